Source: an optimization exercise on an open RTL-to-GDS flow (aim: small area and a short achievable clock period). Production flows keep margins and buffers that such runs may drop.
Where RTL was checked, it was by simulation tests only, not by an equivalence proof against the original.
Runs are listed by start time; runs that overlapped did not see each other's results, and the first one shown may already differ from the original design.
Not every run is shown, and edits may drop behaviour that the tests do not exercise.
For runs 2, 5, 7 and 9, only the layout was checked, not whether the RTL still works.
Power is estimated from default activity; no workload was simulated.

--- flow/config.mk ---
export PLATFORM = sky130hd
export DESIGN_NAME = wavegen_top
export DESIGN_NICKNAME = wavegen_top
export VERILOG_FILES = /design/flow/design.v
export SDC_FILE = /design/flow/constraint.sdc
export NUM_CORES = 4
export LEC_CHECK = 0
export CAP_MARGIN = 20
export CORE_MARGIN = 2
export CORE_UTILIZATION = 40
export SLEW_MARGIN = 20
--- flow/constraint.sdc ---
create_clock -name core_clock -period 7.0 [get_ports {clk}]
set_input_delay 1.4000 -clock core_clock [delete_from_list [all_inputs] [get_ports {clk}]]
set_output_delay 1.4000 -clock core_clock [all_outputs]
set_load 0.01 [all_outputs]
--- flow/design.v ---
package wavegen_pkg;
    typedef enum logic [2:0] {
        NOP    = 3'd0,   
        LINE   = 3'd1,   
        INCR   = 3'd2,
        DECR   = 3'd3,
        JUMP   = 3'd4,   
        X_RECT = 3'd5,   
        Y_RECT = 3'd6    
    } opcode_e;
    typedef struct packed {
        opcode_e                op;
        logic [8-1:0] a;
        logic [8-1:0] b;
    } instr_t;
    typedef enum logic [2:0] {
        FETCH,
        P0,
        P1,
        P2,
        P3
    } phase_e;
    typedef enum logic [1:0] {
        HOLD,
        UP,
        DOWN
    } step_e;
endpackage
module program_regs
(
    input  logic                    clk,
    input  logic                    reset,
    input  logic                    wb_cyc,
    input  logic                    wb_stb,
    input  logic                    wb_we,
    input  logic [5-1:0] wb_adr,
    input  logic [32-1:0] wb_dat_w,
    output logic [32-1:0] wb_dat_r,
    output logic                    wb_ack,
    output logic                    x_run,
    output wavegen_pkg::instr_t     x_instr,
    input  logic [3-1:0]    x_fetch_ptr,
    output logic                    y_run,
    output wavegen_pkg::instr_t     y_instr,
    input  logic [3-1:0]    y_fetch_ptr
);
    localparam int     INSTR_W   = 3 + 2 * 8;   
    localparam logic [INSTR_W-1:0] NOP_INSTR = {wavegen_pkg::NOP, {8{1'b0}}, {8{1'b0}}};
    logic                    run;
    logic [INSTR_W-1:0]      x_mem [0:8-1];
    logic [INSTR_W-1:0]      y_mem [0:8-1];
    logic                    accept;
    logic [5-1:0] base;
    logic [3-1:0]    idx;
    logic                    ctrl_hit;
    logic                    x_hit;
    logic                    y_hit;
    wavegen_pkg::instr_t     new_instr;
    logic [32-1:0] rd_data;
    assign accept = wb_cyc && wb_stb && !wb_ack;
    assign base     = {wb_adr[5-1:3], {3{1'b0}}};
    assign idx      = wb_adr[3-1:0];     
    assign ctrl_hit = (wb_adr == 5'd0);
    assign x_hit    = (base == 5'd16);
    assign y_hit    = (base == 5'd24);
    assign new_instr = wb_dat_w[INSTR_W-1:0];
    always_ff @(posedge clk) begin
        if (reset) begin
            run <= 1'b0;
            for (int i = 0; i < 8; i++) begin
                x_mem[i] <= NOP_INSTR;
                y_mem[i] <= NOP_INSTR;
            end
        end else if (accept && wb_we) begin
            if (ctrl_hit) begin
                run <= wb_dat_w[0];
            end
            if (x_hit) begin
                x_mem[idx] <= new_instr;
            end
            if (y_hit) begin
                y_mem[idx] <= new_instr;
            end
        end
    end
    always_comb begin
        rd_data = '0;
        if (ctrl_hit) begin
            rd_data[0] = run;
        end else if (x_hit) begin
            rd_data[INSTR_W-1:0] = x_mem[idx];
        end else if (y_hit) begin
            rd_data[INSTR_W-1:0] = y_mem[idx];
        end
    end
    always_ff @(posedge clk) begin
        if (reset) begin
            wb_ack <= 1'b0;
        end else begin
            wb_ack <= accept;    
        end
    end
    always_ff @(posedge clk) begin
        if (accept) begin
            wb_dat_r <= rd_data;
        end
    end
    assign x_run   = run;
    assign x_instr = x_mem[x_fetch_ptr];
    assign y_run   = run;
    assign y_instr = y_mem[y_fetch_ptr];
endmodule
module wave_sequencer
(
    input  logic                   clk,
    input  logic                   reset,
    input  logic                   prog_run,
    input  wavegen_pkg::instr_t    prog_instr,
    output logic [3-1:0]   prog_fetch_ptr,
    output logic [8-1:0] level
);
    logic [3-1:0]   ptr;
    logic [2:0]             phase;       
    logic [8-1:0] cnt;         
    wavegen_pkg::instr_t    held_instr;  
    wavegen_pkg::instr_t    cur_instr;
    logic [2:0]             cur_ph;
    logic [8-1:0] cur_cnt;
    logic [8-1:0] op_a;
    logic [8-1:0] op_b;
    wavegen_pkg::step_e     step;
    wavegen_pkg::step_e     dir;
    logic [8-1:0] len;         
    logic                   load;        
    logic                   last;        
    logic                   phase_end;
    assign cur_instr = (phase == wavegen_pkg::FETCH) ? prog_instr : held_instr;
    assign cur_ph    = (phase == wavegen_pkg::FETCH) ? wavegen_pkg::P0 : phase;
    assign cur_cnt   = (phase == wavegen_pkg::FETCH) ? '0 : cnt;
    assign op_a = cur_instr.a;
    assign op_b = cur_instr.b;
    always_ff @(posedge clk) begin
        held_instr <= cur_instr;
    end
    assign prog_fetch_ptr = ptr;
    always_comb begin
        step = wavegen_pkg::HOLD;
        len  = '0;
        load = 1'b0;
        last = 1'b1;
        case (cur_instr.op)
            wavegen_pkg::JUMP: begin
                load = 1'b1;
            end
            wavegen_pkg::LINE: begin
                if (cur_ph == wavegen_pkg::P0) begin
                    load = 1'b1;                 
                    last = (op_a == op_b);       
                end else if (op_b > op_a) begin
                    step = wavegen_pkg::UP;
                    len  = op_b - op_a;
                end else begin
                    step = wavegen_pkg::DOWN;
                    len  = op_a - op_b;
                end
            end
            wavegen_pkg::INCR: begin
                step = wavegen_pkg::UP;
                len  = op_a;
            end
            wavegen_pkg::DECR: begin
                step = wavegen_pkg::DOWN;
                len  = op_a;
            end
            wavegen_pkg::X_RECT: begin
                last = (cur_ph == wavegen_pkg::P3);
                case (cur_ph)
                    wavegen_pkg::P0: begin
                        step = wavegen_pkg::UP;
                        len  = op_a;
                    end
                    wavegen_pkg::P2: begin
                        step = wavegen_pkg::DOWN;
                        len  = op_a;
                    end
                    default: len = op_b;     
                endcase
            end
            wavegen_pkg::Y_RECT: begin
                last = (cur_ph == wavegen_pkg::P3);
                case (cur_ph)
                    wavegen_pkg::P1: begin
                        step = wavegen_pkg::UP;
                        len  = op_b;
                    end
                    wavegen_pkg::P3: begin
                        step = wavegen_pkg::DOWN;
                        len  = op_b;
                    end
                    default: len = op_a;
                endcase
            end
            default: ;   
        endcase
    end
    assign dir       = (len == '0) ? wavegen_pkg::HOLD : step;
    assign phase_end = (len == '0) || (cur_cnt == len - 1'b1);
    always_ff @(posedge clk) begin
        if (reset || !prog_run) begin
            ptr   <= '0;
            phase <= wavegen_pkg::FETCH;
            cnt   <= '0;
            level <= '0;
        end else begin
            if (load) begin
                level <= op_a;
            end else begin
                case (dir)
                    wavegen_pkg::UP:      level <= level + 1'b1;     
                    wavegen_pkg::DOWN:    level <= level - 1'b1;
                    default: level <= level;
                endcase
            end
            if (!phase_end) begin
                cnt   <= cur_cnt + 1'b1;
                phase <= cur_ph;
            end else if (last) begin
                cnt   <= '0;
                phase <= wavegen_pkg::FETCH;
                ptr   <= ptr + 1'b1;
            end else begin
                cnt   <= '0;
                phase <= cur_ph + 3'd1;
            end
        end
    end
endmodule
module wavegen_top (
    input  logic                    clk,
    input  logic                    reset,
    input  logic                    wb_cyc,
    input  logic                    wb_stb,
    input  logic                    wb_we,
    input  logic [5-1:0] wb_adr,
    input  logic [32-1:0] wb_dat_w,
    output logic [32-1:0] wb_dat_r,
    output logic                    wb_ack,
    output logic [8-1:0]  dac_x,
    output logic [8-1:0]  dac_y
);
    logic                      x_run, y_run;
    wavegen_pkg::instr_t       x_instr, y_instr;
    logic [3-1:0]      x_fetch_ptr, y_fetch_ptr;
    program_regs prog_regs (
        .clk      (clk),
        .reset    (reset),
        .wb_cyc   (wb_cyc),
        .wb_stb   (wb_stb),
        .wb_we    (wb_we),
        .wb_adr   (wb_adr),
        .wb_dat_w (wb_dat_w),
        .wb_dat_r (wb_dat_r),
        .wb_ack   (wb_ack),
        .x_run       (x_run),
        .x_instr     (x_instr),
        .x_fetch_ptr (x_fetch_ptr),
        .y_run       (y_run),
        .y_instr     (y_instr),
        .y_fetch_ptr (y_fetch_ptr)
    );
    wave_sequencer x_seq (
        .clk   (clk),
        .reset (reset),
        .prog_run       (x_run),
        .prog_instr     (x_instr),
        .prog_fetch_ptr (x_fetch_ptr),
        .level (dac_x)
    );
    wave_sequencer y_seq (
        .clk   (clk),
        .reset (reset),
        .prog_run       (y_run),
        .prog_instr     (y_instr),
        .prog_fetch_ptr (y_fetch_ptr),
        .level (dac_y)
    );
endmodule
--- flow/run.sh ---
#!/bin/bash
# synth_recipe.tcl (not shown) runs the flow's synth.tcl, then flattens the netlist and writes it again
# the make line also repeats each setting of config.mk as NAME=value (left out here)
make -C /OpenROAD-flow-scripts/flow DESIGN_CONFIG=/design/flow/config.mk WORK_HOME=/design/flow/orfs CLKGATE_MAP_FILE= SYNTH_SCRIPT=/design/flow/synth_recipe.tcl finish
==> impl_metrics.tcl, run 1 <==
set metrics [dict create \
    status "no timing/DRC/antenna violations" \
    vdd_drop_max_uv 175 \
    diodes 0 \
    worstSetupPathType "flip-flop to flip-flop" \
    postCtsHoldBufs 0 \
    drc 0 \
    p_per_area_nw_per_um2 214 \
    arrival_ns 7.14 \
    synth-adder-area-share_pct 3.47 \
    via_per_inst 6.02 \
    synth_ff_type "edfxtp_1" \
    power_switching_mw 1.47 \
    drtIter0Drc 1829 \
    drive_gt1_share_pct 15.9 \
    path_clk_slew_ns 0.06 \
    fillCellCount 5384 \
    finalMaxSlewViolations 0 \
    cts.sinks 413 \
    dieArea_um2 61100 \
    area_growth_pct 16.7 \
    synth_cell_types 82 \
    vias 18472 \
    tightest_slew_ns 1.13 \
    pwr-share-clk_pct 43.6 \
    seq_power_share_pct 47.0 \
    crit_path_end_kind "flip-flop" \
    synth-edff-count 323 \
    seqCellArea_um2 11500 \
    holdCritPathClass "flip-flop to flip-flop" \
    synth.cell_area_um2 23700 \
    placed_cells 2964 \
    grt_pass1_vias 18181 \
    hold_viol 0 \
    fin_crit_sh_pct 94.8 \
    portBuffers 64 \
    cts_buffers 46 \
    fin_tns_setup_ns 0 \
    fin_skew_ns 0.0436 \
    internal_power_mw 4.43 \
    switching_share_pct 24.9 \
    ant_nets 0 \
    ys_seq_area_share_pct 48.6 \
    setup_viol 0 \
    worstSetupEndpoint "x_seq.level[7]$_SDFFE_PP0P_" \
    p_leak_nw 10.2 \
    fin_crit_ns 6.64 \
    io_pins 91 \
    reg2reg_to "x_seq.level[7]$_SDFFE_PP0P_" \
    synthXorXnorAreaFrac_pct 1.95 \
    globalRouteOverflowTotal 0 \
    async_flop_share_pct 0 \
    nets 2362 \
    grt_pass1_wl_um 114000 \
    netlist_instances 2156 \
    place_congestion 0.901 \
    grt_max_degree 47 \
    drv_cap 0 \
    hpwl_um 49700 \
    muxShareOfSynthArea_pct 8.12 \
    yosys.area_share.simple_pct 17.6 \
    cts_root_buffer "clkbuf_16" \
    ys_warn_count 2 \
    syn_area_per_cell_um2 11.0 \
    start_kind "flip-flop" \
    total_power_mw 5.90 \
    path_max_fanout 11 \
    synth_comb_area_leader "simple AND/OR/NAND/NOR gates" \
    totalWireLength_um 77600 \
    die_w_um 247 \
    slew_headroom_pct 24.8 \
    antenna_found_initial 2 \
    synth_compound_area_share_pct 15.7 \
    htreeDepth 2 \
    cp_slowest_cell "dfxtp_4" \
    cpPeakStageDelay_ns 0.46 \
    die_h_um 247 \
    wl_per_cell_um 25.3 \
    initial_core_util_pct 40.2 \
    fmax_mhz 151 \
    fin_cells 3069 \
    cp.required_ns 7.50 \
    first_pass_iters 7 \
    row_count 89 \
    p_comb_share_pct 9.5 \
    max-clock-path-buffers 3 \
    clk_latency_ns 0.61 \
    coreArea_um2 58800 \
    grt_usage_pct 25.2 \
    synth_seq_cells 413 \
    multiInputGateArea_um2 11400 \
    r2r_cells 32 \
    r2r_slack_ns 0.36 \
    tritoncts "built" \
]
## layer usage
metal	part of all wire [%]	wire length, µm	GRT usage [%]
met4	2.9	2260	8.67
met5	0	0	0
met1	43	33000	33.9
met3	8.6	6650	5.02
met2	46	35600	40.4
## cell type report
cell class,instances,area share (%)
flip-flops and latches,413,41.7
multi-input cells,1507,41.2
repair buffers,221,6.87
clock buffers,58,4.70
well taps,773,3.50
clock inverters,28,1.14
inverters,69,0.938
## power groups by stage
| stage | Clock, mW | Combinational [mW] | Sequential, mW |
|---|---|---|---|
| after floorplan | 0 | 0.318 | 2.81 |
| after global placement | 0 | 0.529 | 2.82 |
| after detailed placement | 0 | 0.537 | 2.82 |
| after CTS | 2.60 | 0.540 | 2.77 |
| after global routing | 2.71 | 0.594 | 2.78 |
| final | 2.57 | 0.558 | 2.77 |
## cell usage after synthesis, types with 12 or more instances
master	number	area [µm²]
a211oi_1	25	188
a21o_1	18	135
a21oi_1	63	315
a221oi_1	35	307
a22o_1	39	342
a22oi_1	129	968
a31oi_1	17	106
and2_1	335	2100
and3_1	23	144
buf_2	16	80.1
buf_4	16	120
clkbuf_1	129	484
dfxtp_1	90	1800
edfxtp_1	323	9700
ha_1	56	701
inv_1	67	251
mux2i_1	121	1210
mux4_2	28	631
nand2_1	67	251
nand2b_1	16	100
nand3_1	42	210
nand4_1	36	225
nor2_1	86	323
nor2b_1	20	125
nor3_1	34	170
o211a_1	19	190
o211ai_1	15	113
o21ai_0	32	160
o31ai_1	14	105
or2_2	21	131
or3_1	12	75.1
xnor2_1	24	210
xor2_1	26	228
## worst min path at each step
stage / startpoint / to / slack [ns] / cells after the start
finish: y_seq.held_instr[7]$_DFF_P_ / y_seq.held_instr[7]$_DFF_P_ / 0.49 / 2
global placement: y_seq.held_instr[7]$_DFF_P_ / y_seq.held_instr[7]$_DFF_P_ / 0.46 / 2
CTS: y_seq.held_instr[7]$_DFF_P_ / y_seq.held_instr[7]$_DFF_P_ / 0.49 / 2
floorplan: y_seq.held_instr[7]$_DFF_P_ / y_seq.held_instr[7]$_DFF_P_ / 0.44 / 2
detailed placement: y_seq.held_instr[7]$_DFF_P_ / y_seq.held_instr[7]$_DFF_P_ / 0.47 / 2
global route: y_seq.held_instr[7]$_DFF_P_ / y_seq.held_instr[7]$_DFF_P_ / 0.52 / 2
## layout by cell type (no fill, tap or decap), types with 35 or more instances in the layout
cell	count
inv_1	67
a221oi_1	35
a22o_1	39
and2_1	334
a21oi_1	58
clkbuf_16	48
nand2_1	67
buf_4	148
edfxtp_1	323
clkdlybuf4s50_1	63
mux2i_1	119
a22oi_1	129
nand3_1	40
ha_1	51
nand4_1	36
dfxtp_1	85
nor2_1	83
## logic make-up after synthesis
kind of cell,after synthesis
AO/OA/AOI/OAI,493
XOR/XNOR,51
adder cells (fa/ha/maj),62
buffers and inverters,248
flip-flops,413
multiplexers,156
other,1
AND/OR/NAND/NOR,732
## worst max-delay path: cells and delay by family (launching register included)
| kind | cells | cell delay, ns |
|---|---|---|
| AOI/OAI and AO/OA | 12 | 2.42 |
| buffers and inverters | 5 | 0.69 |
| and+or+nand+nor | 6 | 0.79 |
| DFF | 1 | 0.46 |
| adders and majority gates | 5 | 1.46 |
| muxes | 2 | 0.39 |
| xor gates and xnor gates | 2 | 0.29 |
## sequential cells by signal, indices dropped and copies added (netlist names), named ones only
signal              flops
y_seq.cnt               8
prog_regs.x_mem       152
x_seq.level             8
x_seq.ptr               3
prog_regs.y_mem       152
prog_regs.wb_ack        1
x_seq.held_instr       19
y_seq.phase             3
y_seq.held_instr       19
y_seq.ptr               3
x_seq.cnt               8
prog_regs.wb_dat_r     19
prog_regs.run           1
x_seq.phase             3
y_seq.level             8
## metrics by stage
step	worst slack [ns]	utilization, %	hold WS, ns	cell area (µm²)
detailed placement	0.0588	43.6	0.470	25700
finish	0.364	47.0	0.487	27600
floorplan	0.0363	-	0.437	23700
global placement	0.157	43.6	0.458	25700
global route	-0.0231	47.0	0.517	27600
CTS	0.0321	46.4	0.488	27300
## timing repair
action                                  4_1_cts  5_1_grt
endpoints found under the hold margin         0        0
gates resized for setup                       0       44
endpoints found under the setup margin        0        9
setup buffers                                 0       19
==> run 2: changes to the inputs <==
==> flow/design.v (replaced) <==
package wavegen_pkg;
    typedef enum logic [2:0] {
        NOP    = 3'd0,   
        LINE   = 3'd1,   
        INCR   = 3'd2,
        DECR   = 3'd3,
        JUMP   = 3'd4,   
        X_RECT = 3'd5,   
        Y_RECT = 3'd6    
    } opcode_e;
    typedef struct packed {
        opcode_e                op;
        logic [8-1:0] a;
        logic [8-1:0] b;
    } instr_t;
    typedef enum logic [2:0] {
        FETCH,
        P0,
        P1,
        P2,
        P3
    } phase_e;
    typedef enum logic [1:0] {
        HOLD,
        UP,
        DOWN
    } step_e;
endpackage
module program_regs
(
    input  logic                    clk,
    input  logic                    reset,
    input  logic                    wb_cyc,
    input  logic                    wb_stb,
    input  logic                    wb_we,
    input  logic [5-1:0] wb_adr,
    input  logic [32-1:0] wb_dat_w,
    output logic [32-1:0] wb_dat_r,
    output logic                    wb_ack,
    output logic                    run,
    output logic [18:0]             x_instr,
    input  logic [3-1:0]    x_fetch_ptr,
    output logic [18:0]             y_instr,
    input  logic [3-1:0]    y_fetch_ptr
);
    localparam int INSTR_W = 3 + 2 * 8;   
    logic [INSTR_W-1:0] x_mem [0:8-1];
    logic [INSTR_W-1:0] y_mem [0:8-1];
    logic               accept;
    logic               wr;
    logic [3-1:0] idx;
    logic               ctrl_hit;
    logic [INSTR_W-1:0] wdata;
    logic [INSTR_W-1:0] rd_prog;
    logic [INSTR_W-1:0] rd_data;
    assign accept   = wb_cyc && wb_stb && !wb_ack;
    assign wr       = accept && wb_we;
    assign idx      = wb_adr[3-1:0];
    assign ctrl_hit = (wb_adr == 5'd0);
    assign wdata = reset ? '0 : wb_dat_w[INSTR_W-1:0];
    always_ff @(posedge clk) begin
        for (int i = 0; i < 8; i++) begin
            if (reset || (wr && wb_adr == (5'd16 + i))) begin
                x_mem[i] <= wdata;
            end
            if (reset || (wr && wb_adr == (5'd24 + i))) begin
                y_mem[i] <= wdata;
            end
        end
    end
    always_ff @(posedge clk) begin
        if (reset) begin
            run <= 1'b0;
        end else if (wr && ctrl_hit) begin
            run <= wb_dat_w[0];
        end
    end
    always_ff @(posedge clk) begin
        if (reset) begin
            wb_ack <= 1'b0;
        end else begin
            wb_ack <= accept;
        end
    end
    assign rd_prog = wb_adr[3] ? y_mem[idx] : x_mem[idx];
    always_comb begin
        rd_data = '0;
        if (wb_adr[4]) begin
            rd_data = rd_prog;
        end else if (ctrl_hit) begin
            rd_data[0] = run;
        end
    end
    always_ff @(posedge clk) begin
        wb_dat_r[INSTR_W-1:0] <= rd_data;
    end
    assign wb_dat_r[32-1:INSTR_W] = '0;
    assign x_instr = x_mem[x_fetch_ptr];
    assign y_instr = y_mem[y_fetch_ptr];
endmodule
module wave_sequencer
(
    input  logic                   clk,
    input  logic                   reset,
    input  logic                   run,
    input  logic [18:0]            instr,        
    output logic [3-1:0]   fetch_ptr,
    output logic [8-1:0] level
);
    logic                   fetch;
    logic [3-1:0]   ptr;
    logic                   up, dn;
    logic                   isline, isrect, isy;
    logic [1:0]             ph;
    logic [7:0]             rem;
    logic [7:0]             ra, rb;
    logic [2:0] op;
    logic [7:0] ia, ib;
    assign op = instr[18:16];
    assign ia = instr[15:8];
    assign ib = instr[7:0];
    assign fetch_ptr = ptr;
    logic [7:0] lvl_inc, lvl_dec;
    assign lvl_inc = level + 8'd1;
    assign lvl_dec = level - 8'd1;
    logic       n_fetch;
    logic       n_up, n_dn;
    logic [1:0] n_ph;
    logic [7:0] n_rem;
    logic [7:0] n_level;
    logic       ia_z, ia_le1, ib_z;
    logic [7:0] ib_max1;
    assign ia_z    = (ia == 8'd0);
    assign ia_le1  = (ia[7:1] == 7'd0);
    assign ib_z    = (ib == 8'd0);
    assign ib_max1 = {ib[7:1], ib[0] | ib_z};
    logic [1:0] nph;
    logic [7:0] nlen;
    logic       nlen_z;
    logic       last;
    assign nph    = ph + 2'd1;
    assign nlen   = nph[0] ? rb : ra;
    assign nlen_z = (nlen == 8'd0);
    always_comb begin
        n_fetch = 1'b0;
        n_up    = 1'b0;
        n_dn    = 1'b0;
        n_ph    = ph;
        n_rem   = rem - 8'd1;
        n_level = level;
        last    = 1'b0;
        if (fetch) begin
            n_ph  = 2'd0;
            n_rem = ia - 8'd1;
            case (op)
                3'd4: begin                          
                    n_level = ia;
                    n_fetch = 1'b1;
                end
                3'd1: begin                          
                    n_level = ia;
                    n_fetch = (ia == ib);
                    n_up    = (ib > ia);
                    n_dn    = !(ib > ia);
                end
                3'd2: begin                          
                    if (!ia_z) n_level = lvl_inc;
                    n_fetch = ia_le1;
                    n_up    = 1'b1;
                end
                3'd3: begin                          
                    if (!ia_z) n_level = lvl_dec;
                    n_fetch = ia_le1;
                    n_dn    = 1'b1;
                end
                3'd5: begin                          
                    if (!ia_z) n_level = lvl_inc;
                    if (ia_le1) begin
                        n_ph  = 2'd1;                
                        n_rem = ib_max1;
                    end else begin
                        n_up  = 1'b1;
                    end
                end
                3'd6: begin                          
                    if (ia_le1) begin
                        n_ph  = 2'd1;                
                        n_rem = ib_max1;
                        n_up  = !ib_z;
                    end
                end
                default: n_fetch = 1'b1;             
            endcase
        end else begin
            if (up) n_level = lvl_inc;
            if (dn) n_level = lvl_dec;
            n_up = up;
            n_dn = dn;
            if (isline) begin
                last = up ? (lvl_inc == rb) : (lvl_dec == rb);
                n_fetch = last;
            end else begin
                last = (rem[7:1] == 7'd0);
                if (last) begin
                    if (!isrect || ph == 2'd3) begin
                        n_fetch = 1'b1;
                    end else begin
                        n_ph  = nph;
                        n_rem = {nlen[7:1], nlen[0] | nlen_z};
                        n_up  = !nlen_z && (isy ? (nph == 2'd1) : 1'b0);
                        n_dn  = !nlen_z && (isy ? (nph == 2'd3) : (nph == 2'd2));
                    end
                end
            end
        end
    end
    always_ff @(posedge clk) begin
        if (reset || !run) begin
            fetch <= 1'b1;
            ptr   <= '0;
            level <= '0;
        end else begin
            fetch <= n_fetch;
            level <= n_level;
            if (n_fetch) ptr <= ptr + 1'b1;
        end
    end
    always_ff @(posedge clk) begin
        up  <= n_up;
        dn  <= n_dn;
        ph  <= n_ph;
        rem <= n_rem;
        if (fetch) begin
            ra     <= ia;
            rb     <= ib;
            isline <= (op == 3'd1);
            isrect <= (op == 3'd5) || (op == 3'd6);
            isy    <= (op == 3'd6);
        end
    end
endmodule
module wavegen_top (
    input  logic                    clk,
    input  logic                    reset,
    input  logic                    wb_cyc,
    input  logic                    wb_stb,
    input  logic                    wb_we,
    input  logic [5-1:0] wb_adr,
    input  logic [32-1:0] wb_dat_w,
    output logic [32-1:0] wb_dat_r,
    output logic                    wb_ack,
    output logic [8-1:0]  dac_x,
    output logic [8-1:0]  dac_y
);
    logic                      run;
    logic [18:0]               x_instr, y_instr;
    logic [3-1:0]      x_fetch_ptr, y_fetch_ptr;
    program_regs prog_regs (
        .clk         (clk),
        .reset       (reset),
        .wb_cyc      (wb_cyc),
        .wb_stb      (wb_stb),
        .wb_we       (wb_we),
        .wb_adr      (wb_adr),
        .wb_dat_w    (wb_dat_w),
        .wb_dat_r    (wb_dat_r),
        .wb_ack      (wb_ack),
        .run         (run),
        .x_instr     (x_instr),
        .x_fetch_ptr (x_fetch_ptr),
        .y_instr     (y_instr),
        .y_fetch_ptr (y_fetch_ptr)
    );
    wave_sequencer x_seq (
        .clk       (clk),
        .reset     (reset),
        .run       (run),
        .instr     (x_instr),
        .fetch_ptr (x_fetch_ptr),
        .level     (dac_x)
    );
    wave_sequencer y_seq (
        .clk       (clk),
        .reset     (reset),
        .run       (run),
        .instr     (y_instr),
        .fetch_ptr (y_fetch_ptr),
        .level     (dac_y)
    );
endmodule
==> run 2 against run 1 <==
  * Register-to-register slack improved by 1.5 ns
  * First-iteration DRC count rose by 29%
  * Sequential power rose by 8.3%
  * Synthesized area fell by 9.9%
  * Setup slack improved by 1.5 ns
  * Core utilization fell by 1.1 points
  * Still clean on timing, DRC and antenna
  * Worst hold slack got worse by 0.028 ns
  * Combinational power rose by 24%
  * Design area fell by 13%
  * Count of clock-buffer cells in the layout rose by 5
  * Highest routed layer unchanged
  * Critical path depth fell by 15
  * Cell count fell by 14%
==> impl_metrics.tcl, run 2 <==
set metrics [dict create \
    status "no timing/DRC/antenna violations" \
    dieArea_um2 55100 \
    synth_cell_types 88 \
    wl_per_cell_um 26.3 \
    fin_skew_ns 0.0394 \
    async_flop_share_pct 0 \
    tritoncts "built" \
    ys_seq_area_share_pct 55.1 \
    largestRegisters "prog_regs.x_mem (152), prog_regs.y_mem (152), prog_regs.wb_dat_r (19)" \
    grt_pass1_wl_um 102000 \
    p_per_area_nw_per_um2 251 \
    crit_path_end_kind "flip-flop" \
    yosys.area.top_type_share_pct 49.3 \
    drv_cap 0 \
    critPathTopFamily "compound AO/OA/AOI/OAI gates" \
    totalWireLength_um 68900 \
    cts_buffers 45 \
    cts-resized-gates 0 \
    syn_area_per_cell_um2 11.4 \
    die_w_um 235 \
    grt_max_degree 51 \
    synth_ff_type "edfxtp_1" \
    drive_gt1_share_pct 11.8 \
    synth_most_common_cell "edfxtp_1" \
    hpwl_um 43800 \
    place_congestion 0.863 \
    synthTopCellsByCount "edfxtp_1 (350), nand2_1 (125), nor2_1 (110)" \
    crit_chain "inv_1, ha_1, buf_4, or4_4, or2_1, buf_4, nor2_1, a21oi_1, ha_1, nor2b_1, o21ai_0, nand2b_1, a21oi_1, o21ai_0, o211ai_1, o21ai_0, a221o_1" \
    setup_viol 0 \
    clk_latency_ns 0.61 \
    synth_seq_cells 411 \
    slew_headroom_pct 24.3 \
    fin_crit_sh_pct 72.9 \
    fin_crit_ns 5.10 \
    ys_warn_count 5 \
    htreeDepth 2 \
    path_clk_slew_ns 0.07 \
    die_h_um 235 \
    rsz0062_at_grt "false" \
    crit_top_cell "o21ai_0" \
    portBuffers 64 \
    ant_nets 0 \
    drc 0 \
    path_max_fanout 20 \
    synth-edff-count 350 \
    worstSetupPathType "flip-flop to flip-flop" \
    max-clock-path-buffers 3 \
    fmax_mhz 196 \
    ys_top_cells_by_area "edfxtp_1 (49%), dfxtp_1 (5.7%), a21oi_1 (2.6%)" \
    row_count 84 \
    coreArea_um2 52700 \
    synth_area_leader_cell "edfxtp_1" \
    via_per_inst 6.35 \
    cts_setup_buffers 0 \
    p_leak_nw 8.33 \
    cp_slowest_cell "or2_1" \
    arrival_ns 5.43 \
    fillCellCount 4774 \
    first_pass_iters 6 \
    globalRouteOverflowTotal 0 \
    tightest_slew_ns 1.13 \
    drtIter0Drc 2351 \
    cpPeakStageDelay_ns 0.71 \
    grt_pass1_vias 16158 \
    nets 1980 \
    holdCritPathClass "flip-flop to flip-flop" \
    postCtsHoldBufs 0 \
    area_growth_pct 13.4 \
    initial_core_util_pct 40.5 \
    final_common_cell "edfxtp_1" \
    r2r_slack_ns 1.90 \
    grt_usage_pct 24.2 \
    start_kind "flip-flop" \
    seqCellArea_um2 11700 \
    cp.required_ns 7.32 \
    synth.cell_area_um2 21300 \
    final_util_pct 45.9 \
    antenna_found_initial 0 \
    cts.sinks 411 \
    finalMaxSlewViolations 0 \
    hold_viol 0 \
    final_cell_mix "edfxtp_1 (350), nand2_1 (125), a21oi_1 (109), nor2_1 (109), o21ai_0 (109)" \
    multiInputGateArea_um2 8820 \
    fin_tns_setup_ns 0 \
    vdd_drop_max_uv 186 \
    cts_root_buffer "clkbuf_16" \
    vias 16664 \
    io_pins 91 \
    netlist_instances 1873 \
    path_buf_inv 3 \
]
## run 2: layout make-up
cell class                      instances  share of cell area (%)
Sequential cell                       411                    48.6
Antenna cell                            1                  0.0104
Inverter                               65                    1.01
Clock inverter                         21                   0.823
Timing Repair Buffer                  113                    4.22
Clock buffer                           63                    5.31
Tap cell                              688                    3.56
Multi-Input combinational cell       1262                    36.5
## run 2: power breakdown
group          total [mW]  switching [mW]  internal, mW
Clock                2.38            1.02          1.36
Sequential           3.00           0.123          2.87
Combinational       0.692           0.430         0.262
Total                6.07            1.57          4.50
## run 2: worst reg2reg max path: stages, from the launching register on
cell and delay, ns:
dfxtp_1 0.31, inv_1 0.42, ha_1 0.25, buf_4 0.33, or4_4 0.36, or2_1 0.72, buf_4 0.34, nor2_1 0.06
a21oi_1 0.57, ha_1 0.36, nor2b_1 0.13, o21ai_0 0.14, nand2b_1 0.07, a21oi_1 0.14, o21ai_0 0.10, o211ai_1 0.14
o21ai_0 0.12, a221o_1 0.31
## run 2: per-layer routing
metal  track usage (%)  share of wire [%]  up-vias
li1                  -                  -     7349
met1              34.0                 42     8156
met4              9.32                3.5        0
met2              37.3                 45      986
met5                 0                  0        -
met3              4.57                 10      173
## run 2: through the flow
step	hold WS, ns	std cells	total power [mW]	setup WS, ns	area, µm²
finish	0.459	2624	6.07	1.90	24200
global placement	0.436	2538	3.70	2.03	22600
detailed placement	0.454	2538	3.72	2.02	22600
global route	0.469	2623	6.25	1.66	24200
floorplan	0.471	1885	3.44	2.57	21400
CTS	0.464	2622	6.08	2.01	24100
## run 2: final timing paths
kind                                                   from                          end  depth (start not counted)
worst max-delay path              y_seq.ptr[2]$_SDFFE_PP0P_           y_seq.up$_DFFE_PP_                         17
worst min-delay path            prog_regs.wb_ack$_SDFF_PP0_  prog_regs.wb_ack$_SDFF_PP0_                          1
worst max register to register    y_seq.ptr[2]$_SDFFE_PP0P_           y_seq.up$_DFFE_PP_                         17
worst min register to register  prog_regs.wb_ack$_SDFF_PP0_  prog_regs.wb_ack$_SDFF_PP0_                          1
## run 2: logic make-up after synthesis
group	share of synthesized area, %
adder cells (fa/ha/maj)	2.35
multiplexers	6.08
XOR/XNOR	2.70
other	0.0176
buffers and inverters	4.11
AND/OR/NAND/NOR	10.6
flip-flops	55.1
AO/OA/AOI/OAI	19.1
==> run 3: changes to the inputs <==
--- a/flow/design.v
+++ b/flow/design.v
@@ -41,15 +41,16 @@
     output logic [18:0]             x_instr,
-    input  logic [3-1:0]    x_fetch_ptr,
+    input  logic [8-1:0] x_sel,
     output logic [18:0]             y_instr,
-    input  logic [3-1:0]    y_fetch_ptr
+    input  logic [8-1:0] y_sel
 );
     localparam int INSTR_W = 3 + 2 * 8;   
-    logic [INSTR_W-1:0] x_mem [0:8-1];
-    logic [INSTR_W-1:0] y_mem [0:8-1];
+    localparam int DEPTH   = 8;
+    logic [INSTR_W-1:0] x_mem [0:DEPTH-1];
+    logic [INSTR_W-1:0] y_mem [0:DEPTH-1];
     logic               accept;
     logic               wr;
-    logic [3-1:0] idx;
     logic               ctrl_hit;
+    logic [DEPTH-1:0]   idx_hit;     
+    logic [DEPTH-1:0]   x_hit, y_hit;
     logic [INSTR_W-1:0] wdata;
-    logic [INSTR_W-1:0] rd_prog;
     logic [INSTR_W-1:0] rd_data;
@@ -57,11 +58,17 @@
     assign wr       = accept && wb_we;
-    assign idx      = wb_adr[3-1:0];
     assign ctrl_hit = (wb_adr == 5'd0);
+    always_comb begin
+        for (int i = 0; i < DEPTH; i++) begin
+            idx_hit[i] = (wb_adr[3-1:0] == i);
+            x_hit[i]   = idx_hit[i] && wb_adr[4] && !wb_adr[3];
+            y_hit[i]   = idx_hit[i] && wb_adr[4] &&  wb_adr[3];
+        end
+    end
     assign wdata = reset ? '0 : wb_dat_w[INSTR_W-1:0];
     always_ff @(posedge clk) begin
-        for (int i = 0; i < 8; i++) begin
-            if (reset || (wr && wb_adr == (5'd16 + i))) begin
+        for (int i = 0; i < DEPTH; i++) begin
+            if (reset || (wr && x_hit[i])) begin
                 x_mem[i] <= wdata;
             end
-            if (reset || (wr && wb_adr == (5'd24 + i))) begin
+            if (reset || (wr && y_hit[i])) begin
                 y_mem[i] <= wdata;
@@ -84,10 +91,9 @@
     end
-    assign rd_prog = wb_adr[3] ? y_mem[idx] : x_mem[idx];
     always_comb begin
         rd_data = '0;
-        if (wb_adr[4]) begin
-            rd_data = rd_prog;
-        end else if (ctrl_hit) begin
-            rd_data[0] = run;
-        end
+        for (int i = 0; i < DEPTH; i++) begin
+            rd_data = rd_data | ({INSTR_W{x_hit[i]}} & x_mem[i])
+                              | ({INSTR_W{y_hit[i]}} & y_mem[i]);
+        end
+        rd_data[0] = rd_data[0] | (ctrl_hit & run);
     end
@@ -97,4 +103,10 @@
     assign wb_dat_r[32-1:INSTR_W] = '0;
-    assign x_instr = x_mem[x_fetch_ptr];
-    assign y_instr = y_mem[y_fetch_ptr];
+    always_comb begin
+        x_instr = '0;
+        y_instr = '0;
+        for (int i = 0; i < DEPTH; i++) begin
+            x_instr = x_instr | ({INSTR_W{x_sel[i]}} & x_mem[i]);
+            y_instr = y_instr | ({INSTR_W{y_sel[i]}} & y_mem[i]);
+        end
+    end
 endmodule
@@ -106,3 +118,3 @@
     input  logic [18:0]            instr,        
-    output logic [3-1:0]   fetch_ptr,
+    output logic [8-1:0] fetch_sel,  
     output logic [8-1:0] level
@@ -110,5 +122,6 @@
     logic                   fetch;
-    logic [3-1:0]   ptr;
+    logic [8-1:0] sel;
+    logic                   ramp;
     logic                   up, dn;
-    logic                   isline, isrect, isy;
+    logic                   isrect, isy;
     logic [1:0]             ph;
@@ -121,3 +134,3 @@
     assign ib = instr[7:0];
-    assign fetch_ptr = ptr;
+    assign fetch_sel = sel;
     logic [7:0] lvl_inc, lvl_dec;
@@ -125,3 +138,6 @@
     assign lvl_dec = level - 8'd1;
+    logic f;
+    assign f = fetch || (ramp && level == rb);
     logic       n_fetch;
+    logic       n_ramp;
     logic       n_up, n_dn;
@@ -136,2 +152,3 @@
     assign ib_max1 = {ib[7:1], ib[0] | ib_z};
+    logic       last;
     logic [1:0] nph;
@@ -139,3 +156,3 @@
     logic       nlen_z;
-    logic       last;
+    assign last   = (rem[7:2] == 6'd0) && (rem[1:0] == ((ph == 2'd0) ? 2'd2 : 2'd1));
     assign nph    = ph + 2'd1;
@@ -145,4 +162,5 @@
         n_fetch = 1'b0;
-        n_up    = 1'b0;
-        n_dn    = 1'b0;
+        n_ramp  = 1'b0;
+        n_up    = up;
+        n_dn    = dn;
         n_ph    = ph;
@@ -150,6 +168,7 @@
         n_level = level;
-        last    = 1'b0;
-        if (fetch) begin
+        if (f) begin
+            n_up  = 1'b0;
+            n_dn  = 1'b0;
             n_ph  = 2'd0;
-            n_rem = ia - 8'd1;
+            n_rem = ia;
             case (op)
@@ -161,5 +180,3 @@
                     n_level = ia;
-                    n_fetch = (ia == ib);
-                    n_up    = (ib > ia);
-                    n_dn    = !(ib > ia);
+                    n_ramp  = 1'b1;
                 end
@@ -193,2 +210,5 @@
             endcase
+        end else if (ramp) begin
+            n_ramp  = 1'b1;
+            n_level = (rb > level) ? lvl_inc : lvl_dec;
         end else begin
@@ -196,18 +216,10 @@
             if (dn) n_level = lvl_dec;
-            n_up = up;
-            n_dn = dn;
-            if (isline) begin
-                last = up ? (lvl_inc == rb) : (lvl_dec == rb);
-                n_fetch = last;
-            end else begin
-                last = (rem[7:1] == 7'd0);
-                if (last) begin
-                    if (!isrect || ph == 2'd3) begin
-                        n_fetch = 1'b1;
-                    end else begin
-                        n_ph  = nph;
-                        n_rem = {nlen[7:1], nlen[0] | nlen_z};
-                        n_up  = !nlen_z && (isy ? (nph == 2'd1) : 1'b0);
-                        n_dn  = !nlen_z && (isy ? (nph == 2'd3) : (nph == 2'd2));
-                    end
+            if (last) begin
+                if (!isrect || ph == 2'd3) begin
+                    n_fetch = 1'b1;
+                end else begin
+                    n_ph  = nph;
+                    n_rem = {nlen[7:1], nlen[0] | nlen_z};
+                    n_up  = !nlen_z && isy && (nph == 2'd1);
+                    n_dn  = !nlen_z && (isy ? (nph == 2'd3) : (nph == 2'd2));
                 end
@@ -219,3 +231,3 @@
             fetch <= 1'b1;
-            ptr   <= '0;
+            sel   <= {{(8-1){1'b0}}, 1'b1};
             level <= '0;
@@ -224,14 +236,14 @@
             level <= n_level;
-            if (n_fetch) ptr <= ptr + 1'b1;
-        end
-    end
-    always_ff @(posedge clk) begin
-        up  <= n_up;
-        dn  <= n_dn;
-        ph  <= n_ph;
-        rem <= n_rem;
-        if (fetch) begin
+            if (f) sel <= {sel[8-2:0], sel[8-1]};
+        end
+    end
+    always_ff @(posedge clk) begin
+        ramp <= n_ramp;
+        up   <= n_up;
+        dn   <= n_dn;
+        ph   <= n_ph;
+        rem  <= n_rem;
+        if (f) begin
             ra     <= ia;
             rb     <= ib;
-            isline <= (op == 3'd1);
             isrect <= (op == 3'd5) || (op == 3'd6);
@@ -256,3 +268,3 @@
     logic [18:0]               x_instr, y_instr;
-    logic [3-1:0]      x_fetch_ptr, y_fetch_ptr;
+    logic [8-1:0] x_sel, y_sel;
     program_regs prog_regs (
@@ -269,5 +281,5 @@
         .x_instr     (x_instr),
-        .x_fetch_ptr (x_fetch_ptr),
+        .x_sel       (x_sel),
         .y_instr     (y_instr),
-        .y_fetch_ptr (y_fetch_ptr)
+        .y_sel       (y_sel)
     );
@@ -278,3 +290,3 @@
         .instr     (x_instr),
-        .fetch_ptr (x_fetch_ptr),
+        .fetch_sel (x_sel),
         .level     (dac_x)
@@ -286,3 +298,3 @@
         .instr     (y_instr),
-        .fetch_ptr (y_fetch_ptr),
+        .fetch_sel (y_sel),
         .level     (dac_y)
--- a/flow/config.mk
+++ b/flow/config.mk
@@ -9,3 +9,6 @@
 export CORE_MARGIN = 2
-export CORE_UTILIZATION = 40
+export CORE_UTILIZATION = 55
+export CTS_BUF_LIST = sky130_fd_sc_hd__clkbuf_8
+export CTS_CLUSTER_SIZE = 20
+export SETUP_SLACK_MARGIN = 4.6
 export SLEW_MARGIN = 20
==> run 3 against run 2 <==
  * Cell count shrank 9.5%
  * Sequential power up 2%
  * Die area down 33%
  * Sequential share of layout area decreased by 1.7 points
  * Critical path depth down 6
  * Fmax increased by 96%
  * Clock power shrank 9.2%
  * Largest cell class unchanged
==> impl_metrics.tcl, run 3 <==
set metrics [dict create \
    synth-edff-count 350 \
    cts_root_buffer "clkbuf_8" \
    ys_warn_count 5 \
    dieArea_um2 36700 \
    postCtsHoldBufs 0 \
    fin_skew_ns 0.0313 \
    hold-path-endpoint "x_seq.sel[7]$_SDFFE_PP0N_" \
    ys_top_cells_by_area "edfxtp_1 (54%), a22oi_1 (7.8%), dfxtp_1 (7.3%)" \
    worstHoldStart "x_seq.sel[7]$_SDFFE_PP0N_" \
    synth_seq_cells 421 \
    hold_viol 0 \
    drc 0 \
    synth_ff_type "edfxtp_1" \
    placed_cells 1974 \
    drtIter0Drc 2522 \
    htreeDepth 3 \
    grt_pass1_wl_um 102000 \
    diodes 0 \
    place_congestion 0.879 \
    final_common_cell "edfxtp_1" \
    r2r-start "x_seq.level[6]$_SDFFE_PP0P_" \
    tritoncts "built" \
    nets 1933 \
    cts_buffers 71 \
    wl_per_cell_um 31.6 \
    globalRouteOverflowTotal 0 \
    synth.cell_area_um2 19300 \
    ant_nets 0 \
    r2r_slack_ns 4.39 \
    path_buf_inv 3 \
    first_pass_iters 8 \
    max-clock-path-buffers 3 \
    area_growth_pct 32.7 \
    min_path_cells 2 \
    drv_cap 0 \
    coreArea_um2 34600 \
    via_per_inst 7.00 \
    setup_viol 0 \
    yosys.area.top_type_share_pct 54.3 \
    cts.sinks 421 \
    fillCellCount 2211 \
    io_pins 91 \
    totalWireLength_um 75100 \
    path_clk_slew_ns 0.06 \
    fmax_mhz 384 \
    path_max_fanout 5 \
    fin_tns_setup_ns 0 \
    rsz0062_at_grt "true" \
    synthTopCellsByCount "edfxtp_1 (350), a22oi_1 (200), nand2_1 (90)" \
    final_cell_mix "edfxtp_1 (350), buf_4 (200), a22oi_1 (186)" \
    grt_pass1_vias 15879 \
    grt_max_degree 37 \
    worstSetupPathType "flip-flop to flip-flop" \
    portBuffers 64 \
    cpPeakStageDelay_ns 0.46 \
    vias 16634 \
    ys_seq_area_share_pct 61.7 \
    tightest_slew_ns 1.01 \
    reg2reg_to "x_seq.level[1]$_SDFFE_PP0P_" \
    p_leak_nw 9.33 \
    initial_core_util_pct 55.9 \
    r2r_cells 11 \
    hpwl_um 39000 \
    syn_area_per_cell_um2 12.7 \
    clk_latency_ns 0.63 \
    start_kind "flip-flop" \
    finalMaxSlewViolations 0 \
    p_per_area_nw_per_um2 229 \
    largestRegisters "prog_regs.x_mem (152), prog_regs.y_mem (152), prog_regs.wb_dat_r (19)" \
    fin_worst_hold_slack_ns 0.482 \
    crit_chain "buf_6, inv_2, ha_4, nand4_1, buf_4, o31a_4, or4_4, o21ai_4, nor2_4, mux2_4, a31oi_1" \
    status "no timing/DRC/antenna violations" \
    critPathTopFamily "simple AND/OR/NAND/NOR gates" \
    fin_crit_ns 2.61 \
    antenna_found_initial 0 \
    fin_crit_sh_pct 37.2 \
    slew_headroom_pct 32.4 \
    fin_cells 2376 \
    holdCritPathClass "flip-flop to flip-flop" \
    arrival_ns 3.16 \
    synth_cell_types 77 \
    crit_path_end_kind "flip-flop" \
    die_h_um 192 \
    async_flop_share_pct 0 \
    drive_gt1_share_pct 35.7 \
    netlist_instances 1522 \
    cp_slowest_cell "or4_4" \
    row_count 68 \
    synth_most_common_cell "edfxtp_1" \
    vdd_drop_max_uv 192 \
    synth_area_leader_cell "edfxtp_1" \
    grt_usage_pct 39.2 \
    die_w_um 192 \
    cp.required_ns 7.55 \
]
## run 3: changes by cell type in the layout (fill, tap and decap cells not counted), moves of 31 or more
cell,before,now
buf_4,50,200
a22oi_1,37,186
o21ai_0,109,17
clkbuf_8,9,83
buf_6,0,67
nor2_1,109,48
a21oi_1,109,61
buf_12,0,46
nand4_1,11,54
clkdlybuf4s50_1,61,20
mux2_2,41,0
nand2_1,125,84
clkbuf_16,45,5
xnor2_1,48,17
## run 3: metrics by stage
| stage | util [%] | setup slack (ns) | cell area [µm²] | total power [mW] |
|---|---|---|---|---|
| detailed placement | 59.1 | 2.00 | 20400 | 3.53 |
| CTS | 70.3 | 4.47 | 24300 | 5.76 |
| global route | 74.1 | 4.34 | 25700 | 6.02 |
| floorplan | - | 4.09 | 19900 | 3.32 |
| global placement | 59.1 | 2.02 | 20400 | 3.52 |
| finish | 74.1 | 4.39 | 25700 | 5.87 |
## run 3: worst max path at each step
stage                                            from                               end  slack, ns  cells past startpoint
after detailed placement                    wb_adr[0]  prog_regs.x_mem[3][13]$_DFFE_PP_       2.00                      5
final                     x_seq.level[6]$_SDFFE_PP0P_       x_seq.level[1]$_SDFFE_PP0P_       4.39                     11
after CTS                 y_seq.level[0]$_SDFFE_PP0P_                          dac_y[0]       4.47                      1
after global routing            x_seq.rb[4]$_DFFE_PN_       x_seq.level[5]$_SDFFE_PP0P_       4.34                      9
after floorplan                             wb_adr[2]   prog_regs.x_mem[4][0]$_DFFE_PP_       4.09                      7
after global placement                      wb_adr[0]   prog_regs.x_mem[3][5]$_DFFE_PP_       2.02                      5
## run 3: cells by family (layout without fill, tap and decap cells)
group	count (synthesis)	after routing	share of synthesized area (%)
compound gates	478	480	18.5
xor+xnor	24	24	1.09
fa+ha+maj	28	28	1.81
buf+inv	147	528	4.22
flops	421	421	61.7
mux	38	38	1.99
other cells	1	13	0.0194
simple gates	385	389	10.7
## run 3: final cells by class
cell class / count / area, µm² / share of cell area (%)
flip-flops and latches: 421 / 12000 / 46.8
multi-input cells: 972 / 7750 / 30.2
repair buffers: 359 / 3760 / 14.7
clock buffers: 83 / 1140 / 4.45
well taps: 455 / 569 / 2.22
clock inverters: 48 / 233 / 0.907
inverters: 38 / 189 / 0.736
## run 3: routing by layer
| layer | track usage [%] | routed length [µm] | vias to the layer above |
|---|---|---|---|
| met3 | 11.5 | 10000 | 343 |
| met5 | 0 | 0 | - |
| met4 | 23.2 | 5000 | 0 |
| met2 | 59.6 | 33700 | 1458 |
| li1 | - | - | 6802 |
| met1 | 49.7 | 26400 | 8031 |
## run 3: tightest hold or removal path, cell delays in order, from the launching register on
cell	delay [ns]
dfxtp_1	0.32
nand2_1	0.05
a21oi_1	0.06
## run 3: power breakdown
| group | switching, mW | internal (mW) | total [mW] |
|---|---|---|---|
| Clock | 1.04 | 1.12 | 2.16 |
| Sequential | 0.131 | 2.92 | 3.06 |
| Combinational | 0.366 | 0.289 | 0.655 |
| Total | 1.54 | 4.33 | 5.87 |
## run 3: timing repair
item                                    4_1_cts  5_1_grt
endpoints found under the hold margin         0        0
cloned                                        6        6
setup buffers                               189       70
pin swaps                                    80       77
gates resized for setup                     366      150
endpoints found under the setup margin      517      460
==> run 4: changes to the inputs <==
--- a/flow/config.mk
+++ b/flow/config.mk
@@ -10,4 +10,2 @@
 export CORE_UTILIZATION = 55
-export CTS_BUF_LIST = sky130_fd_sc_hd__clkbuf_8
-export CTS_CLUSTER_SIZE = 20
 export SETUP_SLACK_MARGIN = 4.6
==> run 4 against run 3 <==
  * Synthesized area stayed put
  * Clock skew fell by 0.0050 ns
  * Fmax increased by 0.36%
  * Largest cell class unchanged
  * Largest power group unchanged
==> impl_metrics.tcl, run 4 <==
set metrics [dict create \
    fin_skew_ns 0.0263 \
    via_per_inst 7.15 \
    drive_gt1_share_pct 35.2 \
    final_cell_mix "edfxtp_1 (350), buf_4 (198), a22oi_1 (180)" \
    placed_cells 1974 \
    path_clk_slew_ns 0.07 \
    hold_viol 0 \
    cp.required_ns 7.44 \
    pre_cts_slack_ns 2.00 \
    coreArea_um2 34600 \
    path_max_fanout 8 \
    globalRouteOverflowTotal 0 \
    syn_area_per_cell_um2 12.7 \
    cts_buffers 44 \
    clk_latency_ns 0.58 \
    nets 1917 \
    synth-edff-count 350 \
    start_kind "flip-flop" \
    drc 0 \
    diodes 0 \
    ant_nets 0 \
    synth.cell_area_um2 19300 \
    antenna_found_initial 0 \
    ys_warn_count 5 \
    tightest_slew_ns 1.11 \
    place_congestion 0.879 \
    fin_tns_setup_ns 0 \
    htreeDepth 2 \
    io_pins 91 \
    netlist_instances 1522 \
    fin_cells 2338 \
    ys_seq_area_share_pct 61.7 \
    largestRegisters "prog_regs.x_mem (152), prog_regs.y_mem (152), prog_regs.wb_dat_r (19)" \
    initial_core_util_pct 55.9 \
    postCtsHoldBufs 0 \
    ys_top_cells_by_area "edfxtp_1 (54%), a22oi_1 (7.8%), dfxtp_1 (7.3%)" \
    setup_viol 0 \
    portBuffers 64 \
    slew_headroom_pct 26.0 \
    internal_power_mw 4.55 \
    cts.sinks 421 \
    area_growth_pct 33.3 \
    first_pass_iters 8 \
    crit_path_end_kind "flip-flop" \
    wl_per_cell_um 32.4 \
    final_util_pct 74.4 \
    die_w_um 192 \
    fin_crit_sh_pct 37.1 \
    final_common_cell "edfxtp_1" \
    yosys.area.top_type_share_pct 54.3 \
    p_per_area_nw_per_um2 235 \
    grt_pass1_wl_um 103000 \
    p_comb_share_pct 10.8 \
    status "no timing/DRC/antenna violations" \
    totalWireLength_um 75700 \
    fin_crit_ns 2.60 \
    p_leak_nw 9.26 \
    row_count 68 \
    grt_max_degree 49 \
    worstSetupPathType "flip-flop to flip-flop" \
    synth_seq_cells 421 \
    drv_cap 0 \
    vias 16721 \
    drtIter0Drc 2802 \
    tritoncts "built" \
    hpwl_um 39000 \
    die_h_um 192 \
    holdCritPathClass "flip-flop to flip-flop" \
    arrival_ns 3.03 \
    max-clock-path-buffers 3 \
    postLayoutSetupSlackWorst_ns 4.40 \
    power_switching_mw 1.51 \
    total_power_mw 6.07 \
    grt_pass1_vias 15916 \
    switching_share_pct 24.9 \
    vdd_drop_max_uv 242 \
    cts_root_buffer "clkbuf_16" \
    grt_usage_pct 39.3 \
    rsz0062_at_grt "true" \
    dieArea_um2 36700 \
    synth_cell_types 77 \
    pwr-share-clk_pct 38.8 \
    finalMaxSlewViolations 0 \
    synthTopCellsByCount "edfxtp_1 (350), a22oi_1 (200), nand2_1 (90)" \
    synth_ff_type "edfxtp_1" \
    synth_area_leader_cell "edfxtp_1" \
    async_flop_share_pct 0 \
    seq_power_share_pct 50.4 \
    synth_most_common_cell "edfxtp_1" \
    fmax_mhz 385 \
]
-- run 4: cell count changes in the layout (fill, tap and decap cells not counted), sizes merged --
| cell | before | now |
|---|---|---|
| dlymetal6s2s | 2 | 0 |
| clkdlybuf4s50 | 20 | 19 |
| buf | 331 | 345 |
| bufbuf | 1 | 0 |
| inv | 58 | 37 |
| bufinv | 1 | 3 |
| clkinv | 24 | 18 |
| clkbuf | 88 | 62 |
| dlygate4sd2 | 0 | 1 |
| clkinvlp | 3 | 5 |
-- run 4: path summary, 6_finish.rpt --
kind / from / end / slack, ns / cells past startpoint
worst min register to register: x_seq.sel[7]$_SDFFE_PP0N_ / x_seq.sel[7]$_SDFFE_PP0N_ / 0.49 / 2
worst min-delay path: x_seq.sel[7]$_SDFFE_PP0N_ / x_seq.sel[7]$_SDFFE_PP0N_ / 0.49 / 2
worst max register to register: y_seq.level[0]$_SDFFE_PP0P_ / y_seq.level[5]$_SDFFE_PP0P_ / 4.40 / 11
worst max-delay path: y_seq.level[0]$_SDFFE_PP0P_ / y_seq.level[5]$_SDFFE_PP0P_ / 4.40 / 11
-- run 4: layout make-up --
cell class | count | area (µm²)
clock inverter | 25 | 208
multi-input combinational | 972 | 7700
sequential | 421 | 12000
clock buffer | 57 | 1220
inverter | 38 | 175
fill | 2108 | 8850
timing repair buffer | 370 | 3890
tap | 455 | 569
-- run 4: kinds of logic after synthesis --
logic type / count (synthesis) / synth area share [%]
AO/OA/AOI/OAI: 478 / 18.5
AND/OR/NAND/NOR: 385 / 10.7
buffers and inverters: 147 / 4.22
adder cells (fa/ha/maj): 28 / 1.81
other: 1 / 0.0194
XOR/XNOR: 24 / 1.09
flip-flops: 421 / 61.7
multiplexers: 38 / 1.99
-- run 4: metal layers --
metal / up-vias / GRT usage, % / wire length [µm]
met5: - / 0 / 0
met4: 0 / 19.7 / 4870
met3: 364 / 9.99 / 9890
met2: 1480 / 62.1 / 34400
met1: 8112 / 50.6 / 26600
li1: 6765 / - / -
-- run 4: power groups by stage --
| stage | Sequential [mW] | Clock (mW) | Combinational [mW] |
|---|---|---|---|
| global placement | 3.09 | 0 | 0.433 |
| detailed placement | 3.09 | 0 | 0.438 |
| CTS | 3.04 | 2.34 | 0.568 |
| global route | 3.07 | 2.45 | 0.679 |
| finish | 3.06 | 2.35 | 0.654 |
| floorplan | 3.06 | 0 | 0.266 |
-- run 4: through the flow --
stage,cell area [µm²],hold WS (ns)
global placement,20400,0.438
CTS,24500,0.490
floorplan,19900,0.462
finish,25800,0.490
global route,25800,0.512
detailed placement,20400,0.460
-- run 4: worst max-delay path, cell delays in order, from the launching register on --
cell and delay (ns):
dfxtp_4 0.36, buf_6 0.14, ha_1 0.32, nand4_1 0.16
buf_4 0.18, o31a_4 0.31, buf_12 0.15, clkinv_8 0.06
mux2i_4 0.29, buf_4 0.17, a21oi_1 0.06, o32ai_1 0.27
-- run 4: what timing repair did --
action,in CTS,in global routing
cloned,7,4
setup buffers,207,64
hold endpoints to repair,0,0
setup endpoints to repair,541,448
pin swaps,79,73
resized for setup,366,144
==> run 5: changes to the inputs <==
--- a/flow/design.v
+++ b/flow/design.v
@@ -49,2 +49,3 @@
     logic [INSTR_W-1:0] y_mem [0:DEPTH-1];
+    logic               ack_q;
     logic               accept;
@@ -54,5 +55,4 @@
     logic [DEPTH-1:0]   x_hit, y_hit;
-    logic [INSTR_W-1:0] wdata;
     logic [INSTR_W-1:0] rd_data;
-    assign accept   = wb_cyc && wb_stb && !wb_ack;
+    assign accept   = wb_cyc && wb_stb && !ack_q;
     assign wr       = accept && wb_we;
@@ -66,9 +66,22 @@
     end
-    assign wdata = reset ? '0 : wb_dat_w[INSTR_W-1:0];
+    logic [DEPTH-1:0]   x_pend, y_pend;
+    logic [INSTR_W-1:0] p_data;
+    logic [INSTR_W-1:0] wdata;
+    always_ff @(posedge clk) begin
+        if (reset) begin
+            x_pend <= '0;
+            y_pend <= '0;
+        end else begin
+            x_pend <= x_hit & {DEPTH{wr}};
+            y_pend <= y_hit & {DEPTH{wr}};
+        end
+        p_data <= wb_dat_w[INSTR_W-1:0];
+    end
+    assign wdata = reset ? '0 : p_data;
     always_ff @(posedge clk) begin
         for (int i = 0; i < DEPTH; i++) begin
-            if (reset || (wr && x_hit[i])) begin
+            if (reset || x_pend[i]) begin
                 x_mem[i] <= wdata;
             end
-            if (reset || (wr && y_hit[i])) begin
+            if (reset || y_pend[i]) begin
                 y_mem[i] <= wdata;
@@ -86,6 +99,7 @@
         if (reset) begin
-            wb_ack <= 1'b0;
+            ack_q <= 1'b0;
         end else begin
-            wb_ack <= accept;
+            ack_q <= accept;
         end
+        wb_ack <= accept & !reset;
     end
@@ -103,8 +117,14 @@
     assign wb_dat_r[32-1:INSTR_W] = '0;
+    logic [DEPTH-1:0] x_sel_m, y_sel_m;
+    logic             x_byp, y_byp;
+    assign x_sel_m = x_sel & ~x_pend;
+    assign y_sel_m = y_sel & ~y_pend;
+    assign x_byp   = |(x_sel & x_pend);
+    assign y_byp   = |(y_sel & y_pend);
     always_comb begin
-        x_instr = '0;
-        y_instr = '0;
+        x_instr = {INSTR_W{x_byp}} & p_data;
+        y_instr = {INSTR_W{y_byp}} & p_data;
         for (int i = 0; i < DEPTH; i++) begin
-            x_instr = x_instr | ({INSTR_W{x_sel[i]}} & x_mem[i]);
-            y_instr = y_instr | ({INSTR_W{y_sel[i]}} & y_mem[i]);
+            x_instr = x_instr | ({INSTR_W{x_sel_m[i]}} & x_mem[i]);
+            y_instr = y_instr | ({INSTR_W{y_sel_m[i]}} & y_mem[i]);
         end
@@ -160,2 +180,12 @@
     assign nlen_z = (nlen == 8'd0);
+    logic       f_ld, f_inc, f_dec, hold;
+    logic [7:0] lv_f, lv_n;
+    assign f_ld  = (op == 3'd1) || (op == 3'd4);
+    assign f_inc = (op == 3'd2) || (op == 3'd5);
+    assign f_dec = (op == 3'd3);
+    assign lv_f  = f_ld ? ia : f_inc ? lvl_inc : f_dec ? lvl_dec : level;
+    assign lv_n  = ramp ? ((rb > level) ? lvl_inc : lvl_dec) :
+                   up   ? lvl_inc : dn ? lvl_dec : level;
+    assign hold  = f && (f_inc || f_dec) && ia_z;
+    assign n_level = hold ? level : f ? lv_f : lv_n;
     always_comb begin
@@ -167,3 +197,2 @@
         n_rem   = rem - 8'd1;
-        n_level = level;
         if (f) begin
@@ -175,3 +204,2 @@
                 3'd4: begin                          
-                    n_level = ia;
                     n_fetch = 1'b1;
@@ -179,3 +207,2 @@
                 3'd1: begin                          
-                    n_level = ia;
                     n_ramp  = 1'b1;
@@ -183,3 +210,2 @@
                 3'd2: begin                          
-                    if (!ia_z) n_level = lvl_inc;
                     n_fetch = ia_le1;
@@ -188,3 +214,2 @@
                 3'd3: begin                          
-                    if (!ia_z) n_level = lvl_dec;
                     n_fetch = ia_le1;
@@ -193,3 +218,2 @@
                 3'd5: begin                          
-                    if (!ia_z) n_level = lvl_inc;
                     if (ia_le1) begin
@@ -212,6 +236,3 @@
             n_ramp  = 1'b1;
-            n_level = (rb > level) ? lvl_inc : lvl_dec;
         end else begin
-            if (up) n_level = lvl_inc;
-            if (dn) n_level = lvl_dec;
             if (last) begin
==> run 5 against run 4 <==
  * Clock skew fell by 0.0089 ns
  * Setup slack got worse by 0.46 ns
  * Core utilization fell by 1.4 points
  * Clock power rose by 12%
  * Routed wire length rose by 10%
==> impl_metrics.tcl, run 5 <==
set metrics [dict create \
    status "no timing/DRC/antenna violations" \
    place_congestion 0.945 \
    multiInputGateArea_um2 9030 \
    path_buf_inv 2 \
    cpPeakStageDelay_ns 0.43 \
    ys_warn_count 5 \
    internal_power_mw 4.82 \
    fin_cells 2606 \
    placed_cells 2268 \
    die_h_um 200 \
    p_leak_nw 10.3 \
    tightest_slew_ns 1.06 \
    power_switching_mw 1.52 \
    finalMaxSlewViolations 0 \
    initial_core_util_pct 55.9 \
    synth_most_common_cell "edfxtp_1" \
    seqCellArea_um2 12800 \
    synth-edff-count 350 \
    synth_seq_cells 457 \
    switching_share_pct 23.9 \
    synth_cell_types 83 \
    die_w_um 200 \
    worstSetupPathType "flip-flop to flip-flop" \
    via_per_inst 7.05 \
    synth_ff_type "edfxtp_1" \
    totalWireLength_um 83300 \
    crit_path_end_kind "flip-flop" \
    row_count 71 \
    nets 2124 \
    vias 18370 \
    hpwl_um 48400 \
    fin_crit_sh_pct 43.6 \
    globalRouteOverflowTotal 0 \
    final_util_pct 73.1 \
    syn_area_per_cell_um2 12.0 \
    ys_seq_area_share_pct 60.0 \
    synth_area_leader_cell "edfxtp_1" \
    r2r_slack_ns 3.95 \
    vdd_drop_max_uv 238 \
    first_pass_iters 9 \
    cp.required_ns 7.52 \
    cts_buffers 48 \
    dieArea_um2 39900 \
    fin_tns_setup_ns 0 \
    antenna_found_initial 3 \
    max-clock-path-buffers 3 \
    total_power_mw 6.34 \
    drive_gt1_share_pct 31.9 \
    fin_crit_ns 3.05 \
    rsz0062_at_grt "true" \
    tritoncts "built" \
    synth.cell_area_um2 21100 \
    cts_root_buffer "clkbuf_16" \
    cp_slowest_cell "dfxtp_2" \
    setup_viol 0 \
    fillCellCount 2575 \
    path_clk_slew_ns 0.06 \
    drv_cap 0 \
    holdCritPathClass "flip-flop to flip-flop" \
    final_common_cell "edfxtp_1" \
    synthTopCellsByCount "edfxtp_1 (350), nand2_1 (148), a22oi_1 (136)" \
    portBuffers 64 \
    seq_power_share_pct 50.0 \
    fin_skew_ns 0.0174 \
    slew_headroom_pct 29.1 \
    async_flop_share_pct 0 \
    fmax_mhz 328 \
    arrival_ns 3.57 \
    wl_per_cell_um 32.0 \
    htreeDepth 2 \
    ys_top_cells_by_area "edfxtp_1 (50%), dfxtp_1 (10%), a22oi_1 (4.8%)" \
    cts.sinks 457 \
    p_comb_share_pct 8.4 \
    pwr-share-clk_pct 41.6 \
    drc 0 \
    hold_viol 0 \
    coreArea_um2 37800 \
    crit_chain "a22oi_2, nand4_4, buf_12, a2111oi_4, buf_6, nand2_4, o22ai_4, mux2_4, and3_4, or4_4, a21oi_2" \
    yosys.area.top_type_share_pct 49.8 \
    p_per_area_nw_per_um2 230 \
    critPathTopFamily "compound AO/OA/AOI/OAI gates" \
    final_cell_mix "edfxtp_1 (350), buf_4 (205), nand2_1 (128)" \
    start_kind "flip-flop" \
    drtIter0Drc 2555 \
    grt_max_degree 56 \
    path_max_fanout 12 \
    ant_nets 0 \
    grt_pass1_wl_um 118000 \
    netlist_instances 1756 \
    grt_usage_pct 41.7 \
    io_pins 91 \
    area_growth_pct 30.8 \
    clk_latency_ns 0.60 \
    largestRegisters "prog_regs.x_mem (152), prog_regs.y_mem (152)" \
    grt_pass1_vias 17572 \
]
## run 5: changes by cell type in the layout (fill, tap and decap cells not counted), moves of 13 or more
| cell | delta |
|---|---|
| a21o_4 | -16 |
| a22o_1 | +14 |
| a22oi_1 | -60 |
| and3_1 | +13 |
| buf_12 | -28 |
| dfxtp_4 | +18 |
| inv_1 | +14 |
| nand2_1 | +44 |
| nand3_1 | -14 |
| nand3b_1 | +84 |
| nor2b_1 | +25 |
| or2_4 | +15 |
## run 5: path summary, 6_finish.rpt
check | start | endpoint | depth (start not counted)
setup reg to reg | prog_regs.x_pend[6]$_SDFF_PP0_ | x_seq.level[6]$_SDFFE_PP0P_ | 11
hold reg to reg | prog_regs.ack_q$_SDFF_PP0_ | prog_regs.ack_q$_SDFF_PP0_ | 1
hold / removal | prog_regs.ack_q$_SDFF_PP0_ | prog_regs.ack_q$_SDFF_PP0_ | 1
setup / recovery | prog_regs.x_pend[6]$_SDFF_PP0_ | x_seq.level[6]$_SDFFE_PP0P_ | 11
## run 5: power by group through the flow
stage | Combinational, mW | Clock, mW | Sequential (mW)
6_report | 0.535 | 2.64 | 3.17
5_1_grt | 0.557 | 2.74 | 3.18
4_1_cts | 0.490 | 2.64 | 3.16
3_5_place_dp | 0.414 | 0 | 3.23
3_3_place_gp | 0.410 | 0 | 3.22
2_1_floorplan | 0.256 | 0 | 3.19
## run 5: what timing repair did
action,4_1_cts,5_1_grt
gates cloned,9,0
pin swaps,115,57
setup buffers,195,43
resized for setup,480,76
endpoints found under the hold margin,0,0
hold buffers,0,0
setup endpoints to repair,724,153
## run 5: worst reg2reg max path: cells and delay by family (launching register included)
kind	cells	cell delay (ns)
buffers and inverters	2	0.37
AO/OA/AOI/OAI	4	1.03
flip-flops	1	0.43
multiplexers	1	0.34
AND/OR/NAND/NOR	4	0.80
## run 5: stage by stage
stage,area [µm²],hold slack [ns],worst slack (ns)
after floorplan,21900,0.425,4.22
after global placement,22600,0.436,2.59
after detailed placement,22600,0.454,2.54
after CTS,26900,0.464,4.04
after global routing,27600,0.482,3.92
final,27600,0.467,3.95
## run 5: logic make-up (layout without fill, tap and decap cells)
logic type               Yosys count  count (layout)  share of synthesized area (%)
adder cells (fa/ha/maj)           28              28                           1.66
AO/OA/AOI/OAI                    446             447                           16.2
buffers and inverters            156             477                           3.16
AND/OR/NAND/NOR                  599             603                           15.8
XOR/XNOR                          23              23                          0.955
flip-flops                       457             457                           60.0
other                              1              14                         0.0178
multiplexers                      46              46                           2.24
## run 5: cell type report
type / instances / area share, %
antenna: 1 / 0.00907
clock buffer: 71 / 5.12
clock inverter: 19 / 0.771
inverter: 46 / 0.821
multi-input combinational: 1160 / 32.7
sequential: 457 / 46.5
tap: 511 / 2.32
timing repair buffer: 340 / 11.7
timing repair inverter: 1 / 0.0590
## run 5: per-layer routing
layer	vias to the layer above	share of wire (%)	track usage [%]
met5	-	0.020	0
met2	1575	45	64.2
met1	8947	36	53.8
met4	2	5.9	22.5
li1	7504	-	-
met3	342	14	11.6
==> run 6: changes to the inputs <==
==> flow/design.v: back to that of run 3 <==
--- a/flow/config.mk
+++ b/flow/config.mk
@@ -9,4 +9,4 @@
 export CORE_MARGIN = 2
-export CORE_UTILIZATION = 55
-export SETUP_SLACK_MARGIN = 4.6
+export CORE_UTILIZATION = 40
+export SETUP_SLACK_MARGIN = 4.2
 export SLEW_MARGIN = 20
==> run 6 against run 5 <==
  * Clock power shrank 8.3%
  * Global-route usage decreased by 15 points
  * First-iteration DRC count fell by 6.9%
  * Sequential power fell by 4%
  * Worst hold slack improved by 0.0041 ns
  * Fmax increased by 7.6%
  * Design area decreased by 14%
  * Via count decreased by 16%
  * Critical path type is now primary input to flip-flop
  * Largest power group unchanged
  * Highest routed layer is now met4
==> impl_metrics.tcl, run 6 <==
set metrics [dict create \
    status "no timing/DRC/antenna violations" \
    antenna_found_initial 0 \
    die_w_um 224 \
    holdCritPathClass "flip-flop to flip-flop" \
    portBuffers 64 \
    synthTopCellsByCount "edfxtp_1 (350), a22oi_1 (200), nand2_1 (90)" \
    largestRegisters "prog_regs.x_mem (152), prog_regs.y_mem (152), prog_regs.wb_dat_r (19)" \
    cts_buffers 46 \
    totalWireLength_um 69100 \
    fin_crit_ns 2.84 \
    synth_ff_type "edfxtp_1" \
    final_common_cell "edfxtp_1" \
    cpPeakStageDelay_ns 0.45 \
    path_clk_slew_ns 0.06 \
    arrival_ns 3.05 \
    grt_pass1_vias 14777 \
    grt_usage_pct 27.1 \
    cp.required_ns 7.22 \
    synth.cell_area_um2 19300 \
    wl_per_cell_um 29.5 \
    drtIter0Drc 2379 \
    syn_area_per_cell_um2 12.7 \
    synth_cell_types 77 \
    crit_top_cell "buf_4" \
    grt_max_degree 40 \
    nets 1762 \
    synth_most_common_cell "edfxtp_1" \
    via_per_inst 6.61 \
    critPathTopFamily "buffers and inverters" \
    multiInputGateArea_um2 7110 \
    p_leak_nw 8.27 \
    coreArea_um2 47700 \
    globalRouteOverflowTotal 0 \
    vias 15492 \
    area_growth_pct 22.4 \
    hold_viol 0 \
    route.met2.wl_um 29500 \
    htreeDepth 2 \
    fin_crit_sh_pct 40.5 \
    rsz0062_at_grt "true" \
    finalMaxSlewViolations 0 \
    tightest_slew_ns 1.09 \
    clk_latency_ns 0.59 \
    fmax_mhz 352 \
    vdd_drop_max_uv 189 \
    wl_met1_um 27200 \
    path_buf_inv 3 \
    die_h_um 224 \
    worstSetupPathType "primary input to flip-flop" \
    io_pins 91 \
    cts_root_buffer "clkbuf_16" \
    drc 0 \
    cts.sinks 421 \
    fin_worst_hold_slack_ns 0.471 \
    crit_chain "dlygate4sd2_1, nand2b_4, buf_4, nor3_2, buf_4, a21o_4" \
    setup_viol 0 \
    hpwl_um 39500 \
    fillCellCount 3989 \
    drive_gt1_share_pct 19.7 \
    slew_headroom_pct 27.2 \
    max-clock-path-buffers 3 \
    yosys.area.top_type_share_pct 54.3 \
    ys_top_cells_by_area "edfxtp_1 (54%), a22oi_1 (7.8%), dfxtp_1 (7.3%)" \
    synth-edff-count 350 \
    ys_warn_count 5 \
    ys_seq_area_share_pct 61.7 \
    seqCellArea_um2 12000 \
    p_per_area_nw_per_um2 253 \
    cp_slowest_cell "a21o_4" \
    tritoncts "built" \
    initial_core_util_pct 40.5 \
    postCtsHoldBufs 0 \
    ant_nets 0 \
    row_count 80 \
    netlist_instances 1522 \
    path_max_fanout 19 \
    crit_path_end_kind "flip-flop" \
    dieArea_um2 50100 \
    first_pass_iters 6 \
    drv_cap 0 \
    place_congestion 0.868 \
    final_cell_mix "edfxtp_1 (350), a22oi_1 (200), buf_4 (110)" \
    fin_tns_setup_ns 0 \
    async_flop_share_pct 0 \
    wl_met3_um 9160 \
    fin_skew_ns 0.0206 \
    synth_area_leader_cell "edfxtp_1" \
    synth_seq_cells 421 \
    grt_pass1_wl_um 99000 \
    dr.max_layer_used "met4" \
    start_kind "primary input" \
]
==> run 6: cell types whose count changed after synthesis, sizes merged, moves of 15 or more <==
cell	previous run	this run
nand3b	85	1
buf	30	68
clkbuf	80	41
a2111oi	15	0
or2	20	5
nand2	149	90
nor2b	47	24
dfxtp	107	71
a22oi	140	212
a22o	46	31
==> run 6: final timing paths <==
check             cells after the start                      start  slack [ns]                               to
setup / recovery                      6                  wb_adr[1]        4.16  prog_regs.y_mem[0][0]$_DFFE_PP_
hold / removal                        2  y_seq.sel[0]$_SDFFE_PP1N_        0.47        y_seq.sel[0]$_SDFFE_PP1N_
setup reg to reg                      9  x_seq.sel[1]$_SDFFE_PP0N_        4.22      x_seq.level[6]$_SDFFE_PP0P_
hold reg to reg                       2  y_seq.sel[0]$_SDFFE_PP1N_        0.47        y_seq.sel[0]$_SDFFE_PP1N_
==> run 6: report_power, final <==
part	switching, mW	internal [mW]	total (mW)
combinational	0.321	0.207	0.528
sequential	0.121	2.93	3.05
clock	1.02	1.40	2.42
total	1.46	4.53	5.99
==> run 6: worst register-to-register path, delay by kind of cell, from the launching register on <==
kind / cells / cell delay [ns]
flops: 1 / 0.30
simple gates: 3 / 1.15
buf+inv: 2 / 0.43
compound gates: 4 / 0.79
==> run 6: cells by family (layout without fill, tap and decap cells) <==
family,count (synthesis),count (layout),share of synthesized area [%]
adder cells (fa/ha/maj),28,28,1.81
buffers and inverters,147,335,4.22
AO/OA/AOI/OAI,478,479,18.5
AND/OR/NAND/NOR,385,389,10.7
other,1,14,0.0194
flip-flops,421,421,61.7
XOR/XNOR,24,24,1.09
multiplexers,38,38,1.99
==> run 6: routing by layer <==
metal | track usage (%) | vias up
met5 | 0 | -
met4 | 11.6 | 0
li1 | - | 6445
met1 | 37.4 | 7624
met2 | 39.8 | 1212
met3 | 7.53 | 211
==> run 6: metrics by stage <==
stage | cell area, µm² | utilization, % | std cells | setup slack [ns] | total power [mW]
finish | 23700 | 49.6 | 2343 | 4.16 | 5.99
global route | 23700 | 49.6 | 2342 | 4.16 | 6.14
CTS | 23400 | 49.0 | 2320 | 4.21 | 5.97
detailed placement | 20600 | 43.1 | 2133 | 2.26 | 3.53
global placement | 20600 | 43.1 | 2133 | 2.31 | 3.52
floorplan | 19800 | - | 1534 | 4.07 | 3.32
==> run 6: final cells by class <==
class	instances	share of cell area, %
multi-input cells	971	30.0
repair buffers	214	9.27
well taps	615	3.25
clock buffers	61	5.23
diodes	1	0.0106
flip-flops and latches	421	50.5
inverters	38	0.703
clock inverters	22	0.988
==> run 6: timing repair <==
action	4_1_cts	5_1_grt
setup buffers	98	21
pin swaps	35	17
gates cloned	6	1
setup endpoints to repair	415	107
resized for setup	101	24
==> run 7: changes to the inputs <==
--- a/flow/design.v
+++ b/flow/design.v
@@ -139,3 +139,3 @@
     logic f;
-    assign f = fetch || (ramp && level == rb);
+    assign f = fetch;
     logic       n_fetch;
@@ -180,3 +180,6 @@
                     n_level = ia;
+                    n_fetch = (ia == ib);
                     n_ramp  = 1'b1;
+                    n_up    = (ib > ia);
+                    n_dn    = !(ib > ia);
                 end
@@ -212,3 +215,4 @@
             n_ramp  = 1'b1;
-            n_level = (rb > level) ? lvl_inc : lvl_dec;
+            n_level = up ? lvl_inc : lvl_dec;
+            n_fetch = up ? (lvl_inc == rb) : (lvl_dec == rb);
         end else begin
--- a/flow/config.mk
+++ b/flow/config.mk
@@ -9,4 +9,6 @@
 export CORE_MARGIN = 2
-export CORE_UTILIZATION = 40
-export SETUP_SLACK_MARGIN = 4.2
+export CORE_UTILIZATION = 55
+export CTS_CLUSTER_DIAMETER = 250
+export CTS_CLUSTER_SIZE = 25
+export SETUP_SLACK_MARGIN = 4.6
 export SLEW_MARGIN = 20
==> run 7 against run 6 <==
  * Combinational power increased by 52%
  * Register-to-register slack worse by 0.02 ns
  * Synthesized area grew 2.8%
  * Routed wire length is 21% higher
  * Count of clock-buffer cells in the layout is 25 lower
  * Clock skew rose by 0.0047 ns
  * Synthesized cell count increased by 3.7%
  * Cell count up 1.7%
  * Setup slack better by 0.038 ns
  * Worst hold slack got worse by 0.016 ns
  * Critical path depth is 5 higher
  * Largest cell class unchanged
  * Largest power group unchanged
==> impl_metrics.tcl, run 7 <==
set metrics [dict create \
    ant_nets 0 \
    path_clk_slew_ns 0.12 \
    drtIter0Drc 3298 \
    cts_root_buffer "clkbuf_16" \
    largestRegisters "prog_regs.x_mem (152), prog_regs.y_mem (152), prog_regs.wb_dat_r (19)" \
    first_pass_iters 8 \
    yosys.area.top_type_share_pct 52.9 \
    via_per_inst 7.31 \
    worstSetupPathType "flip-flop to flip-flop" \
    ys_top_cells_by_area "edfxtp_1 (53%), dfxtp_1 (7.1%), a22oi_1 (5.7%)" \
    synth-edff-count 350 \
    die_h_um 194 \
    grt.met1_usage_pct 49.9 \
    fin_tns_setup_ns 0 \
    clk_latency_ns 0.58 \
    area_growth_pct 35.6 \
    synth_most_common_cell "edfxtp_1" \
    rsz0062_at_grt "true" \
    fin_worst_hold_slack_ns 0.455 \
    hpwl_um 38300 \
    synth.cell_area_um2 19900 \
    dieArea_um2 37700 \
    fin_crit_sh_pct 40.0 \
    synth_area_leader_cell "edfxtp_1" \
    grtUsageMet3_pct 12.4 \
    crit_start "x_seq.sel[4]$_SDFFE_PP0P_" \
    grt_util_met2_pct 61.6 \
    p_leak_nw 9.74 \
    hold_viol 0 \
    worstHoldStart "prog_regs.wb_ack$_SDFF_PP0_" \
    r2r-start "x_seq.sel[4]$_SDFFE_PP0P_" \
    total_power_mw 5.26 \
    path_max_fanout 5 \
    place_congestion 0.879 \
    nets 1981 \
    grt_pass1_vias 16337 \
    setup_viol 0 \
    cp.required_ns 7.31 \
    fin_crit_ns 2.80 \
    initial_core_util_pct 55.9 \
    arrival_ns 3.11 \
    fin_skew_ns 0.0253 \
    tritoncts "built" \
    ys_seq_area_share_pct 60.0 \
    cts_buffers 20 \
    synth_seq_cells 421 \
    p_per_area_nw_per_um2 195 \
    syn_area_per_cell_um2 12.6 \
    synth_ff_type "edfxtp_1" \
    holdCritPathClass "flip-flop to flip-flop" \
    busiest_layer "met2" \
    synth_cell_types 79 \
    final_common_cell "edfxtp_1" \
    fmax_mhz 357 \
    vdd_drop_max_uv 197 \
    status "no timing/DRC/antenna violations" \
    totalWireLength_um 83900 \
    grt_max_degree 55 \
    final_util_pct 75.8 \
    async_flop_share_pct 0 \
    fillCellCount 2145 \
    netlist_instances 1579 \
    drv_cap 0 \
    ys_warn_count 5 \
    grt_pass1_wl_um 111000 \
    cts.sinks 421 \
    drive_gt1_share_pct 38.3 \
    slew_headroom_pct 31.3 \
    synthTopCellsByCount "edfxtp_1 (350), a22oi_1 (150), a221oi_1 (76)" \
    drc 0 \
    start_kind "flip-flop" \
    max-clock-path-buffers 3 \
    row_count 69 \
    tightest_slew_ns 1.03 \
    wl_per_cell_um 35.2 \
    htreeDepth 1 \
    coreArea_um2 35600 \
    die_w_um 194 \
    grt_usage_pct 40.6 \
    antenna_found_initial 2 \
    vias 17418 \
    crit_path_end_kind "flip-flop" \
    postCtsHoldBufs 0 \
    io_pins 91 \
    globalRouteOverflowTotal 0 \
    portBuffers 64 \
    final_cell_mix "edfxtp_1 (350), buf_4 (212), a22oi_1 (86)" \
    finalMaxSlewViolations 0 \
]
-- run 7: cell count changes in the layout (fill, tap and decap cells not counted), moves of 31 or more --
cell,before,now
a22oi_2,11,74
a22o_1,31,72
a22oi_1,200,86
buf_12,34,81
buf_4,110,212
dlygate4sd2_1,38,2
buf_6,3,60
a21oi_1,70,39
nand2_1,87,55
-- run 7: critical path, cell delays in order (launching register included) --
cell and delay (ns):
dfxtp_4 0.41, clkbuf_16 0.19, buf_12 0.14, a22oi_2 0.16, nand4_1 0.16, buf_6 0.19, buf_4 0.14, nor4_2 0.38
nand2_1 0.16, and3_4 0.22, o31ai_4 0.26, o31ai_2 0.10
-- run 7: final cells by class --
| class | instances | area, µm² | share of cell area, % |
|---|---|---|---|
| Antenna cell | 1 | 2.50 | 0.00928 |
| Clock buffer | 36 | 603 | 2.24 |
| Inverter | 39 | 156 | 0.580 |
| Multi-Input combinational cell | 1011 | 8750 | 32.4 |
| Sequential cell | 421 | 12100 | 44.7 |
| Tap cell | 461 | 577 | 2.14 |
| Timing Repair Buffer | 413 | 4800 | 17.8 |
| Timing Repair inverter | 1 | 16.3 | 0.0603 |
-- run 7: final timing paths --
kind / end / slack (ns) / cells past startpoint
hold / removal: prog_regs.wb_ack$_SDFF_PP0_ / 0.45 / 1
hold reg to reg: prog_regs.wb_ack$_SDFF_PP0_ / 0.45 / 1
setup reg to reg: x_seq.up$_DFFE_PP_ / 4.20 / 11
setup / recovery: x_seq.up$_DFFE_PP_ / 4.20 / 11
-- run 7: cell families (layout without fill, tap and decap cells) --
kind of cell             Yosys count  count (layout)  synth area share, %
multiplexers                      56              56                 2.88
AO/OA/AOI/OAI                    493             495                 19.0
flip-flops                       421             421                 60.0
XOR/XNOR                          61              61                 2.69
adder cells (fa/ha/maj)           32              32                 2.01
buffers and inverters            168             489                 3.89
AND/OR/NAND/NOR                  347             354                 9.48
other                              1              14               0.0189
-- run 7: stage by stage --
stage          instances  setup WS, ns  area, µm²
2_1_floorplan       1591          4.26      20500
3_5_place_dp        2015          2.45      21100
4_1_cts             2298          4.34      25400
6_report            2383          4.20      27000
3_3_place_gp        2015          2.54      21100
5_1_grt             2382          4.17      27000
-- run 7: per-layer routing --
| metal | part of all wire (%) | wire length [µm] | vias up |
|---|---|---|---|
| li1 | - | - | 6961 |
| met1 | 34 | 28200 | 8392 |
| met2 | 43 | 36300 | 1597 |
| met3 | 15 | 12300 | 468 |
| met4 | 8.4 | 7060 | 0 |
| met5 | 0 | 0 | - |
-- run 7: report_power, final --
group          internal (mW)  switching [mW]  total, mW
logic                  0.359           0.442      0.801
clock network          0.593           0.804       1.40
registers               2.91           0.149       3.06
total                   3.87            1.39       5.26
-- run 7: what timing repair did --
item                       CTS  global route
setup buffers              226            74
gates resized for setup    452           169
setup endpoints to repair  458           342
hold endpoints to repair     0             0
pin swaps                   97            87
cloned                      21            10
==> run 8: changes to the inputs <==
--- a/flow/design.v
+++ b/flow/design.v
@@ -139,3 +139,3 @@
     logic f;
-    assign f = fetch;
+    assign f = fetch || (ramp && level == rb);
     logic       n_fetch;
@@ -180,6 +180,3 @@
                     n_level = ia;
-                    n_fetch = (ia == ib);
                     n_ramp  = 1'b1;
-                    n_up    = (ib > ia);
-                    n_dn    = !(ib > ia);
                 end
@@ -215,4 +212,3 @@
             n_ramp  = 1'b1;
-            n_level = up ? lvl_inc : lvl_dec;
-            n_fetch = up ? (lvl_inc == rb) : (lvl_dec == rb);
+            n_level = (rb > level) ? lvl_inc : lvl_dec;
         end else begin
--- a/flow/config.mk
+++ b/flow/config.mk
@@ -12,3 +12,3 @@
 export CTS_CLUSTER_SIZE = 25
-export SETUP_SLACK_MARGIN = 4.6
+export SETUP_SLACK_MARGIN = 4.4
 export SLEW_MARGIN = 20
==> run 8 against run 7 <==
  * Fmax increased by 5.3%
  * Sequential share of layout area increased by 6.3 points
  * Setup slack improved by 0.14 ns
  * First-iteration DRC count decreased by 21%
  * Clock power about the same
  * Synthesized cell count decreased by 3.6%
  * Cell count decreased by 7.7%
  * Clock skew decreased by 0.0038 ns
  * Count of clock-buffer cells in the layout unchanged
  * Total power decreased by 5.2%
  * Flip-flop and latch count unchanged
  * Critical path type is now primary input to flip-flop
  * Largest cell class unchanged
==> impl_metrics.tcl, run 8 <==
set metrics [dict create \
    htreeDepth 1 \
    ys_top_cells_by_area "edfxtp_1 (54%), a22oi_1 (7.8%), dfxtp_1 (7.3%)" \
    diodes 0 \
    setup_viol 0 \
    die_w_um 192 \
    fmax_mhz 376 \
    drtIter0Drc 2605 \
    total_power_mw 4.99 \
    path_clk_slew_ns 0.11 \
    largestRegisters "prog_regs.x_mem (152), prog_regs.y_mem (152), prog_regs.wb_dat_r (19)" \
    postCtsHoldBufs 0 \
    rsz0062_at_grt "true" \
    fin_skew_ns 0.0215 \
    die_h_um 192 \
    via_per_inst 7.15 \
    first_pass_iters 9 \
    pwr-share-clk_pct 27.6 \
    portBuffers 64 \
    cpPeakStageDelay_ns 0.34 \
    drc 0 \
    tritoncts "built" \
    hpwl_um 38500 \
    holdCritPathClass "flip-flop to flip-flop" \
    synth_ff_type "edfxtp_1" \
    tightest_slew_ns 1.14 \
    synth_seq_cells 421 \
    clk_latency_ns 0.56 \
    p_per_area_nw_per_um2 212 \
    ys_warn_count 5 \
    grt_pass1_wl_um 98900 \
    place_congestion 0.880 \
    ys_seq_area_share_pct 61.7 \
    async_flop_share_pct 0 \
    fin_cells 2200 \
    cts_root_buffer "clkbuf_16" \
    globalRouteOverflowTotal 0 \
    arrival_ns 3.15 \
    vias 15722 \
    internal_power_mw 3.74 \
    power_switching_mw 1.25 \
    netlist_instances 1522 \
    nets 1801 \
    drv_cap 0 \
    start_kind "primary input" \
    p_comb_share_pct 11.5 \
    grt_pass1_vias 14909 \
    crit_path_end_kind "flip-flop" \
    placed_cells 1972 \
    cts.sinks 421 \
    switching_share_pct 25.0 \
    initial_core_util_pct 55.9 \
    synth_most_common_cell "edfxtp_1" \
    cp_slowest_cell "clkdlybuf4s15_2" \
    cp.required_ns 7.49 \
    fin_crit_ns 2.66 \
    io_pins 91 \
    max-clock-path-buffers 3 \
    finalMaxSlewViolations 0 \
    synth_area_leader_cell "edfxtp_1" \
    grt_usage_pct 37.7 \
    fin_crit_sh_pct 38.0 \
    drive_gt1_share_pct 23.6 \
    antenna_found_initial 0 \
    synth-edff-count 350 \
    area_growth_pct 21.5 \
    path_buf_inv 4 \
    row_count 68 \
    final_common_cell "edfxtp_1" \
    hold_viol 0 \
    syn_area_per_cell_um2 12.7 \
    synthTopCellsByCount "edfxtp_1 (350), a22oi_1 (200), nand2_1 (90)" \
    synth_cell_types 77 \
    crit_top_cell "buf_12" \
    p_leak_nw 8.22 \
    seq_power_share_pct 60.9 \
    worstSetupPathType "primary input to flip-flop" \
    synth.cell_area_um2 19300 \
    wl_per_cell_um 31.9 \
    dieArea_um2 36700 \
    grt_max_degree 40 \
    yosys.area.top_type_share_pct 54.3 \
    fillCellCount 2425 \
    final_cell_mix "edfxtp_1 (350), a22oi_1 (195), buf_4 (148)" \
    coreArea_um2 34600 \
    slew_headroom_pct 23.9 \
    critPathTopFamily "simple AND/OR/NAND/NOR gates" \
    ant_nets 0 \
    fin_tns_setup_ns 0 \
    path_max_fanout 8 \
    status "no timing/DRC/antenna violations" \
    cts_buffers 20 \
    totalWireLength_um 70200 \
    crit_chain "clkdlybuf4s15_2, nand2_4, or2_4, nor2_4, buf_12, buf_12, buf_16, a22oi_1, and4_1, nand4_1" \
    vdd_drop_max_uv 174 \
]
run 8: cell count changes in the layout (fill, tap and decap cells not counted), moves of 20 or more:
cell / previous run / this run
a21oi_1: 39 / 66
a221oi_1: 60 / 30
a22o_1: 72 / 31
a22oi_1: 86 / 195
a22oi_2: 74 / 16
buf_12: 81 / 34
buf_4: 212 / 148
buf_6: 60 / 25
dfxtp_1: 29 / 51
nand2_1: 55 / 85
nand3_1: 16 / 36
xnor2_1: 38 / 17
run 8: routing by layer:
| metal | wire length [µm] | share of wire [%] | track usage (%) | vias up |
|---|---|---|---|---|
| met1 | 25900 | 37 | 50.7 | 7748 |
| met3 | 9280 | 13 | 8.32 | 233 |
| met4 | 3780 | 5.4 | 18.9 | 0 |
| li1 | - | - | - | 6499 |
| met5 | 0 | 0 | 0.549 | - |
| met2 | 31200 | 44 | 58.0 | 1242 |
run 8: cell families after synthesis:
kind of cell / synth area share (%)
other: 0.0194
multiplexers: 1.99
adder cells (fa/ha/maj): 1.81
AO/OA/AOI/OAI: 18.5
XOR/XNOR: 1.09
AND/OR/NAND/NOR: 10.7
buffers and inverters: 4.22
flip-flops: 61.7
run 8: final cells by class:
cell class,count,area (µm²),share of cell area (%)
multi-input cells,973,7320,31.1
inverters,38,156,0.665
well taps,455,569,2.42
repair buffers,277,2870,12.2
clock buffers,36,603,2.56
flip-flops and latches,421,12000,51.0
run 8: metrics by stage:
step | setup WS (ns) | instance area (µm²) | util (%) | hold slack (ns)
after floorplan | 4.09 | 19800 | - | 0.462
after global placement | 2.48 | 20400 | 58.9 | 0.487
after detailed placement | 2.46 | 20400 | 58.9 | 0.486
after CTS | 4.40 | 22900 | 66.1 | 0.454
after global routing | 4.31 | 23500 | 67.9 | 0.470
final | 4.34 | 23500 | 67.9 | 0.457
run 8: timing repair:
action	4_1_cts	5_1_grt
setup endpoints to repair	472	227
setup buffers	135	43
resized for setup	171	78
gates cloned	13	1
hold endpoints to repair	0	0
pin swaps	54	38
run 8: worst paths after layout:
path | startpoint | to | slack (ns) | cells after the start
worst max-delay path | wb_adr[3] | prog_regs.wb_dat_r[18]$_DFF_P_ | 4.34 | 10
worst min-delay path | prog_regs.wb_ack$_SDFF_PP0_ | prog_regs.wb_ack$_SDFF_PP0_ | 0.46 | 1
worst max register to register | x_seq.rb[4]$_DFFE_PN_ | x_seq.level[1]$_SDFFE_PP0P_ | 4.39 | 8
worst min register to register | prog_regs.wb_ack$_SDFF_PP0_ | prog_regs.wb_ack$_SDFF_PP0_ | 0.46 | 1
run 8: worst register-to-register path, cell delays in order, from the launching register on:
cell	delay, ns
edfxtp_1	0.46
ha_1	0.32
nand4_1	0.19
o31a_4	0.43
or4_4	0.47
o21ai_4	0.14
nor2_4	0.09
mux2_2	0.27
a31oi_1	0.18
run 8: power groups by stage:
stage               clock network (mW)  registers, mW  logic [mW]
floorplan                            0           3.06       0.264
global placement                     0           3.09       0.431
detailed placement                   0           3.09       0.437
CTS                               1.38           3.03       0.519
global route                      1.47           3.05       0.596
finish                            1.38           3.04       0.572
==> run 9: changes to the inputs <==
--- a/flow/design.v
+++ b/flow/design.v
@@ -139,3 +139,7 @@
     logic f;
-    assign f = fetch || (ramp && level == rb);
+    assign f = fetch;
+    logic       r_up;
+    logic [7:0] r_level;
+    assign r_up    = (rb > level);
+    assign r_level = r_up ? lvl_inc : lvl_dec;
     logic       n_fetch;
@@ -180,2 +184,3 @@
                     n_level = ia;
+                    n_fetch = (ia == ib);            
                     n_ramp  = 1'b1;
@@ -212,3 +217,4 @@
             n_ramp  = 1'b1;
-            n_level = (rb > level) ? lvl_inc : lvl_dec;
+            n_level = r_level;
+            n_fetch = (r_level == rb);
         end else begin
--- a/flow/config.mk
+++ b/flow/config.mk
@@ -12,3 +12,4 @@
 export CTS_CLUSTER_SIZE = 25
-export SETUP_SLACK_MARGIN = 4.4
+export SETUP_SLACK_MARGIN = 4.6
 export SLEW_MARGIN = 20
+export TNS_END_PERCENT = 0
==> run 9 against run 8 <==
  * Sequential power about the same
  * Clock power hardly changed
  * Count of clock-buffer cells in the layout decreased by 4
  * Sequential share of layout area is 2.0 points lower
  * Critical path type is now flip-flop to flip-flop
  * Die area rose by 3.1%
  * Combinational power up 19%
  * Non-clock buffer count increased by 18
  * Core utilization increased by 0.87 points
  * Total power rose by 1.9%
==> impl_metrics.tcl, run 9 <==
set metrics [dict create \
    status "no timing/DRC/antenna violations" \
    final_util_pct 68.8 \
    grtUsageMet3_pct 8.78 \
    die_w_um 195 \
    r2r_slack_ns 4.28 \
    start_kind "flip-flop" \
    path_max_fanout 21 \
    die_h_um 195 \
    grt_util_met2_pct 57.1 \
    row_count 69 \
    initial_core_util_pct 56.0 \
    place_congestion 0.900 \
    hpwl_um 39700 \
    tritoncts "built" \
    drive_gt1_share_pct 22.3 \
    crit_start "x_seq.sel[0]$_SDFFE_PP1P_" \
    synthTopCellsByCount "edfxtp_1 (350), a22oi_1 (158), nor2_1 (81)" \
    synth_area_leader_cell "edfxtp_1" \
    seqCellArea_um2 12000 \
    first_pass_iters 7 \
    coreArea_um2 35700 \
    ys_top_cells_by_area "edfxtp_1 (53%), dfxtp_1 (7.1%), a22oi_1 (5.9%)" \
    async_flop_share_pct 0 \
    portBuffers 64 \
    tightest_slew_ns 1.18 \
    cts_buffers 20 \
    dieArea_um2 37800 \
    setup_viol 0 \
    antenna_found_initial 0 \
    synth_ff_type "edfxtp_1" \
    final_common_cell "edfxtp_1" \
    cts.sinks 421 \
    hold_viol 0 \
    fillCellCount 2567 \
    synth_cell_types 73 \
    ant_nets 0 \
    r2r_cells 10 \
    holdCritPathClass "flip-flop to flip-flop" \
    fin_tns_setup_ns 0 \
    netlist_instances 1622 \
    synth.cell_area_um2 20000 \
    drc 0 \
    nets 1907 \
    cpPeakStageDelay_ns 0.62 \
    multiInputGateArea_um2 8090 \
    worstSetupEndpoint "x_seq.level[2]$_SDFFE_PP0P_" \
    crit_chain "buf_12, a22oi_2, nand4_1, or4_4, nor4_4, nor3b_4, o22ai_4, buf_4, buf_4, o32ai_1" \
    syn_area_per_cell_um2 12.3 \
    reg2reg_to "x_seq.level[2]$_SDFFE_PP0P_" \
    crit_top_cell "buf_4" \
    r2r-start "x_seq.sel[0]$_SDFFE_PP1P_" \
    htreeDepth 1 \
    final_cell_mix "edfxtp_1 (350), buf_4 (164), a22oi_1 (141)" \
    grt_usage_pct 37.3 \
    worstHoldStart "prog_regs.wb_ack$_SDFF_PP0_" \
    drtIter0Drc 2787 \
    synth_seq_cells 421 \
    io_pins 91 \
    vias 16776 \
    via_per_inst 7.26 \
    postCtsHoldBufs 0 \
    critPathTopFamily "simple AND/OR/NAND/NOR gates" \
    yosys.area.top_type_share_pct 52.7 \
    fin_skew_ns 0.0234 \
    synth-edff-count 350 \
    ys_seq_area_share_pct 59.8 \
    grt.met1_usage_pct 49.6 \
    largestRegisters "prog_regs.x_mem (152), prog_regs.y_mem (152), prog_regs.wb_dat_r (19)" \
    cp_slowest_cell "or4_4" \
    path_clk_slew_ns 0.11 \
    fin_crit_sh_pct 38.8 \
    busiest_layer "met2" \
    total_power_mw 5.08 \
    p_leak_nw 8.74 \
    drv_cap 0 \
    grt_max_degree 69 \
    area_growth_pct 22.8 \
    crit_path_end_kind "flip-flop" \
    fmax_mhz 368 \
    max-clock-path-buffers 3 \
    grt_pass1_vias 15554 \
    ys_warn_count 5 \
    globalRouteOverflowTotal 0 \
    vdd_drop_max_uv 203 \
    p_per_area_nw_per_um2 207 \
    cp.required_ns 7.47 \
    finalMaxSlewViolations 0 \
    arrival_ns 3.18 \
    postLayoutSetupSlackWorst_ns 4.28 \
    fin_worst_hold_slack_ns 0.451 \
    grt_pass1_wl_um 103000 \
    rsz0062_at_grt "true" \
    pre_cts_slack_ns 2.83 \
    totalWireLength_um 74600 \
    clk_latency_ns 0.57 \
    path_buf_inv 3 \
    fin_crit_ns 2.72 \
    cp.depth 10 \
    synth_most_common_cell "edfxtp_1" \
    wl_per_cell_um 32.3 \
    cts_root_buffer "clkbuf_16" \
    slew_headroom_pct 21.3 \
    worstSetupPathType "flip-flop to flip-flop" \
]
==> run 9: metrics by stage <==
step | instance area [µm²] | std cells
final | 24500 | 2312
after detailed placement | 21100 | 2069
after global placement | 21100 | 2069
after CTS | 23400 | 2231
after floorplan | 20200 | 1634
after global routing | 24500 | 2310
==> run 9: cell families (layout without fill, tap and decap cells) <==
kind of cell,count (synthesis),count (layout),synth area share [%]
other cells,1,15,0.0188
flops,421,421,59.8
mux,45,45,2.29
buf+inv,158,366,3.54
simple gates,389,396,10.4
fa+ha+maj,28,28,1.76
xor+xnor,68,68,3.05
compound gates,512,512,19.1
==> run 9: area by class of cell <==
cell class / instances / share of cell area (%)
multi-input cells: 1062 / 33.0
diodes: 2 / 0.0204
well taps: 461 / 2.35
repair buffers: 295 / 12.6
inverters: 37 / 0.653
flip-flops and latches: 421 / 49.0
clock buffers: 32 / 2.22
clock inverters: 2 / 0.189
==> run 9: how the worst min path moves through the flow <==
stage                     cells past startpoint  slack [ns]                             to
after CTS                                     1        0.45    prog_regs.wb_ack$_SDFF_PP0_
after detailed placement                      1        0.44    prog_regs.wb_ack$_SDFF_PP0_
after global placement                        1        0.43    prog_regs.wb_ack$_SDFF_PP0_
after global routing                          1        0.49    prog_regs.wb_ack$_SDFF_PP0_
after floorplan                               2        0.47  prog_regs.wb_dat_r[0]$_DFF_P_
final                                         1        0.45    prog_regs.wb_ack$_SDFF_PP0_
==> run 9: metal layers <==
metal | wire length, µm | part of all wire [%]
met1 | 27200 | 36
met4 | 5200 | 7.0
met3 | 9640 | 13
met5 | 0 | 0
met2 | 32500 | 44
==> run 9: timing repair <==
item                       CTS  global route
resized for setup          142           105
pin swaps                   40            38
setup buffers              121            74
setup endpoints to repair  724           671
cloned                       7             5
==> run 9: report_power, final <==
group          switching [mW]  internal, mW
Clock                   0.785         0.583
Sequential              0.121          2.91
Combinational           0.394         0.284
==> run 10: changes to the inputs <==
--- a/flow/design.v
+++ b/flow/design.v
@@ -139,7 +139,3 @@
     logic f;
-    assign f = fetch;
-    logic       r_up;
-    logic [7:0] r_level;
-    assign r_up    = (rb > level);
-    assign r_level = r_up ? lvl_inc : lvl_dec;
+    assign f = fetch || (ramp && level == rb);
     logic       n_fetch;
@@ -184,3 +180,2 @@
                     n_level = ia;
-                    n_fetch = (ia == ib);            
                     n_ramp  = 1'b1;
@@ -217,4 +212,3 @@
             n_ramp  = 1'b1;
-            n_level = r_level;
-            n_fetch = (r_level == rb);
+            n_level = (rb > level) ? lvl_inc : lvl_dec;
         end else begin
--- a/flow/config.mk
+++ b/flow/config.mk
@@ -12,3 +12,3 @@
 export CTS_CLUSTER_SIZE = 25
-export SETUP_SLACK_MARGIN = 4.6
+export SETUP_SLACK_MARGIN = 5.0
 export SLEW_MARGIN = 20
==> run 10 against run 9 <==
  * Still clean
  * Via count down 5.4%
  * Total power down 1.5%
  * Sequential share of layout area up 1.9 points
  * Count of clock-buffer cells in the layout up 4
  * Non-clock buffer count up 5
  * Synthesized cell count down 6.2%
  * Worst hold slack better by 0.059 ns
  * Routed wire length down 4.2%
  * Critical path type is now primary input to flip-flop
  * Largest power group unchanged
==> impl_metrics.tcl, run 10 <==
set metrics [dict create \
    finalMaxSlewViolations 0 \
    cts_buffers 20 \
    grt_pass1_vias 15080 \
    status "no timing/DRC/antenna violations" \
    drive_gt1_share_pct 25.8 \
    power_switching_mw 1.25 \
    fin_skew_ns 0.0427 \
    tightest_slew_ns 1.10 \
    cp_slowest_cell "nor2_4" \
    drc 0 \
    coreArea_um2 34600 \
    place_congestion 0.871 \
    fin_tns_setup_ns 0 \
    path_max_fanout 10 \
    synth_most_common_cell "edfxtp_1" \
    io_pins 91 \
    largestRegisters "prog_regs.x_mem (152), prog_regs.y_mem (152), prog_regs.wb_dat_r (19)" \
    r2r_cells 8 \
    globalRouteOverflowTotal 0 \
    hpwl_um 38100 \
    async_flop_share_pct 0 \
    via_per_inst 7.14 \
    pwr-share-clk_pct 27.6 \
    worstSetupEndpoint "prog_regs.wb_dat_r[1]$_DFF_P_" \
    die_w_um 192 \
    wl_met3_um 9000 \
    path_clk_slew_ns 0.10 \
    crit_top_cell "buf_12" \
    drtIter0Drc 2592 \
    ys_seq_area_share_pct 61.7 \
    seq_power_share_pct 60.7 \
    setup_viol 0 \
    dr.max_layer_used "met4" \
    clk_latency_ns 0.58 \
    crit_chain "buf_2, buf_12, clkinvlp_4, nand2_4, buf_12, buf_4, nor2_4, a22o_1, a221oi_1, nand4_1" \
    netlist_instances 1522 \
    synth_cell_types 77 \
    die_h_um 192 \
    total_power_mw 5.00 \
    syn_area_per_cell_um2 12.7 \
    drv_cap 0 \
    p_comb_share_pct 11.6 \
    cpPeakStageDelay_ns 0.53 \
    tritoncts "built" \
    cp.required_ns 7.48 \
    synth_seq_cells 421 \
    final_cell_mix "edfxtp_1 (350), a22oi_1 (192), buf_4 (160)" \
    rsz0062_at_grt "true" \
    wl_met1_um 26200 \
    p_per_area_nw_per_um2 212 \
    grt_pass1_wl_um 102000 \
    yosys.area.top_type_share_pct 54.3 \
    initial_core_util_pct 55.9 \
    fin_crit_ns 2.60 \
    first_pass_iters 6 \
    htreeDepth 1 \
    route.met2.wl_um 32100 \
    internal_power_mw 3.75 \
    synthTopCellsByCount "edfxtp_1 (350), a22oi_1 (200), nand2_1 (90)" \
    final_common_cell "edfxtp_1" \
    antenna_found_initial 1 \
    cts.sinks 421 \
    p_leak_nw 8.35 \
    wl_per_cell_um 32.2 \
    vias 15868 \
    synth-edff-count 350 \
    fin_crit_sh_pct 37.1 \
    max-clock-path-buffers 3 \
    portBuffers 64 \
    worstSetupPathType "primary input to flip-flop" \
    min_path_cells 2 \
    synth_ff_type "edfxtp_1" \
    start_kind "primary input" \
    synth.cell_area_um2 19300 \
    arrival_ns 3.08 \
    hold_viol 0 \
    ys_warn_count 5 \
    totalWireLength_um 71500 \
    crit_start "wb_adr[0]" \
    synth_area_leader_cell "edfxtp_1" \
    grt_max_degree 40 \
    ys_top_cells_by_area "edfxtp_1 (54%), a22oi_1 (7.8%), dfxtp_1 (7.3%)" \
    r2r_slack_ns 4.46 \
    slew_headroom_pct 26.5 \
    r2r-start "y_seq.sel[1]$_SDFFE_PP0N_" \
    ant_nets 0 \
    worstHoldStart "prog_regs.x_mem[0][12]$_DFFE_PP_" \
    grt_usage_pct 38.8 \
    switching_share_pct 25.0 \
    area_growth_pct 22.0 \
    row_count 68 \
    holdCritPathClass "flip-flop to flip-flop" \
    reg2reg_to "y_seq.level[0]$_SDFFE_PP0P_" \
    crit_path_end_kind "flip-flop" \
    nets 1822 \
    fmax_mhz 385 \
    diodes 0 \
    cts_root_buffer "clkbuf_16" \
    dieArea_um2 36700 \
    vdd_drop_max_uv 255 \
]
run 10: changes by cell type after synthesis, sizes merged, moves of 19 or more:
cell    previous run  this run
a22oi            162       212
a22o              75        31
a221oi            80        39
clkbuf            69        41
xor2              30         7
xnor2             37        17
o21ai             50        31
run 10: repair_timing:
action | 4_1_cts | 5_1_grt
hold buffers | 0 | 0
cloned | 11 | 0
endpoints found under the setup margin | 769 | 766
setup buffers | 190 | 11
pin swaps | 68 | 8
gates resized for setup | 317 | 16
hold endpoints to repair | 0 | 0
run 10: worst min-delay path by stage:
stage	end	slack, ns
finish	prog_regs.wb_dat_r[12]$_DFF_P_	0.51
global route	prog_regs.wb_ack$_SDFF_PP0_	0.55
CTS	prog_regs.wb_dat_r[12]$_DFF_P_	0.50
detailed placement	prog_regs.wb_dat_r[0]$_DFF_P_	0.49
global placement	prog_regs.wb_dat_r[0]$_DFF_P_	0.49
floorplan	prog_regs.wb_dat_r[0]$_DFF_P_	0.46
run 10: power by group through the flow:
| stage | combinational [mW] | clock, mW | sequential (mW) |
|---|---|---|---|
| final | 0.582 | 1.38 | 3.04 |
| after floorplan | 0.261 | 0 | 3.06 |
| after CTS | 0.553 | 1.37 | 3.03 |
| after global placement | 0.432 | 0 | 3.09 |
| after detailed placement | 0.436 | 0 | 3.09 |
| after global routing | 0.607 | 1.46 | 3.05 |
run 10: through the flow:
stage	util [%]	setup slack [ns]	instance area, µm²	hold slack, ns	std cells
after CTS	67.7	4.51	23400	0.501	2210
after floorplan	-	4.08	19700	0.462	1534
after detailed placement	58.9	2.51	20400	0.490	1973
after global routing	68.1	4.33	23600	0.546	2221
final	68.1	4.40	23600	0.510	2221
after global placement	58.9	2.52	20400	0.487	1973
run 10: cell type report:
type | count | area (µm²)
Fill cell | 2498 | 11000
Clock buffer | 36 | 603
Timing Repair Buffer | 300 | 3010
Sequential cell | 421 | 12000
Tap cell | 455 | 569
Inverter | 38 | 156
Multi-Input combinational cell | 971 | 7250
run 10: critical path: cells and delay by family:
family                 cells  cell delay [ns]
and+or+nand+nor            3             0.70
AOI/OAI and AO/OA          2             0.31
buffers and inverters      5             0.64
run 10: logic make-up after synthesis:
kind of cell               after synthesis  synth area share, %
xor gates and xnor gates                24                 1.09
other                                    1               0.0194
AOI/OAI and AO/OA                      478                 18.5
adders and majority gates               28                 1.81
and+or+nand+nor                        385                 10.7
buffers and inverters                  147                 4.22
DFF                                    421                 61.7
muxes                                   38                 1.99
run 10: per-layer routing:
metal  track usage [%]  vias to the layer above
met1              51.9                     7788
met2              60.1                     1269
met4              20.6                        0
met3              7.67                      270
li1                  -                     6541
met5                 0                        -
==> run 11: changes to the inputs <==
--- a/flow/config.mk
+++ b/flow/config.mk
@@ -12,3 +12,3 @@
 export CTS_CLUSTER_SIZE = 25
-export SETUP_SLACK_MARGIN = 5.0
+export SETUP_SLACK_MARGIN = 4.6
 export SLEW_MARGIN = 20
==> run 11 against run 10 <==
  * Core utilization fell by 2.3 points
  * Count of clock-buffer cells in the layout stayed put
  * Clock power about the same
  * Still clean on timing, DRC and antenna
  * Sequential power is essentially flat
  * Worst hold slack got worse by 0.055 ns
  * Sequential share of layout area rose by 1.7 points
==> impl_metrics.tcl, run 11 <==
set metrics [dict create \
    setup_viol 0 \
    grt_pass1_vias 14339 \
    synth_compound_area_share_pct 18.5 \
    drc 0 \
    syn_area_per_cell_um2 12.7 \
    r2r_cells 8 \
    grt_pass1_wl_um 96100 \
    fmax_mhz 376 \
    final_common_cell "edfxtp_1" \
    pwr-share-clk_pct 27.8 \
    r2r-start "x_seq.sel[0]$_SDFFE_PP1N_" \
    die_h_um 192 \
    worstSetupEndpoint "wb_dat_r[12]" \
    synth_most_common_cell "edfxtp_1" \
    io_pins 91 \
    path_max_fanout 1 \
    tritoncts "built" \
    worstSetupPathType "flip-flop to output pin" \
    p_leak_nw 7.94 \
    fin_skew_ns 0.0419 \
    finalMaxSlewViolations 0 \
    netlist_instances 1522 \
    rsz0062_at_grt "true" \
    start_kind "flip-flop" \
    cpPeakStageDelay_ns 0.37 \
    synth_cell_types 77 \
    grt_max_degree 51 \
    crit_chain "dlygate4sd2_1" \
    tightest_slew_ns 1.05 \
    clk_latency_ns 0.58 \
    synth_comb_area_leader "compound AO/OA/AOI/OAI gates" \
    cp.required_ns 5.60 \
    drtIter0Drc 2517 \
    synth-adder-area-share_pct 1.81 \
    switching_share_pct 24.7 \
    diodes 0 \
    drv_cap 0 \
    hpwl_um 38100 \
    synth_ff_type "edfxtp_1" \
    vias 15400 \
    arrival_ns 1.26 \
    cp.depth 1 \
    coreArea_um2 34600 \
    cts_root_buffer "clkbuf_16" \
    muxShareOfSynthArea_pct 1.99 \
    ys_top_cells_by_area "edfxtp_1 (54%), a22oi_1 (7.8%), dfxtp_1 (7.3%)" \
    initial_core_util_pct 55.9 \
    crit_path_end_kind "output pin" \
    nets 1756 \
    fin_tns_setup_ns 0 \
    crit_start "prog_regs.wb_dat_r[12]$_DFF_P_" \
    path_buf_inv 1 \
    yosys.area_share.simple_pct 10.7 \
    antenna_found_initial 1 \
    vdd_drop_max_uv 258 \
    critPathTopFamily "flip-flops" \
    slew_headroom_pct 30.1 \
    final_util_pct 65.8 \
    globalRouteOverflowTotal 0 \
    ys_seq_area_share_pct 61.7 \
    max-clock-path-buffers 3 \
    async_flop_share_pct 0 \
    synth-edff-count 350 \
    cts_buffers 20 \
    fin_crit_sh_pct 37.9 \
    seq_power_share_pct 61.4 \
    place_congestion 0.871 \
    first_pass_iters 6 \
    synthXorXnorAreaFrac_pct 1.09 \
    status "no timing/DRC/antenna violations" \
    cp_slowest_cell "dfxtp_1" \
    r2r_slack_ns 4.38 \
    p_per_area_nw_per_um2 217 \
    totalWireLength_um 67900 \
    hold_viol 0 \
    yosys.area.top_type_share_pct 54.3 \
    grt_usage_pct 36.5 \
    power_switching_mw 1.22 \
    drive_gt1_share_pct 19.6 \
    internal_power_mw 3.72 \
    via_per_inst 7.15 \
    row_count 68 \
    path_clk_slew_ns 0.10 \
    htreeDepth 1 \
    ant_nets 0 \
    portBuffers 64 \
    wl_per_cell_um 31.5 \
    min_path_cells 1 \
    holdCritPathClass "flip-flop to flip-flop" \
    largestRegisters "prog_regs.x_mem (152), prog_regs.y_mem (152), prog_regs.wb_dat_r (19)" \
    final_cell_mix "edfxtp_1 (350), a22oi_1 (194), buf_4 (128)" \
    reg2reg_to "x_seq.up$_DFFE_PP_" \
    fin_crit_ns 2.66 \
    dieArea_um2 36700 \
    synthTopCellsByCount "edfxtp_1 (350), a22oi_1 (200), nand2_1 (90)" \
    synth_area_leader_cell "edfxtp_1" \
    p_comb_share_pct 10.8 \
    synth.cell_area_um2 19300 \
    cts.sinks 421 \
    synth_seq_cells 421 \
    ys_warn_count 5 \
    area_growth_pct 17.8 \
    die_w_um 192 \
]
[run 11: cell counts after synthesis]
Identical to the previous run, type by type.
[run 11: area by class of cell]
| class | count | area (µm²) |
|---|---|---|
| sequential | 421 | 12000 |
| fill | 2600 | 11800 |
| clock buffer | 36 | 603 |
| inverter | 38 | 159 |
| multi-input combinational | 971 | 7190 |
| tap | 455 | 569 |
| timing repair buffer | 234 | 2270 |
[run 11: how the worst min path moves through the flow]
stage / from / end / slack, ns
5_1_grt: prog_regs.wb_ack$_SDFF_PP0_ / prog_regs.wb_ack$_SDFF_PP0_ / 0.48
3_3_place_gp: prog_regs.x_mem[1][0]$_DFFE_PP_ / prog_regs.wb_dat_r[0]$_DFF_P_ / 0.49
4_1_cts: prog_regs.x_mem[0][12]$_DFFE_PP_ / prog_regs.wb_dat_r[12]$_DFF_P_ / 0.50
2_1_floorplan: prog_regs.x_mem[1][0]$_DFFE_PP_ / prog_regs.wb_dat_r[0]$_DFF_P_ / 0.46
3_5_place_dp: prog_regs.x_mem[1][0]$_DFFE_PP_ / prog_regs.wb_dat_r[0]$_DFF_P_ / 0.49
6_report: prog_regs.wb_ack$_SDFF_PP0_ / prog_regs.wb_ack$_SDFF_PP0_ / 0.46
[run 11: metal layers]
metal	part of all wire, %	routed length, µm	global-route usage [%]	vias up
met4	5.0	3390	16.4	2
met1	38	25600	50.7	7621
met5	0.019	13	0	-
li1	-	-	-	6409
met2	46	31000	57.2	1137
met3	12	7940	5.60	231
[run 11: logic make-up (layout without fill, tap and decap cells)]
logic type | Yosys count | count (layout)
fa+ha+maj | 28 | 28
simple gates | 385 | 389
compound gates | 478 | 479
other cells | 1 | 13
mux | 38 | 38
xor+xnor | 24 | 24
buf+inv | 147 | 308
flops | 421 | 421
[run 11: power by group through the flow]
stage               combinational [mW]  sequential (mW)  clock (mW)
global placement                 0.432             3.09           0
floorplan                        0.261             3.06           0
finish                           0.533             3.03        1.37
CTS                              0.477             3.03        1.37
detailed placement               0.436             3.09           0
global route                     0.561             3.05        1.45
[run 11: per-stage QoR]
stage	setup WS (ns)	hold slack, ns	std cells	total power, mW	instance area (µm²)
6_report	4.34	0.456	2155	4.94	22800
5_1_grt	4.31	0.476	2155	5.07	22800
4_1_cts	4.25	0.501	2096	4.87	22100
3_5_place_dp	2.51	0.490	1973	3.52	20400
3_3_place_gp	2.52	0.487	1973	3.52	20400
2_1_floorplan	4.08	0.462	1534	3.32	19700
[run 11: timing repair]
item | 4_1_cts | 5_1_grt
gates resized for setup | 120 | 49
hold buffers | 0 | 0
pin swaps | 28 | 26
setup buffers | 81 | 57
endpoints found under the setup margin | 607 | 724
cloned | 6 | 2
==> run 12: changes to the inputs <==
--- a/flow/config.mk
+++ b/flow/config.mk
@@ -9,3 +9,3 @@
 export CORE_MARGIN = 2
-export CORE_UTILIZATION = 55
+export CORE_UTILIZATION = 65
 export CTS_CLUSTER_DIAMETER = 250
==> run 12 against run 11 <==
  * Flip-flop and latch count unchanged
  * Sequential share of layout area shrank 0.25 points
  * Setup slack lost 0.035 ns
  * Synthesized cell count unchanged
  * Still clean
  * Critical path depth stayed put
  * Worst hold slack gained 0.051 ns
==> impl_metrics.tcl, run 12 <==
set metrics [dict create \
    crit_path_end_kind "output pin" \
    arrival_ns 1.29 \
    min_path_cells 1 \
    dieArea_um2 31200 \
    htreeDepth 1 \
    yosys.area.top_type_share_pct 54.3 \
    start_kind "flip-flop" \
    die_h_um 177 \
    synth_cell_types 77 \
    largestRegisters "prog_regs.x_mem (152), prog_regs.y_mem (152), prog_regs.wb_dat_r (19)" \
    place_congestion 0.904 \
    synth_most_common_cell "edfxtp_1" \
    setup_viol 0 \
    holdCritPathClass "flip-flop to flip-flop" \
    path_max_fanout 1 \
    path_clk_slew_ns 0.10 \
    max-clock-path-buffers 3 \
    cts_root_buffer "clkbuf_16" \
    cp_slowest_cell "dfxtp_1" \
    wl_per_cell_um 31.9 \
    postCtsHoldBufs 0 \
    io_pins 91 \
    coreArea_um2 29500 \
    postLayoutSetupSlackWorst_ns 4.31 \
    ys_top_cells_by_area "edfxtp_1 (54%), a22oi_1 (7.8%), dfxtp_1 (7.3%)" \
    final_common_cell "edfxtp_1" \
    p_per_area_nw_per_um2 217 \
    path_buf_inv 1 \
    row_count 63 \
    synth_ff_type "edfxtp_1" \
    cp.depth 1 \
    finalMaxSlewViolations 0 \
    clk_latency_ns 0.57 \
    cts_buffers 20 \
    fin_crit_ns 2.69 \
    grt_usage_pct 41.5 \
    crit_chain "dlygate4sd2_1" \
    drv_cap 0 \
    via_per_inst 7.56 \
    fin_crit_sh_pct 38.4 \
    hpwl_um 37300 \
    tightest_slew_ns 1.05 \
    cp.required_ns 5.60 \
    rsz0062_at_grt "true" \
    status "no timing/DRC/antenna violations" \
    antenna_found_initial 1 \
    grt_max_degree 43 \
    r2r_cells 8 \
    cts.sinks 421 \
    cpPeakStageDelay_ns 0.43 \
    muxShareOfSynthArea_pct 1.99 \
    fmax_mhz 372 \
    p_leak_nw 8.06 \
    grt_pass1_wl_um 93600 \
    initial_core_util_pct 65.6 \
    die_w_um 177 \
    portBuffers 64 \
    drtIter0Drc 3372 \
    ys_warn_count 5 \
    synth.cell_area_um2 19300 \
    area_growth_pct 18.4 \
    ys_seq_area_share_pct 61.7 \
    totalWireLength_um 67000 \
    multiInputGateArea_um2 7140 \
    syn_area_per_cell_um2 12.7 \
    async_flop_share_pct 0 \
    vias 15845 \
    pre_cts_slack_ns 2.58 \
    seqCellArea_um2 12000 \
    synth-adder-area-share_pct 1.81 \
    hold_viol 0 \
    worstSetupPathType "flip-flop to output pin" \
    synth-edff-count 350 \
    yosys.area_share.simple_pct 10.7 \
    synthXorXnorAreaFrac_pct 1.09 \
    fin_skew_ns 0.0247 \
    synth_comb_area_leader "compound AO/OA/AOI/OAI gates" \
    ant_nets 0 \
    tritoncts "built" \
    synth_seq_cells 421 \
    final_cell_mix "edfxtp_1 (350), a22oi_1 (199), buf_4 (120)" \
    grt_pass1_vias 14691 \
    globalRouteOverflowTotal 0 \
    vdd_drop_max_uv 281 \
    fillCellCount 1794 \
    slew_headroom_pct 29.7 \
    fin_tns_setup_ns 0 \
    netlist_instances 1522 \
    synthTopCellsByCount "edfxtp_1 (350), a22oi_1 (200), nand2_1 (90)" \
    synth_compound_area_share_pct 18.5 \
    first_pass_iters 9 \
    drive_gt1_share_pct 19.4 \
    critPathTopFamily "flip-flops" \
    drc 0 \
    nets 1760 \
    synth_area_leader_cell "edfxtp_1" \
]
-- run 12: logic make-up after synthesis --
family                     count (synthesis)
and+or+nand+nor                          385
adders and majority gates                 28
muxes                                     38
DFF                                      421
xor gates and xnor gates                  24
AOI/OAI and AO/OA                        478
other                                      1
buffers and inverters                    147
-- run 12: layout make-up --
cell class | count | share of cell area, %
Antenna cell | 2 | 0.0219
Clock buffer | 36 | 2.63
Inverter | 38 | 0.710
Multi-Input combinational cell | 968 | 31.2
Sequential cell | 421 | 52.4
Tap cell | 390 | 2.13
Timing Repair Buffer | 241 | 11.0
-- run 12: routing by layer --
metal,share of wire [%],GRT usage (%)
met3,15,12.3
met5,0,0.160
met1,35,54.1
met2,44,63.0
met4,6.6,22.2
-- run 12: worst reg2reg max path: cells and delay by family, from the launching register on --
family                 cells  cell delay (ns)
AND/OR/NAND/NOR            3             1.16
AO/OA/AOI/OAI              4             0.83
flip-flops                 1             0.32
buffers and inverters      1             0.25
-- run 12: metrics by stage --
stage	area [µm²]	hold slack, ns	cells	power, mW	utilization, %
floorplan	19700	0.462	1534	3.32	-
global placement	20300	0.489	1909	3.50	68.8
detailed placement	20300	0.490	1909	3.52	68.8
CTS	22100	0.509	2035	4.86	75.1
global route	22900	0.536	2094	5.08	77.7
finish	22900	0.507	2096	4.97	77.7
-- run 12: power breakdown --
part | internal (mW) | switching (mW) | total (mW)
Clock | 0.593 | 0.794 | 1.39
Combinational | 0.217 | 0.328 | 0.545
Sequential | 2.92 | 0.124 | 3.04
-- run 12: final timing paths --
| path | from | to | slack [ns] |
|---|---|---|---|
| worst max-delay path | prog_regs.wb_dat_r[0]$_DFF_P_ | wb_dat_r[0] | 4.31 |
| worst min-delay path | prog_regs.wb_ack$_SDFF_PP0_ | prog_regs.wb_ack$_SDFF_PP0_ | 0.51 |
| worst max register to register | x_seq.sel[0]$_SDFFE_PP1N_ | x_seq.level[4]$_SDFFE_PP0P_ | 4.32 |
| worst min register to register | prog_regs.wb_ack$_SDFF_PP0_ | prog_regs.wb_ack$_SDFF_PP0_ | 0.51 |
-- run 12: repair_timing --
item,in CTS,in global routing
gates cloned,3,3
pin swaps,30,34
resized for setup,123,51
setup buffers,87,56
setup endpoints to repair,765,720
==> run 13: changes to the inputs <==
--- a/flow/design.v
+++ b/flow/design.v
@@ -127,3 +127,3 @@
     logic [1:0]             ph;
-    logic [7:0]             rem;
+    logic [7:0]             cnt;
     logic [7:0]             ra, rb;
@@ -144,6 +144,5 @@
     logic [1:0] n_ph;
-    logic [7:0] n_rem;
+    logic [7:0] n_cnt;
     logic [7:0] n_level;
     logic       ia_z, ia_le1, ib_z;
-    logic [7:0] ib_max1;
     assign ia_z    = (ia == 8'd0);
@@ -151,4 +150,5 @@
     assign ib_z    = (ib == 8'd0);
-    assign ib_max1 = {ib[7:1], ib[0] | ib_z};
     logic       last;
+    logic [7:0] len;
+    logic [7:0] cnt_inc;
     logic [1:0] nph;
@@ -156,4 +156,6 @@
     logic       nlen_z;
-    assign last   = (rem[7:2] == 6'd0) && (rem[1:0] == ((ph == 2'd0) ? 2'd2 : 2'd1));
-    assign nph    = ph + 2'd1;
+    assign len     = ph[0] ? rb : ra;
+    assign cnt_inc = cnt + 8'd1;
+    assign last    = (cnt_inc == len) || (len == 8'd0);
+    assign nph     = ph + 2'd1;
     assign nlen   = nph[0] ? rb : ra;
@@ -166,3 +168,3 @@
         n_ph    = ph;
-        n_rem   = rem - 8'd1;
+        n_cnt   = cnt_inc;
         n_level = level;
@@ -172,3 +174,3 @@
             n_ph  = 2'd0;
-            n_rem = ia;
+            n_cnt = {7'd0, !ia_le1};
             case (op)
@@ -196,3 +198,2 @@
                         n_ph  = 2'd1;                
-                        n_rem = ib_max1;
                     end else begin
@@ -204,3 +205,2 @@
                         n_ph  = 2'd1;                
-                        n_rem = ib_max1;
                         n_up  = !ib_z;
@@ -221,3 +221,3 @@
                     n_ph  = nph;
-                    n_rem = {nlen[7:1], nlen[0] | nlen_z};
+                    n_cnt = '0;
                     n_up  = !nlen_z && isy && (nph == 2'd1);
@@ -244,3 +244,3 @@
         ph   <= n_ph;
-        rem  <= n_rem;
+        cnt  <= n_cnt;
         if (f) begin
--- a/flow/config.mk
+++ b/flow/config.mk
@@ -9,3 +9,3 @@
 export CORE_MARGIN = 2
-export CORE_UTILIZATION = 65
+export CORE_UTILIZATION = 55
 export CTS_CLUSTER_DIAMETER = 250
==> run 13 against run 12 <==
  * Critical endpoint is now prog_regs.y_mem[3][0]$_DFFE_PP_
  * Register-to-register slack gained 0.13 ns
  * First-iteration DRC count decreased by 20%
  * Cell count grew 3.1%
  * Core utilization fell by 8.3 points
==> impl_metrics.tcl, run 13 <==
set metrics [dict create \
    status "no timing/DRC/antenna violations" \
    final_cell_mix "edfxtp_1 (350), buf_4 (175), a22oi_1 (168)" \
    start_kind "primary input" \
    tritoncts "built" \
    p_per_area_nw_per_um2 212 \
    crit_chain "clkdlybuf4s50_1, nor2b_1" \
    grt_pass1_vias 15045 \
    cts_buffers 20 \
    hpwl_um 37200 \
    synthTopCellsByCount "edfxtp_1 (350), a22oi_1 (173), nand2_1 (75)" \
    path_buf_inv 1 \
    ys_warn_count 5 \
    final_common_cell "edfxtp_1" \
    fin_crit_sh_pct 37.7 \
    min_path_cells 1 \
    setup_viol 0 \
    ys_seq_area_share_pct 63.2 \
    synth.cell_area_um2 18900 \
    cp.required_ns 7.22 \
    place_congestion 0.895 \
    dieArea_um2 35800 \
    portBuffers 64 \
    finalMaxSlewViolations 0 \
    io_pins 91 \
    synth_seq_cells 421 \
    crit_path_end_kind "flip-flop" \
    via_per_inst 7.24 \
    diodes 0 \
    nets 1767 \
    first_pass_iters 6 \
    ys_top_cells_by_area "edfxtp_1 (56%), dfxtp_1 (7.5%), a22oi_1 (6.9%)" \
    drive_gt1_share_pct 24.3 \
    critPathTopFamily "simple AND/OR/NAND/NOR gates" \
    fin_tns_setup_ns 0 \
    clk_latency_ns 0.57 \
    max-clock-path-buffers 3 \
    cts_root_buffer "clkbuf_16" \
    placed_cells 1913 \
    initial_core_util_pct 56.0 \
    netlist_instances 1461 \
    yosys.area.top_type_share_pct 55.6 \
    row_count 67 \
    synth_area_leader_cell "edfxtp_1" \
    antenna_found_initial 0 \
    r2r-start "y_seq.sel[2]$_SDFFE_PP0N_" \
    worstSetupPathType "primary input to flip-flop" \
    fin_skew_ns 0.0238 \
    fin_worst_hold_slack_ns 0.427 \
    p_leak_nw 8.16 \
    path_clk_slew_ns 0.10 \
    r2r_slack_ns 4.45 \
    drv_cap 0 \
    hold-path-endpoint "prog_regs.wb_ack$_SDFF_PP0_" \
    vdd_drop_max_uv 186 \
    cp_slowest_cell "nor2b_1" \
    cpPeakStageDelay_ns 0.87 \
    hold_viol 0 \
    fin_crit_ns 2.64 \
    synth_most_common_cell "edfxtp_1" \
    cts.sinks 421 \
    final_util_pct 69.3 \
    fin_cells 2161 \
    synth_cell_types 70 \
    synth_ff_type "edfxtp_1" \
    path_max_fanout 16 \
    slew_headroom_pct 28.8 \
    drc 0 \
    drtIter0Drc 2685 \
    syn_area_per_cell_um2 12.9 \
    coreArea_um2 33700 \
    area_growth_pct 23.7 \
    htreeDepth 1 \
    arrival_ns 2.86 \
    grt_max_degree 40 \
    vias 15635 \
    tightest_slew_ns 1.07 \
    totalWireLength_um 69800 \
    rsz0062_at_grt "true" \
    die_h_um 189 \
    worstHoldStart "prog_regs.wb_ack$_SDFF_PP0_" \
    reg2reg_to "y_seq.level[1]$_SDFFE_PP0P_" \
    ant_nets 0 \
    grt_pass1_wl_um 99700 \
    wl_per_cell_um 32.3 \
    globalRouteOverflowTotal 0 \
    synth-edff-count 350 \
    largestRegisters "prog_regs.x_mem (152), prog_regs.y_mem (152), prog_regs.wb_dat_r (19)" \
    postCtsHoldBufs 0 \
    fmax_mhz 379 \
    async_flop_share_pct 0 \
    r2r_cells 9 \
    grt_usage_pct 38.6 \
    holdCritPathClass "flip-flop to flip-flop" \
    die_w_um 189 \
]
run 13: cell count changes after synthesis, sizes merged, moves of 13 or more:
cell / previous run / this run
nand2: 90 / 75
nand3: 36 / 20
a221oi: 39 / 69
buf: 68 / 47
xnor2: 17 / 30
a21oi: 70 / 38
a22oi: 212 / 173
clkbuf: 41 / 56
a22o: 31 / 58
run 13: power breakdown:
part / switching, mW / internal [mW]
Clock: 0.779 / 0.592
Combinational: 0.334 / 0.235
Sequential: 0.109 / 2.91
Total: 1.22 / 3.74
run 13: what timing repair did:
action / 4_1_cts / 5_1_grt
pin swaps: 50 / 16
resized for setup: 265 / 41
setup buffers: 186 / 15
gates cloned: 10 / 1
endpoints found under the setup margin: 532 / 709
run 13: kinds of logic (layout without fill, tap and decap cells):
logic type / after synthesis / count (layout) / share of synthesized area [%]
other: 1 / 13 / 0.0199
AO/OA/AOI/OAI: 455 / 456 / 18.6
AND/OR/NAND/NOR: 347 / 354 / 9.59
multiplexers: 28 / 28 / 1.50
adder cells (fa/ha/maj): 26 / 26 / 1.72
flip-flops: 421 / 421 / 63.2
buffers and inverters: 139 / 371 / 3.19
XOR/XNOR: 44 / 44 / 2.26
run 13: how the worst max path moves through the flow:
stage / depth (start not counted) / to / startpoint
finish: 2 / prog_regs.y_mem[3][0]$_DFFE_PP_ / wb_dat_w[0]
global route: 9 / y_seq.level[5]$_SDFFE_PP0P_ / y_seq.sel[1]$_SDFFE_PP0N_
CTS: 1 / wb_dat_r[17] / prog_regs.wb_dat_r[17]$_DFF_P_
detailed placement: 5 / prog_regs.x_mem[7][10]$_DFFE_PP_ / wb_adr[0]
global placement: 5 / prog_regs.x_mem[0][12]$_DFFE_PP_ / wb_adr[0]
floorplan: 6 / prog_regs.y_mem[3][0]$_DFFE_PP_ / wb_adr[2]
run 13: layout make-up:
| cell class | instances | area (µm²) |
|---|---|---|
| Sequential cell | 421 | 12000 |
| Fill cell | 2395 | 10300 |
| Multi-Input combinational cell | 921 | 7130 |
| Timing Repair Buffer | 299 | 2920 |
| Clock buffer | 36 | 603 |
| Tap cell | 448 | 561 |
| Inverter | 36 | 148 |
run 13: metal layers:
metal | vias to the layer above | track usage (%) | share of wire, %
li1 | 6378 | - | -
met1 | 7449 | 49.2 | 34
met2 | 1423 | 58.2 | 43
met3 | 385 | 12.2 | 15
met4 | 0 | 23.0 | 7.5
met5 | - | 0 | 0
run 13: per-stage QoR:
step           area (µm²)  total power, mW  setup WS, ns
6_report            23400             4.96          4.36
5_1_grt             23400             5.09          4.37
4_1_cts             23100             4.91          4.47
3_5_place_dp        20200             3.48          2.49
3_3_place_gp        20100             3.47          2.56
2_1_floorplan       19200             3.27          4.26
==> run 14: changes to the inputs <==
--- a/flow/config.mk
+++ b/flow/config.mk
@@ -12,3 +12,3 @@
 export CTS_CLUSTER_SIZE = 25
-export SETUP_SLACK_MARGIN = 4.6
+export SETUP_SLACK_MARGIN = 4.4
 export SLEW_MARGIN = 20
==> run 14 against run 13 <==
  * Highest routed layer unchanged
  * Cell count is 4.1% lower
  * Count of clock-buffer cells in the layout unchanged
  * Core utilization is 3.2 points lower
  * Sequential power is essentially flat
  * Combinational power is about 10% lower
  * Still clean
  * Via count fell by 4.2%
  * Setup slack got worse by 0.22 ns
  * Global-route usage down 1.6 points
  * Synthesized cell count stayed put
==> impl_metrics.tcl, run 14 <==
set metrics [dict create \
    status "no timing/DRC/antenna violations" \
    first_pass_iters 7 \
    fin_skew_ns 0.0193 \
    rsz0062_at_grt "true" \
    postCtsHoldBufs 0 \
    path_clk_slew_ns 0.10 \
    drv_cap 0 \
    final_cell_mix "edfxtp_1 (350), a22oi_1 (173), buf_4 (113)" \
    cp.required_ns 7.47 \
    via_per_inst 7.23 \
    pre_cts_slack_ns 2.49 \
    p_leak_nw 7.63 \
    vias 14979 \
    dr.max_layer_used "met4" \
    antenna_found_initial 1 \
    route.met2.wl_um 29500 \
    final_common_cell "edfxtp_1" \
    die_w_um 189 \
    drc 0 \
    area_growth_pct 18.0 \
    fin_area_um2 22300 \
    totalWireLength_um 67200 \
    vdd_drop_max_uv 185 \
    io_pins 91 \
    cts_buffers 20 \
    worstSetupPathType "primary input to flip-flop" \
    yosys.area.top_type_share_pct 55.6 \
    synth_area_leader_cell "edfxtp_1" \
    hold-path-endpoint "prog_regs.wb_ack$_SDFF_PP0_" \
    coreArea_um2 33700 \
    drtIter0Drc 2414 \
    clk_latency_ns 0.56 \
    crit_path_end_kind "flip-flop" \
    ys_top_cells_by_area "edfxtp_1 (56%), dfxtp_1 (7.5%), a22oi_1 (6.9%)" \
    fmax_mhz 350 \
    row_count 67 \
    cp_slowest_cell "dlygate4sd2_1" \
    tritoncts "built" \
    synth_cell_types 70 \
    start_kind "primary input" \
    grt_pass1_vias 14140 \
    fin_worst_hold_slack_ns 0.454 \
    hpwl_um 37200 \
    cts_root_buffer "clkbuf_16" \
    htreeDepth 1 \
    max-clock-path-buffers 3 \
    wl_per_cell_um 32.4 \
    fin_crit_ns 2.86 \
    synth.cell_area_um2 18900 \
    min_path_cells 1 \
    holdCritPathClass "flip-flop to flip-flop" \
    globalRouteOverflowTotal 0 \
    fin_crit_sh_pct 40.8 \
    synthTopCellsByCount "edfxtp_1 (350), a22oi_1 (173), nand2_1 (75)" \
    postLayoutSetupSlackWorst_ns 4.14 \
    wl_met1_um 24200 \
    ys_seq_area_share_pct 63.2 \
    finalMaxSlewViolations 0 \
    r2r-start "x_seq.sel[3]$_SDFFE_PP0N_" \
    syn_area_per_cell_um2 12.9 \
    fillCellCount 2497 \
    crit_start "wb_adr[4]" \
    ant_nets 0 \
    hold_viol 0 \
    place_congestion 0.895 \
    synth_ff_type "edfxtp_1" \
    arrival_ns 3.33 \
    ys_warn_count 5 \
    setup_viol 0 \
    die_h_um 189 \
    grt_max_degree 40 \
    r2r_slack_ns 4.21 \
    drive_gt1_share_pct 16.6 \
    synth-edff-count 350 \
    grt_pass1_wl_um 95600 \
    reg2reg_to "x_seq.level[4]$_SDFFE_PP0P_" \
    synth_most_common_cell "edfxtp_1" \
    tightest_slew_ns 1.05 \
    dieArea_um2 35800 \
    fin_tns_setup_ns 0 \
    nets 1678 \
    r2r_cells 8 \
    path_max_fanout 7 \
    portBuffers 64 \
    netlist_instances 1461 \
    grt_usage_pct 37.0 \
    worstHoldStart "prog_regs.wb_ack$_SDFF_PP0_" \
    crit_chain "dlygate4sd2_1, nor2b_4, nand2_4, nor3_4, buf_4, a22oi_1, and3_1, nand4_1" \
    cts.sinks 421 \
    synth_seq_cells 421 \
    initial_core_util_pct 56.0 \
    wl_met3_um 9550 \
    largestRegisters "prog_regs.x_mem (152), prog_regs.y_mem (152), prog_regs.wb_dat_r (19)" \
    dpl_cell_area_um2 20200 \
    async_flop_share_pct 0 \
    cpPeakStageDelay_ns 0.40 \
    p_per_area_nw_per_um2 220 \
    slew_headroom_pct 29.5 \
]
## run 14: cell count changes in the layout (fill, tap and decap cells not counted), moves of 5 or more
| cell | delta |
|---|---|
| dfxtp_1 | +5 |
| buf_12 | -15 |
| and4_4 | -5 |
| buf_6 | -6 |
| clkdlybuf4s15_1 | -9 |
| dlygate4sd2_1 | +13 |
| buf_4 | -62 |
| buf_8 | -5 |
| clkdlybuf4s50_1 | +17 |
| a22oi_2 | -5 |
| a22oi_1 | +5 |
| buf_2 | -19 |
| dfxtp_4 | -6 |
## run 14: stage by stage
| stage | total power [mW] | std cells | util [%] |
|---|---|---|---|
| after detailed placement | 3.48 | 1913 | 59.8 |
| final | 4.91 | 2073 | 66.1 |
| after global routing | 5.04 | 2072 | 66.1 |
| after global placement | 3.47 | 1913 | 59.8 |
| after CTS | 4.86 | 2048 | 65.2 |
| after floorplan | 3.27 | 1473 | - |
## run 14: worst max-delay path by stage
stage | endpoint | slack, ns | cells past startpoint
2_1_floorplan | prog_regs.y_mem[3][0]$_DFFE_PP_ | 4.26 | 6
3_3_place_gp | prog_regs.x_mem[0][12]$_DFFE_PP_ | 2.56 | 5
3_5_place_dp | prog_regs.x_mem[7][10]$_DFFE_PP_ | 2.49 | 5
4_1_cts | y_seq.level[5]$_SDFFE_PP0P_ | 4.14 | 9
5_1_grt | x_seq.level[4]$_SDFFE_PP0P_ | 4.11 | 8
6_report | prog_regs.wb_dat_r[18]$_DFF_P_ | 4.14 | 8
## run 14: final cells by class
class                      count  area, µm²  area share (%)
tap                          448        561            2.52
sequential                   421      12000            53.7
inverter                      36        146           0.657
multi-input combinational    920       6940            31.2
timing repair buffer         211       2050            9.21
clock buffer                  36        603            2.71
antenna                        1       2.50          0.0112
## run 14: power by group
part | internal (mW) | switching [mW] | total [mW]
Combinational | 0.200 | 0.311 | 0.511
Clock | 0.592 | 0.786 | 1.38
Sequential | 2.91 | 0.111 | 3.02
## run 14: critical path, delay by kind of cell
family,cells,cell delay (ns)
buf+inv,2,0.66
compound gates,1,0.10
simple gates,5,1.14
## run 14: cells by family (layout without fill, tap and decap cells)
logic type | count (synthesis) | after routing | share of synthesized area, %
adders and majority gates | 26 | 26 | 1.72
and+or+nand+nor | 347 | 354 | 9.59
DFF | 421 | 421 | 63.2
AOI/OAI and AO/OA | 455 | 455 | 18.6
muxes | 28 | 28 | 1.50
other | 1 | 14 | 0.0199
buffers and inverters | 139 | 283 | 3.19
xor gates and xnor gates | 44 | 44 | 2.26
## run 14: timing repair
| item | 4_1_cts | 5_1_grt |
|---|---|---|
| endpoints found under the setup margin | 404 | 419 |
| gates resized for setup | 97 | 34 |
| setup buffers | 91 | 24 |
| gates cloned | 8 | 0 |
| pin swaps | 24 | 12 |
## run 14: layer usage
layer / vias to the layer above / global-route usage [%]
li1: 6198 / -
met1: 7237 / 48.9
met2: 1256 / 55.7
met3: 288 / 10.9
met4: 0 / 19.4
met5: - / 0
==> run 15: changes to the inputs <==
==> flow/flow/run.sh (new file) <==
#!/bin/bash
# The standard layout (standard.sh), with the port buffers that ORFS's
# buffer_ports inserts made plain sky130_fd_sc_hd__buf_4 cells instead of the
# buffer it picks by default (a delay cell). Every port still gets its buffer.
set -euo pipefail
export BUFFER_PORTS_ARGS="-buffer_cell sky130_fd_sc_hd__buf_4"
bash standard.sh synth > synth.log 2>&1
bash standard.sh > layout.log 2>&1
==> flow/standard.sh (new file) <==
#!/bin/bash
# synth_recipe.tcl (not shown) runs the flow's synth.tcl, then flattens the netlist and writes it again
# the make line also repeats each setting of config.mk as NAME=value (left out here)
make -C /OpenROAD-flow-scripts/flow DESIGN_CONFIG=/design/flow/config.mk WORK_HOME=/design/flow/orfs CLKGATE_MAP_FILE= SYNTH_SCRIPT=/design/flow/synth_recipe.tcl "${@:-finish}"
--- a/flow/config.mk
+++ b/flow/config.mk
@@ -12,3 +12,3 @@
 export CTS_CLUSTER_SIZE = 25
-export SETUP_SLACK_MARGIN = 4.4
+export SETUP_SLACK_MARGIN = 4.6
 export SLEW_MARGIN = 20
removed: flow/run.sh
==> run 15 against run 14 <==
  * Setup slack improved by 0.28 ns
  * Combinational power grew 3%
  * Still clean on timing, DRC and antenna
  * Core utilization is 1.4 points higher
  * Worst hold slack is essentially flat
  * Design area increased by 2.1%
  * Count of clock-buffer cells in the layout down 1
  * Clock skew is 0.0012 ns higher
  * Sequential power is essentially flat
  * Clock power hardly changed
  * Total power up 0.17%
  * Die area unchanged
  * Register-to-register slack gained 0.27 ns
==> impl_metrics.tcl, run 15 <==
set metrics [dict create \
    cp_slowest_cell "buf_4" \
    fin_crit_sh_pct 36.8 \
    dieArea_um2 35800 \
    htreeDepth 1 \
    row_count 67 \
    p_comb_share_pct 10.7 \
    die_h_um 189 \
    max-clock-path-buffers 3 \
    power_switching_mw 1.22 \
    synthTopCellsByCount "edfxtp_1 (350), a22oi_1 (173), nand2_1 (75)" \
    synth_ff_type "edfxtp_1" \
    seq_power_share_pct 61.4 \
    clk_latency_ns 0.57 \
    finalMaxSlewViolations 0 \
    hold_viol 0 \
    worstSetupPathType "primary input to flip-flop" \
    worstHoldStart "prog_regs.wb_ack$_SDFF_PP0_" \
    fin_tns_setup_ns 0 \
    crit_path_end_kind "flip-flop" \
    final_cell_mix "edfxtp_1 (350), buf_4 (193), a22oi_1 (161)" \
    ant_nets 0 \
    dpl_cell_area_um2 20000 \
    status "no timing/DRC/antenna violations" \
    crit_top_cell "buf_4" \
    grt_usage_pct 37.0 \
    diodes 0 \
    ys_warn_count 5 \
    arrival_ns 2.84 \
    largestRegisters "prog_regs.x_mem (152), prog_regs.y_mem (152), prog_regs.wb_dat_r (19)" \
    holdCritPathClass "flip-flop to flip-flop" \
    cts_root_buffer "clkbuf_16" \
    path_clk_slew_ns 0.10 \
    grt_pass1_wl_um 95700 \
    netlist_instances 1461 \
    nets 1708 \
    vias 15142 \
    wl_per_cell_um 32.7 \
    async_flop_share_pct 0 \
    crit_start "wb_adr[4]" \
    cpPeakStageDelay_ns 0.30 \
    synth.cell_area_um2 18900 \
    slew_headroom_pct 29.2 \
    fin_area_um2 22800 \
    start_kind "primary input" \
    rsz0062_at_grt "true" \
    ys_seq_area_share_pct 63.2 \
    drv_cap 0 \
    totalWireLength_um 68800 \
    initial_core_util_pct 56.0 \
    synth_most_common_cell "edfxtp_1" \
    syn_area_per_cell_um2 12.9 \
    p_per_area_nw_per_um2 216 \
    r2r-start "y_seq.sel[0]$_SDFFE_PP1N_" \
    drtIter0Drc 2385 \
    ys_top_cells_by_area "edfxtp_1 (56%), dfxtp_1 (7.5%), a22oi_1 (6.9%)" \
    path_max_fanout 10 \
    final_util_pct 67.5 \
    path_buf_inv 3 \
    via_per_inst 7.21 \
    yosys.area.top_type_share_pct 55.6 \
    cp.required_ns 7.27 \
    multiInputGateArea_um2 7130 \
    final_common_cell "edfxtp_1" \
    hpwl_um 36500 \
    vdd_drop_max_uv 218 \
    tightest_slew_ns 1.06 \
    coreArea_um2 33700 \
    drc 0 \
    synth_cell_types 70 \
    die_w_um 189 \
    area_growth_pct 20.5 \
    setup_viol 0 \
    fmax_mhz 388 \
    fillCellCount 2507 \
    portBuffers 64 \
    io_pins 91 \
    grt_pass1_vias 14237 \
    antenna_found_initial 1 \
    internal_power_mw 3.70 \
    crit_chain "buf_4, nor2b_2, nand2_4, nor2_4, buf_4, a21o_4, buf_12" \
    synth-edff-count 350 \
    place_congestion 0.915 \
    drive_gt1_share_pct 24.5 \
    fin_crit_ns 2.58 \
    switching_share_pct 24.7 \
    first_pass_iters 6 \
    grt_max_degree 40 \
    tritoncts "built" \
    cts.sinks 421 \
    synth_seq_cells 421 \
    synth_area_leader_cell "edfxtp_1" \
    globalRouteOverflowTotal 0 \
    critPathTopFamily "simple AND/OR/NAND/NOR gates" \
    seqCellArea_um2 12000 \
    p_leak_nw 7.84 \
    cts_buffers 20 \
    pwr-share-clk_pct 28.0 \
    fin_skew_ns 0.0205 \
]
[run 15: cell counts after synthesis]
Identical to the previous run, type by type.
[run 15: cell type report]
cell class	instances	area share, %
Multi-Input combinational cell	921	31.3
Inverter	36	0.649
Clock buffer	35	2.63
Tap cell	448	2.46
Timing Repair Buffer	240	10.2
Sequential cell	421	52.7
[run 15: logic make-up after synthesis]
family / share of synthesized area (%)
other cells: 0.0199
buf+inv: 3.19
mux: 1.50
flops: 63.2
simple gates: 9.59
xor+xnor: 2.26
compound gates: 18.6
fa+ha+maj: 1.72
[run 15: worst paths after layout]
path                                          end  slack (ns)  cells past startpoint
hold / removal        prog_regs.wb_ack$_SDFF_PP0_        0.45                      1
setup reg to reg      y_seq.level[5]$_SDFFE_PP0P_        4.48                      8
setup / recovery  prog_regs.y_mem[4][4]$_DFFE_PP_        4.42                      7
hold reg to reg       prog_regs.wb_ack$_SDFF_PP0_        0.45                      1
[run 15: per-stage QoR]
stage | worst slack [ns] | power, mW | std cells | hold WS, ns
floorplan | 4.26 | 3.27 | 1473 | 0.471
global placement | 3.00 | 3.46 | 1910 | 0.429
detailed placement | 3.10 | 3.47 | 1910 | 0.435
CTS | 4.50 | 4.87 | 2075 | 0.453
global route | 4.38 | 5.03 | 2101 | 0.485
finish | 4.42 | 4.92 | 2101 | 0.455
[run 15: routing by layer]
layer  vias to the layer above  track usage, %  routed length (µm)  share of wire, %
met1                      7417            48.7               25000                36
li1                       6266               -                   -                 -
met2                      1185            57.2               30500                44
met5                         -               0                  20             0.029
met4                         2            18.0                4030               5.9
met3                       272            9.88                9130                13
[run 15: timing repair]
| item | in CTS | in global routing |
|---|---|---|
| pin swaps | 40 | 18 |
| gates cloned | 8 | 5 |
| hold endpoints to repair | 0 | 0 |
| setup endpoints to repair | 427 | 511 |
| hold buffers | 0 | 0 |
| setup buffers | 122 | 21 |
| resized for setup | 128 | 67 |
[run 15: power groups by stage]
stage	registers (mW)	clock network, mW	logic (mW)
floorplan	3.04	0	0.230
global placement	3.07	0	0.389
detailed placement	3.08	0	0.392
CTS	3.01	1.37	0.486
global route	3.03	1.45	0.548
finish	3.02	1.38	0.525
[run 15: worst register-to-register path, delay by kind of cell, from the launching register on]
kind / cells / cell delay (ns)
buf+inv: 1 / 0.15
simple gates: 2 / 0.67
flops: 1 / 0.37
compound gates: 5 / 1.20
==> run 16: changes to the inputs <==
--- a/flow/config.mk
+++ b/flow/config.mk
@@ -12,2 +12,3 @@
 export CTS_CLUSTER_SIZE = 25
+export GPL_ROUTABILITY_DRIVEN = 0
 export SETUP_SLACK_MARGIN = 4.6
==> run 16 against run 15 <==
  * Via count unchanged
  * First-iteration DRC count stayed put
  * Sequential share of layout area stayed put
  * Critical path type unchanged
  * Largest cell class unchanged
==> impl_metrics.tcl, run 16 <==
set metrics [dict create \
    cp_slowest_cell "buf_4" \
    synth.cell_area_um2 18900 \
    area_growth_pct 20.5 \
    setup_viol 0 \
    critPathTopFamily "simple AND/OR/NAND/NOR gates" \
    grt_pass1_vias 14237 \
    holdCritPathClass "flip-flop to flip-flop" \
    ant_nets 0 \
    placed_cells 1910 \
    arrival_ns 2.84 \
    p_per_area_nw_per_um2 216 \
    final_common_cell "edfxtp_1" \
    worstSetupPathType "primary input to flip-flop" \
    synth_comb_area_leader "compound AO/OA/AOI/OAI gates" \
    synth_most_common_cell "edfxtp_1" \
    vdd_drop_max_uv 218 \
    row_count 67 \
    tightest_slew_ns 1.06 \
    fin_crit_ns 2.58 \
    clk_latency_ns 0.57 \
    ys_warn_count 5 \
    max-clock-path-buffers 3 \
    htreeDepth 1 \
    synth_ff_type "edfxtp_1" \
    crit_path_end_kind "flip-flop" \
    io_pins 91 \
    ys_seq_area_share_pct 63.2 \
    cts_root_buffer "clkbuf_16" \
    fin_cells 2101 \
    synthTopCellsByCount "edfxtp_1 (350), a22oi_1 (173), nand2_1 (75)" \
    totalWireLength_um 68800 \
    status "no timing/DRC/antenna violations" \
    netlist_instances 1461 \
    crit_top_cell "buf_4" \
    fmax_mhz 388 \
    syn_area_per_cell_um2 12.9 \
    hold_viol 0 \
    reg2reg_to "y_seq.level[5]$_SDFFE_PP0P_" \
    dieArea_um2 35800 \
    total_power_mw 4.92 \
    final_util_pct 67.5 \
    crit_chain "buf_4, nor2b_2, nand2_4, nor2_4, buf_4, a21o_4, buf_12" \
    drive_gt1_share_pct 24.5 \
    crit_start "wb_adr[4]" \
    grt_max_degree 40 \
    dpl_cell_area_um2 20000 \
    postCtsHoldBufs 0 \
    r2r_slack_ns 4.48 \
    vias 15142 \
    grt_usage_pct 37.0 \
    yosys.area.top_type_share_pct 55.6 \
    start_kind "primary input" \
    coreArea_um2 33700 \
    largestRegisters "prog_regs.x_mem (152), prog_regs.y_mem (152), prog_regs.wb_dat_r (19)" \
    ys_top_cells_by_area "edfxtp_1 (56%), dfxtp_1 (7.5%), a22oi_1 (6.9%)" \
    cts_buffers 20 \
    hpwl_um 36500 \
    synthXorXnorAreaFrac_pct 2.26 \
    portBuffers 64 \
    final_cell_mix "edfxtp_1 (350), buf_4 (193), a22oi_1 (161)" \
    diodes 0 \
    cp.depth 7 \
    wl_per_cell_um 32.7 \
    muxShareOfSynthArea_pct 1.50 \
    path_buf_inv 3 \
    synth-edff-count 350 \
    p_leak_nw 7.84 \
    synth-adder-area-share_pct 1.72 \
    via_per_inst 7.21 \
    fin_skew_ns 0.0205 \
    fin_area_um2 22800 \
    path_max_fanout 10 \
    path_clk_slew_ns 0.10 \
    fin_worst_hold_slack_ns 0.455 \
    r2r_cells 8 \
    antenna_found_initial 1 \
    tritoncts "built" \
    grt_pass1_wl_um 95700 \
    async_flop_share_pct 0 \
    synth_cell_types 70 \
    slew_headroom_pct 29.2 \
    cpPeakStageDelay_ns 0.30 \
    synth_compound_area_share_pct 18.6 \
    cts.sinks 421 \
    fin_tns_setup_ns 0 \
    die_h_um 189 \
    r2r-start "y_seq.sel[0]$_SDFFE_PP1N_" \
    drv_cap 0 \
    synth_seq_cells 421 \
    finalMaxSlewViolations 0 \
    first_pass_iters 6 \
    initial_core_util_pct 56.0 \
    rsz0062_at_grt "true" \
    pre_cts_slack_ns 3.10 \
    die_w_um 189 \
    worstSetupEndpoint "prog_regs.y_mem[4][4]$_DFFE_PP_" \
    synth_area_leader_cell "edfxtp_1" \
    globalRouteOverflowTotal 0 \
    cp.required_ns 7.27 \
    drtIter0Drc 2385 \
    postLayoutSetupSlackWorst_ns 4.42 \
    drc 0 \
    fin_crit_sh_pct 36.8 \
    nets 1708 \
    yosys.area_share.simple_pct 9.59 \
]
## run 16: cell type report
cell class | instances | area (µm²)
timing repair buffer | 240 | 2320
multi-input combinational | 921 | 7130
inverter | 36 | 148
clock buffer | 35 | 599
tap | 448 | 561
fill | 2507 | 10900
sequential | 421 | 12000
## run 16: timing repair
item / 4_1_cts / 5_1_grt
hold endpoints to repair: 0 / 0
pin swaps: 40 / 18
endpoints found under the setup margin: 427 / 511
setup buffers: 122 / 21
gates cloned: 8 / 5
resized for setup: 128 / 67
## run 16: worst min path at each step
stage	endpoint	from	cells after the start	slack (ns)
6_report	prog_regs.wb_ack$_SDFF_PP0_	prog_regs.wb_ack$_SDFF_PP0_	1	0.45
4_1_cts	prog_regs.wb_ack$_SDFF_PP0_	prog_regs.wb_ack$_SDFF_PP0_	1	0.45
3_3_place_gp	prog_regs.wb_ack$_SDFF_PP0_	prog_regs.wb_ack$_SDFF_PP0_	1	0.43
2_1_floorplan	prog_regs.wb_dat_r[7]$_DFF_P_	prog_regs.x_mem[4][7]$_DFFE_PP_	2	0.47
3_5_place_dp	prog_regs.wb_ack$_SDFF_PP0_	prog_regs.wb_ack$_SDFF_PP0_	1	0.43
5_1_grt	prog_regs.wb_ack$_SDFF_PP0_	prog_regs.wb_ack$_SDFF_PP0_	1	0.49
## run 16: worst reg2reg max path: cells and delay by family, from the launching register on
family	cells	cell delay, ns
and+or+nand+nor	2	0.67
DFF	1	0.37
AOI/OAI and AO/OA	5	1.20
buffers and inverters	1	0.15
## run 16: cells by family after synthesis
| family | Yosys count |
|---|---|
| mux | 28 |
| simple gates | 347 |
| buf+inv | 139 |
| compound gates | 455 |
| fa+ha+maj | 26 |
| flops | 421 |
| other cells | 1 |
| xor+xnor | 44 |
## run 16: layer usage
layer,vias to the layer above,share of wire (%),GRT usage [%]
met4,2,5.9,18.0
met3,272,13,9.88
li1,6266,-,-
met2,1185,44,57.2
met5,-,0.029,0
met1,7417,36,48.7
## run 16: power by group
part / switching, mW / internal, mW
Clock: 0.786 / 0.590
Combinational: 0.319 / 0.206
Sequential: 0.111 / 2.91
==> run 17: changes to the inputs <==
--- a/flow/config.mk
+++ b/flow/config.mk
@@ -12,3 +12,3 @@
 export CTS_CLUSTER_SIZE = 25
-export GPL_ROUTABILITY_DRIVEN = 0
+export PLACE_DENSITY = 0.72
 export SETUP_SLACK_MARGIN = 4.6
==> run 17 against run 16 <==
  * Critical path type is now flip-flop to flip-flop
  * Largest power group unchanged
  * Largest cell class unchanged
  * Still clean
  * Synthesized cell count unchanged
  * Cell count hardly changed
  * Global-route usage fell by 1.9 points
==> impl_metrics.tcl, run 17 <==
set metrics [dict create \
    yosys.area.top_type_share_pct 55.6 \
    area_growth_pct 20.3 \
    first_pass_iters 6 \
    total_power_mw 4.92 \
    row_count 67 \
    drive_gt1_share_pct 23.6 \
    cpPeakStageDelay_ns 0.49 \
    synth_area_leader_cell "edfxtp_1" \
    drc 0 \
    pre_cts_slack_ns 3.15 \
    largestRegisters "prog_regs.x_mem (152), prog_regs.y_mem (152), prog_regs.wb_dat_r (19)" \
    htreeDepth 1 \
    via_per_inst 7.29 \
    cts.sinks 421 \
    nets 1706 \
    postLayoutSetupSlackWorst_ns 4.35 \
    critPathTopFamily "compound AO/OA/AOI/OAI gates" \
    vdd_drop_max_uv 190 \
    vias 15312 \
    initial_core_util_pct 56.0 \
    finalMaxSlewViolations 0 \
    worstSetupPathType "flip-flop to flip-flop" \
    synth-edff-count 350 \
    worstHoldStart "prog_regs.wb_ack$_SDFF_PP0_" \
    path_buf_inv 2 \
    hpwl_um 35100 \
    drtIter0Drc 2524 \
    cp_slowest_cell "edfxtp_1" \
    totalWireLength_um 65000 \
    wl_met1_um 22200 \
    final_common_cell "edfxtp_1" \
    arrival_ns 3.10 \
    cts_root_buffer "clkbuf_16" \
    slew_headroom_pct 20.0 \
    start_kind "flip-flop" \
    syn_area_per_cell_um2 12.9 \
    ant_nets 0 \
    dr.max_layer_used "met4" \
    die_w_um 189 \
    ys_warn_count 5 \
    fin_tns_setup_ns 0 \
    async_flop_share_pct 0 \
    fin_skew_ns 0.0429 \
    holdCritPathClass "flip-flop to flip-flop" \
    clk_latency_ns 0.58 \
    fin_cells 2100 \
    antenna_found_initial 2 \
    netlist_instances 1461 \
    synthTopCellsByCount "edfxtp_1 (350), a22oi_1 (173), nand2_1 (75)" \
    place_congestion 0.913 \
    grt_pass1_wl_um 92700 \
    setup_viol 0 \
    grt_max_degree 40 \
    cts_buffers 20 \
    cp.required_ns 7.45 \
    final_util_pct 67.4 \
    status "no timing/DRC/antenna violations" \
    crit_start "y_seq.rb[6]$_DFFE_PN_" \
    final_cell_mix "edfxtp_1 (350), buf_4 (189), a22oi_1 (172)" \
    coreArea_um2 33700 \
    synth_most_common_cell "edfxtp_1" \
    path_max_fanout 5 \
    rsz0062_at_grt "true" \
    wl_per_cell_um 30.9 \
    placed_cells 1916 \
    grt_usage_pct 35.1 \
    synth.cell_area_um2 18900 \
    tightest_slew_ns 1.20 \
    postCtsHoldBufs 0 \
    crit_path_end_kind "flip-flop" \
    fmax_mhz 377 \
    synth_ff_type "edfxtp_1" \
    die_h_um 189 \
    max-clock-path-buffers 3 \
    route.met2.wl_um 28600 \
    r2r-start "y_seq.rb[6]$_DFFE_PN_" \
    globalRouteOverflowTotal 0 \
    path_clk_slew_ns 0.10 \
    p_leak_nw 7.84 \
    ys_top_cells_by_area "edfxtp_1 (56%), dfxtp_1 (7.5%), a22oi_1 (6.9%)" \
    hold_viol 0 \
    drv_cap 0 \
    wl_met3_um 9760 \
    synth_cell_types 70 \
    p_per_area_nw_per_um2 217 \
    io_pins 91 \
    synth_seq_cells 421 \
    fin_crit_ns 2.65 \
    ys_seq_area_share_pct 63.2 \
    dieArea_um2 35800 \
    grt_pass1_vias 14540 \
    tritoncts "built" \
    portBuffers 64 \
    crit_chain "ha_4, and4_4, a31oi_4, buf_8, nor4_4, o21bai_4, buf_4, a32o_1, a211oi_1, o32ai_1" \
    fin_crit_sh_pct 37.8 \
]
## run 17: changes by cell type in the layout (fill, tap and decap cells not counted), moves of 5 or more
cell and change:
nor2_4 -14, a22oi_1 +11, a22oi_2 -11, nor2_2 +8
dfxtp_1 +7, clkbuf_16 -6, buf_12 +5, ha_1 -5
ha_4 +5
## run 17: path summary, 6_finish.rpt
check	end	slack, ns	depth (start not counted)
worst max-delay path	y_seq.level[2]$_SDFFE_PP0P_	4.35	10
worst min-delay path	prog_regs.wb_ack$_SDFF_PP0_	0.46	1
worst max register to register	y_seq.level[2]$_SDFFE_PP0P_	4.35	10
worst min register to register	prog_regs.wb_ack$_SDFF_PP0_	0.46	1
## run 17: report_power, final
group          internal, mW  switching, mW  total, mW
clock network         0.585          0.785       1.37
registers              2.91          0.114       3.02
logic                 0.216          0.312      0.528
total                  3.71           1.21       4.92
## run 17: area by class of cell
cell class              instances  area, µm²
flip-flops and latches        421      12000
fillers                      2364      11000
multi-input cells             914       7020
repair buffers                245       2400
well taps                     448        561
clock buffers                  33        549
inverters                      36        161
clock inverters                 2       46.3
diodes                          1       2.50
## run 17: layer usage
layer,vias up,GRT usage [%]
li1,6254,-
met1,7258,44.4
met2,1441,54.3
met3,359,11.2
met4,0,18.4
met5,-,0
## run 17: cell families (layout without fill, tap and decap cells)
kind of cell             Yosys count  in the layout  share of synthesized area [%]
AO/OA/AOI/OAI                    455            455                           18.6
flip-flops                       421            421                           63.2
AND/OR/NAND/NOR                  347            348                           9.59
buffers and inverters            139            316                           3.19
XOR/XNOR                          44             44                           2.26
multiplexers                      28             28                           1.50
adder cells (fa/ha/maj)           26             26                           1.72
other                              1             14                         0.0199
## run 17: stage by stage
step	cell area, µm²	hold WS (ns)
after floorplan	19200	0.471
after global placement	20000	0.432
after detailed placement	20000	0.437
after CTS	22200	0.460
after global routing	22700	0.497
final	22700	0.459
## run 17: what timing repair did
action / CTS / global route
setup buffers: 108 / 36
gates cloned: 3 / 1
resized for setup: 98 / 47
setup endpoints to repair: 443 / 497
pin swaps: 28 / 25
hold endpoints to repair: 0 / 0
==> run 18: changes to the inputs <==
--- a/flow/design.v
+++ b/flow/design.v
@@ -127,3 +127,3 @@
     logic [1:0]             ph;
-    logic [7:0]             cnt;
+    logic [7:0]             rem;
     logic [7:0]             ra, rb;
@@ -144,5 +144,6 @@
     logic [1:0] n_ph;
-    logic [7:0] n_cnt;
+    logic [7:0] n_rem;
     logic [7:0] n_level;
     logic       ia_z, ia_le1, ib_z;
+    logic [7:0] ib_max1;
     assign ia_z    = (ia == 8'd0);
@@ -150,5 +151,4 @@
     assign ib_z    = (ib == 8'd0);
+    assign ib_max1 = {ib[7:1], ib[0] | ib_z};
     logic       last;
-    logic [7:0] len;
-    logic [7:0] cnt_inc;
     logic [1:0] nph;
@@ -156,6 +156,4 @@
     logic       nlen_z;
-    assign len     = ph[0] ? rb : ra;
-    assign cnt_inc = cnt + 8'd1;
-    assign last    = (cnt_inc == len) || (len == 8'd0);
-    assign nph     = ph + 2'd1;
+    assign last   = (rem[7:2] == 6'd0) && (rem[1:0] == ((ph == 2'd0) ? 2'd2 : 2'd1));
+    assign nph    = ph + 2'd1;
     assign nlen   = nph[0] ? rb : ra;
@@ -168,3 +166,3 @@
         n_ph    = ph;
-        n_cnt   = cnt_inc;
+        n_rem   = rem - 8'd1;
         n_level = level;
@@ -174,3 +172,3 @@
             n_ph  = 2'd0;
-            n_cnt = {7'd0, !ia_le1};
+            n_rem = ia;
             case (op)
@@ -198,2 +196,3 @@
                         n_ph  = 2'd1;                
+                        n_rem = ib_max1;
                     end else begin
@@ -205,2 +204,3 @@
                         n_ph  = 2'd1;                
+                        n_rem = ib_max1;
                         n_up  = !ib_z;
@@ -221,3 +221,3 @@
                     n_ph  = nph;
-                    n_cnt = '0;
+                    n_rem = {nlen[7:1], nlen[0] | nlen_z};
                     n_up  = !nlen_z && isy && (nph == 2'd1);
@@ -244,3 +244,3 @@
         ph   <= n_ph;
-        cnt  <= n_cnt;
+        rem  <= n_rem;
         if (f) begin
--- a/flow/config.mk
+++ b/flow/config.mk
@@ -12,3 +12,2 @@
 export CTS_CLUSTER_SIZE = 25
-export PLACE_DENSITY = 0.72
 export SETUP_SLACK_MARGIN = 4.6
==> run 18 against run 17 <==
  * Combinational power about the same
  * Register-to-register slack about the same
  * Die area grew 2.4%
  * Largest cell class unchanged
  * Cell count rose by 2.3%
  * Fmax is 0.47% higher
  * Critical endpoint is now x_seq.level[5]$_SDFFE_PP0P_
  * Routed wire length increased by 3.8%
  * Synthesized area rose by 2.4%
  * First-iteration DRC count down 13%
  * Clock skew fell by 0.020 ns
  * Critical path depth increased by 1
  * Still clean
  * Non-clock buffer count decreased by 19
  * Global-route usage rose by 1.3 points
==> impl_metrics.tcl, run 18 <==
set metrics [dict create \
    cpPeakStageDelay_ns 0.45 \
    place_congestion 0.858 \
    ant_nets 0 \
    synth_cell_types 77 \
    crit_path_end_kind "flip-flop" \
    grt_pass1_wl_um 95300 \
    synth_area_leader_cell "edfxtp_1" \
    total_power_mw 4.94 \
    path_buf_inv 3 \
    netlist_instances 1522 \
    r2r-start "x_seq.level[6]$_SDFFE_PP0P_" \
    io_pins 91 \
    tightest_slew_ns 1.08 \
    p_per_area_nw_per_um2 218 \
    initial_core_util_pct 55.9 \
    final_common_cell "edfxtp_1" \
    reg2reg_to "x_seq.level[5]$_SDFFE_PP0P_" \
    largestRegisters "prog_regs.x_mem (152), prog_regs.y_mem (152), prog_regs.wb_dat_r (19)" \
    yosys.area.top_type_share_pct 54.3 \
    synthTopCellsByCount "edfxtp_1 (350), a22oi_1 (200), nand2_1 (90)" \
    r2r_slack_ns 4.36 \
    slew_headroom_pct 28.0 \
    path_clk_slew_ns 0.12 \
    clk_latency_ns 0.57 \
    path_max_fanout 5 \
    critPathTopFamily "simple AND/OR/NAND/NOR gates" \
    dieArea_um2 36700 \
    area_growth_pct 17.0 \
    holdCritPathClass "flip-flop to flip-flop" \
    fin_crit_ns 2.64 \
    r2r_cells 11 \
    crit_top_cell "buf_4" \
    setup_viol 0 \
    drv_cap 0 \
    worstHoldStart "prog_regs.x_mem[5][2]$_DFFE_PP_" \
    first_pass_iters 6 \
    ys_warn_count 5 \
    crit_chain "inv_1, ha_1, nand4_1, o31a_4, buf_4, or4_4, o21ai_4, buf_4, o22ai_1, o2111a_1, nor3_2" \
    fin_tns_setup_ns 0 \
    min_path_cells 2 \
    placed_cells 1969 \
    tritoncts "built" \
    async_flop_share_pct 0 \
    rsz0062_at_grt "true" \
    vdd_drop_max_uv 205 \
    synth_seq_cells 421 \
    dpl_cell_area_um2 20200 \
    grt_usage_pct 36.4 \
    postCtsHoldBufs 0 \
    wl_per_cell_um 31.4 \
    htreeDepth 1 \
    totalWireLength_um 67400 \
    fin_crit_sh_pct 37.7 \
    cts_root_buffer "clkbuf_16" \
    nets 1749 \
    fmax_mhz 379 \
    row_count 68 \
    cts.sinks 421 \
    cts_buffers 20 \
    final_cell_mix "edfxtp_1 (350), a22oi_1 (195), buf_4 (188)" \
    cp.required_ns 7.50 \
    drtIter0Drc 2193 \
    hold-path-endpoint "prog_regs.wb_dat_r[2]$_DFF_P_" \
    die_h_um 192 \
    synth_ff_type "edfxtp_1" \
    ys_seq_area_share_pct 61.7 \
    fin_cells 2149 \
    portBuffers 64 \
    die_w_um 192 \
    fin_skew_ns 0.0228 \
    status "no timing/DRC/antenna violations" \
    worstSetupPathType "flip-flop to flip-flop" \
    drive_gt1_share_pct 22.4 \
    grt_max_degree 43 \
    synth-edff-count 350 \
    drc 0 \
    grt_pass1_vias 14184 \
    p_leak_nw 7.83 \
    finalMaxSlewViolations 0 \
    ys_top_cells_by_area "edfxtp_1 (54%), a22oi_1 (7.8%), dfxtp_1 (7.3%)" \
    coreArea_um2 34600 \
    globalRouteOverflowTotal 0 \
    hpwl_um 37800 \
    synth_most_common_cell "edfxtp_1" \
    antenna_found_initial 0 \
    syn_area_per_cell_um2 12.7 \
    hold_viol 0 \
    max-clock-path-buffers 3 \
    arrival_ns 3.13 \
    fin_area_um2 22600 \
    start_kind "flip-flop" \
    vias 15235 \
    synth.cell_area_um2 19300 \
    via_per_inst 7.09 \
    cp_slowest_cell "or4_4" \
    fin_worst_hold_slack_ns 0.527 \
]
## run 18: cell count changes in the layout (fill, tap and decap cells not counted), sizes merged, moves of 16 or more
cell	previous run	this run
a21oi	38	70
a22oi	173	212
a221oi	69	39
buf	243	223
nand3	20	36
a22o	58	31
## run 18: worst max-delay path by stage
stage	end	cells after the start	startpoint	slack, ns
finish	x_seq.level[5]$_SDFFE_PP0P_	11	x_seq.level[6]$_SDFFE_PP0P_	4.36
global route	y_seq.level[3]$_SDFFE_PP0P_	10	y_seq.level[5]$_SDFFE_PP0P_	4.28
CTS	prog_regs.wb_dat_r[9]$_DFF_P_	9	wb_adr[1]	4.22
detailed placement	prog_regs.x_mem[3][1]$_DFFE_PP_	5	wb_adr[0]	2.96
global placement	prog_regs.x_mem[3][14]$_DFFE_PP_	5	wb_adr[0]	2.98
floorplan	prog_regs.x_mem[4][0]$_DFFE_PP_	7	wb_adr[2]	4.08
## run 18: layer usage
layer | vias to the layer above | track usage (%) | part of all wire (%)
met5 | - | 0 | 0
met4 | 0 | 16.2 | 4.1
met3 | 180 | 7.93 | 12
met2 | 1137 | 55.4 | 46
met1 | 7521 | 50.3 | 38
li1 | 6397 | - | -
## run 18: power by group
part / total [mW] / switching (mW) / internal, mW
combinational: 0.527 / 0.320 / 0.206
sequential: 3.04 / 0.118 / 2.92
clock: 1.38 / 0.788 / 0.593
## run 18: cell type report
type | count | area (µm²)
fillers | 2581 | 12000
repair buffers | 226 | 2110
diodes | 1 | 2.50
clock buffers | 36 | 603
flip-flops and latches | 421 | 12000
multi-input cells | 972 | 7210
inverters | 38 | 159
well taps | 455 | 569
## run 18: timing repair
item / in CTS / in global routing
cloned: 7 / 2
gates resized for setup: 38 / 66
pin swaps: 26 / 31
setup buffers: 73 / 61
endpoints found under the setup margin: 458 / 530
## run 18: metrics by stage
step	util (%)	setup WS (ns)
6_report	65.4	4.36
5_1_grt	65.3	4.28
4_1_cts	62.9	4.22
3_5_place_dp	58.4	2.96
3_3_place_gp	58.4	2.98
2_1_floorplan	-	4.08
## run 18: kinds of logic after synthesis
kind of cell    synth area share, %
other cells                  0.0194
fa+ha+maj                      1.81
flops                          61.7
mux                            1.99
xor+xnor                       1.09
compound gates                 18.5
simple gates                   10.7
buf+inv                        4.22
## run 18: worst min-delay path: stages (launching register included)
cell and delay (ns):
edfxtp_1 0.35, a22oi_1 0.07, nand3_1 0.08
==> run 19: changes to the inputs <==
--- a/flow/design.v
+++ b/flow/design.v
@@ -127,3 +127,3 @@
     logic [1:0]             ph;
-    logic [7:0]             rem;
+    logic [7:0]             cnt;
     logic [7:0]             ra, rb;
@@ -144,6 +144,5 @@
     logic [1:0] n_ph;
-    logic [7:0] n_rem;
+    logic [7:0] n_cnt;
     logic [7:0] n_level;
     logic       ia_z, ia_le1, ib_z;
-    logic [7:0] ib_max1;
     assign ia_z    = (ia == 8'd0);
@@ -151,4 +150,5 @@
     assign ib_z    = (ib == 8'd0);
-    assign ib_max1 = {ib[7:1], ib[0] | ib_z};
     logic       last;
+    logic [7:0] len;
+    logic [7:0] cnt_inc;
     logic [1:0] nph;
@@ -156,4 +156,6 @@
     logic       nlen_z;
-    assign last   = (rem[7:2] == 6'd0) && (rem[1:0] == ((ph == 2'd0) ? 2'd2 : 2'd1));
-    assign nph    = ph + 2'd1;
+    assign len     = ph[0] ? rb : ra;
+    assign cnt_inc = cnt + 8'd1;
+    assign last    = (cnt_inc == len) || (len == 8'd0);
+    assign nph     = ph + 2'd1;
     assign nlen   = nph[0] ? rb : ra;
@@ -166,3 +168,3 @@
         n_ph    = ph;
-        n_rem   = rem - 8'd1;
+        n_cnt   = cnt_inc;
         n_level = level;
@@ -172,3 +174,3 @@
             n_ph  = 2'd0;
-            n_rem = ia;
+            n_cnt = {7'd0, !ia_le1};
             case (op)
@@ -196,3 +198,2 @@
                         n_ph  = 2'd1;                
-                        n_rem = ib_max1;
                     end else begin
@@ -204,3 +205,2 @@
                         n_ph  = 2'd1;                
-                        n_rem = ib_max1;
                         n_up  = !ib_z;
@@ -221,3 +221,3 @@
                     n_ph  = nph;
-                    n_rem = {nlen[7:1], nlen[0] | nlen_z};
+                    n_cnt = '0;
                     n_up  = !nlen_z && isy && (nph == 2'd1);
@@ -244,3 +244,3 @@
         ph   <= n_ph;
-        rem  <= n_rem;
+        cnt  <= n_cnt;
         if (f) begin
--- a/flow/config.mk
+++ b/flow/config.mk
@@ -12,3 +12,3 @@
 export CTS_CLUSTER_SIZE = 25
-export SETUP_SLACK_MARGIN = 4.6
+export SETUP_SLACK_MARGIN = 4.75
 export SLEW_MARGIN = 20
==> run 19 against run 18 <==
  * Core utilization up 2.9 points
  * Register-to-register slack better by 0.08 ns
  * Global-route usage up 0.72 points
  * Highest routed layer unchanged
  * Flip-flop and latch count unchanged
  * Still clean
  * Combinational power up 1%
  * Cell count down 1.4%
  * Critical endpoint unchanged
==> impl_metrics.tcl, run 19 <==
set metrics [dict create \
    status "no timing/DRC/antenna violations" \
    totalWireLength_um 69800 \
    rsz0062_at_grt "true" \
    fin_crit_sh_pct 36.6 \
    ant_nets 0 \
    drv_cap 0 \
    row_count 67 \
    seq_power_share_pct 61.3 \
    tightest_slew_ns 1.05 \
    grt_max_degree 40 \
    vdd_drop_max_uv 216 \
    p_comb_share_pct 10.8 \
    coreArea_um2 33700 \
    syn_area_per_cell_um2 12.9 \
    internal_power_mw 3.71 \
    grt_pass1_vias 14293 \
    vias 15306 \
    globalRouteOverflowTotal 0 \
    dieArea_um2 35800 \
    initial_core_util_pct 56.0 \
    worstSetupPathType "flip-flop to flip-flop" \
    async_flop_share_pct 0 \
    fmax_mhz 391 \
    place_congestion 0.915 \
    synth-edff-count 350 \
    crit_chain "buf_4, a22oi_1, nand4_1, nand3_1, a21boi_2, mux2i_4, a221oi_1, o32ai_1" \
    area_growth_pct 21.8 \
    hpwl_um 36500 \
    path_buf_inv 1 \
    largestRegisters "prog_regs.x_mem (152), prog_regs.y_mem (152), prog_regs.wb_dat_r (19)" \
    drc 0 \
    p_leak_nw 7.95 \
    io_pins 91 \
    path_clk_slew_ns 0.11 \
    synth_area_leader_cell "edfxtp_1" \
    drtIter0Drc 2478 \
    clk_latency_ns 0.57 \
    synthTopCellsByCount "edfxtp_1 (350), a22oi_1 (173), nand2_1 (75)" \
    die_h_um 189 \
    grt_usage_pct 37.1 \
    ys_warn_count 5 \
    postCtsHoldBufs 0 \
    cpPeakStageDelay_ns 0.35 \
    pwr-share-clk_pct 27.8 \
    first_pass_iters 7 \
    synth_ff_type "edfxtp_1" \
    cts_buffers 20 \
    slew_headroom_pct 29.9 \
    hold_viol 0 \
    r2r-start "x_seq.sel[4]$_SDFFE_PP0N_" \
    cp_slowest_cell "nand4_1" \
    finalMaxSlewViolations 0 \
    cp.required_ns 7.44 \
    via_per_inst 7.23 \
    nets 1724 \
    wl_per_cell_um 32.9 \
    htreeDepth 1 \
    start_kind "flip-flop" \
    setup_viol 0 \
    cts.sinks 421 \
    fin_skew_ns 0.0218 \
    arrival_ns 3.00 \
    cts_root_buffer "clkbuf_16" \
    total_power_mw 4.92 \
    antenna_found_initial 3 \
    drive_gt1_share_pct 25.6 \
    fin_crit_ns 2.56 \
    path_max_fanout 21 \
    ys_top_cells_by_area "edfxtp_1 (56%), dfxtp_1 (7.5%), a22oi_1 (6.9%)" \
    grt_pass1_wl_um 95900 \
    fin_tns_setup_ns 0 \
    power_switching_mw 1.22 \
    p_per_area_nw_per_um2 214 \
    tritoncts "built" \
    crit_start "x_seq.sel[4]$_SDFFE_PP0N_" \
    die_w_um 189 \
    synth_cell_types 70 \
    switching_share_pct 24.7 \
    critPathTopFamily "compound AO/OA/AOI/OAI gates" \
    final_cell_mix "edfxtp_1 (350), buf_4 (203), a22oi_1 (164)" \
    max-clock-path-buffers 3 \
    synth.cell_area_um2 18900 \
    fillCellCount 2480 \
    holdCritPathClass "flip-flop to flip-flop" \
    portBuffers 64 \
    synth_most_common_cell "edfxtp_1" \
    yosys.area.top_type_share_pct 55.6 \
    netlist_instances 1461 \
    crit_path_end_kind "flip-flop" \
    final_common_cell "edfxtp_1" \
    worstHoldStart "prog_regs.wb_ack$_SDFF_PP0_" \
    ys_seq_area_share_pct 63.2 \
    synth_seq_cells 421 \
]
run 19: area by class of cell:
type	instances	area (µm²)	area share, %
clock buffer	35	599	2.61
inverter	36	148	0.642
timing repair buffer	256	2510	10.9
sequential	421	12000	52.2
multi-input combinational	921	7170	31.2
antenna	1	2.50	0.0109
tap	448	561	2.44
run 19: power by group through the flow:
| stage | sequential (mW) | combinational, mW | clock (mW) |
|---|---|---|---|
| 3_5_place_dp | 3.08 | 0.392 | 0 |
| 4_1_cts | 3.01 | 0.489 | 1.37 |
| 5_1_grt | 3.03 | 0.554 | 1.45 |
| 2_1_floorplan | 3.04 | 0.230 | 0 |
| 3_3_place_gp | 3.07 | 0.389 | 0 |
| 6_report | 3.02 | 0.533 | 1.37 |
run 19: kinds of logic after synthesis:
group,Yosys count,synth area share [%]
other,1,0.0199
flip-flops,421,63.2
adder cells (fa/ha/maj),26,1.72
multiplexers,28,1.50
AO/OA/AOI/OAI,455,18.6
AND/OR/NAND/NOR,347,9.59
XOR/XNOR,44,2.26
buffers and inverters,139,3.19
run 19: routing by layer:
layer	share of wire (%)	track usage, %	vias to the layer above
met3	15	9.62	273
li1	-	-	6305
met1	35	48.7	7434
met4	6.1	19.1	0
met2	44	57.2	1294
met5	0	0	-
run 19: repair_timing:
| action | CTS | global route |
|---|---|---|
| pin swaps | 42 | 19 |
| setup buffers | 132 | 25 |
| setup endpoints to repair | 649 | 710 |
| gates resized for setup | 139 | 72 |
| cloned | 8 | 7 |
run 19: final timing paths:
kind / depth (start not counted) / slack (ns) / to
worst max-delay path: 8 / 4.44 / x_seq.level[5]$_SDFFE_PP0P_
worst min-delay path: 1 / 0.45 / prog_regs.wb_ack$_SDFF_PP0_
worst max register to register: 8 / 4.44 / x_seq.level[5]$_SDFFE_PP0P_
worst min register to register: 1 / 0.45 / prog_regs.wb_ack$_SDFF_PP0_
run 19: per-stage QoR:
step	hold WS (ns)	utilization [%]	setup slack (ns)	area [µm²]	cells
final	0.454	68.3	4.44	23000	2118
after global routing	0.485	68.2	4.33	23000	2117
after CTS	0.453	66.3	4.52	22300	2085
after detailed placement	0.435	59.3	3.10	20000	1910
after global placement	0.429	59.2	3.00	20000	1910
after floorplan	0.471	-	4.26	19200	1473
==> run 20: changes to the inputs <==
--- a/flow/config.mk
+++ b/flow/config.mk
@@ -9,6 +9,6 @@
 export CORE_MARGIN = 2
-export CORE_UTILIZATION = 55
+export CORE_UTILIZATION = 60
 export CTS_CLUSTER_DIAMETER = 250
 export CTS_CLUSTER_SIZE = 25
-export SETUP_SLACK_MARGIN = 4.75
+export SETUP_SLACK_MARGIN = 4.6
 export SLEW_MARGIN = 20
==> run 20 against run 19 <==
  * Design area down 2.6%
  * Sequential power barely moved
  * Total power fell by 0.59%
  * Die area down 8.2%
  * Cell count fell by 4.2%
  * Register-to-register slack about the same
  * Critical endpoint is now prog_regs.x_mem[7][1]$_DFFE_PP_
  * Largest power group unchanged
  * Highest routed layer unchanged
==> impl_metrics.tcl, run 20 <==
set metrics [dict create \
    max-clock-path-buffers 3 \
    area_growth_pct 18.6 \
    finalMaxSlewViolations 0 \
    worstSetupPathType "primary input to flip-flop" \
    grt_pass1_vias 14305 \
    synth-edff-count 350 \
    drv_cap 0 \
    ys_warn_count 5 \
    r2r-start "y_seq.cnt[2]$_SDFF_PN0_" \
    holdCritPathClass "flip-flop to flip-flop" \
    first_pass_iters 7 \
    grt_max_degree 40 \
    min_path_cells 1 \
    ant_nets 0 \
    yosys.area.top_type_share_pct 55.6 \
    final_util_pct 72.7 \
    htreeDepth 1 \
    hold_viol 0 \
    fin_cells 2028 \
    synth_cell_types 70 \
    reg2reg_to "y_seq.up$_DFFE_PP_" \
    status "no timing/DRC/antenna violations" \
    die_w_um 181 \
    initial_core_util_pct 61.3 \
    totalWireLength_um 66800 \
    portBuffers 64 \
    crit_start "wb_adr[0]" \
    async_flop_share_pct 0 \
    fin_tns_setup_ns 0 \
    rsz0062_at_grt "true" \
    synth_most_common_cell "edfxtp_1" \
    vdd_drop_max_uv 218 \
    tritoncts "built" \
    placed_cells 1857 \
    ys_top_cells_by_area "edfxtp_1 (56%), dfxtp_1 (7.5%), a22oi_1 (6.9%)" \
    setup_viol 0 \
    diodes 0 \
    largestRegisters "prog_regs.x_mem (152), prog_regs.y_mem (152), prog_regs.wb_dat_r (19)" \
    tightest_slew_ns 1.09 \
    synthTopCellsByCount "edfxtp_1 (350), a22oi_1 (173), nand2_1 (75)" \
    grt_pass1_wl_um 94600 \
    crit_path_end_kind "flip-flop" \
    total_power_mw 4.89 \
    hold-path-endpoint "prog_regs.wb_ack$_SDFF_PP0_" \
    hpwl_um 35300 \
    synth_ff_type "edfxtp_1" \
    arrival_ns 2.95 \
    netlist_instances 1461 \
    cts_root_buffer "clkbuf_16" \
    synth_seq_cells 421 \
    p_per_area_nw_per_um2 218 \
    io_pins 91 \
    grt_usage_pct 39.7 \
    drive_gt1_share_pct 22.8 \
    antenna_found_initial 0 \
    fillCellCount 2058 \
    synth_area_leader_cell "edfxtp_1" \
    ys_seq_area_share_pct 63.2 \
    cp.required_ns 7.25 \
    path_max_fanout 15 \
    final_common_cell "edfxtp_1" \
    die_h_um 181 \
    final_cell_mix "edfxtp_1 (350), a22oi_1 (173), buf_4 (172)" \
    nets 1686 \
    drtIter0Drc 2586 \
    vias 15226 \
    path_clk_slew_ns 0.10 \
    slew_headroom_pct 27.3 \
    globalRouteOverflowTotal 0 \
    fin_crit_ns 2.70 \
    cts_buffers 20 \
    fin_crit_sh_pct 38.5 \
    wl_per_cell_um 32.9 \
    r2r_cells 6 \
    coreArea_um2 30800 \
    fin_skew_ns 0.0403 \
    row_count 64 \
    fmax_mhz 371 \
    via_per_inst 7.51 \
    clk_latency_ns 0.57 \
    synth.cell_area_um2 18900 \
    p_leak_nw 7.70 \
    worstHoldStart "prog_regs.wb_ack$_SDFF_PP0_" \
    place_congestion 0.945 \
    dieArea_um2 32900 \
    postCtsHoldBufs 0 \
    start_kind "primary input" \
    r2r_slack_ns 4.43 \
    fin_worst_hold_slack_ns 0.469 \
    drc 0 \
    cts.sinks 421 \
    syn_area_per_cell_um2 12.9 \
]
[run 20: cell types whose count changed in the layout (fill, tap and decap cells not counted), sizes merged]
cell      before  now
buf          249  217
nor2          67   68
o211ai         9    8
diode          1    0
bufinv         0    1
bufbuf         0    1
inv           34   33
clkinvlp       1    3
clkbuf        42   34
[run 20: worst max-delay path, cell delays in order]
cell	delay [ns]
buf_4	0.15
nand2_2	0.25
nor3_4	0.36
buf_4	0.37
a21o_4	0.21
buf_12	0.17
[run 20: cell type report]
class / instances / area [µm²] / share of cell area (%)
clock inverters: 2 / 46.3 / 0.207
flip-flops and latches: 421 / 12000 / 53.5
multi-input cells: 921 / 7090 / 31.7
clock buffers: 34 / 553 / 2.47
repair buffers: 218 / 2080 / 9.29
well taps: 396 / 495 / 2.21
inverters: 36 / 154 / 0.687
[run 20: cells by family after synthesis]
family          share of synthesized area, %
mux                                     1.50
buf+inv                                 3.19
xor+xnor                                2.26
fa+ha+maj                               1.72
flops                                   63.2
simple gates                            9.59
compound gates                          18.6
other cells                           0.0199
[run 20: layer usage]
layer,global-route usage (%),share of wire [%],vias up
met5,0,0,-
met4,21.4,6.9,0
met3,13.1,15,328
met2,61.0,44,1380
met1,50.3,34,7305
li1,-,-,6213
[run 20: how the worst max path moves through the flow]
stage	endpoint
6_report	prog_regs.x_mem[7][1]$_DFFE_PP_
5_1_grt	x_seq.level[7]$_SDFFE_PP0P_
4_1_cts	dac_x[3]
3_5_place_dp	prog_regs.y_mem[6][8]$_DFFE_PP_
3_3_place_gp	prog_regs.y_mem[6][15]$_DFFE_PP_
2_1_floorplan	prog_regs.y_mem[3][0]$_DFFE_PP_
[run 20: stage by stage]
stage               worst slack (ns)  cell area, µm²
global route                    4.33           22400
finish                          4.30           22400
detailed placement              3.20           19900
floorplan                       4.26           19200
CTS                             4.44           22000
global placement                3.22           19900
[run 20: report_power, final]
group / internal [mW] / total [mW] / switching [mW]
combinational: 0.195 / 0.510 / 0.315
clock: 0.587 / 1.36 / 0.775
sequential: 2.91 / 3.02 / 0.110
[run 20: timing repair]
| action | CTS | global route |
|---|---|---|
| cloned | 10 | 0 |
| pin swaps | 34 | 10 |
| setup buffers | 109 | 16 |
| resized for setup | 110 | 61 |
| endpoints found under the setup margin | 429 | 505 |
==> run 21: changes to the inputs <==
--- a/flow/config.mk
+++ b/flow/config.mk
@@ -9,3 +9,3 @@
 export CORE_MARGIN = 2
-export CORE_UTILIZATION = 60
+export CORE_UTILIZATION = 50
 export CTS_CLUSTER_DIAMETER = 250
==> run 21 against run 20 <==
  * Via count is 2.9% lower
  * Count of clock-buffer cells in the layout is 2 higher
  * Setup slack better by 0.062 ns
  * Synthesized cell count stayed put
  * Total power is 0.20% lower
  * Combinational power is 3% lower
  * Non-clock buffer count is 8 lower
  * Sequential share of layout area is 0.30 points higher
==> impl_metrics.tcl, run 21 <==
set metrics [dict create \
    seqCellArea_um2 12000 \
    hpwl_um 36100 \
    vdd_drop_max_uv 197 \
    fin_skew_ns 0.0255 \
    fin_area_um2 22300 \
    globalRouteOverflowTotal 0 \
    async_flop_share_pct 0 \
    grt_pass1_wl_um 93700 \
    r2r_slack_ns 4.42 \
    fin_crit_sh_pct 37.6 \
    largestRegisters "prog_regs.x_mem (152), prog_regs.y_mem (152), prog_regs.wb_dat_r (19)" \
    path_max_fanout 10 \
    initial_core_util_pct 50.5 \
    synth_ff_type "edfxtp_1" \
    htreeDepth 1 \
    p_leak_nw 7.57 \
    diodes 0 \
    synth_most_common_cell "edfxtp_1" \
    row_count 71 \
    place_congestion 0.905 \
    nets 1677 \
    hold-path-endpoint "prog_regs.wb_ack$_SDFF_PP0_" \
    cts.sinks 421 \
    cpPeakStageDelay_ns 0.50 \
    slew_headroom_pct 25.1 \
    synth.cell_area_um2 18900 \
    grt_usage_pct 33.4 \
    cp_slowest_cell "nor2_4" \
    synth-edff-count 350 \
    totalWireLength_um 66500 \
    yosys.area.top_type_share_pct 55.6 \
    vias 14782 \
    tightest_slew_ns 1.12 \
    fillCellCount 2933 \
    portBuffers 64 \
    final_common_cell "edfxtp_1" \
    setup_viol 0 \
    grt_pass1_vias 13792 \
    fin_tns_setup_ns 0 \
    ys_seq_area_share_pct 63.2 \
    crit_top_cell "buf_4" \
    grt_max_degree 40 \
    hold_viol 0 \
    start_kind "primary input" \
    dieArea_um2 39300 \
    ys_top_cells_by_area "edfxtp_1 (56%), dfxtp_1 (7.5%), a22oi_1 (6.9%)" \
    synth_seq_cells 421 \
    cts_root_buffer "clkbuf_16" \
    ant_nets 0 \
    dpl_cell_area_um2 20000 \
    synth_cell_types 70 \
    die_h_um 198 \
    min_path_cells 1 \
    drtIter0Drc 2264 \
    crit_path_end_kind "flip-flop" \
    netlist_instances 1461 \
    finalMaxSlewViolations 0 \
    worstHoldStart "prog_regs.wb_ack$_SDFF_PP0_" \
    syn_area_per_cell_um2 12.9 \
    coreArea_um2 37400 \
    worstSetupPathType "primary input to flip-flop" \
    area_growth_pct 17.9 \
    antenna_found_initial 0 \
    drive_gt1_share_pct 21.5 \
    ys_warn_count 5 \
    reg2reg_to "x_seq.level[5]$_SDFFE_PP0P_" \
    arrival_ns 3.12 \
    synth_area_leader_cell "edfxtp_1" \
    drv_cap 0 \
    first_pass_iters 6 \
    multiInputGateArea_um2 7010 \
    clk_latency_ns 0.56 \
    path_buf_inv 2 \
    fin_crit_ns 2.63 \
    critPathTopFamily "simple AND/OR/NAND/NOR gates" \
    via_per_inst 6.93 \
    postCtsHoldBufs 0 \
    status "no timing/DRC/antenna violations" \
    io_pins 91 \
    cp.required_ns 7.49 \
    holdCritPathClass "flip-flop to flip-flop" \
    synthTopCellsByCount "edfxtp_1 (350), a22oi_1 (173), nand2_1 (75)" \
    rsz0062_at_grt "true" \
    final_cell_mix "edfxtp_1 (350), buf_4 (178), a22oi_1 (172)" \
    wl_per_cell_um 31.2 \
    tritoncts "built" \
    crit_chain "buf_4, or3_4, buf_4, nor2_4, a222oi_1, and3_1, nand4_1" \
    path_clk_slew_ns 0.10 \
    cts_buffers 20 \
    r2r_cells 8 \
    fmax_mhz 380 \
    die_w_um 198 \
    p_per_area_nw_per_um2 219 \
    r2r-start "x_seq.sel[3]$_SDFFE_PP0N_" \
    drc 0 \
    max-clock-path-buffers 3 \
]
## run 21: cell counts after synthesis
No cell type changed its count.
## run 21: how the worst max path moves through the flow
stage | startpoint | end | depth (start not counted)
2_1_floorplan | wb_adr[2] | prog_regs.y_mem[3][0]$_DFFE_PP_ | 6
3_3_place_gp | wb_adr[1] | prog_regs.y_mem[4][15]$_DFFE_PP_ | 5
3_5_place_dp | wb_adr[3] | prog_regs.x_mem[2][13]$_DFFE_PP_ | 4
4_1_cts | x_seq.level[5]$_SDFFE_PP0P_ | x_seq.level[4]$_SDFFE_PP0P_ | 10
5_1_grt | x_seq.sel[1]$_SDFFE_PP0N_ | x_seq.fetch$_SDFF_PP1_ | 9
6_report | wb_adr[0] | prog_regs.wb_dat_r[3]$_DFF_P_ | 7
## run 21: power by group
part,internal (mW),switching (mW),total [mW],leakage [nW]
Combinational,0.189,0.308,0.497,3.26
Sequential,2.91,0.108,3.02,4.03
Clock,0.592,0.775,1.37,0.288
## run 21: stage by stage
step | util (%) | instances | hold WS, ns | setup WS (ns) | total power [mW]
CTS | 58.8 | 2115 | 0.463 | 4.46 | 4.86
detailed placement | 53.6 | 1974 | 0.448 | 3.35 | 3.47
global placement | 53.6 | 1974 | 0.433 | 3.36 | 3.46
floorplan | - | 1473 | 0.471 | 4.26 | 3.27
finish | 59.5 | 2134 | 0.461 | 4.37 | 4.88
global route | 59.5 | 2134 | 0.485 | 4.32 | 5.01
## run 21: final cells by class
| class | instances | share of cell area [%] |
|---|---|---|
| flip-flops and latches | 421 | 53.8 |
| multi-input cells | 920 | 31.5 |
| repair buffers | 210 | 8.46 |
| well taps | 511 | 2.87 |
| clock buffers | 36 | 2.71 |
| inverters | 36 | 0.697 |
## run 21: metal layers
layer,track usage (%),routed length (µm),vias up
li1,-,-,6195
met1,43.8,24600,7226
met2,53.2,30300,1118
met3,7.46,8190,243
met4,15.3,3500,0
met5,0,0,-
## run 21: repair_timing
| item | 4_1_cts | 5_1_grt |
|---|---|---|
| endpoints found under the setup margin | 464 | 600 |
| hold endpoints to repair | 0 | 0 |
| setup buffers | 97 | 19 |
| pin swaps | 35 | 14 |
| gates cloned | 8 | 0 |
| resized for setup | 96 | 26 |
## run 21: worst register-to-register path: cells and delay by family (launching register included)
family,cells,cell delay (ns)
AOI/OAI and AO/OA,4,1.04
and+or+nand+nor,2,0.50
buffers and inverters,1,0.39
muxes,1,0.20
DFF,1,0.33
## run 21: cell families after synthesis
group | after synthesis | share of synthesized area, %
flip-flops | 421 | 63.2
XOR/XNOR | 44 | 2.26
multiplexers | 28 | 1.50
other | 1 | 0.0199
buffers and inverters | 139 | 3.19
AO/OA/AOI/OAI | 455 | 18.6
adder cells (fa/ha/maj) | 26 | 1.72
AND/OR/NAND/NOR | 347 | 9.59

## afterwards: timing with drivers on the ports
The results above use ideal ports. As a check the final layouts listed here were re-extracted and re-timed, cells and wires unchanged. Step 1 assumes that a clkbuf_16 drives the clock port and a buf_2 every other input. Step 2 adds t to the input delays and takes it off the output delays; t is the mean of the earliest and latest rising clock arrival at the registers after step 1. Input paths then give back, and output paths get back, about the clock's delay inside the block. a / b / c = ideal / step 1 / step 2; a / b = the first two.
run	shift t [ns]	slack for setup (ns)	slew at the worst register clock pin (ns)	cell pins on the clock port's net
run 1	0.649	0.364 / 0.364 / 0.364	0.07 / 0.07	1
run 2	0.651	1.895 / 1.895 / 1.895	0.07 / 0.07	1
run 3	0.671	4.395 / 4.375 / 3.802	0.07 / 0.07	1
run 4	0.622	4.404 / 4.403 / 3.838	0.07 / 0.07	1
run 5	0.643	3.947 / 3.947 / 3.864	0.07 / 0.07	1
run 6	0.635	4.163 / 4.205 / 3.569	0.06 / 0.06	1
run 7	0.625	4.201 / 4.201 / 3.844	0.12 / 0.12	1
run 8	0.603	4.340 / 4.361 / 3.765	0.12 / 0.12	1
run 9	0.617	4.282 / 4.262 / 3.747	0.11 / 0.11	1
run 10	0.612	4.405 / 4.358 / 3.830	0.11 / 0.11	1
run 11	0.610	4.344 / 4.290 / 3.773	0.11 / 0.11	1
run 12	0.611	4.309 / 4.259 / 3.729	0.11 / 0.11	1
run 13	0.609	4.363 / 4.388 / 3.780	0.11 / 0.11	1
run 14	0.603	4.142 / 4.105 / 3.571	0.11 / 0.11	1
run 15	0.609	4.424 / 4.428 / 3.836	0.11 / 0.11	1
run 16	0.609	4.424 / 4.428 / 3.836	0.11 / 0.11	1
run 17	0.609	4.351 / 4.351 / 3.777	0.11 / 0.11	1
run 18	0.609	4.363 / 4.319 / 3.766	0.12 / 0.12	1
run 19	0.617	4.440 / 4.440 / 3.862	0.11 / 0.11	1
run 20	0.603	4.304 / 4.331 / 3.728	0.11 / 0.11	1
run 21	0.602	4.366 / 4.334 / 3.793	0.11 / 0.11	1
After both steps setup and hold are still met in every run listed. For run 18, which loses most, drivers alone change the setup slack by -0.044 ns; drivers and shift together by -0.597 ns.
